Background: an optimization exercise with open tools, aiming at small area, a short achievable clock period and few clock cycles per item. Do not read the settings as production practice.
Only simulation tests tie the RTL to the original design; equivalence was not proved.
Order is by start time. A run may have started before the one above it ended, and the first run may already hold edits.
Not every run is shown, and edits may drop behaviour that the tests do not exercise.
Power and IR drop assume default switching activity.

==> run.sh <==
#!/bin/bash
# synth_recipe.tcl (not shown) runs the flow's synth.tcl, then flattens the netlist and writes it again
# the make line also repeats each setting of config.mk as NAME=value (left out here)
make -C /OpenROAD-flow-scripts/flow DESIGN_CONFIG=/design/flow/config.mk WORK_HOME=/design/flow/orfs CLKGATE_MAP_FILE= SYNTH_SCRIPT=/design/flow/synth_recipe.tcl finish
==> constraint.sdc <==
create_clock -name core_clock -period 7.0 [get_ports {clk}]
set_input_delay 1.4000 -clock core_clock [delete_from_list [all_inputs] [get_ports {clk}]]
set_output_delay 1.4000 -clock core_clock [all_outputs]
set_load 0.01 [all_outputs]
==> design.v <==
`default_nettype none
package tghf_pkg;
    localparam int HOLD_DEPTH = 32;
    localparam int IDX_W      = $clog2(HOLD_DEPTH);
    localparam int CNT_W      = $clog2(HOLD_DEPTH + 1);
    localparam int TIME_W      = 48;
    localparam int TAG_W       = 16;
    localparam int CAP_W       = 32;
    localparam int LIMIT_W     = 6;
    localparam int CNT32_W     = 32;
    localparam int CFG_INDEX_W = 2;
    localparam int CFG_DATA_W  = 32;
    localparam logic [CAP_W-1:0]   RESET_CAP      = 32'd3000000;
    localparam logic [LIMIT_W-1:0] RESET_LIMIT    = 6'd32;
    localparam logic [CAP_W-1:0]   DEFAULT_CAP_US = 32'd2000000;
    localparam int                 DEFAULT_LIMIT  = 512;
    localparam int                 LIM_EFF_W      = $clog2(DEFAULT_LIMIT + 1);
    localparam logic [CFG_INDEX_W-1:0] CFG_CAP   = 2'd0;
    localparam logic [CFG_INDEX_W-1:0] CFG_LIMIT = 2'd1;
    localparam logic [1:0] ACT_PUBLISH = 2'd0;
    localparam logic [1:0] ACT_ENQUEUE = 2'd1;
    localparam logic [1:0] ACT_DRAIN   = 2'd2;
    localparam logic [1:0] ACT_FLUSH   = 2'd3;
    localparam logic [1:0] KIND_RELEASE = 2'd0;
    localparam logic [1:0] KIND_STATUS  = 2'd1;
    localparam logic [1:0] KIND_SUMMARY = 2'd2;
    localparam logic [1:0] KIND_ACK     = 2'd3;
    localparam logic [1:0] ST_HELD      = 2'd0;
    localparam logic [1:0] ST_FULL_DROP = 2'd1;
    localparam logic [1:0] ST_WAIT      = 2'd2;
    localparam logic [1:0] ST_DIRECT    = 2'd3;
    typedef struct packed {
        logic [1:0]              action;
        logic signed [TIME_W-1:0] stamp_us;
        logic [TIME_W-1:0]       now_us;
        logic [TAG_W-1:0]        packet_tag;
        logic                    wait_when_full;
    } item_t;
    typedef struct packed {
        logic [1:0]         result_kind;
        logic [TAG_W-1:0]   released_tag;
        logic               was_forced;
        logic [1:0]         enqueue_status;
        logic               mark_advanced;
        logic [TIME_W-1:0]  oldest_hold_us;
        logic [CNT32_W-1:0] forced_total;
        logic [CNT32_W-1:0] dropped_total;
        logic               last;
    } result_t;
    typedef struct packed {
        logic signed [TIME_W-1:0] stamp;
        logic [TIME_W-1:0]        arrival;
        logic [TAG_W-1:0]         handle;
    } entry_t;
    localparam int ITEM_W   = 2 + 2 * TIME_W + TAG_W + 1;
    localparam int RESULT_W = 2 + TAG_W + 1 + 2 + 1 + TIME_W + 2 * CNT32_W + 1;
    localparam int ENTRY_W = 2 * TIME_W + TAG_W;   
    typedef struct packed {
        logic [CAP_W-1:0]     cap;
        logic [LIM_EFF_W-1:0] limit;
    } cfg_t;
    typedef struct packed {
        logic [CNT_W-1:0] held;
        logic             closed;
        logic             idle;
    } status_t;
endpackage
`default_nettype wire
`default_nettype none
module tghf_ram #(
    parameter int WIDTH  = 8,
    parameter int DEPTH  = 32,
    parameter int ADDR_W = $clog2(DEPTH)
) (
    input  wire logic              clk,
    input  wire logic              wr_en,
    input  wire logic [ADDR_W-1:0] wr_addr,
    input  wire logic [WIDTH-1:0]  wr_data,
    input  wire logic              rd_en,
    input  wire logic [ADDR_W-1:0] rd_addr,
    output logic      [WIDTH-1:0]  rd_data
);
    logic [WIDTH-1:0] mem [DEPTH];
    always_ff @(posedge clk)
    begin
        if (wr_en)
        begin
            mem[wr_addr] <= wr_data;
        end
    end
    always_ff @(posedge clk)
    begin
        if (rd_en)
        begin
            rd_data <= mem[rd_addr];
        end
    end
endmodule
`default_nettype wire
`default_nettype none
import tghf_pkg::*;
module tghf_ctrl (
    input  wire logic             clk,
    input  wire logic             rst_n,
    input  wire logic             item_valid,
    input  wire tghf_pkg::item_t  item,
    input  wire tghf_pkg::cfg_t   cfg,
    input  wire logic             slot_free,
    output logic                  emit_valid,
    output tghf_pkg::result_t     emit_data,
    output tghf_pkg::status_t     status
);
    typedef enum logic [2:0] {
        S_IDLE,
        S_ONE,
        S_PREP,
        S_SCAN,
        S_PASS_RD,
        S_PASS_DAT,
        S_SUMMARY
    } state_t;
    state_t state_reg, state_next;
    logic [CNT_W-1:0]         held_reg, held_next;
    logic signed [TIME_W-1:0] mark_stamp_reg, mark_stamp_next;
    logic                     mark_valid_reg, mark_valid_next;
    logic [TIME_W-1:0]        mark_time_reg, mark_time_next;
    logic                     closed_reg, closed_next;
    logic [CNT32_W-1:0]       forced_reg, forced_next;
    logic [CNT32_W-1:0]       dropped_reg, dropped_next;
    logic                     flush_reg, flush_next;
    logic                     stalled_reg, stalled_next;
    logic [CNT_W-1:0]         rd_idx_reg, rd_idx_next;
    logic                     v1_reg, v1_next;
    logic                     v2_reg, v2_next;
    logic [IDX_W-1:0]         p_idx_reg, p_idx_next;
    logic [CNT_W-1:0]         w_idx_reg, w_idx_next;
    logic [HOLD_DEPTH-1:0]    rel_reg, rel_next;
    logic [HOLD_DEPTH-1:0]    frc_reg, frc_next;
    logic [TIME_W-1:0]        now_reg, now_next;
    tghf_pkg::result_t                  pend_reg, pend_next;
    logic [IDX_W-1:0]         i1_reg, i1_next;
    logic [IDX_W-1:0]         i2_reg, i2_next;
    logic signed [TIME_W:0]   age_reg, age_next;
    logic                     reached_reg, reached_next;
    logic [TIME_W-1:0]        oldest_reg, oldest_next;
    logic                     ram_wr_en;
    logic [IDX_W-1:0]         ram_wr_addr;
    tghf_pkg::entry_t                   ram_wr_data;
    logic                     ram_rd_en;
    logic [IDX_W-1:0]         ram_rd_addr;
    logic [ENTRY_W-1:0]       ram_rd_raw;
    tghf_pkg::entry_t                   rd_entry;
    logic                     accept;
    logic                     full;
    logic                     advance;
    logic signed [TIME_W:0]   cap_s;
    logic                     s3_aged;
    logic                     s3_rel;
    logic                     s3_frc;
    logic                     s3_older;
    logic                     scan_last;
    logic                     pass_last;
    logic                     scan_rd;
    tghf_ram #(
        .WIDTH (ENTRY_W),
        .DEPTH (HOLD_DEPTH)
    ) u_ram (
        .clk     (clk),
        .wr_en   (ram_wr_en),
        .wr_addr (ram_wr_addr),
        .wr_data (ram_wr_data),
        .rd_en   (ram_rd_en),
        .rd_addr (ram_rd_addr),
        .rd_data (ram_rd_raw)
    );
    assign rd_entry = tghf_pkg::entry_t'(ram_rd_raw);
    assign accept  = item_valid && (state_reg == S_IDLE);
    assign full    = (LIM_EFF_W'(held_reg) >= cfg.limit)
                  || (held_reg >= CNT_W'(HOLD_DEPTH));
    assign advance = !mark_valid_reg || (item.stamp_us > mark_stamp_reg);
    assign cap_s     = $signed({{(TIME_W + 1 - CAP_W){1'b0}}, cfg.cap});
    assign s3_aged   = stalled_reg && (age_reg > cap_s);
    assign s3_rel    = reached_reg || s3_aged;
    assign s3_frc    = s3_aged && !reached_reg;
    assign s3_older  = age_reg > $signed({1'b0, oldest_reg});
    assign scan_last = (CNT_W'(i2_reg) == (held_reg - CNT_W'(1)));
    assign pass_last = (CNT_W'(p_idx_reg) == (held_reg - CNT_W'(1)));
    assign scan_rd   = (state_reg == S_SCAN) && (rd_idx_reg < held_reg);
    assign status.held   = held_reg;
    assign status.closed = closed_reg;
    assign status.idle   = (state_reg == S_IDLE);
    always_comb
    begin
        state_next      = state_reg;
        held_next       = held_reg;
        mark_stamp_next = mark_stamp_reg;
        mark_valid_next = mark_valid_reg;
        mark_time_next  = mark_time_reg;
        closed_next     = closed_reg;
        forced_next     = forced_reg;
        dropped_next    = dropped_reg;
        flush_next      = flush_reg;
        stalled_next    = stalled_reg;
        rd_idx_next     = rd_idx_reg;
        v1_next         = scan_rd;
        v2_next         = v1_reg;
        p_idx_next      = p_idx_reg;
        w_idx_next      = w_idx_reg;
        rel_next        = rel_reg;
        frc_next        = frc_reg;
        now_next        = now_reg;
        pend_next       = pend_reg;
        i1_next         = rd_idx_reg[IDX_W-1:0];
        i2_next         = i1_reg;
        age_next        = $signed({1'b0, now_reg}) - $signed({1'b0, rd_entry.arrival});
        reached_next    = mark_valid_reg && (rd_entry.stamp <= mark_stamp_reg);
        oldest_next     = oldest_reg;
        ram_wr_en   = 1'b0;
        ram_wr_addr = held_reg[IDX_W-1:0];
        ram_wr_data = '0;
        ram_rd_en   = scan_rd;
        ram_rd_addr = rd_idx_reg[IDX_W-1:0];
        emit_valid               = 1'b0;
        emit_data                = '0;
        emit_data.forced_total   = forced_reg;
        emit_data.dropped_total  = dropped_reg;
        unique case (state_reg)
            S_IDLE:
            begin
                if (accept)
                begin
                    pend_next = '0;
                    now_next  = item.now_us;
                    unique case (item.action)
                        ACT_PUBLISH:
                        begin
                            pend_next.result_kind   = KIND_ACK;
                            pend_next.mark_advanced = advance;
                            if (advance)
                            begin
                                mark_stamp_next = item.stamp_us;
                                mark_valid_next = 1'b1;
                                mark_time_next  = item.now_us;
                            end
                            state_next = S_ONE;
                        end
                        ACT_ENQUEUE:
                        begin
                            pend_next.result_kind = KIND_STATUS;
                            if (closed_reg)
                            begin
                                pend_next.enqueue_status = ST_DIRECT;
                                pend_next.released_tag   = item.packet_tag;
                            end
                            else if (full)
                            begin
                                if (item.wait_when_full)
                                begin
                                    pend_next.enqueue_status = ST_WAIT;
                                end
                                else
                                begin
                                    pend_next.enqueue_status = ST_FULL_DROP;
                                    dropped_next             = dropped_reg + CNT32_W'(1);
                                end
                            end
                            else
                            begin
                                pend_next.enqueue_status = ST_HELD;
                                ram_wr_en                = 1'b1;
                                ram_wr_data.stamp        = item.stamp_us;
                                ram_wr_data.arrival      = item.now_us;
                                ram_wr_data.handle       = item.packet_tag;
                                held_next                = held_reg + CNT_W'(1);
                            end
                            state_next = S_ONE;
                        end
                        ACT_DRAIN:
                        begin
                            flush_next  = 1'b0;
                            oldest_next = '0;
                            w_idx_next  = '0;
                            state_next  = (held_reg == '0) ? S_SUMMARY : S_PREP;
                        end
                        ACT_FLUSH:
                        begin
                            flush_next = 1'b1;
                            rel_next   = '1;
                            frc_next   = '0;
                            p_idx_next = '0;
                            w_idx_next = '0;
                            state_next = (held_reg == '0) ? S_SUMMARY : S_PASS_RD;
                        end
                        default:
                        begin
                            state_next = S_IDLE;
                        end
                    endcase
                end
            end
            S_ONE:
            begin
                emit_valid                = 1'b1;
                emit_data.result_kind     = pend_reg.result_kind;
                emit_data.released_tag    = pend_reg.released_tag;
                emit_data.enqueue_status  = pend_reg.enqueue_status;
                emit_data.mark_advanced   = pend_reg.mark_advanced;
                emit_data.last            = 1'b1;
                if (slot_free)
                begin
                    state_next = S_IDLE;
                end
            end
            S_PREP:
            begin
                stalled_next = ($signed({1'b0, now_reg}) - $signed({1'b0, mark_time_reg}))
                               > cap_s;
                rd_idx_next  = '0;
                rel_next     = '0;
                frc_next     = '0;
                p_idx_next   = '0;
                state_next   = S_SCAN;
            end
            S_SCAN:
            begin
                if (scan_rd)
                begin
                    rd_idx_next = rd_idx_reg + CNT_W'(1);
                end
                if (v2_reg)
                begin
                    rel_next[i2_reg] = s3_rel;
                    frc_next[i2_reg] = s3_frc;
                    if (s3_frc)
                    begin
                        forced_next = forced_reg + CNT32_W'(1);
                    end
                    if (!s3_rel && s3_older)
                    begin
                        oldest_next = age_reg[TIME_W-1:0];
                    end
                    if (scan_last)
                    begin
                        state_next = S_PASS_RD;
                    end
                end
            end
            S_PASS_RD:
            begin
                ram_rd_en   = 1'b1;
                ram_rd_addr = p_idx_reg;
                state_next  = S_PASS_DAT;
            end
            S_PASS_DAT:
            begin
                if (rel_reg[p_idx_reg])
                begin
                    emit_valid             = 1'b1;
                    emit_data.result_kind  = KIND_RELEASE;
                    emit_data.released_tag = rd_entry.handle;
                    emit_data.was_forced   = frc_reg[p_idx_reg];
                end
                else
                begin
                    ram_wr_en   = 1'b1;
                    ram_wr_addr = w_idx_reg[IDX_W-1:0];
                    ram_wr_data = rd_entry;
                    w_idx_next  = w_idx_reg + CNT_W'(1);
                end
                if (!rel_reg[p_idx_reg] || slot_free)
                begin
                    if (pass_last)
                    begin
                        state_next = S_SUMMARY;
                    end
                    else
                    begin
                        p_idx_next = p_idx_reg + IDX_W'(1);
                        state_next = S_PASS_RD;
                    end
                end
            end
            S_SUMMARY:
            begin
                emit_valid               = 1'b1;
                emit_data.result_kind    = KIND_SUMMARY;
                emit_data.oldest_hold_us = flush_reg ? '0 : oldest_reg;
                emit_data.last           = 1'b1;
                if (slot_free)
                begin
                    held_next   = flush_reg ? '0 : w_idx_reg;
                    closed_next = closed_reg || flush_reg;
                    state_next  = S_IDLE;
                end
            end
            default:
            begin
                state_next = S_IDLE;
            end
        endcase
    end
    always_ff @(posedge clk or negedge rst_n)
    begin
        if (!rst_n)
        begin
            state_reg      <= S_IDLE;
            held_reg       <= '0;
            mark_stamp_reg <= '0;
            mark_valid_reg <= 1'b0;
            mark_time_reg  <= '0;
            closed_reg     <= 1'b0;
            forced_reg     <= '0;
            dropped_reg    <= '0;
            flush_reg      <= 1'b0;
            stalled_reg    <= 1'b0;
            rd_idx_reg     <= '0;
            v1_reg         <= 1'b0;
            v2_reg         <= 1'b0;
            p_idx_reg      <= '0;
            w_idx_reg      <= '0;
            rel_reg        <= '0;
            frc_reg        <= '0;
        end
        else
        begin
            state_reg      <= state_next;
            held_reg       <= held_next;
            mark_stamp_reg <= mark_stamp_next;
            mark_valid_reg <= mark_valid_next;
            mark_time_reg  <= mark_time_next;
            closed_reg     <= closed_next;
            forced_reg     <= forced_next;
            dropped_reg    <= dropped_next;
            flush_reg      <= flush_next;
            stalled_reg    <= stalled_next;
            rd_idx_reg     <= rd_idx_next;
            v1_reg         <= v1_next;
            v2_reg         <= v2_next;
            p_idx_reg      <= p_idx_next;
            w_idx_reg      <= w_idx_next;
            rel_reg        <= rel_next;
            frc_reg        <= frc_next;
        end
    end
    always_ff @(posedge clk)
    begin
        now_reg     <= now_next;
        pend_reg    <= pend_next;
        i1_reg      <= i1_next;
        i2_reg      <= i2_next;
        age_reg     <= age_next;
        reached_reg <= reached_next;
        oldest_reg  <= oldest_next;
    end
endmodule
`default_nettype wire
`default_nettype none
import tghf_pkg::*;
module timestamp_gated_hold_fifo_top (
    input  wire logic                               clk,
    input  wire logic                               rst_n,
    input  wire logic                               item_valid,
    output logic                                    item_stall,
    input  wire logic [tghf_pkg::ITEM_W-1:0] item,
    output logic                                    result_valid,
    input  wire logic                               result_stall,
    output logic [tghf_pkg::RESULT_W-1:0] result,
    input  wire logic                               cfg_valid,
    output logic                                    cfg_ready,
    input  wire logic [tghf_pkg::CFG_INDEX_W-1:0]   cfg_index,
    input  wire logic [tghf_pkg::CFG_DATA_W-1:0]    cfg_data
);
    logic [CAP_W-1:0]   cap_reg;
    logic [LIMIT_W-1:0] limit_reg;
    tghf_pkg::cfg_t               cfg_eff;
    logic    result_valid_reg;
    tghf_pkg::result_t result_reg;
    logic    slot_free;
    logic    emit_valid;
    tghf_pkg::result_t emit_data;
    tghf_pkg::status_t ctrl_status;
    assign cfg_ready = 1'b1;
    always_ff @(posedge clk or negedge rst_n)
    begin
        if (!rst_n)
        begin
            cap_reg   <= RESET_CAP;
            limit_reg <= RESET_LIMIT;
        end
        else if (cfg_valid && cfg_ready)
        begin
            unique case (cfg_index)
                CFG_CAP:   cap_reg   <= cfg_data[CAP_W-1:0];
                CFG_LIMIT: limit_reg <= cfg_data[LIMIT_W-1:0];
                default:   ;    
            endcase
        end
    end
    assign cfg_eff.cap   = (cap_reg == '0) ? DEFAULT_CAP_US : cap_reg;
    assign cfg_eff.limit = (limit_reg == '0) ? LIM_EFF_W'(DEFAULT_LIMIT)
                                             : LIM_EFF_W'(limit_reg);
    tghf_ctrl u_ctrl (
        .clk        (clk),
        .rst_n      (rst_n),
        .item_valid (item_valid),
        .item       (tghf_pkg::item_t'(item)),
        .cfg        (cfg_eff),
        .slot_free  (slot_free),
        .emit_valid (emit_valid),
        .emit_data  (emit_data),
        .status     (ctrl_status)
    );
    assign item_stall = !ctrl_status.idle;
    assign slot_free = !result_valid_reg || !result_stall;
    always_ff @(posedge clk or negedge rst_n)
    begin
        if (!rst_n)
        begin
            result_valid_reg <= 1'b0;
        end
        else if (emit_valid && slot_free)
        begin
            result_valid_reg <= 1'b1;
        end
        else if (!result_stall)
        begin
            result_valid_reg <= 1'b0;
        end
    end
    always_ff @(posedge clk)
    begin
        if (emit_valid && slot_free)
        begin
            result_reg <= emit_data;
        end
    end
    assign result_valid = result_valid_reg;
    assign result       = result_reg;
endmodule
`default_nettype wire
==> config.mk <==
export PLATFORM = sky130hd
export DESIGN_NAME = timestamp_gated_hold_fifo_top
export DESIGN_NICKNAME = timestamp_gated_hold_fifo_top
export VERILOG_FILES = /design/flow/design.v
export SDC_FILE = /design/flow/constraint.sdc
export NUM_CORES = 4
export LEC_CHECK = 0
export CAP_MARGIN = 20
export CORE_MARGIN = 2
export CORE_UTILIZATION = 40
export SLEW_MARGIN = 20
==> results of run 1 <==
cells in the final DEF (no fill, tap or decap), types with 164 or more instances in the layout:
cell type,count
sky130_fd_sc_hd__a21oi_1,221
sky130_fd_sc_hd__o21ai_0,296
sky130_fd_sc_hd__clkbuf_16,432
sky130_fd_sc_hd__dfrtp_1,283
sky130_fd_sc_hd__nand2_1,1229
sky130_fd_sc_hd__inv_1,286
sky130_fd_sc_hd__mux4_2,916
sky130_fd_sc_hd__nor2_1,164
sky130_fd_sc_hd__edfxtp_1,3948
sky130_fd_sc_hd__clkdlybuf4s50_1,289
sky130_fd_sc_hd__nand3_1,618
sky130_fd_sc_hd__ha_1,327
per-layer routing:
metal	GRT usage [%]	vias to the layer above
met3	3.234	775
met2	35.97	4314
met4	6.163	30
met1	29.41	51237
li1	-	40592
met5	0	-
critical path, cell delays in order (launching register included):
cell and delay (ns):
sky130_fd_sc_hd__dfrtp_1 1.03, sky130_fd_sc_hd__mux4_2 0.61, sky130_fd_sc_hd__mux4_2 0.51, sky130_fd_sc_hd__mux2i_1 0.33
sky130_fd_sc_hd__and2_4 0.60, sky130_fd_sc_hd__nor2_1 0.08, sky130_fd_sc_hd__a21oi_1 0.51, sky130_fd_sc_hd__nand2_1 0.39
sky130_fd_sc_hd__nor2_4 0.62, sky130_fd_sc_hd__buf_4 0.54
where the power goes:
| part | internal, mW | total [mW] | switching [mW] |
|---|---|---|---|
| Combinational | 9.69 | 22.0 | 12.3 |
| Clock | 13.0 | 22.9 | 9.88 |
| Sequential | 30.4 | 31.8 | 1.39 |
| Total | 53.1 | 76.6 | 23.6 |
kinds of logic after synthesis:
kind of cell / count (synthesis) / synth area share, %
xor+xnor: 163 / 0.8138
other cells: 1 / 0.002138
flops: 4303 / 72.49
mux: 1042 / 12.56
compound gates: 986 / 3.628
simple gates: 2490 / 6.375
buf+inv: 809 / 1.773
fa+ha+maj: 330 / 2.361
worst max-delay path by stage:
| stage | from | endpoint | slack, ns | cells after the start |
|---|---|---|---|---|
| global placement | item[80] | u_ctrl.mark_time_reg[41] | 0.92 | 14 |
| global route | u_ctrl.p_idx_reg[0] | u_ctrl.u_ram.mem[23][8] | 1.04 | 9 |
| floorplan | cap_reg[17] | u_ctrl.oldest_reg[0] | -0.18 | 16 |
| finish | u_ctrl.p_idx_reg[0] | u_ctrl.u_ram.mem[23][93] | 1.30 | 9 |
| detailed placement | item[112] | u_ctrl.mark_time_reg[40] | 0.98 | 14 |
| CTS | u_ctrl.p_idx_reg[0] | u_ctrl.u_ram.mem[26][108] | 1.29 | 7 |
layout make-up:
class                   instances  area, um2
multi-input cells            5012      45640
clock buffers                 518      11200
flip-flops and latches       4303     127200
well taps                    5757       7203
inverters                     287       1077
fillers                     36831     236400
clock inverters               253       2704
diodes                          8      20.02
repair buffers                498       5848
==> run notes, run 1 <==
----------------------------------------------------
[Status]
  Run status ... timing/DRC/antenna clean

[Drt]
  Drt via density ... a little under 6
  Final routed wire length divided by cell count ... roughly 29 um
  Starting DRT DRC Count ... around 12,000
  1st-pass router iterations ... 8
  Length of routed met3 wiring ... between 30,000 and 40,000 um
  Drt drc ... 0
  Final wirelength ... just under 500,000 um
  Antenna-violating nets left ... 0
  Wire length the detailed router placed on met1 ... 198,100 um
  DR top layer ... met5
  Met2 wire len ... about 240,000 um
  Total vias in the final route ... approximately 97,000

[Global route]
  Wire length of the first global-routing pass ... ~700,000 um
  GRT Residual Overflow ... 0
  Via count of the first global-routing pass ... approximately 98,000
  Largest net degree at the start of global routing ... 157
  Initial antenna violation count ... 31
  Total Routing Usage GR ... ~22%

[Floorplan]
  Total number of placement rows ... about 240
  X dimension of the die ... approximately 670 um
  Core area ... roughly 0.44 mm2
  Height of the chip ... 666.2 um
  Number of top-level design ports ... approximately 300
  Die area ... between 0.4 and 0.5 mm2
  Starting utilization of the core area ... about two fifths

[Timing]
  Transition time at the pin with the least slew margin ... 1.112 ns
  Post-layout min period ... 5.701 ns
  Total negative setup slack ... 0 ns
  Hold slack final ... approximately 0.33 ns
  Final hold violation count ... 0
  Fin Clk Skew ... 0.06452 ns
  Max Clk Rate ... roughly 180 MHz
  Setup violations, final ... 0
  Max-slew headroom at the worst pin ... about a quarter
  RSZ-0062 raised after global routing ... false
  Worst path setup slack after routing ... 1.299 ns
  Ratio of final minimum period to clock period ... between 80% and 90%
  Final count of pins violating max slew ... 0

[Place]
  Post-Place Setup Slack ... 0.9769 ns
  Post-Place Cells ... about 16,000
  RD Place Congestion ... 0.8508
  Buffers added on ports ... between 200 and 300
  Dpl hpwl ... approximately 260,000 um
  Cell area reported after detailed placement ... roughly 0.19 mm2

[Synth]
  Library cell with the highest instance count after synthesis ... sky130_fd_sc_hd__edfxtp_1
  Flip-flop and latch count after synthesis ... 4,303
  Post-Syn Area ... 0.1754 mm2
  Register area share after synthesis ... between 70% and 80%
  Fraction of registers with async set/reset ... 6.856%
  Number of enable-type register cells in the synthesized netlist ... 3,948
  Cell variety after synth ... 84
  Post-Synthesis Mean Instance Area ... roughly 17 um2
  Most frequent cells after synthesis ... sky130_fd_sc_hd__edfxtp_1 (3,948), sky130_fd_sc_hd__nand2_1 (1,229), sky130_fd_sc_hd__mux4_2 (916)
  Top area cells in the synthesized netlist ... sky130_fd_sc_hd__edfxtp_1 (68%), sky130_fd_sc_hd__mux4_2 (12%), sky130_fd_sc_hd__dfrtp_1 (4.1%)
  Dominant synthesized flop cell ... sky130_fd_sc_hd__edfxtp_1
  Syn Nets ... ~11,000
  Synth top area share ... 67.58%
  Cell count after synthesis ... between 10,000 and 15,000
  Cell type with the largest total area after synthesis ... sky130_fd_sc_hd__edfxtp_1
  Count of yosys warnings during synthesis ... 3

[Worst setup path]
  Peak fanout along the critical path ... 31
  Required @ worst endpoint ... 7.62 ns
  FF-to-FF setup slack ... about 1.3 ns
  Setup Crit Path Kind ... reg -> reg
  Crit path arrival time ... around 6.3 ns
  Critical register-to-register path startpoint ... u_ctrl.p_idx_reg[0]
  Category of the worst setup path capture point ... flop
  Reg2Reg Capture Point ... u_ctrl.u_ram.mem[23][93]
  Category of the worst setup path launch point ... flop
  Reg2Reg Depth ... 9

[Power and ir drop]
  Pwr/cell area ... roughly 380 mW/mm2
  Total power ... 76.63 mW
  Worst vdd ir ... about 0.33 mV
  Pleak ... roughly 73 nW

[Clocking]
  Number of buffers inserted by hold repair at cts ... 0
  H-Tree Depth ... 5
  Insertion delay to the later sink of the worst-skew pair ... 1.00 ns
  Post-cts gate resize count ... 0
  CTS root buffer ... sky130_fd_sc_hd__clkbuf_16
  TritonCTS Buffers ... between 400 and 500
  Clock slew at the register clock pins of the worst setup and hold paths ... approximately 0.060 ns
  Clock tree sinks ... between 4,000 and 5,000
  Maximum count of clock buffers along a single path ... 4
  Post-CTS Setup Repair Bufs ... 0
  Clock tree from TritonCTS ... done

[Cells and area]
  Layout cell share with drive strength beyond 1 ... between 10% and 20%
  Post-route cell area ... 0.2009 mm2
  Post-route insts no fill ... between 15,000 and 20,000
  Post-Route Utilization ... about 46%
  Flip-flop count of the largest register after layout ... about 3,600
  Area growth from synthesis to layout ... 14.50%
  Net count of the finished layout ... approximately 11,000

[Worst hold path]
  Worst hold endpoint ... u_ctrl.i2_reg[4]
  Worst hold path stage count ... 0
  Type of the most critical hold path ... reg -> reg
  Hold_sp ... u_ctrl.i1_reg[4]

[Flow run]
  Max capacitance violation total ... 0

----------------------------------------------------
Testbench counts, summed over its fixed seeds: cycles 37,784, items 4,800.
==> run 2, diff against run 1 <==
==> design.v (replaced) <==
`default_nettype none
package tghf_pkg;
    localparam int HOLD_DEPTH = 32;
    localparam int IDX_W      = $clog2(HOLD_DEPTH);
    localparam int CNT_W      = $clog2(HOLD_DEPTH + 1);
    localparam int TIME_W      = 48;
    localparam int TAG_W       = 16;
    localparam int CAP_W       = 32;
    localparam int LIMIT_W     = 6;
    localparam int CNT32_W     = 32;
    localparam int CFG_INDEX_W = 2;
    localparam int CFG_DATA_W  = 32;
    localparam logic [CAP_W-1:0]   RESET_CAP      = 32'd3000000;
    localparam logic [LIMIT_W-1:0] RESET_LIMIT    = 6'd32;
    localparam logic [CAP_W-1:0]   DEFAULT_CAP_US = 32'd2000000;
    localparam int                 DEFAULT_LIMIT  = 512;
    localparam int                 LIM_EFF_W      = $clog2(DEFAULT_LIMIT + 1);
    localparam logic [CFG_INDEX_W-1:0] CFG_CAP   = 2'd0;
    localparam logic [CFG_INDEX_W-1:0] CFG_LIMIT = 2'd1;
    localparam logic [1:0] ACT_PUBLISH = 2'd0;
    localparam logic [1:0] ACT_ENQUEUE = 2'd1;
    localparam logic [1:0] ACT_DRAIN   = 2'd2;
    localparam logic [1:0] ACT_FLUSH   = 2'd3;
    localparam logic [1:0] KIND_RELEASE = 2'd0;
    localparam logic [1:0] KIND_STATUS  = 2'd1;
    localparam logic [1:0] KIND_SUMMARY = 2'd2;
    localparam logic [1:0] KIND_ACK     = 2'd3;
    localparam logic [1:0] ST_HELD      = 2'd0;
    localparam logic [1:0] ST_FULL_DROP = 2'd1;
    localparam logic [1:0] ST_WAIT      = 2'd2;
    localparam logic [1:0] ST_DIRECT    = 2'd3;
    typedef struct packed {
        logic [1:0]              action;
        logic signed [TIME_W-1:0] stamp_us;
        logic [TIME_W-1:0]       now_us;
        logic [TAG_W-1:0]        packet_tag;
        logic                    wait_when_full;
    } item_t;
    typedef struct packed {
        logic [1:0]         result_kind;
        logic [TAG_W-1:0]   released_tag;
        logic               was_forced;
        logic [1:0]         enqueue_status;
        logic               mark_advanced;
        logic [TIME_W-1:0]  oldest_hold_us;
        logic [CNT32_W-1:0] forced_total;
        logic [CNT32_W-1:0] dropped_total;
        logic               last;
    } result_t;
    typedef struct packed {
        logic signed [TIME_W-1:0] stamp;
        logic [TIME_W-1:0]        arrival;
        logic [TAG_W-1:0]         handle;
    } entry_t;
    localparam int ITEM_W   = 2 + 2 * TIME_W + TAG_W + 1;
    localparam int RESULT_W = 2 + TAG_W + 1 + 2 + 1 + TIME_W + 2 * CNT32_W + 1;
    localparam int ENTRY_W = 2 * TIME_W + TAG_W;   
    typedef struct packed {
        logic [CAP_W-1:0]     cap;
        logic [LIM_EFF_W-1:0] limit;
    } cfg_t;
    typedef struct packed {
        logic [CNT_W-1:0] held;
        logic             closed;
        logic             idle;
    } status_t;
endpackage
`default_nettype wire
`default_nettype none
module tghf_ram #(
    parameter int N  = 32,
    parameter int NI = 4
) (
    input  wire logic                clk,
    input  wire logic [NI-1:0]       ins,
    input  wire logic [47:0]         wr_stamp,
    input  wire logic [47:0]         wr_arr,
    input  wire logic [15:0]         wr_tag,
    output logic      [N-1:0][47:0]  stamp,
    output logic      [N-1:0][47:0]  arr,
    output logic      [N-1:0][15:0]  tag
);
    always_ff @(posedge clk)
    begin
        for (int s = 1; s < N; s++)
        begin
            stamp[s] <= stamp[s-1];
            arr[s]   <= arr[s-1];
            tag[s]   <= tag[s-1];
        end
        stamp[0] <= stamp[N-1];
        arr[0]   <= arr[N-1];
        tag[0]   <= tag[N-1];
        for (int k = 0; k < NI; k++)
        begin
            if (ins[k])
            begin
                stamp[k*N/NI] <= wr_stamp;
                arr[k*N/NI]   <= wr_arr;
                tag[k*N/NI]   <= wr_tag;
            end
        end
    end
endmodule
`default_nettype wire
`default_nettype none
import tghf_pkg::*;
module tghf_ctrl (
    input  wire logic         clk,
    input  wire logic         rst_n,
    input  wire logic         item_valid,
    input  wire logic [114:0] item,
    input  wire logic [31:0]  cap_eff,
    input  wire logic [5:0]   limit,
    input  wire logic         slot_free,
    output logic              item_stall,
    output logic              emit_valid,
    output logic [134:0]      emit_data
);
    localparam int N  = 32;
    localparam int QD = 8;       
    localparam int NI = 4;       
    localparam int LW = 16;      
    typedef enum logic {
        F_RUN,
        F_FLAG
    } fe_t;
    function automatic logic [N-1:0] drop_pos(input logic [N-1:0] x, input logic [N-1:0] g,
                                              input logic go);
        drop_pos = x;
        if (go)
        begin
            for (int q = 0; q < N - 1; q++)
                if (g[q])
                    drop_pos[q] = x[q+1];
            drop_pos[N-1] = 1'b0;
        end
    endfunction
    function automatic logic [N-1:0] pfx_or(input logic [N-1:0] x);
        pfx_or = x;
        for (int d = 1; d < N; d = d * 2)
            pfx_or = pfx_or | (pfx_or << d);
    endfunction
    function automatic logic [N-1:0] lowest(input logic [N-1:0] x);
        lowest = x & ~(pfx_or(x) << 1);
    endfunction
    function automatic logic [N-1:0] rot(input logic [N-1:0] x);
        rot = {x[N-2:0], x[N-1]};
    endfunction
    logic         ir_v;
    logic [114:0] ir;
    logic [48:0]  thr_ir;        
    logic         fe_take;
    logic [1:0]         ir_act;
    logic signed [47:0] ir_stamp;
    logic [47:0]        ir_now;
    logic [15:0]        ir_tag;
    logic               ir_wait;
    assign ir_act   = ir[114:113];
    assign ir_stamp = ir[112:65];
    assign ir_now   = ir[64:17];
    assign ir_tag   = ir[16:1];
    assign ir_wait  = ir[0];
    assign item_stall = ir_v && !fe_take;
    always_ff @(posedge clk or negedge rst_n)
    begin
        if (!rst_n)
            ir_v <= 1'b0;
        else if (item_valid && !item_stall)
            ir_v <= 1'b1;
        else if (fe_take)
            ir_v <= 1'b0;
    end
    always_ff @(posedge clk)
    begin
        if (item_valid && !item_stall)
        begin
            ir     <= item;
            thr_ir <= {1'b0, item[64:17]} - {17'b0, cap_eff};
        end
    end
    logic [NI-1:0]       ins;
    logic [NI-1:0]       ins_free;       
    logic [NI-1:0]       ins_pick;
    logic [N-1:0]        ins_vec;        
    logic [4:0]          ins_pre;        
    logic [N-1:0][47:0]  st;
    logic [N-1:0][47:0]  ar;
    logic [N-1:0][15:0]  tg;
    tghf_ram #(.N(N), .NI(NI)) u_ram (
        .clk      (clk),
        .ins      (ins),
        .wr_stamp (ir_stamp),
        .wr_arr   (ir_now),
        .wr_tag   (ir_tag),
        .stamp    (st),
        .arr      (ar),
        .tag      (tg)
    );
    fe_t                 fe;
    logic [5:0]          cnt;            
    logic [N-1:0][4:0]   pos_slot;
    logic [N-1:0]        valid;          
    logic [N-1:0]        occ;            
    logic signed [47:0]  mark;
    logic                mark_valid;
    logic [47:0]         mark_time;
    logic                closed;
    logic [31:0]         forced;
    logic [31:0]         dropped;
    logic [1:0]          eng_busy;       
    logic [1:0]          eng_flags;      
    logic [1:0][N-1:0]   relpos;         
    logic [1:0][5:0]     frc_cnt;
    logic [1:0]          o_done;         
    logic [1:0][47:0]    oldest_r;
    logic                fe_sel;         
    logic                be_sel;         
    logic                s_sel;          
    logic [N-1:0]        frc;            
    logic [N-1:0]        aged_q;
    logic                stalled_q;
    logic [N-1:0]        reached_q;
    logic [N-1:0]        kept;           
    logic [47:0]         now_r;
    logic [47:0]         x_r;            
    logic                x_reload;
    logic                o_chk;          
    logic [N-1:0]        lower_q;        
    logic                srun;           
    logic [N-1:0]        cmask;          
    logic [1:0]          relnz;          
    logic                rq_full;
    logic [7:0][2:0]     frc_grp;        
    logic                cnt_pend;       
    localparam int QW = 1 + 2 + 16 + 2 + 1;
    logic [QD-1:0][QW-1:0] rq;
    logic [2:0]            rq_wp;
    logic [2:0]            rq_rp;
    logic [3:0]            rq_n;
    logic         o_run;
    logic [47:0]  cmp_y;
    logic [N-1:0] lt_y;
    logic [N-1:0] reached_now;
    assign o_run = srun;
    assign cmp_y = o_run ? x_r : thr_ir[47:0];
    always_comb
    begin
        for (int s = 0; s < N; s++)
        begin
            lt_y[s]        = ar[s] < cmp_y;
            reached_now[s] = mark_valid
                          && (rh_lt[s] || (rh_eq[s] && (st[s][LW-1:0] <= mark[LW-1:0])));
        end
    end
    logic [N-1:0] rh_lt;
    logic [N-1:0] rh_eq;
    logic [N-1:0] rh_fresh;
    logic         mh_change;         
    logic         rh_ok;             
    logic [1:0]   rf_lt;
    logic [1:0]   rf_eq;
    logic         in_lt;
    logic         in_eq;
    always_comb
    begin
        for (int k = 0; k < 2; k++)
        begin
            rf_lt[k] = $signed(st[k*N/2][47:LW]) < $signed(mark[47:LW]);
            rf_eq[k] = st[k*N/2][47:LW] == mark[47:LW];
        end
        in_lt = $signed(ir_stamp[47:LW]) < $signed(mark[47:LW]);
        in_eq = ir_stamp[47:LW] == mark[47:LW];
    end
    assign rh_ok = (valid & ~rh_fresh) == '0;
    always_ff @(posedge clk)
    begin
        rh_lt <= rot(rh_lt);
        rh_eq <= rot(rh_eq);
        for (int k = 0; k < 2; k++)
        begin
            rh_lt[k*N/2 + 1] <= rf_lt[k];
            rh_eq[k*N/2 + 1] <= rf_eq[k];
        end
        for (int s = 0; s < N; s++)
        begin
            if (ins_vec[s])
            begin
                rh_lt[s] <= in_lt;
                rh_eq[s] <= in_eq;
            end
        end
    end
    always_ff @(posedge clk or negedge rst_n)
    begin
        if (!rst_n)
            rh_fresh <= '0;
        else if (mh_change)
            rh_fresh <= '0;
        else
        begin
            rh_fresh <= rot(rh_fresh);
            for (int k = 0; k < 2; k++)
                rh_fresh[k*N/2 + 1] <= 1'b1;
            for (int s = 0; s < N; s++)
                if (ins_vec[s])
                    rh_fresh[s] <= 1'b1;
        end
    end
    always_ff @(posedge clk)
    begin
        reached_q <= rot(reached_now);
        aged_q    <= rot(thr_ir[48] ? '0 : lt_y);
        stalled_q <= !thr_ir[48] && (mark_time < thr_ir[47:0]);
    end
    logic          pending;      
    logic          lim_hit;      
    logic          advance;
    logic          fe_ok;
    logic          do_write;
    logic          ins_ok;
    logic          q_push;
    logic [QW-1:0] q_in;
    logic          drain_go;     
    logic          flush_go;     
    logic          eng_free;
    assign pending  = (eng_busy[0] && (!eng_flags[0] || relnz[0]))
                   || (eng_busy[1] && (!eng_flags[1] || relnz[1]));
    function automatic logic lim_of(input logic [5:0] c, input logic [5:0] l);
        lim_of = c[5] || ((l != 6'd0) && (c >= l));
    endfunction
    logic lim_hit_r;
    logic zero_r;
    assign lim_hit = lim_hit_r;
    always_ff @(posedge clk or negedge rst_n)
    begin
        if (!rst_n)
        begin
            lim_hit_r <= 1'b0;
            zero_r    <= 1'b1;
        end
        else if (do_write && !rel_go)
        begin
            lim_hit_r <= lim_of(cnt + 6'd1, limit);
            zero_r    <= 1'b0;
        end
        else if (!do_write && rel_go)
        begin
            lim_hit_r <= lim_of(cnt - 6'd1, limit);
            zero_r    <= (cnt == 6'd1);
        end
        else
        begin
            lim_hit_r <= lim_of(cnt, limit);
            zero_r    <= (cnt == 6'd0);
        end
    end
    assign advance  = !mark_valid || (ir_stamp > mark);
    assign mh_change = fe_take && (ir_act == ACT_PUBLISH) && advance
                    && (!mark_valid || (ir_stamp[47:LW] != mark[47:LW]));
    assign eng_free = !eng_busy[fe_sel] && !o_run;
    always_comb
    begin
        for (int k = 0; k < NI; k++)
            ins_free[k] = !occ[(k*N/NI + N - 1) % N];
        ins_pick = ins_free & ~(ins_free - NI'(1));
        ins_pre  = '0;
        ins_vec  = '0;
        for (int k = 0; k < NI; k++)
        begin
            if (ins_pick[k])
            begin
                ins_pre |= 5'((k*N/NI + N - 1) % N);
                ins_vec[k*N/NI] = do_write;
            end
        end
    end
    assign ins_ok = ins_free != '0;
    always_comb
    begin
        fe_ok = 1'b0;
        unique case (ir_act)
            ACT_PUBLISH: fe_ok = 1'b1;
            ACT_ENQUEUE: fe_ok = closed || (!lim_hit && ins_ok) || (lim_hit && !pending);
            ACT_DRAIN:   fe_ok = zero_r || (eng_free && rh_ok);
            default:     fe_ok = zero_r || eng_free;
        endcase
    end
    assign fe_take  = ir_v && (fe == F_RUN) && !rq_full && fe_ok;
    assign do_write = fe_take && (ir_act == ACT_ENQUEUE) && !closed && !lim_hit;
    assign q_push   = fe_take;
    assign drain_go = fe_take && (ir_act == ACT_DRAIN) && !zero_r;
    assign flush_go = fe_take && (ir_act == ACT_FLUSH) && !zero_r;
    assign ins      = do_write ? ins_pick : '0;
    always_comb
    begin
        q_in = '0;
        unique case (ir_act)
            ACT_PUBLISH:
                q_in = {1'b0, KIND_ACK, 16'h0, 2'b00, advance};
            ACT_ENQUEUE:
            begin
                if (closed)
                    q_in = {1'b0, KIND_STATUS, ir_tag, ST_DIRECT, 1'b0};
                else if (lim_hit)
                    q_in = {1'b0, KIND_STATUS, 16'h0, ir_wait ? ST_WAIT : ST_FULL_DROP, 1'b0};
                else
                    q_in = {1'b0, KIND_STATUS, 16'h0, ST_HELD, 1'b0};
            end
            default:
                q_in = {!zero_r, KIND_SUMMARY, 16'h0, 2'b00, 1'b0};
        endcase
    end
    logic [N-1:0] rel_s;
    logic [N-1:0] kept_new;
    logic [N-1:0] frc_new;
    logic [N-1:0] relpos_new;
    logic [N-1:0] head_oh;
    logic [5:0]   frc_cnt_tmp;
    assign rel_s    = valid & (reached_q | ({N{stalled_q}} & aged_q));
    assign kept_new = valid & ~rel_s;
    assign frc_new  = valid & ~reached_q & {N{stalled_q}} & aged_q;
    always_comb
    begin
        for (int q = 0; q < N; q++)
            relpos_new[q] = rel_s[pos_slot[q]] && cmask[q];
        head_oh = '0;
        if (kept_new[pos_slot[0]])
            head_oh[pos_slot[0]] = 1'b1;
        else
            head_oh[pos_slot[1]] = 1'b1;
        frc_cnt_tmp = '0;
        for (int g = 0; g < 8; g++)
            frc_cnt_tmp = frc_cnt_tmp + 6'(frc_grp[g]);
    end
    logic [QW-1:0] q_head;
    logic          q_drain;
    logic          eng_go;
    logic          rel_go;       
    logic          sum_go;       
    logic          pl_go;        
    logic          q_pop;
    logic [N-1:0]  be_rel;
    assign q_head  = rq[rq_rp];
    assign q_drain = q_head[QW-1];
    assign be_rel  = relpos[be_sel];
    logic [N-1:0] ge;
    logic [N-1:0] first_oh;
    logic [4:0]   rel_slot;
    logic [N-1:0] rel_slot_oh;
    logic [15:0]  rel_tag;
    logic         rel_frc;
    always_comb
    begin
        ge = pfx_or(be_rel);
        first_oh = ge & ~{ge[N-2:0], 1'b0};
        rel_slot = '0;
        for (int q = 0; q < N; q++)
            rel_slot = rel_slot | ({5{first_oh[q]}} & pos_slot[q]);
        rel_slot_oh = '0;
        rel_slot_oh[rel_slot] = 1'b1;
        rel_tag = '0;
        for (int s = 0; s < N; s++)
            rel_tag = rel_tag | ({16{rel_slot_oh[s]}} & tg[s]);
        rel_frc = |(rel_slot_oh & frc);
    end
    logic [31:0] forced_new;
    assign forced_new = forced + 32'(frc_cnt[be_sel]);
    logic [N-1:0] lower;
    logic [N-1:0] pick_oh;
    logic [N-1:0] arr_sel;
    logic [47:0]  arr_pick;
    logic [47:0]  o_val;
    logic         o_fin;         
    logic         be_ready;      
    logic [47:0]  be_oldest;
    assign lower = kept & lt_y;
    logic [N-1:0] keptpos;
    logic [N-1:0] kp_first;
    logic [4:0]   kp_slot;
    logic [N-1:0] kp_oh;
    always_comb
    begin
        for (int q = 0; q < N; q++)
            keptpos[q] = !relpos[0][q] && !relpos[1][q] && cmask[q];
        kp_first = lowest(keptpos);
        kp_slot  = '0;
        for (int q = 0; q < N; q++)
            kp_slot = kp_slot | ({5{kp_first[q]}} & pos_slot[q]);
        kp_oh = '0;
        kp_oh[kp_slot] = 1'b1;
    end
    always_comb
    begin
        pick_oh  = lowest(lower_q);
        arr_sel  = (fe == F_FLAG) ? head_oh : (x_reload ? kp_oh : pick_oh);
        arr_pick = '0;
        for (int s = 0; s < N; s++)
            arr_pick = arr_pick | ({48{arr_sel[s]}} & ar[s]);
    end
    assign o_val     = (x_r < now_r) ? (now_r - x_r) : '0;
    assign o_fin     = o_run && !x_reload && o_chk && (lower_q == '0);
    assign be_ready  = o_done[be_sel] || (o_fin && (s_sel == be_sel));
    assign be_oldest = o_done[be_sel] ? oldest_r[be_sel] : o_val;
    assign eng_go = (rq_n != 4'd0) && q_drain && eng_flags[be_sel]
                 && !(cnt_pend && (s_sel == be_sel));
    assign rel_go = slot_free && eng_go && relnz[be_sel];
    assign sum_go = slot_free && eng_go && !relnz[be_sel] && be_ready;
    assign pl_go  = slot_free && (rq_n != 4'd0) && !q_drain;
    assign q_pop  = sum_go || pl_go;
    logic        pl_drop;
    assign pl_drop = (q_head[QW-2 -: 2] == KIND_STATUS) && (q_head[2:1] == ST_FULL_DROP);
    assign emit_valid = rel_go || sum_go || pl_go;
    always_comb
    begin
        if (!q_drain)
            emit_data = {q_head[QW-2 -: 2], q_head[QW-4 -: 16], 1'b0, q_head[2:1],
                         q_head[0], 48'h0, forced, dropped + 32'(pl_drop), 1'b1};
        else if (relnz[be_sel])
            emit_data = {KIND_RELEASE, rel_tag, rel_frc, 2'b00, 1'b0, 48'h0,
                         forced_new, dropped, 1'b0};
        else
            emit_data = {KIND_SUMMARY, 16'h0, 1'b0, 2'b00, 1'b0, be_oldest,
                         forced_new, dropped, 1'b1};
    end
    logic [47:0] mbase;
    logic        mbase_inf;
    logic        mbase_ok;
    logic [47:0] mnew;
    logic        mnew_inf;
    logic [47:0] mv_r;
    logic        mv_inf_r;
    logic        mv_ok_r;
    logic        flag_rel;       
    logic        mnew_upd;
    assign flag_rel = (fe == F_FLAG) && (rel_s != '0);
    assign mnew_upd = do_write && (mnew_inf || (ir_now < mnew));
    always_ff @(posedge clk or negedge rst_n)
    begin
        if (!rst_n)
        begin
            mbase_inf <= 1'b1;
            mbase_ok  <= 1'b1;
            mnew_inf  <= 1'b1;
        end
        else
        begin
            if (flush_go)
            begin
                mbase_inf <= 1'b1;
                mbase_ok  <= 1'b1;
                mnew_inf  <= 1'b1;
            end
            else if (flag_rel)
            begin
                mbase_ok  <= (kept_new == '0);
                mbase_inf <= 1'b1;
                mnew_inf  <= 1'b1;
            end
            else
            begin
                if (o_fin)
                begin
                    mbase_ok  <= 1'b1;
                    mbase_inf <= 1'b0;
                end
                if (mnew_upd)
                    mnew_inf <= 1'b0;
            end
        end
    end
    always_ff @(posedge clk)
    begin
        if (o_fin)
            mbase <= x_r;
        if (mnew_upd)
            mnew <= ir_now;
        mv_ok_r  <= mbase_ok;
        mv_inf_r <= mbase_inf && mnew_inf;
        if (mbase_inf || (!mnew_inf && (mnew < mbase)))
            mv_r <= mnew;
        else
            mv_r <= mbase;
    end
    logic [N-1:0] valid_mod;
    logic [N-1:0] occ_mod;
    logic [N-1:0] frc_mod;
    logic [N-1:0] kept_mod;
    always_comb
    begin
        valid_mod = valid;
        occ_mod   = occ;
        frc_mod   = frc;
        kept_mod  = kept;
        if (fe == F_FLAG)
        begin
            valid_mod = kept_new;
            frc_mod   = frc | frc_new;
            kept_mod  = kept_new;
        end
        if (flush_go)
            valid_mod = '0;
        if (rel_go)
        begin
            occ_mod = occ_mod & ~rel_slot_oh;
            frc_mod = frc_mod & ~rel_slot_oh;
        end
    end
    logic [N-1:0] flush_pos;
    always_comb
    begin
        for (int q = 0; q < N; q++)
            flush_pos[q] = cmask[q] && !relpos[!fe_sel][q];
    end
    logic [1:0][N-1:0] relpos_nx;
    always_comb
    begin
        for (int e = 0; e < 2; e++)
            relpos_nx[e] = drop_pos(relpos[e], ge, rel_go);
        if (flush_go)
            relpos_nx[fe_sel] = drop_pos(flush_pos, ge, rel_go);
        if (fe == F_FLAG)
            relpos_nx[s_sel] = drop_pos(relpos_new, ge, rel_go);
    end
    logic [N-1:0][4:0] pos_pre;
    always_comb
    begin
        for (int q = 0; q < N; q++)
            pos_pre[q] = (do_write && (6'(q) == cnt)) ? ins_pre : pos_slot[q];
    end
    always_ff @(posedge clk or negedge rst_n)
    begin
        if (!rst_n)
        begin
            fe         <= F_RUN;
            cnt        <= '0;
            valid      <= '0;
            occ        <= '0;
            mark       <= '0;
            mark_valid <= 1'b0;
            mark_time  <= '0;
            closed     <= 1'b0;
            forced     <= '0;
            dropped    <= '0;
            eng_busy   <= '0;
            eng_flags  <= '0;
            fe_sel     <= 1'b0;
            cnt_pend   <= 1'b0;
            be_sel     <= 1'b0;
            s_sel      <= 1'b0;
            rq_wp      <= '0;
            rq_rp      <= '0;
            rq_n       <= '0;
            relpos     <= '0;
            relnz      <= '0;
            rq_full    <= 1'b0;
            cmask      <= '0;
            srun       <= 1'b0;
            for (int q = 0; q < N; q++)
                pos_slot[q] <= 5'(q);
        end
        else
        begin
            relpos  <= relpos_nx;
            relnz   <= {relpos_nx[1] != '0, relpos_nx[0] != '0};
            rq_full <= (rq_n + 4'(q_push) - 4'(q_pop)) == 4'(QD);
            if (do_write && !rel_go)
                cmask <= {cmask[N-2:0], 1'b1};
            else if (!do_write && rel_go)
                cmask <= {1'b0, cmask[N-1:1]};
            if (fe == F_FLAG)
                srun <= !(rel_s == '0 && mv_ok_r) && (kept_new != '0);
            else if (o_fin)
                srun <= 1'b0;
            if (q_push)
                rq_wp <= rq_wp + 3'd1;
            if (q_pop)
                rq_rp <= rq_rp + 3'd1;
            rq_n <= rq_n + 4'(q_push) - 4'(q_pop);
            if (cnt_pend)
                cnt_pend <= 1'b0;
            for (int q = 0; q < N - 1; q++)
                pos_slot[q] <= ((rel_go && ge[q]) ? pos_pre[q+1] : pos_pre[q]) + 5'd1;
            pos_slot[N-1] <= pos_pre[N-1] + 5'd1;
            cnt   <= cnt + 6'(do_write) - 6'(rel_go);
            valid <= rot(valid_mod) | ins_vec;
            occ   <= rot(occ_mod) | ins_vec;
            if (pl_go && pl_drop)
                dropped <= dropped + 32'd1;
            if (sum_go)
            begin
                forced            <= forced_new;
                eng_busy[be_sel]  <= 1'b0;
                eng_flags[be_sel] <= 1'b0;
                be_sel            <= !be_sel;
            end
            unique case (fe)
                F_RUN:
                begin
                    if (fe_take)
                    begin
                        unique case (ir_act)
                            ACT_PUBLISH:
                            begin
                                if (advance)
                                begin
                                    mark       <= ir_stamp;
                                    mark_valid <= 1'b1;
                                    mark_time  <= ir_now;
                                end
                            end
                            ACT_ENQUEUE: ;
                            ACT_DRAIN:
                            begin
                                if (!zero_r)
                                begin
                                    eng_busy[fe_sel] <= 1'b1;
                                    s_sel            <= fe_sel;
                                    fe_sel           <= !fe_sel;
                                    fe               <= F_FLAG;
                                end
                            end
                            default:
                            begin
                                closed <= 1'b1;
                                if (!zero_r)
                                begin
                                    eng_busy[fe_sel]  <= 1'b1;
                                    eng_flags[fe_sel] <= 1'b1;
                                    fe_sel            <= !fe_sel;
                                end
                            end
                        endcase
                    end
                end
                F_FLAG:
                begin
                    eng_flags[s_sel] <= 1'b1;
                    cnt_pend         <= (frc_new != '0);
                    fe               <= F_RUN;
                end
                default:
                begin
                    fe <= F_RUN;
                end
            endcase
        end
    end
    always_ff @(posedge clk)
    begin
        lower_q <= rot(lower);
        for (int g = 0; g < 8; g++)
            frc_grp[g] <= 3'(frc_new[4*g]) + 3'(frc_new[4*g+1]) + 3'(frc_new[4*g+2])
                        + 3'(frc_new[4*g+3]);
        if (cnt_pend)
            frc_cnt[s_sel] <= frc_cnt_tmp;
        if (o_run)
        begin
            if (x_reload)
            begin
                x_r      <= arr_pick;
                x_reload <= 1'b0;
            end
            else if (!o_chk)
            begin
                o_chk <= 1'b1;
            end
            else if (lower_q == '0)
            begin
                o_done[s_sel]   <= 1'b1;
                oldest_r[s_sel] <= o_val;
            end
            else
            begin
                x_r   <= arr_pick;
                o_chk <= 1'b0;
            end
        end
        if (q_push)
            rq[rq_wp] <= q_in;
        frc  <= rot(frc_mod) & ~ins_vec;
        kept <= rot(kept_mod);
        unique case (fe)
            F_RUN:
            begin
                if (drain_go)
                    now_r <= ir_now;
                if (flush_go)
                begin
                    frc_cnt[fe_sel]  <= '0;
                    o_done[fe_sel]   <= 1'b1;
                    oldest_r[fe_sel] <= '0;
                end
            end
            F_FLAG:
            begin
                frc_cnt[s_sel] <= '0;
                x_r            <= arr_pick;
                x_reload       <= !kept_new[pos_slot[0]] && !(kept_new[pos_slot[1]] && (cnt > 6'd1));
                o_chk          <= 1'b0;
                if (rel_s == '0 && mv_ok_r)
                begin
                    o_done[s_sel]   <= 1'b1;
                    oldest_r[s_sel] <= (mv_inf_r || !(mv_r < now_r)) ? '0 : (now_r - mv_r);
                end
                else
                begin
                    o_done[s_sel]   <= (kept_new == '0);
                    oldest_r[s_sel] <= '0;
                end
            end
            default: ;
        endcase
    end
endmodule
`default_nettype wire
`default_nettype none
import tghf_pkg::*;
module timestamp_gated_hold_fifo_top (
    input  wire logic                               clk,
    input  wire logic                               rst_n,
    input  wire logic                               item_valid,
    output logic                                    item_stall,
    input  wire logic [tghf_pkg::ITEM_W-1:0]        item,
    output logic                                    result_valid,
    input  wire logic                               result_stall,
    output logic [tghf_pkg::RESULT_W-1:0]           result,
    input  wire logic                               cfg_valid,
    output logic                                    cfg_ready,
    input  wire logic [tghf_pkg::CFG_INDEX_W-1:0]   cfg_index,
    input  wire logic [tghf_pkg::CFG_DATA_W-1:0]    cfg_data
);
    logic [CAP_W-1:0]   cap_eff;
    logic [LIMIT_W-1:0] limit_reg;
    logic                         result_valid_reg;
    logic [tghf_pkg::RESULT_W-1:0] result_reg;
    logic                         slot_free;
    logic                         emit_valid;
    logic [tghf_pkg::RESULT_W-1:0] emit_data;
    assign cfg_ready = 1'b1;
    always_ff @(posedge clk or negedge rst_n)
    begin
        if (!rst_n)
        begin
            cap_eff   <= RESET_CAP;
            limit_reg <= RESET_LIMIT;
        end
        else if (cfg_valid)
        begin
            if (cfg_index == CFG_CAP)
                cap_eff <= (cfg_data == '0) ? DEFAULT_CAP_US : cfg_data;
            else if (cfg_index == CFG_LIMIT)
                limit_reg <= cfg_data[LIMIT_W-1:0];
        end
    end
    tghf_ctrl u_ctrl (
        .clk        (clk),
        .rst_n      (rst_n),
        .item_valid (item_valid),
        .item       (item),
        .cap_eff    (cap_eff),
        .limit      (limit_reg),
        .slot_free  (slot_free),
        .item_stall (item_stall),
        .emit_valid (emit_valid),
        .emit_data  (emit_data)
    );
    assign slot_free  = !result_valid_reg || !result_stall;
    always_ff @(posedge clk or negedge rst_n)
    begin
        if (!rst_n)
            result_valid_reg <= 1'b0;
        else if (slot_free)
            result_valid_reg <= emit_valid;
    end
    always_ff @(posedge clk)
    begin
        if (slot_free)
            result_reg <= emit_data;
    end
    assign result_valid = result_valid_reg;
    assign result       = result_reg;
endmodule
`default_nettype wire
--- a/config.mk
+++ b/config.mk
@@ -9,3 +9,4 @@
 export CORE_MARGIN = 2
 export CORE_UTILIZATION = 40
+export SETUP_SLACK_MARGIN = 1.5
 export SLEW_MARGIN = 20
==> run 2 against run 1 <==
  * Setup slack got worse by 0.021 ns
  * Routed wire length increased by 110%
  * Clock power increased by 38%
  * Non-clock buffer count increased by 1021
  * Global-route usage increased by 11 points
  * Final cell count increased by 90%
  * Critical path depth increased by 15
  * Still clean on timing, DRC and antenna
  * Synthesized cell count increased by 120%
==> run notes, run 2 <==
----------------------------------------------------
[Worst setup path]
  Setup Crit Path Kind ... reg -> reg
  Required @ worst endpoint ... 7.88 ns
  Category of the worst setup path capture point ... flop
  Most frequent CP cell ... sky130_fd_sc_hd__buf_4
  FF-to-FF setup slack ... ~1.3 ns
  Peak fanout along the critical path ... 8
  Crit path arrival time ... ~6.6 ns
  Family with the most delay on the worst path ... compound AO/OA/AOI/OAI gates
  Cell Chain, Critical Path ... buf_16 > or3_4 > a222oi_1 > buf_4 > buf_4 > nand3_2 > buf_4 > o22ai_1 > a2111oi_1 > buf_4 > nand4_1 > buf_4 > nor3_2 > buf_6 > buf_12 > nand2_1 > o32a_1 > buf_6 > a21oi_4 > buf_12 > a222oi_1 > nand4_1 > nand4b_1 > o32a_1
  Reg2Reg Depth ... 24
  Count of buffer and inverter cells on the critical path ... 10
  Category of the worst setup path launch point ... flop
  Slowest library cell on the worst path ... sky130_fd_sc_hd__dfrtp_4
  Critical Path Stages ... 24
  Critical Path Max Stage Delay ... around 0.54 ns

[Global route]
  GRT Residual Overflow ... 0
  Initial antenna violation count ... 54
  Wire length of the first global-routing pass ... about 1,400,000 um
  Via count of the first global-routing pass ... around 180k
  Total Routing Usage GR ... roughly a third
  Largest net degree at the start of global routing ... 180

[Drt]
  Total vias in the final route ... about 190k
  Final wirelength ... between 1,000,000 and 1,500,000 um
  Drt via density ... ~6.0
  Antenna-violating nets left ... 0
  Final routed wire length divided by cell count ... roughly 32 um
  Starting DRT DRC Count ... between 20,000 and 25,000
  1st-pass router iterations ... 11
  Drt drc ... 0

[Floorplan]
  Die area ... around 0.59 mm2
  Number of top-level design ports ... roughly 290
  Total number of placement rows ... between 200 and 300
  Starting utilization of the core area ... between 40% and 50%
  Height of the chip ... a little under 800 um
  Core area ... between 0.5 and 0.6 mm2
  X dimension of the die ... about 770 um

[Cells and area]
  Area growth from synthesis to layout ... 19.02%
  Post-Route Utilization ... around 48%
  Net count of the finished layout ... roughly 26,000
  Most common cell after layout, fill and taps aside ... sky130_fd_sc_hd__dfxtp_1
  Layout cell share with drive strength beyond 1 ... between 10% and 20%
  Post-route insts no fill ... between 30,000 and 40,000
  Top library cells by usage in the layout, fill and taps aside ... sky130_fd_sc_hd__dfxtp_1 (3,992), sky130_fd_sc_hd__nand2_1 (2,733), sky130_fd_sc_hd__ha_1 (2,529), sky130_fd_sc_hd__a21oi_1 (1,183), sky130_fd_sc_hd__o21ai_0 (1,082)

[Timing]
  Final count of pins violating max slew ... 0
  RSZ-0062 raised after global routing ... true
  Setup violations, final ... 0
  Final hold violation count ... 0
  Fin Clk Skew ... 0.09986 ns
  Post-layout min period ... ~5.7 ns
  Max Clk Rate ... ~170 MHz
  Transition time at the pin with the least slew margin ... approximately 1.3 ns
  Total negative setup slack ... 0 ns
  Ratio of final minimum period to clock period ... 81.74%
  Max-slew headroom at the worst pin ... between 10% and 20%

[Synth]
  Largest family of logic cells by synthesized area ... compound AO/OA/AOI/OAI gates
  Cell type with the largest total area after synthesis ... sky130_fd_sc_hd__dfxtp_1
  Most frequent cells after synthesis ... sky130_fd_sc_hd__dfxtp_1 (3,994), sky130_fd_sc_hd__nand2_1 (2,768), sky130_fd_sc_hd__ha_1 (2,538)
  Multiplexer area fraction after synthesis ... about 6.1%
  Fraction of registers with async set/reset ... between 10% and 20%
  Area fraction in compound gates after synthesis ... between 10 and 15%
  Count of yosys warnings during synthesis ... 3
  Library cell with the highest instance count after synthesis ... sky130_fd_sc_hd__dfxtp_1
  Post-Synthesis Mean Instance Area ... around 11 um2
  Register area share after synthesis ... between 40% and 50%
  Adder and majority cell fraction of the synthesized area ... about 14%
  Top area cells in the synthesized netlist ... sky130_fd_sc_hd__dfxtp_1 (34%), sky130_fd_sc_hd__ha_1 (14%), sky130_fd_sc_hd__edfxtp_1 (8.5%)
  Dominant synthesized flop cell ... sky130_fd_sc_hd__dfxtp_1
  Cell variety after synth ... roughly 110
  Flip-flop and latch count after synthesis ... approximately 5,200
  Syn Nets ... around 25,000
  Post-synthesis share of cell area spent on xor and xnor gates ... about 1.4%
  Post-Syn Area ... 0.2351 mm2
  Number of enable-type register cells in the synthesized netlist ... 668
  Cell count after synthesis ... between 20,000 and 25,000
  Synth top area share ... 34.00%
  Post-synthesis simple-gate area fraction ... 13.25%

[Place]
  RD Place Congestion ... ~1.0
  Dpl hpwl ... around 750,000 um
  Post-Place Cells ... between 30,000 and 40,000
  Buffers added on ports ... 290

[Power and ir drop]
  Pwr/cell area ... between 400 and 500 mW/mm2
  Pleak ... about 120 nW
  Worst vdd ir ... 1.046 mV

[Clocking]
  Clock slew at the register clock pins of the worst setup and hold paths ... approximately 0.060 ns
  Clock tree sinks ... between 5,000 and 6,000
  TritonCTS Buffers ... ~570
  Number of buffers inserted by hold repair at cts ... 0
  H-Tree Depth ... 6
  Maximum count of clock buffers along a single path ... 4
  Clock tree from TritonCTS ... done
  Insertion delay to the later sink of the worst-skew pair ... roughly 1.2 ns
  CTS root buffer ... sky130_fd_sc_hd__clkbuf_16

[Status]
  Run status ... timing/DRC/antenna clean

[Flow run]
  Max capacitance violation total ... 0

[Worst hold path]
  Type of the most critical hold path ... in -> async

----------------------------------------------------
==> run 2: cell types whose count changed in the layout (fill, tap and decap cells not counted), moves of 786 or more <==
| cell | before | now |
|---|---|---|
| sky130_fd_sc_hd__edfxtp_1 | 3948 | 668 |
| sky130_fd_sc_hd__ha_1 | 327 | 2529 |
| sky130_fd_sc_hd__buf_4 | 99 | 1000 |
| sky130_fd_sc_hd__nand2_1 | 1229 | 2733 |
| sky130_fd_sc_hd__o21ai_0 | 296 | 1082 |
| sky130_fd_sc_hd__a21oi_1 | 221 | 1183 |
| sky130_fd_sc_hd__dfxtp_1 | 60 | 3992 |
==> run 2: per-layer routing <==
metal | routed length [um] | GRT usage (%) | share of wire [%] | vias to the layer above
met1 | 407100 | 42.26 | 40 | 93748
met5 | 518 | 0.2841 | 0.051 | -
met2 | 429900 | 49.34 | 43 | 10521
met4 | 80320 | 21.26 | 8.0 | 34
met3 | 90010 | 6.867 | 8.9 | 2710
li1 | - | - | - | 84077
==> run 2: final cells by class <==
cell class                      instances  area, um2
Clock buffer                          783      16240
Fill cell                           53748     305900
Inverter                              660       2514
Antenna cell                           48      120.1
Multi-Input combinational cell      15326     118600
Clock inverter                        268       3562
Sequential cell                      5243     114800
Tap cell                             7782       9737
Timing Repair Buffer                 1519      14330
==> run 2: stage by stage <==
stage	worst slack, ns	instance area [um2]	power, mW	hold slack, ns
5_1_grt	1.185	279800	137.2	0.2480
6_report	1.278	279900	132.6	0.2432
3_5_place_dp	-0.3146	254100	92.45	0.3121
2_1_floorplan	1.395	235500	68.19	0.3096
4_1_cts	1.279	277400	129.1	0.2336
3_3_place_gp	-0.5524	254100	91.94	0.3095
==> run 2: power by group <==
group          internal (mW)  switching, mW
Combinational           22.0           38.7
Sequential              35.1           5.09
Clock                   18.2           13.5
Total                   75.4           57.3
==> run 2: cell families (layout without fill, tap and decap cells) <==
logic type,after synthesis,after routing
AOI/OAI and AO/OA,5006,5007
xor gates and xnor gates,380,380
adders and majority gates,2567,2567
buffers and inverters,1594,3230
DFF,5243,5243
muxes,935,935
other,1,49
and+or+nand+nor,6436,6436
==> run 2: path summary, 6_finish.rpt <==
path,startpoint,to
setup / recovery,u_ctrl.be_sel,result_reg[130]
hold / removal,rst_n,u_ctrl.mark[9]
setup reg to reg,u_ctrl.be_sel,result_reg[130]
hold reg to reg,u_ctrl.u_ram.stamp[1025],u_ctrl.u_ram.stamp[1073]
max in group asynchronous,rst_n,u_ctrl.fe
min in group core_clock,u_ctrl.u_ram.stamp[1025],u_ctrl.u_ram.stamp[1073]
==> run 2: repair_timing <==
item                                    CTS  global route
setup buffers                           175           105
pin swaps                               127           171
cloned                                    6             8
endpoints found under the setup margin  371           269
gates resized for setup                 424           289
Testbench counts for the RTL of run 2, summed over its fixed seeds: cycles 8,528, items 4,800.
==> run 3, diff against run 2 <==
--- a/design.v
+++ b/design.v
@@ -137,4 +137,35 @@
         end
     endfunction
+    function automatic logic [49:0] ks_add(input logic [48:0] a, input logic [48:0] b,
+                                           input logic ci);
+        logic [48:0] g;
+        logic [48:0] p;
+        logic [48:0] gg;
+        logic [48:0] pp;
+        logic [48:0] gn;
+        logic [48:0] pn;
+        logic [49:0] c;
+        g  = a & b;
+        p  = a ^ b;
+        gg = g;
+        pp = p;
+        gg[0] = g[0] | (p[0] & ci);
+        for (int d = 1; d < 49; d = d * 2)
+        begin
+            gn = gg;
+            pn = pp;
+            for (int i = d; i < 49; i++)
+            begin
+                gn[i] = gg[i] | (pp[i] & gg[i-d]);
+                pn[i] = pp[i] & pp[i-d];
+            end
+            gg = gn;
+            pp = pn;
+        end
+        c[0] = ci;
+        for (int i = 1; i < 50; i++)
+            c[i] = gg[i-1];
+        ks_add = {c[49], p ^ c[48:0]};
+    endfunction
     function automatic logic [N-1:0] pfx_or(input logic [N-1:0] x);
         pfx_or = x;
@@ -148,8 +179,12 @@
         rot = {x[N-2:0], x[N-1]};
     endfunction
+    logic         ir0_v;
+    logic [114:0] ir0;
     logic         ir_v;
     logic [114:0] ir;
     logic [48:0]  thr_ir;        
+    logic [48:0]  thr_nx;
     logic         fe_take;
+    logic         ir_move;
     logic [1:0]         ir_act;
     logic signed [47:0] ir_stamp;
@@ -162,21 +197,34 @@
     assign ir_tag   = ir[16:1];
     assign ir_wait  = ir[0];
-    assign item_stall = ir_v && !fe_take;
+    assign ir_move    = ir0_v && (!ir_v || fe_take);
+    assign item_stall = ir0_v && !ir_move;
+    assign thr_nx     = ir_move ? 49'(ks_add({1'b0, ir0[64:17]}, ~{17'b0, cap_eff}, 1'b1))
+                                : thr_ir;
     always_ff @(posedge clk or negedge rst_n)
     begin
         if (!rst_n)
-            ir_v <= 1'b0;
-        else if (item_valid && !item_stall)
-            ir_v <= 1'b1;
-        else if (fe_take)
-            ir_v <= 1'b0;
+        begin
+            ir0_v <= 1'b0;
+            ir_v  <= 1'b0;
+        end
+        else
+        begin
+            if (item_valid && !item_stall)
+                ir0_v <= 1'b1;
+            else if (ir_move)
+                ir0_v <= 1'b0;
+            if (ir_move)
+                ir_v <= 1'b1;
+            else if (fe_take)
+                ir_v <= 1'b0;
+        end
     end
     always_ff @(posedge clk)
     begin
         if (item_valid && !item_stall)
-        begin
-            ir     <= item;
-            thr_ir <= {1'b0, item[64:17]} - {17'b0, cap_eff};
-        end
+            ir0 <= item;
+        if (ir_move)
+            ir <= ir0;
+        thr_ir <= thr_nx;
     end
     logic [NI-1:0]       ins;
@@ -225,8 +273,15 @@
     logic [47:0]         now_r;
     logic [47:0]         x_r;            
-    logic                x_reload;
+    logic [47:0]         y_r;            
+    logic                y_neg;          
+    logic [47:0]         x_nx;
+    logic                srun_nx;
+    logic                x_reload;       
+    logic                x_rl2;          
+    logic [N-1:0]        kp_r;
     logic                o_chk;          
     logic [N-1:0]        lower_q;        
     logic                srun;           
+    logic [31:0]         fplus;
     logic [N-1:0]        cmask;          
     logic [1:0]          relnz;          
@@ -244,5 +299,5 @@
     logic [N-1:0] reached_now;
     assign o_run = srun;
-    assign cmp_y = o_run ? x_r : thr_ir[47:0];
+    assign cmp_y = y_r;
     always_comb
     begin
@@ -311,5 +366,5 @@
     begin
         reached_q <= rot(reached_now);
-        aged_q    <= rot(thr_ir[48] ? '0 : lt_y);
+        aged_q    <= rot(y_neg ? '0 : lt_y);
         stalled_q <= !thr_ir[48] && (mark_time < thr_ir[47:0]);
     end
@@ -466,5 +521,36 @@
     end
     logic [31:0] forced_new;
-    assign forced_new = forced + 32'(frc_cnt[be_sel]);
+    logic        fp_ok;
+    logic        be_sel_nx;
+    assign forced_new = fplus;
+    assign be_sel_nx  = sum_go ? !be_sel : be_sel;
+    logic        cp_be;          
+    logic        zero_be;        
+    logic [25:0] fhi_inc;        
+    logic        fhi_ok;         
+    logic [6:0]  flo;
+    logic [31:0] fplus_nx;
+    assign cp_be   = cnt_pend && (s_sel == be_sel_nx);
+    assign zero_be = ((fe == F_FLAG) && (s_sel == be_sel_nx)) || (flush_go && (fe_sel == be_sel_nx));
+    assign flo     = {1'b0, forced[5:0]} + {1'b0, frc_cnt_tmp};
+    always_comb
+    begin
+        if (cp_be)
+            fplus_nx = {flo[6] ? fhi_inc : forced[31:6], flo[5:0]};
+        else if (zero_be)
+            fplus_nx = sum_go ? fplus : forced;
+        else if (sum_go)
+            fplus_nx = 32'(ks_add(49'(fplus), 49'(frc_cnt[!be_sel]), 1'b0));
+        else
+            fplus_nx = 32'(ks_add(49'(forced), 49'(frc_cnt[be_sel]), 1'b0));
+    end
+    always_ff @(posedge clk)
+    begin
+        fplus   <= fplus_nx;
+        if (sum_go)
+            fhi_inc <= 26'(ks_add(49'(fplus[31:6]), 49'd0, 1'b1));
+        else
+            fhi_inc <= 26'(ks_add(49'(forced[31:6]), 49'd0, 1'b1));
+    end
     logic [N-1:0] lower;
     logic [N-1:0] pick_oh;
@@ -494,14 +580,34 @@
     begin
         pick_oh  = lowest(lower_q);
-        arr_sel  = (fe == F_FLAG) ? head_oh : (x_reload ? kp_oh : pick_oh);
+        arr_sel  = (fe == F_FLAG) ? head_oh : (x_rl2 ? kp_r : pick_oh);
         arr_pick = '0;
         for (int s = 0; s < N; s++)
             arr_pick = arr_pick | ({48{arr_sel[s]}} & ar[s]);
     end
-    assign o_val     = (x_r < now_r) ? (now_r - x_r) : '0;
-    assign o_fin     = o_run && !x_reload && o_chk && (lower_q == '0);
+    always_comb
+    begin
+        if (fe == F_FLAG)
+        begin
+            x_nx    = arr_pick;
+            srun_nx = !(rel_s == '0 && mv_ok_r) && (kept_new != '0);
+        end
+        else
+        begin
+            x_nx    = (o_run && (x_rl2 || (o_chk && (lower_q != '0)))) ? arr_pick : x_r;
+            srun_nx = o_fin ? 1'b0 : srun;
+        end
+    end
+    always_ff @(posedge clk)
+    begin
+        y_r   <= srun_nx ? x_nx : thr_nx[47:0];
+        y_neg <= !srun_nx && thr_nx[48];
+    end
+    logic [49:0] xd;
+    assign xd        = ks_add({1'b0, now_r}, ~{1'b0, x_r}, 1'b1);
+    assign o_val     = (!xd[48] && (xd[47:0] != '0)) ? xd[47:0] : '0;
+    assign o_fin     = o_run && !x_reload && !x_rl2 && o_chk && (lower_q == '0);
     assign be_ready  = o_done[be_sel] || (o_fin && (s_sel == be_sel));
     assign be_oldest = o_done[be_sel] ? oldest_r[be_sel] : o_val;
-    assign eng_go = (rq_n != 4'd0) && q_drain && eng_flags[be_sel]
+    assign eng_go = (rq_n != 4'd0) && q_drain && eng_flags[be_sel] && fp_ok
                  && !(cnt_pend && (s_sel == be_sel));
     assign rel_go = slot_free && eng_go && relnz[be_sel];
@@ -510,4 +616,14 @@
     assign q_pop  = sum_go || pl_go;
     logic        pl_drop;
+    logic [31:0] dropped_p1;
+    logic [31:0] dropped_inc;    
+    assign dropped_p1 = pl_drop ? dropped_inc : dropped;
+    always_ff @(posedge clk)
+    begin
+        if (pl_go && pl_drop)
+            dropped_inc <= 32'(ks_add(49'(dropped_inc), 49'd0, 1'b1));
+        else
+            dropped_inc <= 32'(ks_add(49'(dropped), 49'd0, 1'b1));
+    end
     assign pl_drop = (q_head[QW-2 -: 2] == KIND_STATUS) && (q_head[2:1] == ST_FULL_DROP);
     assign emit_valid = rel_go || sum_go || pl_go;
@@ -516,5 +632,5 @@
         if (!q_drain)
             emit_data = {q_head[QW-2 -: 2], q_head[QW-4 -: 16], 1'b0, q_head[2:1],
-                         q_head[0], 48'h0, forced, dropped + 32'(pl_drop), 1'b1};
+                         q_head[0], 48'h0, forced, dropped_p1, 1'b1};
         else if (relnz[be_sel])
             emit_data = {KIND_RELEASE, rel_tag, rel_frc, 2'b00, 1'b0, 48'h0,
@@ -533,4 +649,6 @@
     logic        mv_ok_r;
     logic        flag_rel;       
+    logic [49:0] md;             
+    assign md = ks_add({1'b0, now_r}, ~{1'b0, mv_r}, 1'b1);
     logic        mnew_upd;
     assign flag_rel = (fe == F_FLAG) && (rel_s != '0);
@@ -657,4 +775,6 @@
             cmask      <= '0;
             srun       <= 1'b0;
+            fp_ok      <= 1'b0;
+            fhi_ok     <= 1'b0;
             for (int q = 0; q < N; q++)
                 pos_slot[q] <= 5'(q);
@@ -669,8 +789,7 @@
             else if (!do_write && rel_go)
                 cmask <= {1'b0, cmask[N-1:1]};
-            if (fe == F_FLAG)
-                srun <= !(rel_s == '0 && mv_ok_r) && (kept_new != '0);
-            else if (o_fin)
-                srun <= 1'b0;
+            srun <= srun_nx;
+            fp_ok  <= !(cp_be && (sum_go || !fhi_ok));
+            fhi_ok <= !sum_go;
             if (q_push)
                 rq_wp <= rq_wp + 3'd1;
@@ -687,5 +806,5 @@
             occ   <= rot(occ_mod) | ins_vec;
             if (pl_go && pl_drop)
-                dropped <= dropped + 32'd1;
+                dropped <= dropped_p1;
             if (sum_go)
             begin
@@ -759,6 +878,12 @@
             if (x_reload)
             begin
-                x_r      <= arr_pick;
+                kp_r     <= rot(kp_oh);
                 x_reload <= 1'b0;
+                x_rl2    <= 1'b1;
+            end
+            else if (x_rl2)
+            begin
+                x_r   <= arr_pick;
+                x_rl2 <= 1'b0;
             end
             else if (!o_chk)
@@ -798,9 +923,10 @@
                 x_r            <= arr_pick;
                 x_reload       <= !kept_new[pos_slot[0]] && !(kept_new[pos_slot[1]] && (cnt > 6'd1));
+                x_rl2          <= 1'b0;
                 o_chk          <= 1'b0;
                 if (rel_s == '0 && mv_ok_r)
                 begin
                     o_done[s_sel]   <= 1'b1;
-                    oldest_r[s_sel] <= (mv_inf_r || !(mv_r < now_r)) ? '0 : (now_r - mv_r);
+                    oldest_r[s_sel] <= (mv_inf_r || md[48] || (md[47:0] == '0)) ? '0 : md[47:0];
                 end
                 else
==> run 3 against run 2 <==
  * Still clean on timing, DRC and antenna
  * Die area up 5.1%
  * Cell area increased by 3.3%
  * Global-route usage is essentially flat
  * Power grew 2.6%
  * Combinational power is 3% lower
  * Register-to-register slack worse by 0.21 ns
  * Highest routed layer unchanged
==> run notes, run 3 <==
----------------------------------------------------
[Clocking]
  Clock tree sinks ... around 5,500
  Maximum count of clock buffers along a single path ... 4
  Insertion delay to the later sink of the worst-skew pair ... ~1.2 ns
  TritonCTS Buffers ... roughly 600
  H-Tree Depth ... 6
  Clock tree from TritonCTS ... done
  CTS root buffer ... sky130_fd_sc_hd__clkbuf_16
  Clock slew at the register clock pins of the worst setup and hold paths ... ~0.060 ns

[Synth]
  Area fraction in compound gates after synthesis ... between 10% and 20%
  Largest family of logic cells by synthesized area ... compound AO/OA/AOI/OAI gates
  Flip-flop and latch count after synthesis ... approximately 5,500
  Dominant synthesized flop cell ... sky130_fd_sc_hd__dfxtp_1
  Multiplexer area fraction after synthesis ... roughly 6.5%
  Cell type with the largest total area after synthesis ... sky130_fd_sc_hd__dfxtp_1
  Library cell with the highest instance count after synthesis ... sky130_fd_sc_hd__dfxtp_1
  Post-Syn Area ... around 0.25 mm2
  Count of yosys warnings during synthesis ... 3
  Adder and majority cell fraction of the synthesized area ... 13.17%
  Register area share after synthesis ... roughly half
  Post-Synthesis Mean Instance Area ... approximately 11 um2
  Synth top area share ... 33.88%
  Post-synthesis simple-gate area fraction ... approximately 13%
  Most frequent cells after synthesis ... sky130_fd_sc_hd__dfxtp_1 (4,183), sky130_fd_sc_hd__nand2_1 (2,628), sky130_fd_sc_hd__ha_1 (2,551)
  Number of enable-type register cells in the synthesized netlist ... approximately 770
  Cell count after synthesis ... between 20,000 and 25,000
  Syn Nets ... ~26,000
  Top area cells in the synthesized netlist ... sky130_fd_sc_hd__dfxtp_1 (34%), sky130_fd_sc_hd__ha_1 (13%), sky130_fd_sc_hd__edfxtp_1 (9.3%)
  Fraction of registers with async set/reset ... between 10% and 20%
  Cell variety after synth ... between 100 and 150
  Post-synthesis share of cell area spent on xor and xnor gates ... under 10%

[Floorplan]
  Height of the chip ... approximately 790 um
  Core area ... around 0.6 mm2
  X dimension of the die ... a little under 800 um
  Total number of placement rows ... about 290
  Die area ... between 0.6 and 0.7 mm2
  Starting utilization of the core area ... 40.15%
  Number of top-level design ports ... 292

[Timing]
  Total negative setup slack ... 0 ns
  Transition time at the pin with the least slew margin ... about 1.3 ns
  Final hold violation count ... 0
  Fin Clk Skew ... 0.08730 ns
  Max-slew headroom at the worst pin ... a little under an eighth
  Post-layout min period ... 5.934 ns
  RSZ-0062 raised after global routing ... true
  Setup violations, final ... 0
  Ratio of final minimum period to clock period ... approximately 85%
  Final count of pins violating max slew ... 0
  Max Clk Rate ... 168.5 MHz
  Hold slack final ... roughly 0.19 ns

[Drt]
  Final wirelength ... between 1,000,000 and 1,500,000 um
  1st-pass router iterations ... 11
  Antenna-violating nets left ... 0
  Drt drc ... 0
  Starting DRT DRC Count ... between 20,000 and 30,000
  Final routed wire length divided by cell count ... 32.65 um
  Drt via density ... roughly 6
  Total vias in the final route ... approximately 200k

[Global route]
  GRT Residual Overflow ... 0
  Total Routing Usage GR ... approximately a third
  Initial antenna violation count ... roughly 120
  Largest net degree at the start of global routing ... ~130
  Wire length of the first global-routing pass ... 1,471,000 um
  Via count of the first global-routing pass ... about 190k

[Status]
  Run status ... timing/DRC/antenna clean

[Place]
  Cell area reported after detailed placement ... between 0.2 and 0.3 mm2
  RD Place Congestion ... 1.016
  Buffers added on ports ... 290
  Post-Place Cells ... around 31,000
  Dpl hpwl ... approximately 800,000 um

[Cells and area]
  Post-route cell area ... between 0.2 and 0.3 mm2
  Post-route insts no fill ... ~33,000
  Layout cell share with drive strength beyond 1 ... 13.96%
  Top library cells by usage in the layout, fill and taps aside ... sky130_fd_sc_hd__dfxtp_1 (4,179), sky130_fd_sc_hd__nand2_1 (2,602), sky130_fd_sc_hd__ha_1 (2,537), sky130_fd_sc_hd__a21oi_1 (1,257), sky130_fd_sc_hd__o21ai_0 (1,162)
  Net count of the finished layout ... about 27,000
  Most common cell after layout, fill and taps aside ... sky130_fd_sc_hd__dfxtp_1
  Area growth from synthesis to layout ... 17.00%

[Worst setup path]
  Category of the worst setup path capture point ... flop
  Peak fanout along the critical path ... 15
  Required @ worst endpoint ... between 7 and 8 ns
  Setup Crit Path Kind ... reg -> reg
  Category of the worst setup path launch point ... flop
  Crit path arrival time ... between 6 and 7 ns

[Worst hold path]
  Type of the most critical hold path ... in -> async

[Power and ir drop]
  Pwr/cell area ... between 400 and 500 mW/mm2
  Pleak ... 125.3 nW
  Worst vdd ir ... 0.8620 mV
  Total power ... between 100 and 150 mW

[Flow run]
  Max capacitance violation total ... 0

----------------------------------------------------
## run 3: cell count changes in the layout (fill, tap and decap cells not counted), moves of 123 or more
cell | before | now
sky130_fd_sc_hd__a221oi_1 | 80 | 224
sky130_fd_sc_hd__nand2_1 | 2733 | 2602
sky130_fd_sc_hd__o21a_1 | 298 | 90
sky130_fd_sc_hd__buf_4 | 1000 | 803
sky130_fd_sc_hd__nor2_1 | 772 | 938
sky130_fd_sc_hd__a22oi_1 | 408 | 531
sky130_fd_sc_hd__dfxtp_1 | 3992 | 4179
sky130_fd_sc_hd__a21o_1 | 387 | 634
## run 3: report_power, final
| group | total [mW] | internal, mW | switching (mW) |
|---|---|---|---|
| clock | 33.1 | 19.0 | 14.2 |
| combinational | 59.0 | 20.4 | 38.6 |
| sequential | 43.9 | 38.0 | 5.89 |
## run 3: worst max-delay path, stage by stage, from the launching register on
cell and delay, ns:
sky130_fd_sc_hd__dfrtp_4 0.60, sky130_fd_sc_hd__buf_16 0.19, sky130_fd_sc_hd__or3_4 0.40, sky130_fd_sc_hd__a222oi_1 0.43
sky130_fd_sc_hd__nand3_1 0.16, sky130_fd_sc_hd__buf_6 0.16, sky130_fd_sc_hd__or4b_4 0.49, sky130_fd_sc_hd__and3_4 0.18
sky130_fd_sc_hd__a2111o_1 0.43, sky130_fd_sc_hd__nor4b_4 0.29, sky130_fd_sc_hd__buf_6 0.18, sky130_fd_sc_hd__buf_6 0.14
sky130_fd_sc_hd__and2_4 0.20, sky130_fd_sc_hd__buf_4 0.13, sky130_fd_sc_hd__buf_4 0.10, sky130_fd_sc_hd__a211o_1 0.12
sky130_fd_sc_hd__o31ai_2 0.08, sky130_fd_sc_hd__buf_12 0.17, sky130_fd_sc_hd__nor2b_1 0.16, sky130_fd_sc_hd__buf_6 0.17
sky130_fd_sc_hd__a22o_1 0.18, sky130_fd_sc_hd__a221oi_1 0.24, sky130_fd_sc_hd__nand4_1 0.14, sky130_fd_sc_hd__o32a_1 0.36
## run 3: layout make-up
type                    count  area (um2)
diodes                     32       80.08
fillers                 56488      326300
repair buffers           1263       11930
flip-flops and latches   5533      121500
multi-input cells       15896      122200
clock buffers             826       17180
well taps                8120       10160
inverters                 713        2704
clock inverters           288        3406
## run 3: metal layers
metal | routed length, um | up-vias | GRT usage [%]
li1 | - | 87192 | -
met1 | 446100 | 98407 | 44.77
met2 | 432900 | 11604 | 46.67
met3 | 128600 | 2601 | 10.48
met4 | 58660 | 54 | 14.90
met5 | 416 | - | 0
## run 3: worst paths after layout
path / start / slack, ns / depth (start not counted) / endpoint
max in group asynchronous: rst_n / 5.38 / 2 / u_ctrl.cmask[23]
worst min register to register: u_ctrl.u_ram.stamp[1439] / 0.30 / 0 / u_ctrl.u_ram.stamp[1487]
worst min-delay path: rst_n / 0.19 / 1 / u_ctrl.mark_time[14]
worst max-delay path: u_ctrl.be_sel / 1.07 / 23 / result_reg[128]
min in group core_clock: u_ctrl.u_ram.stamp[1439] / 0.30 / 0 / u_ctrl.u_ram.stamp[1487]
worst max register to register: u_ctrl.be_sel / 1.07 / 23 / result_reg[128]
## run 3: cell families (layout without fill, tap and decap cells)
group                    after synthesis  in the layout
AND/OR/NAND/NOR                     6502           6504
other                                  1             33
buffers and inverters               1756           3090
multiplexers                        1064           1064
XOR/XNOR                             430            430
AO/OA/AOI/OAI                       5315           5315
adder cells (fa/ha/maj)             2582           2582
flip-flops                          5533           5533
## run 3: stage by stage
| step | worst slack (ns) | util [%] |
|---|---|---|
| global placement | 0.07580 | 42.81 |
| finish | 1.066 | 46.98 |
| global route | 0.8925 | 46.97 |
| detailed placement | -0.01782 | 42.82 |
| CTS | 1.181 | 46.44 |
| floorplan | 1.508 | - |
## run 3: timing repair
action,4_1_cts,5_1_grt
endpoints found under the hold margin,0,0
setup endpoints to repair,382,390
setup buffers,76,130
pin swaps,61,170
hold buffers,0,0
gates resized for setup,194,373
gates cloned,8,14
Testbench counts for the RTL of run 3, summed over its fixed seeds: cycles 8,666, items 4,800.
==> run 4, diff against run 3 <==
--- a/design.v
+++ b/design.v
@@ -120,6 +120,7 @@
     localparam int N  = 32;
     localparam int QD = 8;       
-    localparam int NI = 4;       
+    localparam int NI = 2;       
     localparam int LW = 16;      
+    localparam int NE = 3;       
     typedef enum logic {
         F_RUN,
@@ -176,4 +177,17 @@
         lowest = x & ~(pfx_or(x) << 1);
     endfunction
+    function automatic logic [N-1:0] highest(input logic [N-1:0] x);
+        logic [N-1:0] r;
+        logic [N-1:0] h;
+        for (int i = 0; i < N; i++)
+            r[i] = x[N-1-i];
+        r = lowest(r);
+        for (int i = 0; i < N; i++)
+            h[i] = r[N-1-i];
+        highest = h;
+    endfunction
+    function automatic logic [1:0] e_next(input logic [1:0] e);
+        e_next = (e == 2'(NE - 1)) ? 2'd0 : e + 2'd1;
+    endfunction
     function automatic logic [N-1:0] rot(input logic [N-1:0] x);
         rot = {x[N-2:0], x[N-1]};
@@ -187,4 +201,6 @@
     logic         fe_take;
     logic         ir_move;
+    logic         adv_r;         
+    logic         mh_r;          
     logic [1:0]         ir_act;
     logic signed [47:0] ir_stamp;
@@ -220,4 +236,8 @@
         end
     end
+    logic signed [47:0] ir0_stamp;
+    logic               mark_moves;
+    assign ir0_stamp  = ir0[112:65];
+    assign mark_moves = fe_take && (ir_act == ACT_PUBLISH) && advance;
     always_ff @(posedge clk)
     begin
@@ -225,5 +245,17 @@
             ir0 <= item;
         if (ir_move)
+        begin
             ir <= ir0;
+            if (mark_moves)
+            begin
+                adv_r <= ir0_stamp > ir_stamp;
+                mh_r  <= ir0_stamp[47:LW] != ir_stamp[47:LW];
+            end
+            else
+            begin
+                adv_r <= ir0_stamp > mark;
+                mh_r  <= ir0_stamp[47:LW] != mark[47:LW];
+            end
+        end
         thr_ir <= thr_nx;
     end
@@ -257,13 +289,14 @@
     logic [31:0]         forced;
     logic [31:0]         dropped;
-    logic [1:0]          eng_busy;       
-    logic [1:0]          eng_flags;      
-    logic [1:0][N-1:0]   relpos;         
-    logic [1:0][5:0]     frc_cnt;
-    logic [1:0]          o_done;         
-    logic [1:0][47:0]    oldest_r;
-    logic                fe_sel;         
-    logic                be_sel;         
-    logic                s_sel;          
+    logic [NE-1:0]       eng_busy;       
+    logic [NE-1:0]       eng_flags;      
+    logic [NE-1:0][N-1:0] relpos;        
+    logic [NE-1:0][5:0]  frc_cnt;
+    logic [NE-1:0]       o_done;         
+    logic [NE-1:0][47:0] oldest_r;
+    logic [1:0]          fe_sel;         
+    logic [1:0]          be_sel;         
+    logic [1:0]          s_sel;          
+    logic                efree_r;        
     logic [N-1:0]        frc;            
     logic [N-1:0]        aged_q;
@@ -282,11 +315,11 @@
     logic                o_chk;          
     logic [N-1:0]        lower_q;        
+    logic                none_q;         
     logic                srun;           
-    logic [31:0]         fplus;
     logic [N-1:0]        cmask;          
-    logic [1:0]          relnz;          
+    logic [NE-1:0]       relnz;          
+    logic [N-1:0]        relpos_act;     
+    logic                relnz_act;
     logic                rq_full;
-    logic [7:0][2:0]     frc_grp;        
-    logic                cnt_pend;       
     localparam int QW = 1 + 2 + 16 + 2 + 1;
     logic [QD-1:0][QW-1:0] rq;
@@ -314,4 +347,5 @@
     logic         mh_change;         
     logic         rh_ok;             
+    logic         rh_ok_r;
     logic [1:0]   rf_lt;
     logic [1:0]   rf_eq;
@@ -328,5 +362,5 @@
         in_eq = ir_stamp[47:LW] == mark[47:LW];
     end
-    assign rh_ok = (valid & ~rh_fresh) == '0;
+    assign rh_ok = rh_ok_r;
     always_ff @(posedge clk)
     begin
@@ -347,19 +381,19 @@
         end
     end
+    logic [N-1:0] rh_fresh_nx;
+    always_comb
+    begin
+        rh_fresh_nx = rot(rh_fresh) | ins_vec;
+        for (int k = 0; k < 2; k++)
+            rh_fresh_nx[k*N/2 + 1] = 1'b1;
+        if (mh_change)
+            rh_fresh_nx = '0;
+    end
     always_ff @(posedge clk or negedge rst_n)
     begin
         if (!rst_n)
             rh_fresh <= '0;
-        else if (mh_change)
-            rh_fresh <= '0;
         else
-        begin
-            rh_fresh <= rot(rh_fresh);
-            for (int k = 0; k < 2; k++)
-                rh_fresh[k*N/2 + 1] <= 1'b1;
-            for (int s = 0; s < N; s++)
-                if (ins_vec[s])
-                    rh_fresh[s] <= 1'b1;
-        end
+            rh_fresh <= rh_fresh_nx;
     end
     always_ff @(posedge clk)
@@ -380,6 +414,5 @@
     logic          flush_go;     
     logic          eng_free;
-    assign pending  = (eng_busy[0] && (!eng_flags[0] || relnz[0]))
-                   || (eng_busy[1] && (!eng_flags[1] || relnz[1]));
+    assign pending  = (eng_busy & (~eng_flags | relnz)) != '0;
     function automatic logic lim_of(input logic [5:0] c, input logic [5:0] l);
         lim_of = c[5] || ((l != 6'd0) && (c >= l));
@@ -411,8 +444,8 @@
         end
     end
-    assign advance  = !mark_valid || (ir_stamp > mark);
+    assign advance  = !mark_valid || adv_r;
     assign mh_change = fe_take && (ir_act == ACT_PUBLISH) && advance
-                    && (!mark_valid || (ir_stamp[47:LW] != mark[47:LW]));
-    assign eng_free = !eng_busy[fe_sel] && !o_run;
+                    && (!mark_valid || mh_r);
+    assign eng_free = efree_r && (!o_run || o_fin);
     always_comb
     begin
@@ -472,5 +505,10 @@
     logic [N-1:0] relpos_new;
     logic [N-1:0] head_oh;
-    logic [5:0]   frc_cnt_tmp;
+    logic [N-1:0] tc_oh;
+    logic [3:0]   front_kept;
+    logic         tc_p1;
+    logic [N-1:0] tc_r;          
+    logic [5:0]   frc_cnt_new;
+    logic [3:0][3:0] frc_grp;    
     assign rel_s    = valid & (reached_q | ({N{stalled_q}} & aged_q));
     assign kept_new = valid & ~rel_s;
@@ -480,12 +518,25 @@
         for (int q = 0; q < N; q++)
             relpos_new[q] = rel_s[pos_slot[q]] && cmask[q];
+        for (int j = 0; j < 4; j++)
+            front_kept[j] = kept_new[pos_slot[j]] && cmask[j];
         head_oh = '0;
-        if (kept_new[pos_slot[0]])
+        if (front_kept[0])
             head_oh[pos_slot[0]] = 1'b1;
-        else
+        else if (front_kept[1])
             head_oh[pos_slot[1]] = 1'b1;
-        frc_cnt_tmp = '0;
-        for (int g = 0; g < 8; g++)
-            frc_cnt_tmp = frc_cnt_tmp + 6'(frc_grp[g]);
+        else if (front_kept[2])
+            head_oh[pos_slot[2]] = 1'b1;
+        else
+            head_oh[pos_slot[3]] = 1'b1;
+        tc_p1 = reached_q[pos_slot[0]] && (cnt > 6'd1);
+        tc_oh = '0;
+        if (tc_p1)
+            tc_oh[pos_slot[1]] = 1'b1;
+        else
+            tc_oh[pos_slot[0]] = 1'b1;
+        for (int g = 0; g < 4; g++)
+            frc_grp[g] = ((4'(frc_new[8*g])   + 4'(frc_new[8*g+1])) + (4'(frc_new[8*g+2]) + 4'(frc_new[8*g+3])))
+                       + ((4'(frc_new[8*g+4]) + 4'(frc_new[8*g+5])) + (4'(frc_new[8*g+6]) + 4'(frc_new[8*g+7])));
+        frc_cnt_new = (6'(frc_grp[0]) + 6'(frc_grp[1])) + (6'(frc_grp[2]) + 6'(frc_grp[3]));
     end
     logic [QW-1:0] q_head;
@@ -499,5 +550,5 @@
     assign q_head  = rq[rq_rp];
     assign q_drain = q_head[QW-1];
-    assign be_rel  = relpos[be_sel];
+    assign be_rel  = relpos_act;
     logic [N-1:0] ge;
     logic [N-1:0] first_oh;
@@ -521,36 +572,8 @@
     end
     logic [31:0] forced_new;
-    logic        fp_ok;
-    logic        be_sel_nx;
-    assign forced_new = fplus;
-    assign be_sel_nx  = sum_go ? !be_sel : be_sel;
-    logic        cp_be;          
-    logic        zero_be;        
-    logic [25:0] fhi_inc;        
-    logic        fhi_ok;         
-    logic [6:0]  flo;
-    logic [31:0] fplus_nx;
-    assign cp_be   = cnt_pend && (s_sel == be_sel_nx);
-    assign zero_be = ((fe == F_FLAG) && (s_sel == be_sel_nx)) || (flush_go && (fe_sel == be_sel_nx));
-    assign flo     = {1'b0, forced[5:0]} + {1'b0, frc_cnt_tmp};
-    always_comb
-    begin
-        if (cp_be)
-            fplus_nx = {flo[6] ? fhi_inc : forced[31:6], flo[5:0]};
-        else if (zero_be)
-            fplus_nx = sum_go ? fplus : forced;
-        else if (sum_go)
-            fplus_nx = 32'(ks_add(49'(fplus), 49'(frc_cnt[!be_sel]), 1'b0));
-        else
-            fplus_nx = 32'(ks_add(49'(forced), 49'(frc_cnt[be_sel]), 1'b0));
-    end
-    always_ff @(posedge clk)
-    begin
-        fplus   <= fplus_nx;
-        if (sum_go)
-            fhi_inc <= 26'(ks_add(49'(fplus[31:6]), 49'd0, 1'b1));
-        else
-            fhi_inc <= 26'(ks_add(49'(forced[31:6]), 49'd0, 1'b1));
-    end
+    logic [1:0]  be_sel_nx;
+    logic [5:0]  frc_cnt_act;
+    assign forced_new = 32'(ks_add(49'(forced), 49'(frc_cnt_act), 1'b0));
+    assign be_sel_nx  = sum_go ? e_next(be_sel) : be_sel;
     logic [N-1:0] lower;
     logic [N-1:0] pick_oh;
@@ -561,5 +584,5 @@
     logic         be_ready;      
     logic [47:0]  be_oldest;
-    assign lower = kept & lt_y;
+    assign lower = ((fe == F_FLAG) ? kept_new : kept) & lt_y;
     logic [N-1:0] keptpos;
     logic [N-1:0] kp_first;
@@ -569,5 +592,9 @@
     begin
         for (int q = 0; q < N; q++)
-            keptpos[q] = !relpos[0][q] && !relpos[1][q] && cmask[q];
+        begin
+            keptpos[q] = cmask[q];
+            for (int e = 0; e < NE; e++)
+                keptpos[q] = keptpos[q] && !relpos[e][q];
+        end
         kp_first = lowest(keptpos);
         kp_slot  = '0;
@@ -579,38 +606,67 @@
     always_comb
     begin
-        pick_oh  = lowest(lower_q);
-        arr_sel  = (fe == F_FLAG) ? head_oh : (x_rl2 ? kp_r : pick_oh);
+        pick_oh  = highest(lower_q);
+        arr_sel  = (fe == F_FLAG) ? head_oh : ((srun && !o_fin) ? (x_rl2 ? kp_r : pick_oh) : tc_oh);
         arr_pick = '0;
         for (int s = 0; s < N; s++)
             arr_pick = arr_pick | ({48{arr_sel[s]}} & ar[s]);
     end
+    logic x_reload_nx;
+    logic x_rl2_nx;
+    logic o_chk_nx;
+    logic tc_ok;             
+    logic check_nx;          
+    assign tc_ok = ((tc_r & head_oh) != '0) && (front_kept != '0);
     always_comb
     begin
+        x_reload_nx = x_reload;
+        x_rl2_nx    = x_rl2;
+        o_chk_nx    = o_chk;
         if (fe == F_FLAG)
         begin
-            x_nx    = arr_pick;
-            srun_nx = !(rel_s == '0 && mv_ok_r) && (kept_new != '0);
+            x_nx        = arr_pick;
+            srun_nx     = !(rel_s == '0 && mv_ok_r) && (kept_new != '0);
+            x_reload_nx = front_kept == '0;
+            x_rl2_nx    = 1'b0;
+            o_chk_nx    = tc_ok;
         end
         else
         begin
-            x_nx    = (o_run && (x_rl2 || (o_chk && (lower_q != '0)))) ? arr_pick : x_r;
+            x_nx    = (o_run && (x_rl2 || (o_chk && !none_q))) ? arr_pick : x_r;
             srun_nx = o_fin ? 1'b0 : srun;
+            if (o_run)
+            begin
+                if (x_reload)
+                begin
+                    x_reload_nx = 1'b0;
+                    x_rl2_nx    = 1'b1;
+                end
+                else if (x_rl2)
+                    x_rl2_nx = 1'b0;
+                else if (!o_chk)
+                    o_chk_nx = 1'b1;
+                else if (!none_q)
+                    o_chk_nx = 1'b0;
+            end
         end
     end
+    assign check_nx = srun_nx && !x_reload_nx && !x_rl2_nx && !o_chk_nx;
     always_ff @(posedge clk)
     begin
-        y_r   <= srun_nx ? x_nx : thr_nx[47:0];
-        y_neg <= !srun_nx && thr_nx[48];
+        y_r   <= drain_go ? arr_pick : (check_nx ? x_nx : thr_nx[47:0]);
+        y_neg <= !drain_go && !check_nx && thr_nx[48];
+        x_reload <= x_reload_nx;
+        x_rl2    <= x_rl2_nx;
+        o_chk    <= o_chk_nx;
     end
     logic [49:0] xd;
     assign xd        = ks_add({1'b0, now_r}, ~{1'b0, x_r}, 1'b1);
     assign o_val     = (!xd[48] && (xd[47:0] != '0)) ? xd[47:0] : '0;
-    assign o_fin     = o_run && !x_reload && !x_rl2 && o_chk && (lower_q == '0);
+    assign o_fin     = o_run && !x_reload && !x_rl2 && o_chk && none_q;
     assign be_ready  = o_done[be_sel] || (o_fin && (s_sel == be_sel));
     assign be_oldest = o_done[be_sel] ? oldest_r[be_sel] : o_val;
-    assign eng_go = (rq_n != 4'd0) && q_drain && eng_flags[be_sel] && fp_ok
-                 && !(cnt_pend && (s_sel == be_sel));
-    assign rel_go = slot_free && eng_go && relnz[be_sel];
-    assign sum_go = slot_free && eng_go && !relnz[be_sel] && be_ready;
+    assign eng_go = (rq_n != 4'd0) && q_drain && eng_flags[be_sel];
+    assign rel_go = slot_free && eng_go && relnz_act;
+    assign sum_go = slot_free && eng_go && !relnz_act && be_ready;
     assign pl_go  = slot_free && (rq_n != 4'd0) && !q_drain;
     assign q_pop  = sum_go || pl_go;
@@ -633,5 +689,5 @@
             emit_data = {q_head[QW-2 -: 2], q_head[QW-4 -: 16], 1'b0, q_head[2:1],
                          q_head[0], 48'h0, forced, dropped_p1, 1'b1};
-        else if (relnz[be_sel])
+        else if (relnz_act)
             emit_data = {KIND_RELEASE, rel_tag, rel_frc, 2'b00, 1'b0, 48'h0,
                          forced_new, dropped, 1'b0};
@@ -701,4 +757,22 @@
             mv_r <= mbase;
     end
+    logic [NE-1:0]       eng_busy_nx;
+    logic [1:0]          fe_sel_nx;
+    always_comb
+    begin
+        eng_busy_nx = eng_busy;
+        if (sum_go)
+            eng_busy_nx[be_sel] = 1'b0;
+        if (drain_go || flush_go)
+            eng_busy_nx[fe_sel] = 1'b1;
+        fe_sel_nx = (drain_go || flush_go) ? e_next(fe_sel) : fe_sel;
+    end
+    always_ff @(posedge clk or negedge rst_n)
+    begin
+        if (!rst_n)
+            efree_r <= 1'b1;
+        else
+            efree_r <= !eng_busy_nx[fe_sel_nx];
+    end
     logic [N-1:0] valid_mod;
     logic [N-1:0] occ_mod;
@@ -729,10 +803,14 @@
     begin
         for (int q = 0; q < N; q++)
-            flush_pos[q] = cmask[q] && !relpos[!fe_sel][q];
+        begin
+            flush_pos[q] = cmask[q];
+            for (int e = 0; e < NE; e++)
+                flush_pos[q] = flush_pos[q] && !relpos[e][q];
+        end
     end
-    logic [1:0][N-1:0] relpos_nx;
+    logic [NE-1:0][N-1:0] relpos_nx;
     always_comb
     begin
-        for (int e = 0; e < 2; e++)
+        for (int e = 0; e < NE; e++)
             relpos_nx[e] = drop_pos(relpos[e], ge, rel_go);
         if (flush_go)
@@ -754,4 +832,5 @@
             cnt        <= '0;
             valid      <= '0;
+            rh_ok_r    <= 1'b1;
             occ        <= '0;
             mark       <= '0;
@@ -763,8 +842,7 @@
             eng_busy   <= '0;
             eng_flags  <= '0;
-            fe_sel     <= 1'b0;
-            cnt_pend   <= 1'b0;
-            be_sel     <= 1'b0;
-            s_sel      <= 1'b0;
+            fe_sel     <= '0;
+            be_sel     <= '0;
+            s_sel      <= '0;
             rq_wp      <= '0;
             rq_rp      <= '0;
@@ -772,16 +850,17 @@
             relpos     <= '0;
             relnz      <= '0;
+            relpos_act <= '0;
+            relnz_act  <= 1'b0;
             rq_full    <= 1'b0;
             cmask      <= '0;
             srun       <= 1'b0;
-            fp_ok      <= 1'b0;
-            fhi_ok     <= 1'b0;
-            for (int q = 0; q < N; q++)
-                pos_slot[q] <= 5'(q);
         end
         else
         begin
-            relpos  <= relpos_nx;
-            relnz   <= {relpos_nx[1] != '0, relpos_nx[0] != '0};
+            relpos     <= relpos_nx;
+            for (int e = 0; e < NE; e++)
+                relnz[e] <= relpos_nx[e] != '0;
+            relpos_act <= relpos_nx[be_sel_nx];
+            relnz_act  <= relpos_nx[be_sel_nx] != '0;
             rq_full <= (rq_n + 4'(q_push) - 4'(q_pop)) == 4'(QD);
             if (do_write && !rel_go)
@@ -790,6 +869,4 @@
                 cmask <= {1'b0, cmask[N-1:1]};
             srun <= srun_nx;
-            fp_ok  <= !(cp_be && (sum_go || !fhi_ok));
-            fhi_ok <= !sum_go;
             if (q_push)
                 rq_wp <= rq_wp + 3'd1;
@@ -797,11 +874,7 @@
                 rq_rp <= rq_rp + 3'd1;
             rq_n <= rq_n + 4'(q_push) - 4'(q_pop);
-            if (cnt_pend)
-                cnt_pend <= 1'b0;
-            for (int q = 0; q < N - 1; q++)
-                pos_slot[q] <= ((rel_go && ge[q]) ? pos_pre[q+1] : pos_pre[q]) + 5'd1;
-            pos_slot[N-1] <= pos_pre[N-1] + 5'd1;
             cnt   <= cnt + 6'(do_write) - 6'(rel_go);
             valid <= rot(valid_mod) | ins_vec;
+            rh_ok_r <= ((rot(valid_mod) | ins_vec) & ~rh_fresh_nx) == '0;
             occ   <= rot(occ_mod) | ins_vec;
             if (pl_go && pl_drop)
@@ -812,5 +885,5 @@
                 eng_busy[be_sel]  <= 1'b0;
                 eng_flags[be_sel] <= 1'b0;
-                be_sel            <= !be_sel;
+                be_sel            <= e_next(be_sel);
             end
             unique case (fe)
@@ -836,5 +909,5 @@
                                     eng_busy[fe_sel] <= 1'b1;
                                     s_sel            <= fe_sel;
-                                    fe_sel           <= !fe_sel;
+                                    fe_sel           <= e_next(fe_sel);
                                     fe               <= F_FLAG;
                                 end
@@ -847,5 +920,5 @@
                                     eng_busy[fe_sel]  <= 1'b1;
                                     eng_flags[fe_sel] <= 1'b1;
-                                    fe_sel            <= !fe_sel;
+                                    fe_sel            <= e_next(fe_sel);
                                 end
                             end
@@ -856,5 +929,4 @@
                 begin
                     eng_flags[s_sel] <= 1'b1;
-                    cnt_pend         <= (frc_new != '0);
                     fe               <= F_RUN;
                 end
@@ -868,28 +940,24 @@
     always_ff @(posedge clk)
     begin
+        for (int q = 0; q < N - 1; q++)
+            pos_slot[q] <= ((rel_go && ge[q]) ? pos_pre[q+1] : pos_pre[q]) + 5'd1;
+        pos_slot[N-1] <= pos_pre[N-1] + 5'd1;
         lower_q <= rot(lower);
-        for (int g = 0; g < 8; g++)
-            frc_grp[g] <= 3'(frc_new[4*g]) + 3'(frc_new[4*g+1]) + 3'(frc_new[4*g+2])
-                        + 3'(frc_new[4*g+3]);
-        if (cnt_pend)
-            frc_cnt[s_sel] <= frc_cnt_tmp;
+        none_q  <= lower == '0;
+        if ((fe == F_FLAG) && (s_sel == be_sel_nx))
+            frc_cnt_act <= frc_cnt_new;
+        else if (flush_go && (fe_sel == be_sel_nx))
+            frc_cnt_act <= '0;
+        else
+            frc_cnt_act <= frc_cnt[be_sel_nx];
         if (o_run)
         begin
             if (x_reload)
-            begin
-                kp_r     <= rot(kp_oh);
-                x_reload <= 1'b0;
-                x_rl2    <= 1'b1;
-            end
+                kp_r <= rot(kp_oh);
             else if (x_rl2)
-            begin
-                x_r   <= arr_pick;
-                x_rl2 <= 1'b0;
-            end
+                x_r <= arr_pick;
             else if (!o_chk)
-            begin
-                o_chk <= 1'b1;
-            end
-            else if (lower_q == '0)
+                ;
+            else if (none_q)
             begin
                 o_done[s_sel]   <= 1'b1;
@@ -897,8 +965,5 @@
             end
             else
-            begin
-                x_r   <= arr_pick;
-                o_chk <= 1'b0;
-            end
+                x_r <= arr_pick;
         end
         if (q_push)
@@ -910,5 +975,9 @@
             begin
                 if (drain_go)
-                    now_r <= ir_now;
+                begin
+                    now_r   <= ir_now;
+                    x_r     <= arr_pick;
+                    tc_r    <= rot(tc_oh);
+                end
                 if (flush_go)
                 begin
@@ -920,9 +989,6 @@
             F_FLAG:
             begin
-                frc_cnt[s_sel] <= '0;
+                frc_cnt[s_sel] <= frc_cnt_new;
                 x_r            <= arr_pick;
-                x_reload       <= !kept_new[pos_slot[0]] && !(kept_new[pos_slot[1]] && (cnt > 6'd1));
-                x_rl2          <= 1'b0;
-                o_chk          <= 1'b0;
                 if (rel_s == '0 && mv_ok_r)
                 begin
--- a/config.mk
+++ b/config.mk
@@ -6,7 +6,7 @@
 export NUM_CORES = 4
 export LEC_CHECK = 0
-export CAP_MARGIN = 20
+export CAP_MARGIN = 25
 export CORE_MARGIN = 2
 export CORE_UTILIZATION = 40
-export SETUP_SLACK_MARGIN = 1.5
+export SETUP_SLACK_MARGIN = 1.8
 export SLEW_MARGIN = 20
==> run 4 against run 3 <==
  * Maximum frequency rose by 11%
  * Die area is 3.5% higher
  * Cell area grew 5.2%
  * Largest cell class unchanged
==> run notes, run 4 <==
----------------------------------------------------
[Status]
  Run status ... timing/DRC/antenna clean

[Drt]
  1st-pass router iterations ... 11
  Drt drc ... 0
  Total vias in the final route ... 217,813
  Starting DRT DRC Count ... between 30,000 and 40,000
  Antenna-violating nets left ... 0
  Drt via density ... between 6 and 7
  Final routed wire length divided by cell count ... around 37 um
  Final wirelength ... between 1,000,000 and 1,500,000 um

[Timing]
  Final hold violation count ... 0
  Setup violations, final ... 0
  Fin Clk Skew ... 0.07505 ns
  Max-slew headroom at the worst pin ... between 10% and 20%
  Ratio of final minimum period to clock period ... 76.37%
  Max Clk Rate ... approximately 190 MHz
  RSZ-0062 raised after global routing ... true
  Transition time at the pin with the least slew margin ... approximately 1.3 ns
  Final count of pins violating max slew ... 0
  Post-layout min period ... 5.346 ns
  Hold slack final ... approximately 0.22 ns
  Total negative setup slack ... 0 ns

[Synth]
  Cell variety after synth ... about 120
  Post-Syn Area ... approximately 0.26 mm2
  Count of yosys warnings during synthesis ... 3
  Syn Nets ... between 20,000 and 30,000
  Dominant synthesized flop cell ... sky130_fd_sc_hd__dfxtp_1
  Post-Synthesis Mean Instance Area ... ~11 um2
  Top area cells in the synthesized netlist ... sky130_fd_sc_hd__dfxtp_1 (34%), sky130_fd_sc_hd__ha_1 (13%), sky130_fd_sc_hd__edfxtp_1 (9.6%)
  Most frequent cells after synthesis ... sky130_fd_sc_hd__dfxtp_1 (4,306), sky130_fd_sc_hd__ha_1 (2,628), sky130_fd_sc_hd__nand2_1 (2,213)
  Cell count after synthesis ... 24,133
  Register area share after synthesis ... between 40 and 50%
  Synth top area share ... 33.70%
  Cell type with the largest total area after synthesis ... sky130_fd_sc_hd__dfxtp_1
  Flip-flop and latch count after synthesis ... 5,607
  Number of enable-type register cells in the synthesized netlist ... between 800 and 900
  Fraction of registers with async set/reset ... about 8.6%
  Library cell with the highest instance count after synthesis ... sky130_fd_sc_hd__dfxtp_1

[Global route]
  Peak-usage layer in the global routing report ... met2
  GRT Residual Overflow ... 0
  Met3 usage ... roughly 10%
  Met1 usage in global routing ... 49.37%
  Via count of the first global-routing pass ... about 210k
  Met2 track demand over resource in global routing ... a little over half
  Initial antenna violation count ... 135
  Largest net degree at the start of global routing ... ~110
  Wire length of the first global-routing pass ... ~1,700,000 um
  Total Routing Usage GR ... about 37%

[Cells and area]
  Post-route cell area ... 0.3041 mm2
  Top library cells by usage in the layout, fill and taps aside ... sky130_fd_sc_hd__dfxtp_1 (4,281), sky130_fd_sc_hd__ha_1 (2,594), sky130_fd_sc_hd__nand2_1 (2,186), sky130_fd_sc_hd__o21ai_0 (1,346), sky130_fd_sc_hd__a21oi_1 (1,246)
  Layout cell share with drive strength beyond 1 ... 15.71%
  Most common cell after layout, fill and taps aside ... sky130_fd_sc_hd__dfxtp_1
  Number of filler cells placed in the layout ... a little under 60,000
  Post-route insts no fill ... about 34,000
  Net count of the finished layout ... about 28,000
  Register cell area after layout ... ~0.12 mm2
  Area growth from synthesis to layout ... 18.88%
  Total area of multi-input combinational cells ... approximately 0.13 mm2

[Worst setup path]
  Setup Crit Path Kind ... reg -> reg
  Cell Chain, Critical Path ... inv_1 > buf_4 > ha_1 > nand4_1 > o21ai_0 > a221oi_1 > a21oi_1 > buf_4 > nor3_1 > buf_4 > nor4_1 > o2111a_1 > nand4b_1 > or4_4 > a2111oi_4 > buf_6
  Family with the most delay on the worst path ... compound AO/OA/AOI/OAI gates
  Category of the worst setup path capture point ... flop
  Critical Path Max Stage Delay ... approximately 1.1 ns
  Crit path arrival time ... roughly 6.4 ns
  Count of buffer and inverter cells on the critical path ... 5
  Category of the worst setup path launch point ... flop
  Required @ worst endpoint ... 8.04 ns
  Slowest library cell on the worst path ... sky130_fd_sc_hd__o21ai_0
  Peak fanout along the critical path ... 13
  Most frequent CP cell ... sky130_fd_sc_hd__buf_4

[Place]
  Buffers added on ports ... between 200 and 300
  Dpl hpwl ... between 900,000 and 1,000,000 um
  Post-Place Cells ... about 33,000
  RD Place Congestion ... approximately 1.1
  Cell area reported after detailed placement ... about 0.28 mm2

[Clocking]
  Maximum count of clock buffers along a single path ... 4
  H-Tree Depth ... 6
  CTS root buffer ... sky130_fd_sc_hd__clkbuf_16
  Insertion delay to the later sink of the worst-skew pair ... between 1 and 1.5 ns
  Clock tree from TritonCTS ... done
  TritonCTS Buffers ... 616
  Clock slew at the register clock pins of the worst setup and hold paths ... 0.06 ns
  Clock tree sinks ... about 5,600

[Worst hold path]
  Type of the most critical hold path ... in -> async

[Power and ir drop]
  Part of the power in the clock network ... between 20% and 30%
  Pleak ... ~130 nW
  Logic gate share of total power ... approximately 51%
  Worst vdd ir ... ~0.62 mV
  Pwr/cell area ... 529.5 mW/mm2
  Proportion of total power due to net switching ... 47.85%
  Portion of total power attributed to sequential cells ... a little over a quarter
  Internal cell power ... ~84 mW
  Psw ... slightly below 80 mW
  Total power ... around 160 mW

[Floorplan]
  X dimension of the die ... roughly 800 um
  Die area ... 0.6459 mm2
  Height of the chip ... 803.7 um
  Core area ... around 0.64 mm2
  Total number of placement rows ... around 290
  Starting utilization of the core area ... 40.17%
  Number of top-level design ports ... about 290

[Flow run]
  Max capacitance violation total ... 0

----------------------------------------------------
## run 4: repair_timing
item	4_1_cts	5_1_grt
cloned	9	10
resized for setup	472	439
pin swaps	68	112
setup buffers	138	150
setup endpoints to repair	483	416
hold buffers	0	0
## run 4: final timing paths
| check | startpoint | end | slack (ns) | cells past startpoint |
|---|---|---|---|---|
| max | u_ctrl.y_r[15] | u_ctrl.none_q | 1.65 | 16 |
| min | rst_n | u_ctrl.relpos[49] | 0.22 | 1 |
| max reg2reg | u_ctrl.y_r[15] | u_ctrl.none_q | 1.65 | 16 |
| min reg2reg | u_ctrl.u_ram.stamp[1295] | u_ctrl.u_ram.stamp[1343] | 0.29 | 0 |
| max in group asynchronous | rst_n | u_ctrl.rq_rp[0] | 5.02 | 3 |
| min in group core_clock | u_ctrl.u_ram.stamp[1295] | u_ctrl.u_ram.stamp[1343] | 0.29 | 0 |
## run 4: power by group through the flow
stage                     logic (mW)  registers, mW  clock network, mW
final                           82.5           44.1               34.4
after global routing            85.0           44.3               36.0
after CTS                       76.8           43.8               34.8
after detailed placement        74.2           44.6                  0
after global placement          73.6           44.6                  0
after floorplan                 40.1           41.4                  0
## run 4: layout make-up
class / count / share of cell area, %
antenna: 103 / 0.08477
clock buffer: 860 / 5.852
clock inverter: 284 / 1.199
inverter: 787 / 1.004
multi-input combinational: 16691 / 42.75
sequential: 5607 / 40.44
tap: 8407 / 3.459
timing repair buffer: 1714 / 5.207
## run 4: cell families (layout without fill, tap and decap cells)
| kind of cell | count (synthesis) | count (layout) | synth area share [%] |
|---|---|---|---|
| AOI/OAI and AO/OA | 6102 | 6104 | 15.95 |
| other | 1 | 104 | 0.001466 |
| and+or+nand+nor | 6290 | 6291 | 12.08 |
| adders and majority gates | 2654 | 2654 | 13.06 |
| muxes | 1236 | 1236 | 6.665 |
| DFF | 5607 | 5607 | 48.04 |
| xor gates and xnor gates | 405 | 405 | 1.387 |
| buffers and inverters | 1838 | 3645 | 2.826 |
## run 4: metal layers
layer	up-vias	wire, um	part of all wire [%]
li1	92816	-	-
met1	107150	506900	40
met2	14046	509900	40
met3	3735	137600	11
met4	66	105300	8.4
met5	-	858	0.068
## run 4: per-stage QoR
stage                     utilization [%]  setup WS, ns
after CTS                           47.16         1.642
final                               47.75         1.654
after detailed placement            43.23        0.5560
after floorplan                         -         1.652
after global placement              43.21        0.5329
after global routing                47.73         1.601
Testbench counts for the RTL of run 4, summed over its fixed seeds: cycles 7,618, items 4,800.
==> run 5, diff against run 4 <==
--- a/design.v
+++ b/design.v
@@ -169,4 +169,21 @@
         ks_add = {c[49], p ^ c[48:0]};
     endfunction
+    function automatic logic carry48(input logic [47:0] a, input logic [47:0] b, input logic ci);
+        logic c;
+        c = ci;
+        for (int i = 0; i < 48; i++)
+            c = (a[i] & b[i]) | (a[i] & c) | (b[i] & c);
+        carry48 = c;
+    endfunction
+    function automatic logic carry_lw(input logic [LW-1:0] a, input logic [LW-1:0] b);
+        logic c;
+        c = 1'b0;
+        for (int i = 0; i < LW; i++)
+            c = (a[i] & b[i]) | (a[i] & c) | (b[i] & c);
+        carry_lw = c;
+    endfunction
+    function automatic logic s_lt48(input logic [47:0] a, input logic [47:0] b);
+        s_lt48 = !carry48(a ^ 48'h8000_0000_0000, ~(b ^ 48'h8000_0000_0000), 1'b1);
+    endfunction
     function automatic logic [N-1:0] pfx_or(input logic [N-1:0] x);
         pfx_or = x;
@@ -249,10 +266,10 @@
             if (mark_moves)
             begin
-                adv_r <= ir0_stamp > ir_stamp;
+                adv_r <= s_lt48(ir_stamp, ir0_stamp);
                 mh_r  <= ir0_stamp[47:LW] != ir_stamp[47:LW];
             end
             else
             begin
-                adv_r <= ir0_stamp > mark;
+                adv_r <= s_lt48(mark, ir0_stamp);
                 mh_r  <= ir0_stamp[47:LW] != mark[47:LW];
             end
@@ -311,6 +328,4 @@
     logic                srun_nx;
     logic                x_reload;       
-    logic                x_rl2;          
-    logic [N-1:0]        kp_r;
     logic                o_chk;          
     logic [N-1:0]        lower_q;        
@@ -337,7 +352,7 @@
         for (int s = 0; s < N; s++)
         begin
-            lt_y[s]        = ar[s] < cmp_y;
+            lt_y[s]        = !carry48(ar[s], ~cmp_y, 1'b1);
             reached_now[s] = mark_valid
-                          && (rh_lt[s] || (rh_eq[s] && (st[s][LW-1:0] <= mark[LW-1:0])));
+                          && (rh_lt[s] || (rh_eq[s] && !carry_lw(st[s][LW-1:0], ~mark[LW-1:0])));
         end
     end
@@ -356,8 +371,8 @@
         for (int k = 0; k < 2; k++)
         begin
-            rf_lt[k] = $signed(st[k*N/2][47:LW]) < $signed(mark[47:LW]);
+            rf_lt[k] = s_lt48(48'(st[k*N/2][47:LW]) << LW, 48'(mark[47:LW]) << LW);
             rf_eq[k] = st[k*N/2][47:LW] == mark[47:LW];
         end
-        in_lt = $signed(ir_stamp[47:LW]) < $signed(mark[47:LW]);
+        in_lt = s_lt48(48'(ir_stamp[47:LW]) << LW, 48'(mark[47:LW]) << LW);
         in_eq = ir_stamp[47:LW] == mark[47:LW];
     end
@@ -401,5 +416,5 @@
         reached_q <= rot(reached_now);
         aged_q    <= rot(y_neg ? '0 : lt_y);
-        stalled_q <= !thr_ir[48] && (mark_time < thr_ir[47:0]);
+        stalled_q <= !thr_ir[48] && !carry48(mark_time, ~thr_ir[47:0], 1'b1);
     end
     logic          pending;      
@@ -585,27 +600,9 @@
     logic [47:0]  be_oldest;
     assign lower = ((fe == F_FLAG) ? kept_new : kept) & lt_y;
-    logic [N-1:0] keptpos;
-    logic [N-1:0] kp_first;
-    logic [4:0]   kp_slot;
-    logic [N-1:0] kp_oh;
-    always_comb
-    begin
-        for (int q = 0; q < N; q++)
-        begin
-            keptpos[q] = cmask[q];
-            for (int e = 0; e < NE; e++)
-                keptpos[q] = keptpos[q] && !relpos[e][q];
-        end
-        kp_first = lowest(keptpos);
-        kp_slot  = '0;
-        for (int q = 0; q < N; q++)
-            kp_slot = kp_slot | ({5{kp_first[q]}} & pos_slot[q]);
-        kp_oh = '0;
-        kp_oh[kp_slot] = 1'b1;
-    end
     always_comb
     begin
         pick_oh  = highest(lower_q);
-        arr_sel  = (fe == F_FLAG) ? head_oh : ((srun && !o_fin) ? (x_rl2 ? kp_r : pick_oh) : tc_oh);
+        arr_sel  = (fe == F_FLAG) ? head_oh
+                 : ((srun && !o_fin) ? (x_reload ? highest(kept) : pick_oh) : tc_oh);
         arr_pick = '0;
         for (int s = 0; s < N; s++)
@@ -613,5 +610,4 @@
     end
     logic x_reload_nx;
-    logic x_rl2_nx;
     logic o_chk_nx;
     logic tc_ok;             
@@ -621,27 +617,20 @@
     begin
         x_reload_nx = x_reload;
-        x_rl2_nx    = x_rl2;
         o_chk_nx    = o_chk;
         if (fe == F_FLAG)
         begin
             x_nx        = arr_pick;
-            srun_nx     = !(rel_s == '0 && mv_ok_r) && (kept_new != '0);
+            srun_nx     = kept_new != '0;
             x_reload_nx = front_kept == '0;
-            x_rl2_nx    = 1'b0;
             o_chk_nx    = tc_ok;
         end
         else
         begin
-            x_nx    = (o_run && (x_rl2 || (o_chk && !none_q))) ? arr_pick : x_r;
+            x_nx    = (o_run && (x_reload || (o_chk && !none_q))) ? arr_pick : x_r;
             srun_nx = o_fin ? 1'b0 : srun;
             if (o_run)
             begin
                 if (x_reload)
-                begin
                     x_reload_nx = 1'b0;
-                    x_rl2_nx    = 1'b1;
-                end
-                else if (x_rl2)
-                    x_rl2_nx = 1'b0;
                 else if (!o_chk)
                     o_chk_nx = 1'b1;
@@ -651,5 +640,5 @@
         end
     end
-    assign check_nx = srun_nx && !x_reload_nx && !x_rl2_nx && !o_chk_nx;
+    assign check_nx = srun_nx && !x_reload_nx && !o_chk_nx;
     always_ff @(posedge clk)
     begin
@@ -657,5 +646,4 @@
         y_neg <= !drain_go && !check_nx && thr_nx[48];
         x_reload <= x_reload_nx;
-        x_rl2    <= x_rl2_nx;
         o_chk    <= o_chk_nx;
     end
@@ -663,5 +651,5 @@
     assign xd        = ks_add({1'b0, now_r}, ~{1'b0, x_r}, 1'b1);
     assign o_val     = (!xd[48] && (xd[47:0] != '0)) ? xd[47:0] : '0;
-    assign o_fin     = o_run && !x_reload && !x_rl2 && o_chk && none_q;
+    assign o_fin     = o_run && !x_reload && o_chk && none_q;
     assign be_ready  = o_done[be_sel] || (o_fin && (s_sel == be_sel));
     assign be_oldest = o_done[be_sel] ? oldest_r[be_sel] : o_val;
@@ -696,65 +684,4 @@
                          forced_new, dropped, 1'b1};
     end
-    logic [47:0] mbase;
-    logic        mbase_inf;
-    logic        mbase_ok;
-    logic [47:0] mnew;
-    logic        mnew_inf;
-    logic [47:0] mv_r;
-    logic        mv_inf_r;
-    logic        mv_ok_r;
-    logic        flag_rel;       
-    logic [49:0] md;             
-    assign md = ks_add({1'b0, now_r}, ~{1'b0, mv_r}, 1'b1);
-    logic        mnew_upd;
-    assign flag_rel = (fe == F_FLAG) && (rel_s != '0);
-    assign mnew_upd = do_write && (mnew_inf || (ir_now < mnew));
-    always_ff @(posedge clk or negedge rst_n)
-    begin
-        if (!rst_n)
-        begin
-            mbase_inf <= 1'b1;
-            mbase_ok  <= 1'b1;
-            mnew_inf  <= 1'b1;
-        end
-        else
-        begin
-            if (flush_go)
-            begin
-                mbase_inf <= 1'b1;
-                mbase_ok  <= 1'b1;
-                mnew_inf  <= 1'b1;
-            end
-            else if (flag_rel)
-            begin
-                mbase_ok  <= (kept_new == '0);
-                mbase_inf <= 1'b1;
-                mnew_inf  <= 1'b1;
-            end
-            else
-            begin
-                if (o_fin)
-                begin
-                    mbase_ok  <= 1'b1;
-                    mbase_inf <= 1'b0;
-                end
-                if (mnew_upd)
-                    mnew_inf <= 1'b0;
-            end
-        end
-    end
-    always_ff @(posedge clk)
-    begin
-        if (o_fin)
-            mbase <= x_r;
-        if (mnew_upd)
-            mnew <= ir_now;
-        mv_ok_r  <= mbase_ok;
-        mv_inf_r <= mbase_inf && mnew_inf;
-        if (mbase_inf || (!mnew_inf && (mnew < mbase)))
-            mv_r <= mnew;
-        else
-            mv_r <= mbase;
-    end
     logic [NE-1:0]       eng_busy_nx;
     logic [1:0]          fe_sel_nx;
@@ -954,6 +881,4 @@
         begin
             if (x_reload)
-                kp_r <= rot(kp_oh);
-            else if (x_rl2)
                 x_r <= arr_pick;
             else if (!o_chk)
@@ -991,14 +916,6 @@
                 frc_cnt[s_sel] <= frc_cnt_new;
                 x_r            <= arr_pick;
-                if (rel_s == '0 && mv_ok_r)
-                begin
-                    o_done[s_sel]   <= 1'b1;
-                    oldest_r[s_sel] <= (mv_inf_r || md[48] || (md[47:0] == '0)) ? '0 : md[47:0];
-                end
-                else
-                begin
-                    o_done[s_sel]   <= (kept_new == '0);
-                    oldest_r[s_sel] <= '0;
-                end
+                o_done[s_sel]   <= (kept_new == '0);
+                oldest_r[s_sel] <= '0;
             end
             default: ;
--- a/config.mk
+++ b/config.mk
@@ -9,4 +9,4 @@
 export CORE_MARGIN = 2
 export CORE_UTILIZATION = 40
-export SETUP_SLACK_MARGIN = 1.8
+export SETUP_SLACK_MARGIN = 2.3
 export SLEW_MARGIN = 20
==> run 5 against run 4 <==
  * Setup slack got worse by 0.17 ns
  * Power up 1.7%
  * Non-clock buffer count is 210 higher
  * Clock skew rose by 0.0065 ns
  * Count of clock-buffer cells in the layout is 55 lower
  * Global-route usage is 2.3 points lower
  * First-iteration DRC count decreased by 8.6%
  * Flip-flop and latch count fell by 182
  * Critical path depth increased by 7
  * Highest routed layer unchanged
==> run notes, run 5 <==
----------------------------------------------------
[Clocking]
  H-Tree Depth ... 6
  Clock tree sinks ... 5,425
  CTS root buffer ... sky130_fd_sc_hd__clkbuf_16
  Clock tree from TritonCTS ... done
  Insertion delay to the later sink of the worst-skew pair ... roughly 1.2 ns
  TritonCTS Buffers ... 582
  Clock slew at the register clock pins of the worst setup and hold paths ... approximately 0.06 ns
  Maximum count of clock buffers along a single path ... 4

[Drt]
  Antenna-violating nets left ... 0
  Drt drc ... 0
  Drt via density ... between 6 and 7
  Final wirelength ... 1,047,000 um
  Starting DRT DRC Count ... ~28,000
  1st-pass router iterations ... 13
  Final routed wire length divided by cell count ... 33.81 um
  Total vias in the final route ... a little under 200k

[Synth]
  Cell variety after synth ... roughly 110
  Fraction of registers with async set/reset ... under 10%
  Dominant synthesized flop cell ... sky130_fd_sc_hd__dfxtp_1
  Most frequent cells after synthesis ... sky130_fd_sc_hd__dfxtp_1 (4,255), sky130_fd_sc_hd__nand2_1 (2,487), sky130_fd_sc_hd__nor2_1 (1,103)
  Cell count after synthesis ... between 20,000 and 25,000
  Library cell with the highest instance count after synthesis ... sky130_fd_sc_hd__dfxtp_1
  Register area share after synthesis ... a little over half
  Flip-flop and latch count after synthesis ... around 5,400
  Number of enable-type register cells in the synthesized netlist ... a little under 700
  Post-Synthesis Mean Instance Area ... a little over 10 um2
  Post-Syn Area ... around 0.22 mm2
  Cell type with the largest total area after synthesis ... sky130_fd_sc_hd__dfxtp_1
  Syn Nets ... 22,276
  Synth top area share ... a little under two fifths
  Count of yosys warnings during synthesis ... 3
  Top area cells in the synthesized netlist ... sky130_fd_sc_hd__dfxtp_1 (38%), sky130_fd_sc_hd__edfxtp_1 (9.2%), sky130_fd_sc_hd__dfrtp_1 (5.2%)

[Power and ir drop]
  Portion of total power attributed to sequential cells ... about a quarter
  Pwr/cell area ... between 500 and 600 mW/mm2
  Logic gate share of total power ... 53.5%
  Proportion of total power due to net switching ... a little under half
  Psw ... 77.13 mW
  Worst vdd ir ... approximately 0.90 mV
  Pleak ... between 100 and 150 nW
  Internal cell power ... just under 90 mW
  Part of the power in the clock network ... 19.8%

[Floorplan]
  Total number of placement rows ... roughly 280
  Number of top-level design ports ... roughly 290
  Die area ... roughly 0.57 mm2
  Core area ... ~0.56 mm2
  Starting utilization of the core area ... roughly 40%
  X dimension of the die ... about 750 um
  Height of the chip ... approximately 750 um

[Worst setup path]
  Most frequent CP cell ... sky130_fd_sc_hd__buf_4
  Critical Path Max Stage Delay ... 0.55 ns
  Critical Path Source ... u_ctrl.stalled_q
  Cell Chain, Critical Path ... buf_8 > buf_12 > buf_16 > nand2_8 > nand2b_4 > mux4_2 > mux4_2 > o22ai_4 > buf_4 > buf_4 > buf_4 > mux2i_1 > a31oi_4 > o21ai_4 > buf_12 > buf_12 > a22o_1 > a221oi_2 > nand4_1 > a2111oi_2 > nand4_1 > buf_4 > and2_1
  Reg2Reg Depth ... 23
  Category of the worst setup path capture point ... flop
  Family with the most delay on the worst path ... buffers and inverters
  Peak fanout along the critical path ... 18
  Required @ worst endpoint ... approximately 8 ns
  FF-to-FF setup slack ... approximately 1.5 ns
  Category of the worst setup path launch point ... flop
  Critical Path Stages ... 23
  Slowest library cell on the worst path ... sky130_fd_sc_hd__mux4_2
  Critical register-to-register path startpoint ... u_ctrl.stalled_q
  Crit path arrival time ... between 6 and 7 ns
  Setup Crit Path Kind ... reg -> reg
  Count of buffer and inverter cells on the critical path ... 9

[Place]
  RD Place Congestion ... 1.044
  Buffers added on ports ... between 200 and 300
  Dpl hpwl ... about 750,000 um
  Post-Place Setup Slack ... around 0.64 ns

[Timing]
  Ratio of final minimum period to clock period ... approximately 79%
  Hold slack final ... 0.2702 ns
  Final count of pins violating max slew ... 0
  Total negative setup slack ... 0 ns
  Setup violations, final ... 0
  Fin Clk Skew ... about 0.082 ns
  RSZ-0062 raised after global routing ... true
  Transition time at the pin with the least slew margin ... between 1 and 1.5 ns
  Final hold violation count ... 0
  Max Clk Rate ... between 150 and 200 MHz
  Post-layout min period ... approximately 5.5 ns
  Worst path setup slack after routing ... around 1.5 ns
  Max-slew headroom at the worst pin ... 16.36%

[Cells and area]
  Top library cells by usage in the layout, fill and taps aside ... sky130_fd_sc_hd__dfxtp_1 (4,222), sky130_fd_sc_hd__nand2_1 (2,428), sky130_fd_sc_hd__buf_4 (1,135), sky130_fd_sc_hd__nor2_1 (1,011), sky130_fd_sc_hd__o21ai_0 (939)
  Post-Route Utilization ... 49.52%
  Most common cell after layout, fill and taps aside ... sky130_fd_sc_hd__dfxtp_1
  Area growth from synthesis to layout ... 23.45%
  Number of filler cells placed in the layout ... 50,436
  Layout cell share with drive strength beyond 1 ... approximately a fifth
  Net count of the finished layout ... roughly 23,000

[Global route]
  Wire length of the first global-routing pass ... 1,438,000 um
  GRT Residual Overflow ... 0
  Total Routing Usage GR ... between 30% and 40%
  Initial antenna violation count ... 87
  Largest net degree at the start of global routing ... 120
  Via count of the first global-routing pass ... ~180k

[Worst hold path]
  Type of the most critical hold path ... in -> async

[Flow run]
  Max capacitance violation total ... 0

[Status]
  Run status ... timing/DRC/antenna clean

----------------------------------------------------
[run 5: cell count changes in the layout (fill, tap and decap cells not counted), sizes merged, moves of 271 or more]
cell / delta
ha: -2302
maj3: +752
a21o: -505
a21oi: -432
nand4: -367
o21ai: -367
nand2: +271
[run 5: how the worst min path moves through the flow]
stage                                       start                  endpoint
after CTS                                   rst_n         u_ctrl.relpos[21]
after detailed placement  u_ctrl.u_ram.stamp[996]  u_ctrl.u_ram.stamp[1044]
after floorplan           u_ctrl.u_ram.stamp[952]  u_ctrl.u_ram.stamp[1000]
after global routing                        rst_n          u_ctrl.cmask[21]
after global placement    u_ctrl.u_ram.stamp[565]   u_ctrl.u_ram.stamp[613]
final                                       rst_n          u_ctrl.cmask[21]
[run 5: cells by family (layout without fill, tap and decap cells)]
family                   Yosys count  count (layout)  share of synthesized area, %
AND/OR/NAND/NOR                 6185            6191                         13.03
AO/OA/AOI/OAI                   5430            5433                         16.82
flip-flops                      5425            5425                         52.45
buffers and inverters           2268            3918                         3.875
adder cells (fa/ha/maj)         1103            1103                         5.559
multiplexers                     985             986                         6.805
XOR/XNOR                         374             374                         1.457
other                              1              49                      0.001668
[run 5: through the flow]
stage               std cells  total power, mW  instance area (um2)
floorplan               21771            79.18               225000
global placement        29180            114.1               241300
detailed placement      29205            114.5               241700
CTS                     30720            156.3               272500
global route            30929            167.3               277500
finish                  30958            163.7               277500
[run 5: what timing repair did]
item | 4_1_cts | 5_1_grt
resized for setup | 1419 | 679
cloned | 44 | 8
setup endpoints to repair | 800 | 537
setup buffers | 412 | 179
hold buffers | 0 | 0
pin swaps | 738 | 444
[run 5: cell type report]
cell class | count | area, um2 | area share, %
flip-flops and latches | 5425 | 118000 | 42.53
multi-input cells | 14088 | 106900 | 38.53
repair buffers | 1924 | 19490 | 7.024
repair inverters | 1 | 5.005 | 0.001803
clock buffers | 805 | 16510 | 5.950
well taps | 7479 | 9358 | 3.372
inverters | 934 | 3632 | 1.309
diodes | 48 | 120.1 | 0.04328
clock inverters | 254 | 3448 | 1.242
[run 5: worst register-to-register path, cell delays in order, from the launching register on]
cell                        delay (ns)
sky130_fd_sc_hd__dfxtp_4          0.37
sky130_fd_sc_hd__buf_8            0.14
sky130_fd_sc_hd__buf_12           0.14
sky130_fd_sc_hd__buf_16           0.15
sky130_fd_sc_hd__nand2_8          0.07
sky130_fd_sc_hd__nand2b_4         0.06
sky130_fd_sc_hd__mux4_2           0.50
sky130_fd_sc_hd__mux4_2           0.55
sky130_fd_sc_hd__o22ai_4          0.18
sky130_fd_sc_hd__buf_4            0.16
sky130_fd_sc_hd__buf_4            0.14
sky130_fd_sc_hd__buf_4            0.11
sky130_fd_sc_hd__mux2i_1          0.21
sky130_fd_sc_hd__a31oi_4          0.31
sky130_fd_sc_hd__o21ai_4          0.08
sky130_fd_sc_hd__buf_12           0.19
sky130_fd_sc_hd__buf_12           0.35
sky130_fd_sc_hd__a22o_1           0.26
sky130_fd_sc_hd__a221oi_2         0.24
sky130_fd_sc_hd__nand4_1          0.30
sky130_fd_sc_hd__a2111oi_2        0.35
sky130_fd_sc_hd__nand4_1          0.14
sky130_fd_sc_hd__buf_4            0.17
sky130_fd_sc_hd__and2_1           0.14
[run 5: per-layer routing]
metal | share of wire, % | wire length, um | vias up | global-route usage (%)
li1 | - | - | 82437 | -
met4 | 8.5 | 89210 | 40 | 23.56
met2 | 41 | 425300 | 13307 | 50.05
met1 | 39 | 407500 | 96245 | 46.11
met3 | 12 | 124200 | 3122 | 9.901
met5 | 0.038 | 400 | - | 0.03367
[run 5: power by group through the flow]
| stage | registers, mW | clock network, mW | logic (mW) |
|---|---|---|---|
| after floorplan | 40.2 | 0 | 39.0 |
| after global placement | 43.9 | 0 | 70.2 |
| after detailed placement | 43.9 | 0 | 70.6 |
| after CTS | 43.3 | 32.6 | 80.4 |
| after global routing | 43.9 | 33.8 | 89.6 |
| final | 43.7 | 32.4 | 87.6 |
Testbench counts for the RTL of run 5, summed over its fixed seeds: cycles 7,688, items 4,800.
==> run 6, diff against run 5 <==
--- a/config.mk
+++ b/config.mk
@@ -9,4 +9,5 @@
 export CORE_MARGIN = 2
 export CORE_UTILIZATION = 40
+export CTS_BUF_LIST = sky130_fd_sc_hd__clkbuf_8
 export SETUP_SLACK_MARGIN = 2.3
 export SLEW_MARGIN = 20
==> run 6 against run 5 <==
  * Global-route usage is 0.12 points higher
  * Highest routed layer unchanged
  * Non-clock buffer count is 15 lower
  * Setup slack better by 0.053 ns
  * Utilization is 0.19 points lower
  * Power is 2.3% lower
  * Cell area is 0.38% lower
  * Final cell count is 1.8% higher
  * Clock skew is 0.060 ns higher
  * Flip-flop and latch count stayed put
  * Largest cell class unchanged
  * First-iteration DRC count is 1.4% lower
  * Synthesized cell count stayed put
  * Area after synthesis stayed put
  * Largest power group unchanged
==> run notes, run 6 <==
----------------------------------------------------
[Status]
  Run status ... timing/DRC/antenna clean

[Power and ir drop]
  Pleak ... approximately 110 nW
  Worst vdd ir ... slightly below 0.9 mV
  Psw ... roughly 77 mW
  Portion of total power attributed to sequential cells ... a little over a quarter
  Part of the power in the clock network ... 18.2%
  Pwr/cell area ... approximately 580 mW/mm2
  Logic gate share of total power ... between 50% and 60%
  Internal cell power ... 83.04 mW
  Proportion of total power due to net switching ... about half

[Drt]
  Final routed wire length divided by cell count ... 33.24 um
  1st-pass router iterations ... 13
  Drt drc ... 0
  Antenna-violating nets left ... 0
  Starting DRT DRC Count ... approximately 28,000
  Drt via density ... 6.250
  Total vias in the final route ... 196,945
  Final wirelength ... about 1,000,000 um

[Worst setup path]
  Slowest library cell on the worst path ... sky130_fd_sc_hd__mux4_2
  Crit path arrival time ... 6.61 ns
  Category of the worst setup path capture point ... flop
  Most frequent CP cell ... sky130_fd_sc_hd__buf_4
  Setup Crit Path Kind ... reg -> reg
  Category of the worst setup path launch point ... flop
  Reg2Reg Depth ... 19
  Critical register-to-register path startpoint ... u_ctrl.valid[29]
  Peak fanout along the critical path ... 35
  Cell Chain, Critical Path ... nand2b_1 > nand2b_4 > mux4_2 > mux4_2 > mux2i_4 > buf_4 > mux2i_4 > buf_12 > nand2_8 > a31oi_4 > a21oi_4 > buf_12 > buf_4 > a22oi_1 > nand4_1 > nor3_2 > buf_4 > nand3_4 > and2_4
  Critical Path Max Stage Delay ... slightly above 0.6 ns
  FF-to-FF setup slack ... 1.54 ns
  Required @ worst endpoint ... a little over 8 ns

[Synth]
  Cell count after synthesis ... 21,771
  Fraction of registers with async set/reset ... between 8 and 9%
  Post-Synthesis Mean Instance Area ... between 10 and 15 um2
  Syn Nets ... 22,276
  Count of yosys warnings during synthesis ... 3
  Flip-flop and latch count after synthesis ... 5,425
  Register area share after synthesis ... between 50 and 60%
  Top area cells in the synthesized netlist ... sky130_fd_sc_hd__dfxtp_1 (38%), sky130_fd_sc_hd__edfxtp_1 (9.2%), sky130_fd_sc_hd__dfrtp_1 (5.2%)
  Synth top area share ... 37.89%
  Library cell with the highest instance count after synthesis ... sky130_fd_sc_hd__dfxtp_1
  Dominant synthesized flop cell ... sky130_fd_sc_hd__dfxtp_1
  Post-Syn Area ... roughly 0.22 mm2
  Most frequent cells after synthesis ... sky130_fd_sc_hd__dfxtp_1 (4,255), sky130_fd_sc_hd__nand2_1 (2,487), sky130_fd_sc_hd__nor2_1 (1,103)
  Cell type with the largest total area after synthesis ... sky130_fd_sc_hd__dfxtp_1
  Number of enable-type register cells in the synthesized netlist ... a little under 700
  Cell variety after synth ... around 110

[Clocking]
  Clock tree sinks ... 5,425
  Maximum count of clock buffers along a single path ... 4
  Clock slew at the register clock pins of the worst setup and hold paths ... 0.06 ns
  CTS root buffer ... sky130_fd_sc_hd__clkbuf_8
  Clock tree from TritonCTS ... done
  TritonCTS Buffers ... 876
  Insertion delay to the later sink of the worst-skew pair ... between 1 and 1.5 ns
  H-Tree Depth ... 6

[Global route]
  Via count of the first global-routing pass ... 186,054
  Initial antenna violation count ... 86
  Total Routing Usage GR ... between 30% and 40%
  Wire length of the first global-routing pass ... roughly 1,400,000 um
  Met1 usage in global routing ... about 46%
  GRT Residual Overflow ... 0
  Largest net degree at the start of global routing ... 120
  Peak-usage layer in the global routing report ... met2
  Met3 usage ... 9.790%
  Met2 track demand over resource in global routing ... between 50% and 60%

[Floorplan]
  Die area ... between 0.5 and 0.6 mm2
  Height of the chip ... between 700 and 800 um
  X dimension of the die ... 753.7 um
  Starting utilization of the core area ... between 40% and 50%
  Number of top-level design ports ... just under 300
  Core area ... approximately 0.56 mm2
  Total number of placement rows ... approximately 280

[Timing]
  Transition time at the pin with the least slew margin ... 1.274 ns
  Final hold violation count ... 0
  RSZ-0062 raised after global routing ... true
  Total negative setup slack ... 0 ns
  Fin Clk Skew ... between 0.1 and 0.15 ns
  Post-layout min period ... roughly 5.5 ns
  Setup violations, final ... 0
  Ratio of final minimum period to clock period ... between 70% and 80%
  Max-slew headroom at the worst pin ... roughly 15%
  Final count of pins violating max slew ... 0
  Max Clk Rate ... approximately 180 MHz

[Cells and area]
  Layout cell share with drive strength beyond 1 ... 22.50%
  Post-route insts no fill ... roughly 32,000
  Most common cell after layout, fill and taps aside ... sky130_fd_sc_hd__dfxtp_1
  Top library cells by usage in the layout, fill and taps aside ... sky130_fd_sc_hd__dfxtp_1 (4,221), sky130_fd_sc_hd__nand2_1 (2,423), sky130_fd_sc_hd__inv_1 (1,140), sky130_fd_sc_hd__buf_4 (1,127), sky130_fd_sc_hd__clkbuf_8 (1,103)
  Area growth from synthesis to layout ... 22.99%
  Number of filler cells placed in the layout ... about 51,000
  Net count of the finished layout ... ~24,000

[Place]
  Buffers added on ports ... 290
  Dpl hpwl ... between 700,000 and 800,000 um
  Post-Place Cells ... a little under 30,000
  RD Place Congestion ... ~1.0

[Worst hold path]
  Hold_sp ... u_ctrl.u_ram.stamp[546]
  Type of the most critical hold path ... reg -> reg
  Worst hold endpoint ... u_ctrl.u_ram.stamp[594]
  Worst hold path stage count ... 0

[Flow run]
  Max capacitance violation total ... 0

----------------------------------------------------
-- run 6: final cells by class --
class                      count  area (um2)  area share [%]
sequential                  5425      118000           42.69
multi-input combinational  14090      107400           38.85
timing repair buffer        1909       19250           6.963
clock buffer                1103       15180           5.490
tap                         7479        9358           3.384
inverter                     934        3631           1.313
clock inverter               521        3485           1.260
antenna                       47       117.6         0.04254
timing repair inverter         1       5.005        0.001810
-- run 6: logic make-up after synthesis --
| group | after synthesis | synth area share (%) |
|---|---|---|
| DFF | 5425 | 52.45 |
| and+or+nand+nor | 6185 | 13.03 |
| muxes | 985 | 6.805 |
| xor gates and xnor gates | 374 | 1.457 |
| other | 1 | 0.001668 |
| buffers and inverters | 2268 | 3.875 |
| adders and majority gates | 1103 | 5.559 |
| AOI/OAI and AO/OA | 5430 | 16.82 |
-- run 6: worst max-delay path by stage --
stage                           from         endpoint  slack [ns]  cells past startpoint
2_1_floorplan  u_ctrl.relpos_act[18]  result_reg[125]        2.02                     21
4_1_cts             u_ctrl.stalled_q             flop        1.64                     20
6_report            u_ctrl.valid[29]             flop        1.54                     19
3_5_place_dp      u_ctrl.pos_slot[0]             flop        0.64                     15
3_3_place_gp      u_ctrl.pos_slot[0]             flop        0.22                     14
5_1_grt             u_ctrl.stalled_q             flop        1.49                     21
-- run 6: metal layers --
metal  up-vias  part of all wire (%)
li1      83165                     -
met1     97070                    39
met2     13551                    41
met3      3121                    12
met4        38                   8.3
met5         -                 0.028
-- run 6: critical path: cells and delay by family, from the launching register on --
kind | cells | cell delay [ns]
simple gates | 7 | 1.25
mux | 4 | 1.48
compound gates | 3 | 0.69
flops | 1 | 0.54
buf+inv | 5 | 1.08
-- run 6: repair_timing --
item | 4_1_cts | 5_1_grt
resized for setup | 1604 | 607
gates cloned | 47 | 6
hold buffers | 1 | 0
setup endpoints to repair | 795 | 545
setup buffers | 440 | 136
pin swaps | 812 | 445
hold endpoints to repair | 31 | 0
-- run 6: power groups by stage --
stage / combinational [mW] / sequential [mW] / clock, mW
floorplan: 39.0 / 40.2 / 0
global placement: 70.2 / 43.9 / 0
detailed placement: 70.6 / 43.9 / 0
CTS: 80.5 / 43.4 / 29.4
global route: 89.0 / 44.0 / 30.7
finish: 87.0 / 43.8 / 29.1
-- run 6: through the flow --
step           hold slack (ns)  area [um2]  power (mW)  utilization (%)  setup WS, ns
2_1_floorplan           0.3096      225000       79.18                -         2.019
3_3_place_gp            0.3095      241300       114.1            43.05        0.2182
3_5_place_dp            0.3121      241700       114.5            43.11        0.6389
4_1_cts                 0.2827      272300       153.3            48.58         1.640
5_1_grt                 0.2847      276400       163.7            49.31         1.488
6_report                0.2904      276500       159.9            49.33         1.536

afterwards: timing with drivers on the ports:
How much do the figures lean on ideal ports? The routed layouts below were timed once more, with nothing changed but the port constraints. Step 1 sets driving cells, clkbuf_16 on the clock port and buf_2 on the other inputs (assumed; they add their load-dependent delay and slew). Step 2 also shifts input and output timing later by t, the mid clock arrival at the registers, as if the neighbouring blocks saw the same clock. Three values: ideal, step 1, step 2; two values: the first two.
| run | shift t [ns] | slack for setup (ns) | hold WS [ns] | worst setup path after step 2 | clock arrival spread, ns |
|---|---|---|---|---|---|
| run 1 | 1.083 | 1.299 / 1.299 / 0.999 | 0.326 / 0.289 / 0.326 | input to register | 0.067 / 0.067 |
| run 2 | 1.238 | 1.278 / 1.278 / 0.320 | 0.243 / 0.189 / 0.266 | input to register | 0.102 / 0.102 |
| run 3 | 1.258 | 1.066 / 1.066 / 1.016 | 0.185 / 0.101 / 0.304 | input to register | 0.092 / 0.092 |
| run 4 | 1.267 | 1.654 / 1.654 / 1.304 | 0.222 / 0.149 / 0.289 | input to register | 0.083 / 0.083 |
| run 5 | 1.276 | 1.483 / 1.483 / 1.187 | 0.270 / 0.187 / 0.270 | input to register | 0.094 / 0.094 |
| run 6 | 1.546 | 1.536 / 1.536 / 1.180 | 0.290 / 0.290 / 0.290 | input to register | 0.151 / 0.151 |
After both steps every run listed still meets setup and hold. The setup slack of run 2, which loses most, moves by 0.000 ns with the drivers and by -0.958 ns with both steps.
